Context: an optimization exercise on an open-source flow, tuned for small area, a short achievable clock period and few clock cycles per item. The choices shown serve that exercise and are no tape-out recipe.
At most, simulation tests tie the RTL to the original design; equivalence was not proved.
Order is by start time. A run may have started before the one above it ended, and the first run may already hold edits.
Some runs may be left out. An edit can pass the tests and still lose a function that they never use.
For runs 2, 3, 5 to 8, 10 and 11, only the layout was checked, not whether the RTL still works.
Power is estimated from default activity; no workload was simulated.

==> design/flow/design.v <==
`timescale 1ns / 1ps
package itrd_pkg;
	localparam int DATA_W   = 32;
	localparam int RADIX_W  = 5;
	localparam int CHAR_W   = 7;
	localparam int CFG_W    = 64;
	localparam int CFG_IDX_W = 2;
	localparam logic [CFG_IDX_W-1:0] REG_LENGTH = 2'd0;
	localparam logic [CFG_IDX_W-1:0] REG_LOW    = 2'd1;
	localparam logic [CFG_IDX_W-1:0] REG_HIGH   = 2'd2;
	localparam logic [7:0] CHAR_PLUS  = 8'h2b;
	localparam logic [7:0] CHAR_MINUS = 8'h2d;
	localparam logic [7:0] CHAR_FIRST = 8'd32;
endpackage
`timescale 1ns / 1ps
import itrd_pkg::*;
module itrd_div
(
	input  logic               clk,
	input  logic               arst_n,
	input  logic               start,
	input  logic [DATA_W-1:0]  dividend,
	input  logic [RADIX_W-1:0] divisor,
	output logic               res_done,
	output logic [DATA_W-1:0]  res_quot,
	output logic [RADIX_W-1:0] res_rem
);
	logic [DATA_W-1:0]  quot_q;
	logic [RADIX_W-1:0] rem_q;
	logic [RADIX_W-1:0] div_q;
	logic [4:0]         cnt_q;
	logic               busy_q;
	logic               done_q;
	logic [RADIX_W:0] trial;
	logic [RADIX_W:0] diff;
	logic             ge;
	assign trial = {rem_q, quot_q[DATA_W-1]};
	assign ge    = trial >= {1'b0, div_q};
	assign diff  = trial - {1'b0, div_q};
	always_ff @(posedge clk or negedge arst_n) begin
		if (!arst_n) begin
			busy_q <= 1'b0;
			done_q <= 1'b0;
			cnt_q  <= '0;
		end else begin
			done_q <= 1'b0;
			if (start) begin
				busy_q <= 1'b1;
				cnt_q  <= '0;
			end else if (busy_q) begin
				cnt_q <= cnt_q + 5'd1;
				if (cnt_q == 5'd31) begin
					busy_q <= 1'b0;
					done_q <= 1'b1;
				end
			end
		end
	end
	always_ff @(posedge clk) begin
		if (start) begin
			quot_q <= dividend;
			rem_q  <= '0;
			div_q  <= divisor;
		end else if (busy_q) begin
			quot_q <= {quot_q[DATA_W-2:0], ge};
			rem_q  <= ge ? diff[RADIX_W-1:0] : trial[RADIX_W-1:0];
		end
	end
	assign res_done = done_q;
	assign res_quot = quot_q;
	assign res_rem  = rem_q;
endmodule
`timescale 1ns / 1ps
import itrd_pkg::*;
module integer_to_radix_digits
#(
	parameter int MAX_ALPHABET = 16
) (
	input  logic                   clk,
	input  logic                   arst_n,
	input  logic                   cfg_we,
	input  logic [CFG_IDX_W-1:0]   cfg_index,
	input  logic [CFG_W-1:0]       cfg_data,
	input  logic                   in_valid,
	output logic                   in_ready,
	input  logic signed [DATA_W-1:0] value,
	output logic                   out_valid,
	input  logic                   out_ready,
	output logic [CHAR_W-1:0]      out_char,
	output logic                   last_char
);
	typedef enum logic [1:0] {
		S_IDLE,
		S_DIV,
		S_EMIT
	} state_t;
	state_t state_q;
	logic [RADIX_W-1:0] alpha_len_q;
	logic [CFG_W-1:0]   alpha_low_q;
	logic [CFG_W-1:0]   alpha_high_q;
	logic [2*CFG_W-1:0] alpha_bytes;
	logic               neg_q;
	logic               sign_pend_q;
	logic [5:0]         nd_q;         
	logic [DATA_W-1:0]  dividend_q;
	logic               div_start_q;
	logic [3:0]         digits_q [32];
	logic               out_valid_q;
	logic [CHAR_W-1:0]  out_char_q;
	logic               last_q;
	logic               alpha_ok;
	logic [4:0]         rd_idx;
	logic [3:0]         rd_digit;
	logic [5:0]         nd_dec;
	logic               out_free;
	logic               div_done;
	logic [DATA_W-1:0]  div_quot;
	logic [RADIX_W-1:0] div_rem;
	assign alpha_bytes = {alpha_high_q, alpha_low_q};
	always_comb begin
		logic [7:0] ci;
		logic       bad;
		bad = 1'b0;
		for (int i = 0; i < 16; i++) begin
			ci = alpha_bytes[i*8 +: 8];
			if (5'(i) < alpha_len_q) begin
				if (ci < CHAR_FIRST || ci[7] || ci == CHAR_PLUS || ci == CHAR_MINUS)
					bad = 1'b1;
				for (int j = i + 1; j < 16; j++) begin
					if (5'(j) < alpha_len_q && alpha_bytes[j*8 +: 8] == ci)
						bad = 1'b1;
				end
			end
		end
		alpha_ok = !bad && alpha_len_q >= 5'd2 && alpha_len_q <= 5'(MAX_ALPHABET);
	end
	itrd_div u_div (
		.clk      (clk),
		.arst_n   (arst_n),
		.start    (div_start_q),
		.dividend (dividend_q),
		.divisor  (alpha_len_q),
		.res_done (div_done),
		.res_quot (div_quot),
		.res_rem  (div_rem)
	);
	assign nd_dec   = nd_q - 6'd1;
	assign rd_idx   = nd_dec[4:0];
	assign rd_digit = digits_q[rd_idx];
	assign out_free = !out_valid_q || out_ready;
	assign in_ready  = state_q == S_IDLE;
	assign out_valid = out_valid_q;
	assign out_char  = out_char_q;
	assign last_char = last_q;
	always_ff @(posedge clk or negedge arst_n) begin
		if (!arst_n) begin
			state_q      <= S_IDLE;
			alpha_len_q  <= '0;
			alpha_low_q  <= '0;
			alpha_high_q <= '0;
			neg_q        <= 1'b0;
			sign_pend_q  <= 1'b0;
			nd_q         <= '0;
			dividend_q   <= '0;
			div_start_q  <= 1'b0;
			out_valid_q  <= 1'b0;
			out_char_q   <= '0;
			last_q       <= 1'b0;
		end else begin
			if (cfg_we) begin
				case (cfg_index)
					REG_LENGTH: alpha_len_q  <= cfg_data[RADIX_W-1:0];
					REG_LOW:    alpha_low_q  <= cfg_data;
					REG_HIGH:   alpha_high_q <= cfg_data;
					default: ;
				endcase
			end
			if (out_valid_q && out_ready && state_q != S_EMIT)
				out_valid_q <= 1'b0;
			case (state_q)
				S_IDLE: begin
					div_start_q <= in_valid && alpha_ok;
					if (in_valid && alpha_ok) begin
						neg_q       <= value[DATA_W-1];
						dividend_q  <= value[DATA_W-1] ? (~value + 32'd1) : value;
						nd_q        <= '0;
						state_q     <= S_DIV;
					end
				end
				S_DIV: begin
					div_start_q <= div_done && div_quot != '0 && nd_q != 6'd31;
					if (div_done) begin
						nd_q <= nd_q + 6'd1;
						if (div_quot == '0 || nd_q == 6'd31) begin
							sign_pend_q <= neg_q;
							state_q     <= S_EMIT;
						end else begin
							dividend_q  <= div_quot;
						end
					end
				end
				S_EMIT: begin
					div_start_q <= 1'b0;
					if (out_free) begin
						out_valid_q <= 1'b1;
						if (sign_pend_q) begin
							out_char_q  <= CHAR_MINUS[CHAR_W-1:0];
							last_q      <= 1'b0;
							sign_pend_q <= 1'b0;
						end else begin
							out_char_q <= alpha_bytes[{rd_digit, 3'b000} +: CHAR_W];
							last_q     <= nd_q == 6'd1;
							nd_q       <= nd_dec;
							if (nd_q == 6'd1)
								state_q <= S_IDLE;
						end
					end
				end
				default: begin
					div_start_q <= 1'b0;
					state_q     <= S_IDLE;
				end
			endcase
		end
	end
	always_ff @(posedge clk) begin
		if (state_q == S_DIV && div_done)
			digits_q[nd_q[4:0]] <= div_rem[3:0];
	end
endmodule
==> design/flow/constraint.sdc <==
create_clock -name core_clock -period 7.0 [get_ports {clk}]
set_input_delay 1.4000 -clock core_clock [delete_from_list [all_inputs] [get_ports {clk}]]
set_output_delay 1.4000 -clock core_clock [all_outputs]
set_load 0.01 [all_outputs]
==> design/flow/config.mk <==
export PLATFORM = sky130hd
export DESIGN_NAME = integer_to_radix_digits
export DESIGN_NICKNAME = integer_to_radix_digits
export VERILOG_FILES = /design/flow/design.v
export SDC_FILE = /design/flow/constraint.sdc
export NUM_CORES = 4
export LEC_CHECK = 0
export CAP_MARGIN = 20
export CORE_MARGIN = 2
export CORE_UTILIZATION = 40
export SLEW_MARGIN = 20
==> design/flow/run.sh <==
#!/bin/bash
# synth_recipe.tcl (not shown) runs the flow's synth.tcl, then flattens the netlist and writes it again
# the make line also repeats each setting of config.mk as NAME=value (left out here)
make -C /OpenROAD-flow-scripts/flow DESIGN_CONFIG=/design/flow/config.mk WORK_HOME=/design/flow/orfs CLKGATE_MAP_FILE= SYNTH_SCRIPT=/design/flow/synth_recipe.tcl finish
==> flow_summary.json, run 1 <==
{
  "path_buf_inv": 3,
  "cts_resized": 0,
  "fin_area_um2": 32600,
  "hold_slack_ns": 0.463,
  "post_synth.cell_area_avg_um2": 10.3,
  "max_cap_viol_count": 0,
  "slew_violations": 0,
  "htree_levels": 2,
  "instances_no_fill": 3836,
  "dpl.cell_count": 3759,
  "syn_area_um2": 29600,
  "cts_max_path_buffers": 3,
  "power.total_mw": 11.9,
  "crit_slowest_cell": "mux2i_4",
  "finalCriticalPeriod_ns": 4.70,
  "ios": 113,
  "seq_power_share_pct": 26.7,
  "yosys_warnings": 2,
  "outcome": "timing/DRC/antenna clean",
  "grt_usage_pct": 28.7,
  "hold_violations": 0,
  "crit_path_end": "out_char_q[1]",
  "drt_wl_total_um": 112000,
  "max_freq_mhz": 213,
  "worstMarginPinSlew_ns": 1.21,
  "finalSetupTns_ns": 0,
  "yosysTopAreaCell": "edfxtp_1",
  "area_delta_synth_final_pct": 10.1,
  "grt_pass1_vias": 23800,
  "die-area_um2": 76300,
  "timing.final.setup_violations": 0,
  "place.gp.congestion": 1.04,
  "synth_edf_count": 165,
  "power_density_nw_per_um2": 364,
  "clockRootBuffer": "clkbuf_16",
  "reg2reg_to": "out_char_q[1]",
  "startpoint": "nd_q[1]",
  "finish.net_count": 2965,
  "mostFrequentLayoutCell": "xor2_1",
  "r2r-start": "nd_q[1]",
  "netlist.area_leader.share_pct": 16.7,
  "cts_inserted_buffers": 42,
  "swShare_pct": 44.9,
  "cp-end-kind": "register",
  "relSlewSlack_pct": 19.1,
  "clk_pin_slew_worst_paths_ns": 0.06,
  "rsz0062_at_grt": "false",
  "antenna_found_initial": 2,
  "max_stage_delay_ns": 0.79,
  "layout_common_cells": "xor2_1, xnor2_1, dfrtp_1",
  "postCtsSetupBuffers": 0,
  "hp-class": "register to register",
  "die_w_um": 276,
  "diodes": 0,
  "pre_cts_slack_ns": 2.27,
  "cp_num_cells": 11,
  "ys.flop_type": "dfrtp_1",
  "skew_ns": 0.0292,
  "period_share_pct": 67.2,
  "crit_fanout": 34,
  "crit_chain": "inv_1, ha_1, buf_4, mux4_2, mux4_2, mux2i_4, buf_4, mux2i_1, a22oi_1, a31oi_1, o21ai_0",
  "syn_inst": 2867,
  "wl_per_cell_um": 29.3,
  "arrival_ns": 5.18,
  "leakage_nw": 11.9,
  "ys_ff_latch": 362,
  "dpl_cell_area_um2": 31300,
  "reg2reg_slack_ns": 2.30,
  "die_height_um": 276,
  "required_ns": 7.48,
  "nFillCells": 6837,
  "drt_first_iter_violations": 3014,
  "cts_sinks": 362,
  "drcViolationCount": 0,
  "core-area_um2": 73200,
  "grt-ovfl-total": 0,
  "synth_cell_types": 76,
  "viasPerCell": 6.16,
  "drt_first_pass_iters": 5,
  "final_layout_size_suffix_gt1_share_pct": 16.8,
  "p_comb_share_pct": 55.3,
  "antenna_left": 0,
  "seq_area_um2": 9870,
  "p_clk_share_pct": 18.0,
  "async_flop_share_pct": 53.0,
  "io_buffer_count": 112,
  "intPower_mw": 6.55,
  "grt_max_degree": 108,
  "cts_hold_buffers": 0,
  "crit_type": "register to register",
  "multi_input_area_um2": 17900,
  "postLayoutCoreUtil_pct": 44.6,
  "vdd_drop_max_mv": 0.218,
  "ys_seq_area_share_pct": 33.3,
  "r2r_cells": 11,
  "syn_nets": 2988,
  "yosys-top-cells-area": "edfxtp_1, dfrtp_1, xor2_1",
  "hpwlAfterDp_um": 74400,
  "setup_slack_ns": 2.30,
  "cts_tree": "built",
  "vias": 23600,
  "initial_core_util_pct": 40.5,
  "insertion_delay_ns": 0.61,
  "switchingPower_mw": 5.35,
  "row_count": 99,
  "worst_setup_path_start_kind": "register",
  "crit_family": "multiplexers",
  "grt_pass1_wl_um": 164000
}
[worst register-to-register path, stage by stage, from the launching register on]
cell	delay, ns
dfrtp_1	0.48
inv_1	0.19
ha_1	0.32
buf_4	0.43
mux4_2	0.44
mux4_2	0.52
mux2i_4	0.79
buf_4	0.44
mux2i_1	0.37
a22oi_1	0.19
a31oi_1	0.31
o21ai_0	0.12
[state kept, by name (all words and copies together) (netlist names), 6 cells and up]
register and count:
alpha_low_q 64, out_char_q 7, alpha_high_q 64, digits_q 128, u_div.quot_q 32, dividend_q 32, nd_q 6
[power groups by stage]
| stage | Clock [mW] | Combinational [mW] | Sequential (mW) |
|---|---|---|---|
| 6_report | 2.14 | 6.58 | 3.17 |
| 3_3_place_gp | 0 | 6.22 | 3.19 |
| 3_5_place_dp | 0 | 6.40 | 3.19 |
| 2_1_floorplan | 0 | 4.99 | 2.75 |
| 4_1_cts | 2.19 | 6.43 | 3.15 |
| 5_1_grt | 2.28 | 6.92 | 3.20 |
[layout make-up]
cell class,count,area share [%]
clock buffers,57,3.58
clock inverters,20,0.540
inverters,26,0.299
multi-input cells,2157,54.8
flip-flops and latches,362,30.2
well taps,959,3.68
repair buffers,255,6.86
[cells by family (layout without fill, tap and decap cells)]
| group | after synthesis | in the layout | synth area share (%) |
|---|---|---|---|
| flops | 362 | 362 | 33.3 |
| xor+xnor | 999 | 999 | 29.5 |
| fa+ha+maj | 18 | 18 | 0.785 |
| buf+inv | 348 | 358 | 6.50 |
| simple gates | 615 | 615 | 11.6 |
| compound gates | 220 | 220 | 4.95 |
| mux | 305 | 305 | 13.4 |
[Yosys cell counts (all sizes together), types with 61 or more instances]
cell type  count
dfrtp        192
edfxtp       165
mux2i         61
buf          286
nor2          77
nor3          63
nand4        135
xnor2        479
xor2         520
nor4         138
nand2         75
mux2         200
o21ai         65
[worst min path at each step]
stage	startpoint	to	slack, ns	cells past startpoint
after CTS	u_div.rem_q[4]	u_div.rem_q[4]	0.46	2
after floorplan	alpha_len_q[2]	u_div.div_q[2]	0.42	0
after global placement	u_div.rem_q[4]	u_div.rem_q[4]	0.44	2
after detailed placement	u_div.rem_q[4]	u_div.rem_q[4]	0.45	2
after global routing	u_div.rem_q[4]	u_div.rem_q[4]	0.49	2
final	u_div.rem_q[4]	u_div.rem_q[4]	0.46	2
[metal layers]
metal	track usage, %	routed length, um	vias to the layer above	share of wire [%]
met2	44.3	49500	1477	44
met3	7.00	12100	466	11
li1	-	-	9962	-
met1	37.5	44100	11700	39
met5	0	19	-	0.017
met4	14.5	6720	2	6.0
Testbench counts, summed over its fixed seeds: cycles 225,441, values 960.
==> run 2, diff against run 1 <==
==> design/flow/design.v (replaced) <==
`timescale 1ns / 1ps
package itrd_pkg;
	localparam int DATA_W   = 32;
	localparam int RADIX_W  = 5;
	localparam int CHAR_W   = 7;
	localparam int CFG_W    = 64;
	localparam int CFG_IDX_W = 2;
	localparam logic [CFG_IDX_W-1:0] REG_LENGTH = 2'd0;
	localparam logic [CFG_IDX_W-1:0] REG_LOW    = 2'd1;
	localparam logic [CFG_IDX_W-1:0] REG_HIGH   = 2'd2;
	localparam logic [7:0] CHAR_PLUS  = 8'h2b;
	localparam logic [7:0] CHAR_MINUS = 8'h2d;
	localparam logic [7:0] CHAR_FIRST = 8'd32;
endpackage
`timescale 1ns / 1ps
import itrd_pkg::*;
module itrd_div
#(
	parameter int K = 2
) (
	input  logic [3:0]   rem_i,    
	input  logic [K-1:0] d_i,      
	input  logic [4:0]   nd,       
	output logic [K-1:0] q_o,      
	output logic [3:0]   rem_o     
);
	always_comb begin
		logic [3:0] r;
		logic [4:0] t;
		r = rem_i;
		for (int b = K - 1; b >= 0; b--) begin
			t = {r, d_i[b]};
			if (t >= nd) begin
				q_o[b] = 1'b1;
				r      = 4'(t - nd);
			end else begin
				q_o[b] = 1'b0;
				r      = t[3:0];
			end
		end
		rem_o = r;
	end
endmodule
`timescale 1ns / 1ps
import itrd_pkg::*;
module integer_to_radix_digits
#(
	parameter int MAX_ALPHABET = 16
) (
	input  logic                   clk,
	input  logic                   arst_n,
	input  logic                   cfg_we,
	input  logic [CFG_IDX_W-1:0]   cfg_index,
	input  logic [CFG_W-1:0]       cfg_data,
	input  logic                   in_valid,
	output logic                   in_ready,
	input  logic signed [DATA_W-1:0] value,
	output logic                   out_valid,
	input  logic                   out_ready,
	output logic [CHAR_W-1:0]      out_char,
	output logic                   last_char
);
	localparam int K  = 2;                  
	localparam int NS = (DATA_W + K - 1) / K;
	localparam int W  = NS * K;
	localparam int S  = 20;                 
	localparam int SW = 5;
	logic [RADIX_W-1:0] alen_q;
	logic               wlo_q;
	logic               whi_q;
	logic [CHAR_W-1:0]  ach_q [16];
	logic [15:0]        badf_q;
	function automatic logic bad_char(input logic [7:0] c);
		bad_char = c[7] || c[6:5] == 2'b00 || c == CHAR_PLUS || c == CHAR_MINUS;
	endfunction
	logic cfg_reg;
	assign cfg_reg = cfg_we && cfg_index != 2'd3;
	always_ff @(posedge clk or negedge arst_n) begin
		if (!arst_n) begin
			alen_q <= '0;
			wlo_q  <= 1'b0;
			whi_q  <= 1'b0;
		end else if (cfg_we) begin
			if (cfg_index == REG_LENGTH)
				alen_q <= cfg_data[RADIX_W-1:0];
			if (cfg_index == REG_LOW)
				wlo_q <= 1'b1;
			if (cfg_index == REG_HIGH)
				whi_q <= 1'b1;
		end
	end
	always_ff @(posedge clk) begin
		if (cfg_we && (cfg_index == REG_LOW || cfg_index == REG_HIGH)) begin
			for (int k = 0; k < 8; k++) begin
				if (cfg_index == REG_LOW) begin
					ach_q[k]  <= cfg_data[8*k +: CHAR_W];
					badf_q[k] <= bad_char(cfg_data[8*k +: 8]);
				end else begin
					ach_q[8+k]  <= cfg_data[8*k +: CHAR_W];
					badf_q[8+k] <= bad_char(cfg_data[8*k +: 8]);
				end
			end
		end
	end
	logic [4:0] nd_q;        
	logic       r2_q;
	logic       r4_q;
	always_ff @(posedge clk) begin
		r2_q <= alen_q == 5'd2;
		r4_q <= alen_q == 5'd4;
		nd_q <= (alen_q == 5'd2 || alen_q == 5'd4) ? 5'd16 : alen_q;
	end
	logic [3:0]        asel;
	logic [CHAR_W-1:0] achar;
	assign achar = ach_q[asel];
	logic       chk_busy_q;
	logic       ok_q;
	logic       dup_q;
	logic [3:0] ci_q;
	logic       lenok;
	logic       badany;
	logic       dupnow;
	logic       chk_last;
	assign lenok = alen_q >= 5'd2 && alen_q <= 5'(MAX_ALPHABET);
	always_comb begin
		badany = 1'b0;
		for (int i = 0; i < 16; i++)
			if (5'(i) < alen_q && (badf_q[i] || (i < 8 ? !wlo_q : !whi_q)))
				badany = 1'b1;
		dupnow = 1'b0;
		for (int j = 1; j < 16; j++)
			if (4'(j) > ci_q && 5'(j) < alen_q && ach_q[j] == achar)
				dupnow = 1'b1;
	end
	assign chk_last = !lenok || ({1'b0, ci_q} + 5'd2 >= alen_q);
	always_ff @(posedge clk or negedge arst_n) begin
		if (!arst_n) begin
			chk_busy_q <= 1'b0;
			ok_q       <= 1'b0;
			dup_q      <= 1'b0;
			ci_q       <= '0;
		end else if (cfg_reg) begin
			chk_busy_q <= 1'b1;
			ok_q       <= 1'b0;
			dup_q      <= 1'b0;
			ci_q       <= '0;
		end else if (chk_busy_q) begin
			dup_q <= dup_q || dupnow;
			ci_q  <= ci_q + 4'd1;
			if (chk_last) begin
				chk_busy_q <= 1'b0;
				ok_q       <= lenok && !badany && !dup_q && !dupnow;
			end
		end
	end
	logic               vfull_q;      
	logic               vent_q;       
	logic [DATA_W-1:0]  vcap_q;
	logic [W-1:0]       uext;         
	logic [NS-1:0]      unz;
	logic [NS-1:0]      utop;         
	assign uext = W'(vcap_q ^ {DATA_W{vcap_q[DATA_W-1]}});
	always_comb begin
		logic seen;
		for (int c = 0; c < NS; c++)
			unz[c] = |uext[c*K +: K];
		seen = 1'b0;
		for (int c = NS - 1; c >= 1; c--) begin
			utop[c] = unz[c] && !seen;
			seen    = seen || unz[c];
		end
		utop[0] = !seen;
	end
	logic [NS-1:0] sv_q;             
	logic [NS-1:0] sf_q;             
	logic [NS-1:0] snz_q;            
	logic [3:0]    srem_q [NS];
	logic [K-1:0]  x_q    [NS];      
	logic [K-1:0]  dch  [NS];
	logic [K-1:0]  qch  [NS];
	logic [3:0]    rout [NS];
	logic [NS-1:0] qnz;
	logic [NS-1:0] trig;             
	logic [NS-1:0] mv;               
	logic [NS-1:0] entc;
	logic [NS-1:0] enty;
	logic [NS-1:0] infa;             
	logic [NS-1:0] free_ge;
	logic          ev_q;
	logic          ef_q;
	logic          eneg_q;
	logic          edone_q;
	logic [3:0]    er_q;
	logic          carry_q;
	logic          curneg_q;
	logic          gstall;
	logic          cin0;
	logic          cont0;
	logic          cin_m1;
	logic [4:0]    sum_m1;
	logic          cout_m1;
	logic [3:0]    dig_m1;
	logic          vneg_m1;
	for (genvar c = 0; c < NS; c++) begin : g_st
		assign dch[c] = sf_q[c] ? uext[c*K +: K] : x_q[c];
		itrd_div #(.K(K)) u_div (
			.rem_i (srem_q[c]),
			.d_i   (dch[c]),
			.nd    (nd_q),
			.q_o   (qch[c]),
			.rem_o (rout[c])
		);
		assign qnz[c] = {srem_q[c], dch[c]} >= (4+K)'(nd_q);
	end
	assign cin_m1  = ef_q ? eneg_q : carry_q;
	assign sum_m1  = {1'b0, er_q} + {4'd0, cin_m1};
	assign cout_m1 = ev_q && sum_m1 == nd_q;
	assign dig_m1  = cout_m1 ? 4'd0 : sum_m1[3:0];
	assign vneg_m1 = ef_q ? eneg_q : curneg_q;
	assign cin0    = sf_q[0] ? vcap_q[DATA_W-1] : cout_m1;
	assign cont0   = ({1'b0, srem_q[0], dch[0]} + (5+K)'(cin0)) >= (5+K)'(nd_q);
	always_comb begin
		logic any;
		for (int c = 1; c < NS; c++)
			trig[c] = sv_q[c] && !snz_q[c] && qnz[c];
		trig[0] = sv_q[0] && !snz_q[0] && cont0;
		mv[0] = !gstall;
		for (int c = 1; c < NS; c++)
			mv[c] = !gstall && (!sv_q[c-1] || (mv[c-1] && !trig[c-1]));
		any = 1'b0;
		for (int c = NS - 1; c >= 0; c--) begin
			any        = any || sv_q[c];
			free_ge[c] = !any;
		end
		for (int c = 0; c < NS; c++) begin
			entc[c] = trig[c] && mv[c];
			enty[c] = vfull_q && !vent_q && utop[c] && free_ge[c] && !gstall;
			infa[c] = (c < NS - 1) ? (sv_q[(c+1) % NS] && mv[(c+1) % NS]) : 1'b0;
		end
	end
	always_ff @(posedge clk or negedge arst_n) begin
		if (!arst_n) begin
			sv_q <= '0;
		end else begin
			for (int c = 0; c < NS; c++)
				sv_q[c] <= entc[c] || enty[c] || infa[c] || (sv_q[c] && !mv[c]);
		end
	end
	always_ff @(posedge clk) begin
		for (int c = 0; c < NS; c++) begin
			if (mv[c])
				x_q[c] <= qch[c];
			if (entc[c] || enty[c]) begin
				sf_q[c]   <= enty[c];
				snz_q[c]  <= 1'b0;
				srem_q[c] <= '0;
			end else if (infa[c]) begin
				sf_q[c]   <= sf_q[(c+1) % NS];
				snz_q[c]  <= snz_q[(c+1) % NS] || qnz[(c+1) % NS];
				srem_q[c] <= rout[(c+1) % NS];
			end
		end
	end
	logic [3:0]    buf_q [S];
	logic [SW-1:0] wp_q;
	logic [SW-1:0] cnt_q;
	logic [1:0]    qn_q;
	logic [SW-1:0] qtop_q [2];
	logic          qneg_q [2];
	logic [1:0]    qst_q  [2];
	logic          m1_go;           
	logic          push;
	logic [1:0]    st_m1;
	always_comb begin
		st_m1 = 2'd0;
		if (r2_q)
			st_m1 = dig_m1[3] ? 2'd3 : dig_m1[2] ? 2'd2 : dig_m1[1] ? 2'd1 : 2'd0;
		else if (r4_q)
			st_m1 = (dig_m1[3] || dig_m1[2]) ? 2'd1 : 2'd0;
	end
	assign gstall = ev_q && (cnt_q == SW'(S) || (edone_q && qn_q == 2'd2));
	assign m1_go  = ev_q && !gstall;
	assign push   = m1_go && edone_q;
	always_ff @(posedge clk or negedge arst_n) begin
		if (!arst_n) begin
			ev_q <= 1'b0;
		end else if (!gstall) begin
			ev_q <= sv_q[0];
		end
	end
	always_ff @(posedge clk) begin
		if (!gstall) begin
			ef_q    <= sf_q[0];
			eneg_q  <= vcap_q[DATA_W-1];
			er_q    <= rout[0];
			edone_q <= !snz_q[0] && !cont0;
		end
		if (m1_go) begin
			carry_q  <= cout_m1;
			curneg_q <= vneg_m1;
			buf_q[wp_q] <= dig_m1;
		end
	end
	logic vrel;
	logic accept;
	assign vrel     = sv_q[0] && sf_q[0] && mv[0];
	assign in_ready = !chk_busy_q && (!ok_q || !vfull_q || vrel);
	assign accept   = in_valid && in_ready;
	always_ff @(posedge clk or negedge arst_n) begin
		if (!arst_n) begin
			vfull_q <= 1'b0;
			vent_q  <= 1'b0;
		end else begin
			if (accept && ok_q) begin
				vfull_q <= 1'b1;
				vent_q  <= 1'b0;
			end else begin
				if (vrel)
					vfull_q <= 1'b0;
				if (|enty)
					vent_q <= 1'b1;
			end
		end
	end
	always_ff @(posedge clk) begin
		if (accept)
			vcap_q <= value;
	end
	logic          busy_q;
	logic [SW-1:0] rp_q;
	logic [SW-1:0] base_q;
	logic [SW-1:0] nb_q;
	logic [SW-1:0] seglen_q;
	logic [1:0]    sub_q;
	logic          spend_q;
	logic          dv_q;
	logic          dminus_q;
	logic [3:0]    dd_q;
	logic          dlast_q;
	logic          out_valid_q;
	logic [CHAR_W-1:0] out_char_q;
	logic          last_q;
	logic          out_free;
	logic          d_free;
	logic          e_go;
	logic [3:0]    ent;
	logic [3:0]    edig;
	logic          at_base;
	logic          seg_end;
	logic [1:0]    spe;
	logic          load_q0;        
	logic          load_push;      
	logic          pop;
	assign out_free = !out_valid_q || out_ready;
	assign d_free   = !dv_q || out_free;
	assign e_go     = busy_q && d_free;
	assign ent      = buf_q[rp_q];
	assign at_base  = rp_q == base_q;
	assign spe      = r2_q ? 2'd3 : r4_q ? 2'd1 : 2'd0;
	assign seg_end  = e_go && !spend_q && sub_q == 2'd0 && at_base;
	always_comb begin
		if (r2_q)
			edig = {3'd0, ent[sub_q]};
		else if (r4_q)
			edig = {2'd0, ent[{sub_q[0], 1'b0} +: 2]};
		else
			edig = ent;
	end
	assign load_q0   = (!busy_q || seg_end) && qn_q != 2'd0;
	assign load_push = (!busy_q || seg_end) && qn_q == 2'd0 && push;
	assign pop       = load_q0;
	function automatic logic [SW-1:0] ring_inc(input logic [SW-1:0] p);
		ring_inc = (p == SW'(S - 1)) ? '0 : p + SW'(1);
	endfunction
	function automatic logic [SW-1:0] ring_dec(input logic [SW-1:0] p);
		ring_dec = (p == '0) ? SW'(S - 1) : p - SW'(1);
	endfunction
	function automatic logic [SW-1:0] ring_len(input logic [SW-1:0] top, input logic [SW-1:0] base);
		logic [SW:0] d;
		d = {1'b0, top} - {1'b0, base};
		if (d[SW])
			d = d + (SW+1)'(S);
		ring_len = d[SW-1:0] + SW'(1);
	endfunction
	logic [SW-1:0] ld_top;
	logic          ld_neg;
	logic [1:0]    ld_st;
	assign ld_top = load_q0 ? qtop_q[0] : wp_q;
	assign ld_neg = load_q0 ? qneg_q[0] : vneg_m1;
	assign ld_st  = load_q0 ? qst_q[0]  : st_m1;
	always_ff @(posedge clk or negedge arst_n) begin
		if (!arst_n) begin
			wp_q    <= '0;
			cnt_q   <= '0;
			qn_q    <= '0;
			busy_q  <= 1'b0;
			nb_q    <= '0;
			dv_q    <= 1'b0;
			out_valid_q <= 1'b0;
		end else begin
			if (m1_go)
				wp_q <= ring_inc(wp_q);
			cnt_q <= cnt_q + SW'(m1_go) - (seg_end ? seglen_q : '0);
			begin
				logic push_q;
				push_q = push && !load_push;
				case ({push_q, pop})
					2'b10: qn_q <= qn_q + 2'd1;
					2'b01: qn_q <= qn_q - 2'd1;
					default: ;
				endcase
			end
			if (load_q0 || load_push) begin
				busy_q <= 1'b1;
				nb_q   <= ring_inc(ld_top);
			end else if (seg_end) begin
				busy_q <= 1'b0;
			end
			if (d_free)
				dv_q <= e_go;
			if (out_free)
				out_valid_q <= dv_q;
		end
	end
	always_ff @(posedge clk) begin
		begin
			logic push_q;
			push_q = push && !load_push;
			if (pop) begin
				qtop_q[0] <= qtop_q[1];
				qneg_q[0] <= qneg_q[1];
				qst_q[0]  <= qst_q[1];
			end
			if (push_q) begin
				if (qn_q == 2'd0 || (qn_q == 2'd1 && pop)) begin
					qtop_q[0] <= wp_q;
					qneg_q[0] <= vneg_m1;
					qst_q[0]  <= st_m1;
				end else begin
					qtop_q[1] <= wp_q;
					qneg_q[1] <= vneg_m1;
					qst_q[1]  <= st_m1;
				end
			end
		end
		if (load_q0 || load_push) begin
			rp_q     <= ld_top;
			sub_q    <= ld_st;
			spend_q  <= ld_neg;
			base_q   <= nb_q;
			seglen_q <= ring_len(ld_top, nb_q);
		end else if (e_go) begin
			if (spend_q) begin
				spend_q <= 1'b0;
			end else if (sub_q != 2'd0) begin
				sub_q <= sub_q - 2'd1;
			end else if (!at_base) begin
				rp_q  <= ring_dec(rp_q);
				sub_q <= spe;
			end
		end
		if (d_free && e_go) begin
			dminus_q <= spend_q;
			dd_q     <= edig;
			dlast_q  <= !spend_q && sub_q == 2'd0 && at_base;
		end
		if (out_free && dv_q) begin
			out_char_q <= dminus_q ? CHAR_MINUS[CHAR_W-1:0] : achar;
			last_q     <= dlast_q;
		end
	end
	assign asel = chk_busy_q ? ci_q : dd_q;
	assign out_valid = out_valid_q;
	assign out_char  = out_char_q;
	assign last_char = last_q;
endmodule
==> flow_summary.json, run 2 <==
{
  "outcome": "timing/DRC/antenna clean",
  "cts_inserted_buffers": 57,
  "startpoint": "ef_q",
  "async_flop_share_pct": 10.9,
  "core-area_um2": 76200,
  "drt_wl_total_um": 86000,
  "power_density_nw_per_um2": 442,
  "die_height_um": 282,
  "grt_usage_pct": 21.6,
  "holdPathStages": 0,
  "period_share_pct": 81.8,
  "place.gp.congestion": 0.932,
  "synth_comb_area_leader": "compound AO/OA/AOI/OAI gates",
  "reg2reg_slack_ns": 1.27,
  "timing.final.setup_violations": 0,
  "insertion_delay_ns": 0.65,
  "clockRootBuffer": "clkbuf_16",
  "syn_inst": 2899,
  "synth_fa_ha_area_share_pct": 12.8,
  "switchingPower_mw": 6.30,
  "viasPerCell": 5.63,
  "synth_cell_types": 87,
  "crit_top_cell": "ha_1",
  "worst_setup_path_start_kind": "register",
  "p_comb_share_pct": 51.2,
  "arrival_ns": 6.04,
  "diodes": 0,
  "ys.flop_type": "edfxtp_1",
  "swShare_pct": 40.4,
  "cts_resized": 0,
  "synth_compound_area_share_pct": 15.0,
  "p_clk_share_pct": 20.8,
  "syn_area_um2": 30800,
  "ios": 113,
  "r2r-start": "ef_q",
  "cts_tree": "built",
  "synth_commonest_cells": "edfxtp_1, ha_1, nor2_1",
  "largest_register_ffs": 112,
  "antenna_found_initial": 0,
  "finish.net_count": 3411,
  "cp-end-kind": "register",
  "drt_first_pass_iters": 5,
  "worstMarginPinSlew_ns": 1.02,
  "vias": 23000,
  "htree_levels": 2,
  "ys_seq_area_share_pct": 43.3,
  "muxShareOfSynthArea_pct": 6.43,
  "die-area_um2": 79400,
  "clk_pin_slew_worst_paths_ns": 0.06,
  "row_count": 101,
  "max_stage_delay_ns": 0.54,
  "antenna_left": 0,
  "skew_ns": 0.0619,
  "dpl_cell_area_um2": 33200,
  "final_layout_size_suffix_gt1_share_pct": 8.40,
  "wl_per_cell_um": 21.0,
  "r2r_cells": 22,
  "required_ns": 7.31,
  "worstHoldStart": "dlast_q",
  "vdd_drop_max_mv": 0.210,
  "die_w_um": 282,
  "layout_common_cells": "edfxtp_1, ha_1, nor2_1",
  "cts_sinks": 485,
  "finalCriticalPeriod_ns": 5.73,
  "grt_max_degree": 54,
  "syn_nets": 3298,
  "nFillCells": 7034,
  "postCtsSetupBuffers": 0,
  "rsz0062_at_grt": "false",
  "seq_power_share_pct": 28.0,
  "netlist.area_leader.share_pct": 32.8,
  "grt-ovfl-total": 0,
  "yosys_warnings": 18,
  "crit_family": "compound AO/OA/AOI/OAI gates",
  "hp-class": "register to register",
  "yosys-top-cells-area": "edfxtp_1, ha_1, dfxtp_1",
  "synth_edf_count": 337,
  "post_synth.cell_area_avg_um2": 10.6,
  "ys_ff_latch": 485,
  "relSlewSlack_pct": 30.2,
  "yosysTopAreaCell": "edfxtp_1",
  "yosys.area_share.simple_pct": 12.5,
  "fin_area_um2": 35200,
  "hpwlAfterDp_um": 63700,
  "drcViolationCount": 0,
  "intPower_mw": 9.27,
  "worstHoldEndpoint": "last_q",
  "max_cap_viol_count": 0,
  "initial_core_util_pct": 40.5,
  "grt_pass1_vias": 23600,
  "cts_hold_buffers": 0,
  "hold_violations": 0,
  "crit_type": "register to register",
  "max_freq_mhz": 175,
  "drt_first_iter_violations": 1976,
  "crit_chain": "nand2_1, o21ai_0, ha_1, ha_1, xnor2_1, a211oi_1, a31oi_1, nor3_1, mux2_2, ha_1, ha_1, ha_1, a21o_1, a21o_1, a21oi_1, o21ai_0, o211ai_1, nand2_1, a31oi_2, o21ai_0, o21ai_1, nand2b_1",
  "crit_slowest_cell": "a31oi_2",
  "cts_max_path_buffers": 3,
  "io_buffer_count": 112,
  "reg2reg_to": "sf_q[10]",
  "crit_fanout": 11,
  "yosysMostFrequentCell": "edfxtp_1",
  "synth_xor_area_share_pct": 6.81,
  "mostFrequentLayoutCell": "edfxtp_1",
  "leakage_nw": 14.8,
  "slew_violations": 0,
  "area_delta_synth_final_pct": 14.2,
  "grt_pass1_wl_um": 135000,
  "path_buf_inv": 0,
  "finalSetupTns_ns": 0
}
==> run 2: cell types whose count changed in the layout (fill, tap and decap cells not counted), moves of 131 or more <==
cell      before  now
xnor2_1      478  159
edfxtp_1     165  337
ha_1          16  263
a21o_1         5  136
nor2_1        76  207
xor2_1       520   81
dfrtp_1      187   53
==> run 2: worst max-delay path by stage <==
stage / endpoint / slack (ns) / cells past startpoint
after detailed placement: seglen_q[4] / 1.00 / 17
after global placement: seglen_q[4] / 1.13 / 18
after CTS: sf_q[13] / 1.21 / 22
after floorplan: er_q[2] / 0.80 / 20
final: sf_q[10] / 1.27 / 22
after global routing: sf_q[10] / 0.54 / 22
==> run 2: metrics by stage <==
stage	instances	power (mW)	utilization, %	hold WS [ns]	setup WS, ns
final	4090	15.6	46.2	0.439	1.27
after global routing	4090	16.7	46.2	0.462	0.539
after CTS	4090	15.6	46.2	0.434	1.21
after detailed placement	3983	12.3	43.6	0.423	1.00
after global placement	3983	12.0	43.6	0.413	1.13
after floorplan	2899	10.2	-	0.400	0.805
==> run 2: layout make-up <==
class	instances	area [um2]	share of cell area, %
multi-input combinational	2157	16500	46.9
sequential	485	13400	37.9
clock buffer	70	1480	4.19
timing repair buffer	151	1420	4.04
tap	1030	1290	3.66
inverter	160	601	1.70
clock inverter	37	569	1.62
==> run 2: cell families after synthesis <==
logic type | count (synthesis)
compound gates | 685
xor+xnor | 240
fa+ha+maj | 296
buf+inv | 257
flops | 485
mux | 161
simple gates | 775
==> run 2: power groups by stage <==
stage | Combinational, mW | Clock, mW | Sequential, mW
6_report | 7.98 | 3.24 | 4.35
5_1_grt | 8.84 | 3.42 | 4.42
4_1_cts | 7.94 | 3.31 | 4.34
3_5_place_dp | 7.87 | 0 | 4.40
3_3_place_gp | 7.61 | 0 | 4.38
2_1_floorplan | 6.08 | 0 | 4.13
==> run 2: worst register-to-register path, stage by stage, from the launching register on <==
cell	delay [ns]
edfxtp_1	0.39
nand2_1	0.10
o21ai_0	0.09
ha_1	0.21
ha_1	0.23
xnor2_1	0.19
a211oi_1	0.30
a31oi_1	0.07
nor3_1	0.27
mux2_2	0.21
ha_1	0.18
ha_1	0.24
ha_1	0.29
a21o_1	0.15
a21o_1	0.17
a21oi_1	0.13
o21ai_0	0.21
o211ai_1	0.33
nand2_1	0.18
a31oi_2	0.54
o21ai_0	0.29
o21ai_1	0.45
nand2b_1	0.18
==> run 2: layer usage <==
metal  global-route usage, %  wire [um]  vias up
met5                       0          0        -
met4                    5.52       1900        0
met3                    2.75       4750      121
met2                    36.8      41000      611
met1                    29.1      38300    11300
li1                        -          -    11000
==> run 3, diff against run 2 <==
--- a/design/flow/design.v
+++ b/design/flow/design.v
@@ -18,3 +18,3 @@
 #(
-	parameter int K = 2
+	parameter int K = 4
 ) (
@@ -22,3 +22,5 @@
 	input  logic [K-1:0] d_i,      
-	input  logic [4:0]   nd,       
+	input  logic         nd16,     
+	input  logic [3:0]   nd4,      
+	input  logic [3:0]   m,
 	output logic [K-1:0] q_o,      
@@ -26,15 +28,27 @@
 );
+	function automatic logic ge4(input logic [3:0] a, input logic [3:0] b);
+		ge4 = (a[3] & ~b[3]) | (~(a[3] ^ b[3]) & ((a[2] & ~b[2]) | (~(a[2] ^ b[2]) &
+		      ((a[1] & ~b[1]) | (~(a[1] ^ b[1]) & (a[0] | ~b[0]))))));
+	endfunction
 	always_comb begin
 		logic [3:0] r;
-		logic [4:0] t;
+		logic [3:0] t;
+		logic [3:0] s;
+		logic       q;
+		logic       c0;
+		logic       c1;
+		logic       c2;
 		r = rem_i;
 		for (int b = K - 1; b >= 0; b--) begin
-			t = {r, d_i[b]};
-			if (t >= nd) begin
-				q_o[b] = 1'b1;
-				r      = 4'(t - nd);
-			end else begin
-				q_o[b] = 1'b0;
-				r      = t[3:0];
-			end
+			t  = {r[2:0], d_i[b]};
+			q  = r[3] | (~nd16 & ge4(t, nd4));
+			s[0] = t[0] ^ m[0];
+			c0   = t[0] & m[0];
+			s[1] = t[1] ^ m[1] ^ c0;
+			c1   = (t[1] & m[1]) | (c0 & (t[1] | m[1]));
+			s[2] = t[2] ^ m[2] ^ c1;
+			c2   = (t[2] & m[2]) | (c1 & (t[2] | m[2]));
+			s[3] = t[3] ^ m[3] ^ c2;
+			q_o[b] = q;
+			r = q ? s : t;
 		end
@@ -62,3 +76,3 @@
 );
-	localparam int K  = 2;                  
+	localparam int K  = 4;                  
 	localparam int NS = (DATA_W + K - 1) / K;
@@ -104,9 +118,21 @@
 	end
-	logic [4:0] nd_q;        
+	logic [4:0] nd;          
 	logic       r2_q;
 	logic       r4_q;
+	logic       nd16_q;      
+	logic [3:0] nd4_q;       
+	logic [3:0] ndm1_q;      
+	logic [3:0] h0_q;        
+	logic [3:0] h1_q;        
+	logic [3:0] m_q;         
+	assign nd = (alen_q == 5'd2 || alen_q == 5'd4) ? 5'd16 : alen_q;
 	always_ff @(posedge clk) begin
-		r2_q <= alen_q == 5'd2;
-		r4_q <= alen_q == 5'd4;
-		nd_q <= (alen_q == 5'd2 || alen_q == 5'd4) ? 5'd16 : alen_q;
+		r2_q   <= alen_q == 5'd2;
+		r4_q   <= alen_q == 5'd4;
+		nd16_q <= nd == 5'd16;
+		nd4_q  <= nd[3:0];
+		ndm1_q <= 4'(nd - 5'd1);
+		h0_q   <= 4'((nd + 5'd1) >> 1);
+		h1_q   <= 4'(nd >> 1);
+		m_q    <= 4'(5'd16 - nd);
 	end
@@ -135,2 +161,6 @@
 	assign chk_last = !lenok || ({1'b0, ci_q} + 5'd2 >= alen_q);
+	logic pre_ok;
+	logic flush;
+	assign pre_ok = lenok && !badany;
+	assign flush  = cfg_reg || (chk_busy_q && chk_last && (!pre_ok || dup_q || dupnow));
 	always_ff @(posedge clk or negedge arst_n) begin
@@ -203,2 +233,7 @@
 	logic          vneg_m1;
+	function automatic logic ge4(input logic [3:0] a, input logic [3:0] b);
+		ge4 = (a[3] & ~b[3]) | (~(a[3] ^ b[3]) & ((a[2] & ~b[2]) | (~(a[2] ^ b[2]) &
+		      ((a[1] & ~b[1]) | (~(a[1] ^ b[1]) & (a[0] | ~b[0]))))));
+	endfunction
+	logic [NS-1:0] dgen;             
 	for (genvar c = 0; c < NS; c++) begin : g_st
@@ -208,3 +243,5 @@
 			.d_i   (dch[c]),
-			.nd    (nd_q),
+			.nd16  (nd16_q),
+			.nd4   (nd4_q),
+			.m     (m_q),
 			.q_o   (qch[c]),
@@ -212,11 +249,20 @@
 		);
-		assign qnz[c] = {srem_q[c], dch[c]} >= (4+K)'(nd_q);
+		assign dgen[c] = !nd16_q && ge4(dch[c], nd4_q);
+		assign qnz[c]  = (|srem_q[c]) || dgen[c];
 	end
 	assign cin_m1  = ef_q ? eneg_q : carry_q;
-	assign sum_m1  = {1'b0, er_q} + {4'd0, cin_m1};
-	assign cout_m1 = ev_q && sum_m1 == nd_q;
-	assign dig_m1  = cout_m1 ? 4'd0 : sum_m1[3:0];
+	assign cout_m1 = ev_q && cin_m1 && er_q == ndm1_q;
+	always_comb begin
+		sum_m1 = '0;
+		if (!cout_m1) begin
+			sum_m1[0] = er_q[0] ^ cin_m1;
+			sum_m1[1] = er_q[1] ^ (er_q[0] & cin_m1);
+			sum_m1[2] = er_q[2] ^ (er_q[1] & er_q[0] & cin_m1);
+			sum_m1[3] = er_q[3] ^ (er_q[2] & er_q[1] & er_q[0] & cin_m1);
+		end
+	end
+	assign dig_m1  = sum_m1[3:0];
 	assign vneg_m1 = ef_q ? eneg_q : curneg_q;
 	assign cin0    = sf_q[0] ? vcap_q[DATA_W-1] : cout_m1;
-	assign cont0   = ({1'b0, srem_q[0], dch[0]} + (5+K)'(cin0)) >= (5+K)'(nd_q);
+	assign cont0   = (|srem_q[0]) || dgen[0] || (cin0 && dch[0] == ndm1_q);
 	always_comb begin
@@ -243,2 +289,4 @@
 			sv_q <= '0;
+		end else if (flush) begin
+			sv_q <= '0;
 		end else begin
@@ -265,3 +313,3 @@
 	logic [SW-1:0] wp_q;
-	logic [SW-1:0] cnt_q;
+	logic [SW:0]   cnt_q;
 	logic [1:0]    qn_q;
@@ -280,3 +328,3 @@
 	end
-	assign gstall = ev_q && (cnt_q == SW'(S) || (edone_q && qn_q == 2'd2));
+	assign gstall = ev_q && (cnt_q == (SW+1)'(S) || (edone_q && qn_q == 2'd2));
 	assign m1_go  = ev_q && !gstall;
@@ -286,2 +334,4 @@
 			ev_q <= 1'b0;
+		end else if (flush) begin
+			ev_q <= 1'b0;
 		end else if (!gstall) begin
@@ -306,3 +356,5 @@
 	assign vrel     = sv_q[0] && sf_q[0] && mv[0];
-	assign in_ready = !chk_busy_q && (!ok_q || !vfull_q || vrel);
+	logic vtake;     
+	assign vtake    = chk_busy_q ? pre_ok : ok_q;
+	assign in_ready = !vtake || !vfull_q || vrel;
 	assign accept   = in_valid && in_ready;
@@ -312,4 +364,7 @@
 			vent_q  <= 1'b0;
+		end else if (flush) begin
+			vfull_q <= 1'b0;
+			vent_q  <= 1'b0;
 		end else begin
-			if (accept && ok_q) begin
+			if (accept && vtake) begin
 				vfull_q <= 1'b1;
@@ -355,3 +410,3 @@
 	assign d_free   = !dv_q || out_free;
-	assign e_go     = busy_q && d_free;
+	assign e_go     = busy_q && d_free && ok_q;
 	assign ent      = buf_q[rp_q];
@@ -399,2 +454,11 @@
 			out_valid_q <= 1'b0;
+		end else if (flush) begin
+			wp_q    <= '0;
+			cnt_q   <= '0;
+			qn_q    <= '0;
+			busy_q  <= 1'b0;
+			nb_q    <= '0;
+			dv_q    <= 1'b0;
+			if (out_free)
+				out_valid_q <= dv_q;
 		end else begin
@@ -402,3 +466,3 @@
 				wp_q <= ring_inc(wp_q);
-			cnt_q <= cnt_q + SW'(m1_go) - (seg_end ? seglen_q : '0);
+			cnt_q <= cnt_q + (SW+1)'(m1_go) - (seg_end ? {1'b0, seglen_q} : '0);
 			begin
==> flow_summary.json, run 3 <==
{
  "outcome": "timing/DRC/antenna clean",
  "cts_max_path_buffers": 3,
  "htree_levels": 2,
  "drt_first_pass_iters": 6,
  "grt_pass1_wl_um": 140000,
  "finalSetupTns_ns": 0,
  "crit_top_cell": "ha_1",
  "mostFrequentLayoutCell": "edfxtp_1",
  "place.gp.congestion": 1.03,
  "yosys-top-cells-area": "edfxtp_1, ha_1, fa_1",
  "cts_sinks": 437,
  "antenna_found_initial": 1,
  "period_share_pct": 96.5,
  "top_usage_layer": "met2",
  "core-area_um2": 71700,
  "yosysTopAreaCell": "edfxtp_1",
  "cts_tree": "built",
  "finish.net_count": 3369,
  "hpwlAfterDp_um": 68100,
  "drt_first_iter_violations": 2107,
  "die_height_um": 274,
  "worst_setup_path_start_kind": "register",
  "post_synth.cell_area_avg_um2": 10.6,
  "largest_register_ffs": 112,
  "met1_usage_pct": 32.5,
  "grt_pass1_vias": 23000,
  "layout_common_cells": "edfxtp_1, ha_1, inv_1",
  "area_delta_synth_final_pct": 18.2,
  "clockRootBuffer": "clkbuf_16",
  "seq_area_um2": 12300,
  "syn_area_um2": 29100,
  "ios": 113,
  "slew_violations": 0,
  "hp-class": "register to register",
  "timing.final.setup_violations": 0,
  "ys.flop_type": "edfxtp_1",
  "synth_cell_types": 103,
  "insertion_delay_ns": 0.64,
  "crit_fanout": 6,
  "max_cap_viol_count": 0,
  "postLayoutCoreUtil_pct": 48.0,
  "antenna_left": 0,
  "max_freq_mhz": 148,
  "ys_ff_latch": 437,
  "cp-end-kind": "register",
  "diodes": 0,
  "grtUsageMet2_pct": 40.2,
  "drcViolationCount": 0,
  "grt-ovfl-total": 0,
  "viasPerCell": 5.83,
  "netlist.area_leader.share_pct": 33.9,
  "cts_inserted_buffers": 50,
  "worstMarginPinSlew_ns": 1.21,
  "crit_type": "register to register",
  "synth_commonest_cells": "edfxtp_1, inv_1, ha_1",
  "syn_inst": 2758,
  "max_stage_delay_ns": 0.53,
  "required_ns": 7.48,
  "vias": 23100,
  "row_count": 98,
  "syn_nets": 3151,
  "die-area_um2": 74900,
  "relSlewSlack_pct": 19.0,
  "final_layout_size_suffix_gt1_share_pct": 14.7,
  "skew_ns": 0.0380,
  "io_buffer_count": 112,
  "nFillCells": 6488,
  "finalCriticalPeriod_ns": 6.75,
  "crit_slowest_cell": "edfxtp_1",
  "yosysMostFrequentCell": "edfxtp_1",
  "synth_edf_count": 329,
  "drt_wl_total_um": 93100,
  "multi_input_area_um2": 15900,
  "clk_pin_slew_worst_paths_ns": 0.06,
  "arrival_ns": 7.23,
  "ys_seq_area_share_pct": 42.2,
  "initial_core_util_pct": 40.6,
  "hold_violations": 0,
  "use_met3_pct": 3.89,
  "die_w_um": 274,
  "grt_max_degree": 57,
  "async_flop_share_pct": 10.5,
  "yosys_warnings": 18,
  "wl_per_cell_um": 23.5,
  "grt_usage_pct": 24.4
}
==> run 3: cell count changes after synthesis, sizes merged, moves of 23 or more <==
cell,before,now
a21o,136,22
inv,157,231
xnor2,159,101
o21ai,142,183
ha,263,226
dfxtp,95,62
a21oi,167,135
fa,33,64
o21a,4,32
nand2b,71,48
xor2,81,58
==> run 3: layout make-up <==
class                   instances  area share, %
multi-input cells            1987           46.3
repair buffers                263           6.78
flip-flops and latches        437           35.7
clock buffers                  66           4.02
clock inverters                27           1.16
inverters                     237           2.59
well taps                     950           3.45
==> run 3: worst max-delay path: cells and delay by family (launching register included) <==
family	cells	cell delay (ns)
xor gates and xnor gates	2	0.26
AOI/OAI and AO/OA	9	1.01
and+or+nand+nor	10	1.32
muxes	3	0.96
buffers and inverters	7	0.71
DFF	1	0.53
adders and majority gates	6	1.80
==> run 3: per-stage QoR <==
stage                     cell area (um2)  hold WS (ns)  instances  worst slack, ns
final                               34400         0.437       3967            0.248
after global routing                34400         0.448       3967           -0.108
after CTS                           33700         0.442       3931          -0.0562
after detailed placement            31900         0.428       3836          -0.0614
after global placement              31900         0.422       3836         -0.00814
after floorplan                     29100         0.400       2758          0.00523
==> run 3: worst paths after layout <==
kind,to,slack [ns],depth (start not counted),from
setup / recovery,srem_q[5][3],0.25,37,vcap_q[31]
hold / removal,last_q,0.44,0,dlast_q
setup reg to reg,srem_q[5][3],0.25,37,vcap_q[31]
hold reg to reg,last_q,0.44,0,dlast_q
max in group asynchronous,sv_q[6],5.47,2,arst_n
min in group asynchronous,dv_q,0.96,2,arst_n
==> run 3: per-layer routing <==
| layer | vias up | part of all wire [%] |
|---|---|---|
| met1 | 11400 | 42 |
| met5 | - | 0 |
| li1 | 10500 | - |
| met3 | 230 | 6.7 |
| met4 | 0 | 3.9 |
| met2 | 928 | 47 |
==> run 3: logic make-up (layout without fill, tap and decap cells) <==
group	after synthesis	count (layout)	synth area share, %
AOI/OAI and AO/OA	661	661	15.1
xor gates and xnor gates	159	159	4.79
adders and majority gates	291	291	14.2
buffers and inverters	334	593	4.70
DFF	437	437	42.2
muxes	146	146	6.27
and+or+nand+nor	730	730	12.8
==> run 3: repair_timing <==
item	in CTS	in global routing
endpoints found under the setup margin	12	40
resized for setup	8	137
gates cloned	0	1
pin swaps	1	31
setup buffers	2	35
hold buffers	0	0
Power of run 3 is not shown: the default activity estimate is doubtful for this run.
==> run 4, diff against run 3 <==
--- a/design/flow/design.v
+++ b/design/flow/design.v
@@ -22,4 +22,4 @@
 	input  logic [K-1:0] d_i,      
-	input  logic         nd16,     
-	input  logic [3:0]   nd4,      
+	input  logic [3:0]   h0,
+	input  logic [3:0]   h1,
 	input  logic [3:0]   m,
@@ -42,4 +42,4 @@
 		for (int b = K - 1; b >= 0; b--) begin
+			q  = d_i[b] ? ge4(r, h1) : ge4(r, h0);
 			t  = {r[2:0], d_i[b]};
-			q  = r[3] | (~nd16 & ge4(t, nd4));
 			s[0] = t[0] ^ m[0];
@@ -243,4 +243,4 @@
 			.d_i   (dch[c]),
-			.nd16  (nd16_q),
-			.nd4   (nd4_q),
+			.h0    (h0_q),
+			.h1    (h1_q),
 			.m     (m_q),
==> flow_summary.json, run 4 <==
{
  "finalSetupTns_ns": 0,
  "crit_fanout": 10,
  "max_stage_delay_ns": 0.51,
  "synth_edf_count": 329,
  "grt_pass1_wl_um": 143000,
  "setup_slack_ns": 0.359,
  "largest_register_ffs": 112,
  "grt_pass1_vias": 23800,
  "die-area_um2": 78900,
  "synth_cell_types": 98,
  "synth_commonest_cells": "edfxtp_1, ha_1, inv_1",
  "cp-end-kind": "register",
  "crit_slowest_cell": "edfxtp_1",
  "relSlewSlack_pct": 27.0,
  "die_w_um": 281,
  "initial_core_util_pct": 40.4,
  "hp-class": "register to register",
  "grt-ovfl-total": 0,
  "r2r_cells": 31,
  "htree_levels": 2,
  "reg2reg_to": "srem_q[2][3]",
  "finish.net_count": 3593,
  "slew_violations": 0,
  "row_count": 101,
  "ys.flop_type": "edfxtp_1",
  "wl_per_cell_um": 22.2,
  "max_freq_mhz": 151,
  "instances_no_fill": 4172,
  "core-area_um2": 75900,
  "finalCriticalPeriod_ns": 6.64,
  "yosys_warnings": 18,
  "vias": 23300,
  "crit_type": "register to register",
  "syn_inst": 2891,
  "netlist.area_leader.share_pct": 32.2,
  "die_height_um": 281,
  "arrival_ns": 7.18,
  "dpl.cell_count": 4051,
  "drcViolationCount": 0,
  "max_cap_viol_count": 0,
  "yosysTopAreaCell": "edfxtp_1",
  "reg2reg_slack_ns": 0.36,
  "syn_area_um2": 30700,
  "worstMarginPinSlew_ns": 1.08,
  "yosys-top-cells-area": "edfxtp_1, ha_1, xnor2_1",
  "antenna_left": 0,
  "cts_max_path_buffers": 3,
  "io_buffer_count": 112,
  "post_synth.cell_area_avg_um2": 10.6,
  "timing.final.setup_violations": 0,
  "drt_first_iter_violations": 1658,
  "worstHoldEndpoint": "base_q[4]",
  "worst_setup_path_start_kind": "register",
  "viasPerCell": 5.59,
  "clockRootBuffer": "clkbuf_16",
  "antenna_found_initial": 0,
  "period_share_pct": 94.9,
  "layout_common_cells": "edfxtp_1, ha_1, inv_1",
  "mostFrequentLayoutCell": "edfxtp_1",
  "insertion_delay_ns": 0.63,
  "required_ns": 7.54,
  "grt_usage_pct": 23.5,
  "clk_pin_slew_worst_paths_ns": 0.07,
  "r2r-start": "vcap_q[31]",
  "hold_slack_ns": 0.450,
  "ios": 113,
  "skew_ns": 0.0341,
  "async_flop_share_pct": 10.4,
  "cts_tree": "built",
  "hpwlAfterDp_um": 69100,
  "hold_violations": 0,
  "holdPathStages": 0,
  "ys_ff_latch": 441,
  "syn_nets": 3384,
  "nFillCells": 6932,
  "outcome": "timing/DRC/antenna clean",
  "pre_cts_slack_ns": -0.00956,
  "ys_seq_area_share_pct": 40.3,
  "grt_max_degree": 59,
  "drt_wl_total_um": 92800,
  "yosysMostFrequentCell": "edfxtp_1",
  "area_delta_synth_final_pct": 17.1,
  "final_layout_size_suffix_gt1_share_pct": 11.5,
  "drt_first_pass_iters": 7,
  "cts_inserted_buffers": 49,
  "worstHoldStart": "nb_q[4]",
  "place.gp.congestion": 0.969,
  "cts_sinks": 441
}
-- run 4: worst max-delay path: cells and delay by family, from the launching register on --
family / cells / cell delay, ns
buffers and inverters: 5 / 0.72
adders and majority gates: 6 / 1.76
AOI/OAI and AO/OA: 11 / 1.88
xor gates and xnor gates: 2 / 0.25
muxes: 2 / 0.64
and+or+nand+nor: 5 / 0.79
DFF: 1 / 0.51
-- run 4: through the flow --
step / utilization, % / cell area, um2
2_1_floorplan: - / 30700
3_3_place_gp: 44.2 / 33600
3_5_place_dp: 44.3 / 33600
4_1_cts: 46.7 / 35500
5_1_grt: 47.3 / 35900
6_report: 47.3 / 35900
-- run 4: repair_timing --
action,in CTS,in global routing
setup buffers,3,23
cloned,0,1
setup endpoints to repair,3,40
gates resized for setup,4,66
pin swaps,0,10
hold buffers,0,0
-- run 4: layout make-up --
type | count | area [um2] | share of cell area [%]
multi-input combinational | 2155 | 17400 | 48.4
tap | 1030 | 1290 | 3.59
timing repair buffer | 237 | 2280 | 6.34
clock buffer | 58 | 1330 | 3.71
clock inverter | 34 | 480 | 1.34
sequential | 441 | 12400 | 34.4
inverter | 216 | 815 | 2.27
antenna | 1 | 2.50 | 0.00696
-- run 4: worst max-delay path by stage --
| stage | startpoint | to | slack, ns | cells past startpoint |
|---|---|---|---|---|
| finish | vcap_q[31] | srem_q[2][3] | 0.36 | 31 |
| floorplan | h0_q[0] | er_q[1] | 0.16 | 30 |
| detailed placement | vcap_q[31] | srem_q[5][3] | -0.01 | 30 |
| global placement | vcap_q[31] | srem_q[3][3] | 0.13 | 31 |
| CTS | vcap_q[31] | srem_q[3][3] | 0.06 | 31 |
| global route | vcap_q[31] | srem_q[3][3] | -0.05 | 31 |
-- run 4: kinds of logic (layout without fill, tap and decap cells) --
| group | after synthesis | count (layout) | share of synthesized area, % |
|---|---|---|---|
| compound gates | 612 | 612 | 13.4 |
| buf+inv | 295 | 545 | 3.96 |
| other cells | 0 | 1 | 0 |
| simple gates | 796 | 796 | 13.1 |
| flops | 441 | 441 | 40.3 |
| mux | 111 | 111 | 4.74 |
| xor+xnor | 246 | 246 | 7.02 |
| fa+ha+maj | 390 | 390 | 17.5 |
-- run 4: metal layers --
| layer | track usage (%) | wire length, um | share of wire (%) |
|---|---|---|---|
| met1 | 32.6 | 41600 | 45 |
| met2 | 38.1 | 43200 | 47 |
| met3 | 3.11 | 5190 | 5.6 |
| met4 | 7.20 | 2690 | 2.9 |
| met5 | 0 | 0 | 0 |
Testbench counts for the RTL of run 4, summed over its fixed seeds: cycles 9,366, values 960.
Power of run 4 is not shown: the default activity estimate is doubtful for this run.
==> run 5, diff against run 4 <==
--- a/design/flow/design.v
+++ b/design/flow/design.v
@@ -18,3 +18,3 @@
 #(
-	parameter int K = 4
+	parameter int K = 2
 ) (
@@ -22,4 +22,4 @@
 	input  logic [K-1:0] d_i,      
-	input  logic [3:0]   h0,
-	input  logic [3:0]   h1,
+	input  logic         nd16,
+	input  logic [3:0]   nd4,
 	input  logic [3:0]   m,
@@ -28,5 +28,8 @@
 );
-	function automatic logic ge4(input logic [3:0] a, input logic [3:0] b);
-		ge4 = (a[3] & ~b[3]) | (~(a[3] ^ b[3]) & ((a[2] & ~b[2]) | (~(a[2] ^ b[2]) &
-		      ((a[1] & ~b[1]) | (~(a[1] ^ b[1]) & (a[0] | ~b[0]))))));
+	function automatic logic ge4f(input logic [3:0] a, input logic [3:0] b);
+		logic [3:0] g;
+		logic [3:0] e;
+		g = a & ~b;
+		e = ~(a ^ b);
+		ge4f = g[3] | (e[3] & g[2]) | (e[3] & e[2] & g[1]) | (e[3] & e[2] & e[1] & (a[0] | ~b[0]));
 	endfunction
@@ -37,16 +40,17 @@
 		logic       q;
-		logic       c0;
 		logic       c1;
 		logic       c2;
+		logic       c3;
 		r = rem_i;
 		for (int b = K - 1; b >= 0; b--) begin
-			q  = d_i[b] ? ge4(r, h1) : ge4(r, h0);
 			t  = {r[2:0], d_i[b]};
+			q  = r[3] | (~nd16 & ge4f(t, nd4));
+			c1 = t[0] & m[0];
+			c2 = (t[1] & m[1]) | (t[1] & t[0] & m[0]) | (m[1] & t[0] & m[0]);
+			c3 = (t[2] & m[2]) | (t[2] & t[1] & m[1]) | (t[2] & t[1] & t[0] & m[0]) | (t[2] & m[1] & t[0] & m[0])
+			   | (m[2] & t[1] & m[1]) | (m[2] & t[1] & t[0] & m[0]) | (m[2] & m[1] & t[0] & m[0]);
 			s[0] = t[0] ^ m[0];
-			c0   = t[0] & m[0];
-			s[1] = t[1] ^ m[1] ^ c0;
-			c1   = (t[1] & m[1]) | (c0 & (t[1] | m[1]));
-			s[2] = t[2] ^ m[2] ^ c1;
-			c2   = (t[2] & m[2]) | (c1 & (t[2] | m[2]));
-			s[3] = t[3] ^ m[3] ^ c2;
+			s[1] = t[1] ^ m[1] ^ c1;
+			s[2] = t[2] ^ m[2] ^ c2;
+			s[3] = t[3] ^ m[3] ^ c3;
 			q_o[b] = q;
@@ -76,3 +80,5 @@
 );
-	localparam int K  = 4;                  
+	localparam int K  = 2;                  
+	localparam int NV = 2;                  
+	localparam int VW = 1;
 	localparam int NS = (DATA_W + K - 1) / K;
@@ -185,9 +191,17 @@
 	end
-	logic               vfull_q;      
-	logic               vent_q;       
-	logic [DATA_W-1:0]  vcap_q;
-	logic [W-1:0]       uext;         
+	logic [NV-1:0]      vfull_q;
+	logic [VW-1:0]      vfp_q;        
+	logic [VW-1:0]      vep_q;        
+	logic [NV-1:0]      vent_q;       
+	logic               vepv_q;       
+	logic [DATA_W-1:0]  vcap_q [NV];
+	logic [W-1:0]       uext   [NV];  
+	logic [W-1:0]       uent;
 	logic [NS-1:0]      unz;
 	logic [NS-1:0]      utop;         
-	assign uext = W'(vcap_q ^ {DATA_W{vcap_q[DATA_W-1]}});
+	for (genvar v = 0; v < NV; v++) begin : g_vx
+		assign uext[v] = W'(vcap_q[v] ^ {DATA_W{vcap_q[v][DATA_W-1]}});
+	end
+	assign uent   = uext[vep_q];
+	assign vepv_q = vfull_q[vep_q] && !vent_q[vep_q];
 	always_comb begin
@@ -195,3 +209,3 @@
 		for (int c = 0; c < NS; c++)
-			unz[c] = |uext[c*K +: K];
+			unz[c] = |uent[c*K +: K];
 		seen = 1'b0;
@@ -205,2 +219,3 @@
 	logic [NS-1:0] sf_q;             
+	logic [VW-1:0] svi_q  [NS];      
 	logic [NS-1:0] snz_q;            
@@ -234,8 +249,12 @@
 	function automatic logic ge4(input logic [3:0] a, input logic [3:0] b);
-		ge4 = (a[3] & ~b[3]) | (~(a[3] ^ b[3]) & ((a[2] & ~b[2]) | (~(a[2] ^ b[2]) &
-		      ((a[1] & ~b[1]) | (~(a[1] ^ b[1]) & (a[0] | ~b[0]))))));
+		logic [3:0] g;
+		logic [3:0] e;
+		g = a & ~b;
+		e = ~(a ^ b);
+		ge4 = g[3] | (e[3] & g[2]) | (e[3] & e[2] & g[1]) | (e[3] & e[2] & e[1] & (a[0] | ~b[0]));
 	endfunction
-	logic [NS-1:0] dgen;             
+	logic [NS-1:0] qlow;             
+	logic [NS-1:0] remhi;            
 	for (genvar c = 0; c < NS; c++) begin : g_st
-		assign dch[c] = sf_q[c] ? uext[c*K +: K] : x_q[c];
+		assign dch[c] = sf_q[c] ? uext[svi_q[c]][c*K +: K] : x_q[c];
 		itrd_div #(.K(K)) u_div (
@@ -243,4 +262,4 @@
 			.d_i   (dch[c]),
-			.h0    (h0_q),
-			.h1    (h1_q),
+			.nd16  (nd16_q),
+			.nd4   (nd4_q),
 			.m     (m_q),
@@ -249,4 +268,5 @@
 		);
-		assign dgen[c] = !nd16_q && ge4(dch[c], nd4_q);
-		assign qnz[c]  = (|srem_q[c]) || dgen[c];
+		assign remhi[c] = srem_q[c][3] || srem_q[c][2];
+		assign qlow[c]  = !nd16_q && ge4({srem_q[c][1:0], dch[c]}, nd4_q);
+		assign qnz[c]   = remhi[c] || qlow[c];
 	end
@@ -265,4 +285,6 @@
 	assign vneg_m1 = ef_q ? eneg_q : curneg_q;
-	assign cin0    = sf_q[0] ? vcap_q[DATA_W-1] : cout_m1;
-	assign cont0   = (|srem_q[0]) || dgen[0] || (cin0 && dch[0] == ndm1_q);
+	logic vneg0;
+	assign vneg0   = vcap_q[svi_q[0]][DATA_W-1];
+	assign cin0    = sf_q[0] ? vneg0 : cout_m1;
+	assign cont0   = qnz[0] || (cin0 && !remhi[0] && {srem_q[0][1:0], dch[0]} == ndm1_q);
 	always_comb begin
@@ -272,5 +294,26 @@
 		trig[0] = sv_q[0] && !snz_q[0] && cont0;
-		mv[0] = !gstall;
-		for (int c = 1; c < NS; c++)
-			mv[c] = !gstall && (!sv_q[c-1] || (mv[c-1] && !trig[c-1]));
+		begin
+			logic [NS-1:0] bg;
+			logic [NS-1:0] bp;
+			logic [NS-1:0] ng;
+			logic [NS-1:0] np;
+			bg = sv_q & trig;
+			bp = sv_q & ~trig;
+			for (int d = 1; d < NS; d = d * 2) begin
+				for (int c = 0; c < NS; c++) begin
+					if (c >= d) begin
+						ng[c] = bg[c] | (bp[c] & bg[c-d]);
+						np[c] = bp[c] & bp[c-d];
+					end else begin
+						ng[c] = bg[c];
+						np[c] = bp[c];
+					end
+				end
+				bg = ng;
+				bp = np;
+			end
+			mv[0] = !gstall;
+			for (int c = 1; c < NS; c++)
+				mv[c] = !gstall && !bg[c-1];
+		end
 		any = 1'b0;
@@ -282,3 +325,3 @@
 			entc[c] = trig[c] && mv[c];
-			enty[c] = vfull_q && !vent_q && utop[c] && free_ge[c] && !gstall;
+			enty[c] = vepv_q && utop[c] && free_ge[c] && !gstall;
 			infa[c] = (c < NS - 1) ? (sv_q[(c+1) % NS] && mv[(c+1) % NS]) : 1'b0;
@@ -302,2 +345,3 @@
 				sf_q[c]   <= enty[c];
+				svi_q[c]  <= vep_q;
 				snz_q[c]  <= 1'b0;
@@ -306,2 +350,3 @@
 				sf_q[c]   <= sf_q[(c+1) % NS];
+				svi_q[c]  <= svi_q[(c+1) % NS];
 				snz_q[c]  <= snz_q[(c+1) % NS] || qnz[(c+1) % NS];
@@ -343,3 +388,3 @@
 			ef_q    <= sf_q[0];
-			eneg_q  <= vcap_q[DATA_W-1];
+			eneg_q  <= vneg0;
 			er_q    <= rout[0];
@@ -353,8 +398,8 @@
 	end
-	logic vrel;
+	logic vrel;      
 	logic accept;
-	assign vrel     = sv_q[0] && sf_q[0] && mv[0];
 	logic vtake;     
+	assign vrel     = sv_q[0] && sf_q[0] && mv[0];
 	assign vtake    = chk_busy_q ? pre_ok : ok_q;
-	assign in_ready = !vtake || !vfull_q || vrel;
+	assign in_ready = !vtake || !vfull_q[vfp_q] || (vrel && svi_q[0] == vfp_q);
 	assign accept   = in_valid && in_ready;
@@ -362,16 +407,22 @@
 		if (!arst_n) begin
-			vfull_q <= 1'b0;
-			vent_q  <= 1'b0;
+			vfull_q <= '0;
+			vent_q  <= '0;
+			vfp_q   <= '0;
+			vep_q   <= '0;
 		end else if (flush) begin
-			vfull_q <= 1'b0;
-			vent_q  <= 1'b0;
+			vfull_q <= '0;
+			vent_q  <= '0;
+			vfp_q   <= '0;
+			vep_q   <= '0;
 		end else begin
+			if (vrel)
+				vfull_q[svi_q[0]] <= 1'b0;
+			if (|enty) begin
+				vent_q[vep_q] <= 1'b1;
+				vep_q         <= VW'(vep_q + VW'(1));
+			end
 			if (accept && vtake) begin
-				vfull_q <= 1'b1;
-				vent_q  <= 1'b0;
-			end else begin
-				if (vrel)
-					vfull_q <= 1'b0;
-				if (|enty)
-					vent_q <= 1'b1;
+				vfull_q[vfp_q] <= 1'b1;
+				vent_q[vfp_q]  <= 1'b0;
+				vfp_q          <= VW'(vfp_q + VW'(1));
 			end
@@ -381,3 +432,3 @@
 		if (accept)
-			vcap_q <= value;
+			vcap_q[vfp_q] <= value;
 	end
==> flow_summary.json, run 5 <==
{
  "outcome": "timing/DRC/antenna clean",
  "layout_common_cells": "edfxtp_1, ha_1, nor2_1",
  "crit_type": "register to register",
  "cts_sinks": 546,
  "cts_max_path_buffers": 3,
  "ys.flop_type": "edfxtp_1",
  "r2r_cells": 16,
  "worstMarginPinSlew_ns": 0.974,
  "clk_pin_slew_worst_paths_ns": 0.06,
  "postCtsSetupBuffers": 0,
  "vias": 26600,
  "ys_ff_latch": 546,
  "hold_violations": 0,
  "rsz0062_at_grt": "false",
  "io_buffer_count": 112,
  "syn_inst": 3459,
  "wl_per_cell_um": 20.6,
  "finalSetupTns_ns": 0,
  "arrival_ns": 6.45,
  "syn_area_um2": 35600,
  "required_ns": 7.40,
  "async_flop_share_pct": 10.6,
  "ys_seq_area_share_pct": 42.4,
  "cts_resized": 0,
  "period_share_pct": 86.4,
  "worstHoldEndpoint": "last_q",
  "reg2reg_to": "svi_q[13]",
  "post_synth.cell_area_avg_um2": 10.3,
  "die_height_um": 302,
  "setup_slack_ns": 0.949,
  "synth_edf_count": 385,
  "finish.net_count": 3968,
  "viasPerCell": 5.59,
  "synth_commonest_cells": "edfxtp_1, ha_1, nor2_1",
  "row_count": 109,
  "final_layout_size_suffix_gt1_share_pct": 9.15,
  "drcViolationCount": 0,
  "htree_levels": 2,
  "ios": 113,
  "grt_usage_pct": 21.4,
  "hp-class": "register to register",
  "crit_fanout": 30,
  "clockRootBuffer": "clkbuf_16",
  "r2r-start": "vcap_q[0][31]",
  "finalCriticalPeriod_ns": 6.05,
  "grt-ovfl-total": 0,
  "mostFrequentLayoutCell": "edfxtp_1",
  "cts_tree": "built",
  "largest_register_ffs": 112,
  "cp-end-kind": "register",
  "diodes": 0,
  "initial_core_util_pct": 40.3,
  "syn_nets": 3872,
  "core-area_um2": 88200,
  "grt_pass1_vias": 25500,
  "yosysMostFrequentCell": "edfxtp_1",
  "slew_violations": 0,
  "drt_first_iter_violations": 2229,
  "yosys-top-cells-area": "edfxtp_1, ha_1, dfxtp_1",
  "antenna_left": 0,
  "synth_cell_types": 98,
  "insertion_delay_ns": 0.66,
  "skew_ns": 0.0277,
  "place.gp.congestion": 0.963,
  "leakage_nw": 16.0,
  "max_freq_mhz": 165,
  "pre_cts_slack_ns": 0.966,
  "drt_first_pass_iters": 7,
  "hpwlAfterDp_um": 72600,
  "yosys_warnings": 22,
  "cts_inserted_buffers": 59,
  "netlist.area_leader.share_pct": 32.5,
  "relSlewSlack_pct": 34.5,
  "max_cap_viol_count": 0,
  "worst_setup_path_start_kind": "register",
  "die_w_um": 302,
  "timing.final.setup_violations": 0,
  "drt_wl_total_um": 98300,
  "reg2reg_slack_ns": 0.95,
  "grt_pass1_wl_um": 153000,
  "holdPathStages": 0,
  "worstHoldStart": "dlast_q",
  "power_density_nw_per_um2": 392,
  "area_delta_synth_final_pct": 12.9,
  "antenna_found_initial": 1,
  "vdd_drop_max_mv": 0.199,
  "die-area_um2": 91300,
  "cts_hold_buffers": 0,
  "grt_max_degree": 59,
  "yosysTopAreaCell": "edfxtp_1"
}
==> run 5: cell count changes after synthesis, moves of 23 or more <==
cell and delta:
mux2_2 +65, fa_1 -62, nor2_1 +72, inv_1 -63
dfxtp_1 +37, nand2b_1 +45, clkbuf_1 +36, edfxtp_1 +56
xnor2_1 +37, xor2_1 +46, nand2_1 +44, nand4_1 +23
a21oi_1 +75
==> run 5: through the flow <==
step / area, um2 / std cells / hold slack, ns / utilization (%) / power, mW
2_1_floorplan: 35600 / 3459 / 0.400 / - / 10.5
3_3_place_gp: 38000 / 4657 / 0.432 / 43.0 / 12.2
3_5_place_dp: 38000 / 4657 / 0.439 / 43.0 / 12.3
4_1_cts: 40100 / 4768 / 0.446 / 45.5 / 15.8
5_1_grt: 40200 / 4770 / 0.446 / 45.5 / 17.0
6_report: 40200 / 4770 / 0.441 / 45.5 / 15.7
==> run 5: critical path, cell delays in order, from the launching register on <==
cell       delay [ns]
edfxtp_1         0.83
buf_4            0.53
xnor2_1          0.17
mux2i_1          0.08
mux2_2           0.30
ha_1             0.28
nor2b_1          0.13
o21a_1           0.16
o21a_1           0.18
o41ai_1          0.45
inv_1            0.13
o31ai_2          0.50
a21oi_1          0.34
nor2_1           0.23
o2111ai_1        0.45
o21bai_1         0.62
mux2_2           0.39
==> run 5: where the power goes <==
| part | switching [mW] | internal [mW] |
|---|---|---|
| Combinational | 4.15 | 3.34 |
| Sequential | 0.652 | 4.17 |
| Clock | 1.41 | 2.02 |
| Total | 6.22 | 9.53 |
==> run 5: kinds of logic (layout without fill, tap and decap cells) <==
family                     Yosys count  in the layout  share of synthesized area (%)
muxes                              193            193                           6.63
DFF                                546            546                           42.4
adders and majority gates          321            321                           11.3
xor gates and xnor gates           330            330                           8.17
AOI/OAI and AO/OA                  728            728                           13.3
buffers and inverters              283            429                           3.26
and+or+nand+nor                   1058           1058                           15.0
==> run 5: how the worst max path moves through the flow <==
stage,cells after the start,endpoint,startpoint,slack [ns]
4_1_cts,16,svi_q[13],vcap_q[0][31],1.04
2_1_floorplan,20,srem_q[7][2],m_q[0],1.73
5_1_grt,16,svi_q[13],vcap_q[0][31],0.48
6_report,16,svi_q[13],vcap_q[0][31],0.95
3_5_place_dp,19,seglen_q[4],out_ready,0.97
3_3_place_gp,19,seglen_q[3],out_ready,1.06
==> run 5: layout make-up <==
| type | instances | area, um2 |
|---|---|---|
| clock inverters | 45 | 623 |
| inverters | 155 | 582 |
| repair buffers | 163 | 1550 |
| well taps | 1165 | 1460 |
| fillers | 8223 | 48100 |
| clock buffers | 66 | 1510 |
| multi-input cells | 2630 | 19300 |
| flip-flops and latches | 546 | 15100 |
==> run 5: metal layers <==
| layer | global-route usage (%) | vias to the layer above | wire length (um) |
|---|---|---|---|
| li1 | - | 12800 | - |
| met1 | 30.1 | 12900 | 45200 |
| met2 | 34.9 | 745 | 45300 |
| met3 | 2.90 | 160 | 5420 |
| met4 | 5.34 | 0 | 2380 |
| met5 | 0 | - | 0 |
==> run 6, diff against run 5 <==
--- a/design/flow/design.v
+++ b/design/flow/design.v
@@ -85,4 +85,4 @@
 	localparam int W  = NS * K;
-	localparam int S  = 20;                 
-	localparam int SW = 5;
+	localparam int S  = 16;                 
+	localparam int SW = 4;
 	logic [RADIX_W-1:0] alen_q;
@@ -126,2 +126,3 @@
 	logic       r2_q;
+	logic       r3_q;
 	logic       r4_q;
@@ -133,5 +134,6 @@
 	logic [3:0] m_q;         
-	assign nd = (alen_q == 5'd2 || alen_q == 5'd4) ? 5'd16 : alen_q;
+	assign nd = (alen_q == 5'd2 || alen_q == 5'd4) ? 5'd16 : (alen_q == 5'd3) ? 5'd9 : alen_q;
 	always_ff @(posedge clk) begin
 		r2_q   <= alen_q == 5'd2;
+		r3_q   <= alen_q == 5'd3;
 		r4_q   <= alen_q == 5'd4;
@@ -196,4 +198,5 @@
 	logic               vepv_q;       
-	logic [DATA_W-1:0]  vcap_q [NV];
-	logic [W-1:0]       uext   [NV];  
+	logic [DATA_W-1:0]  vcap_q [NV];  
+	logic [NV-1:0]      vneg_q;       
+	logic [W-1:0]       uext   [NV];
 	logic [W-1:0]       uent;
@@ -202,3 +205,3 @@
 	for (genvar v = 0; v < NV; v++) begin : g_vx
-		assign uext[v] = W'(vcap_q[v] ^ {DATA_W{vcap_q[v][DATA_W-1]}});
+		assign uext[v] = W'(vcap_q[v]);
 	end
@@ -222,2 +225,4 @@
 	logic [3:0]    srem_q [NS];
+	logic [3:0]    srem   [NS];      
+	logic [NS-1:0] snz;
 	logic [K-1:0]  x_q    [NS];      
@@ -257,6 +262,15 @@
 	logic [NS-1:0] remhi;            
+	for (genvar c = 0; c < NS; c++) begin : g_se
+		if (c == NS - 1) begin : g_top
+			assign srem[c] = '0;
+			assign snz[c]  = 1'b0;
+		end else begin : g_mid
+			assign srem[c] = srem_q[c];
+			assign snz[c]  = snz_q[c];
+		end
+	end
 	for (genvar c = 0; c < NS; c++) begin : g_st
-		assign dch[c] = sf_q[c] ? uext[svi_q[c]][c*K +: K] : x_q[c];
+		assign dch[c] = x_q[c];
 		itrd_div #(.K(K)) u_div (
-			.rem_i (srem_q[c]),
+			.rem_i (srem[c]),
 			.d_i   (dch[c]),
@@ -268,4 +282,4 @@
 		);
-		assign remhi[c] = srem_q[c][3] || srem_q[c][2];
-		assign qlow[c]  = !nd16_q && ge4({srem_q[c][1:0], dch[c]}, nd4_q);
+		assign remhi[c] = srem[c][3] || srem[c][2];
+		assign qlow[c]  = !nd16_q && ge4({srem[c][1:0], dch[c]}, nd4_q);
 		assign qnz[c]   = remhi[c] || qlow[c];
@@ -286,5 +300,5 @@
 	logic vneg0;
-	assign vneg0   = vcap_q[svi_q[0]][DATA_W-1];
+	assign vneg0   = vneg_q[svi_q[0]];
 	assign cin0    = sf_q[0] ? vneg0 : cout_m1;
-	assign cont0   = qnz[0] || (cin0 && !remhi[0] && {srem_q[0][1:0], dch[0]} == ndm1_q);
+	assign cont0   = qnz[0] || (cin0 && !remhi[0] && {srem[0][1:0], dch[0]} == ndm1_q);
 	always_comb begin
@@ -292,4 +306,4 @@
 		for (int c = 1; c < NS; c++)
-			trig[c] = sv_q[c] && !snz_q[c] && qnz[c];
-		trig[0] = sv_q[0] && !snz_q[0] && cont0;
+			trig[c] = sv_q[c] && !snz[c] && qnz[c];
+		trig[0] = sv_q[0] && !snz[0] && cont0;
 		begin
@@ -341,3 +355,7 @@
 		for (int c = 0; c < NS; c++) begin
-			if (mv[c])
+			if (enty[c])
+				x_q[c] <= uent[c*K +: K];
+			else if (infa[c] && sf_q[(c+1) % NS])
+				x_q[c] <= uext[svi_q[(c+1) % NS]][c*K +: K];
+			else if (mv[c])
 				x_q[c] <= qch[c];
@@ -351,3 +369,3 @@
 				svi_q[c]  <= svi_q[(c+1) % NS];
-				snz_q[c]  <= snz_q[(c+1) % NS] || qnz[(c+1) % NS];
+				snz_q[c]  <= snz[(c+1) % NS] || qnz[(c+1) % NS];
 				srem_q[c] <= rout[(c+1) % NS];
@@ -358,3 +376,2 @@
 	logic [SW-1:0] wp_q;
-	logic [SW:0]   cnt_q;
 	logic [1:0]    qn_q;
@@ -372,4 +389,8 @@
 			st_m1 = (dig_m1[3] || dig_m1[2]) ? 2'd1 : 2'd0;
+		else if (r3_q)
+			st_m1 = (dig_m1 >= 4'd3) ? 2'd1 : 2'd0;
 	end
-	assign gstall = ev_q && (cnt_q == (SW+1)'(S) || (edone_q && qn_q == 2'd2));
+	logic [SW-1:0] ob;
+	assign ob     = busy_q ? base_q : nb_q;
+	assign gstall = ev_q && (SW'(wp_q + SW'(1)) == ob || (edone_q && qn_q == 2'd2));
 	assign m1_go  = ev_q && !gstall;
@@ -432,3 +453,5 @@
 		if (accept)
-			vcap_q[vfp_q] <= value;
+			vcap_q[vfp_q] <= value ^ {DATA_W{value[DATA_W-1]}};
+		if (accept)
+			vneg_q[vfp_q] <= value[DATA_W-1];
 	end
@@ -438,3 +461,2 @@
 	logic [SW-1:0] nb_q;
-	logic [SW-1:0] seglen_q;
 	logic [1:0]    sub_q;
@@ -464,3 +486,3 @@
 	assign at_base  = rp_q == base_q;
-	assign spe      = r2_q ? 2'd3 : r4_q ? 2'd1 : 2'd0;
+	assign spe      = r2_q ? 2'd3 : (r4_q || r3_q) ? 2'd1 : 2'd0;
 	assign seg_end  = e_go && !spend_q && sub_q == 2'd0 && at_base;
@@ -471,2 +493,18 @@
 			edig = {2'd0, ent[{sub_q[0], 1'b0} +: 2]};
+		else if (r3_q) begin
+			logic [1:0] hi;
+			logic [1:0] lo;
+			case (ent)
+				4'd0:    begin hi = 2'd0; lo = 2'd0; end
+				4'd1:    begin hi = 2'd0; lo = 2'd1; end
+				4'd2:    begin hi = 2'd0; lo = 2'd2; end
+				4'd3:    begin hi = 2'd1; lo = 2'd0; end
+				4'd4:    begin hi = 2'd1; lo = 2'd1; end
+				4'd5:    begin hi = 2'd1; lo = 2'd2; end
+				4'd6:    begin hi = 2'd2; lo = 2'd0; end
+				4'd7:    begin hi = 2'd2; lo = 2'd1; end
+				default: begin hi = 2'd2; lo = 2'd2; end
+			endcase
+			edig = {2'd0, sub_q[0] ? hi : lo};
+		end
 		else
@@ -477,15 +515,2 @@
 	assign pop       = load_q0;
-	function automatic logic [SW-1:0] ring_inc(input logic [SW-1:0] p);
-		ring_inc = (p == SW'(S - 1)) ? '0 : p + SW'(1);
-	endfunction
-	function automatic logic [SW-1:0] ring_dec(input logic [SW-1:0] p);
-		ring_dec = (p == '0) ? SW'(S - 1) : p - SW'(1);
-	endfunction
-	function automatic logic [SW-1:0] ring_len(input logic [SW-1:0] top, input logic [SW-1:0] base);
-		logic [SW:0] d;
-		d = {1'b0, top} - {1'b0, base};
-		if (d[SW])
-			d = d + (SW+1)'(S);
-		ring_len = d[SW-1:0] + SW'(1);
-	endfunction
 	logic [SW-1:0] ld_top;
@@ -499,3 +524,2 @@
 			wp_q    <= '0;
-			cnt_q   <= '0;
 			qn_q    <= '0;
@@ -507,3 +531,2 @@
 			wp_q    <= '0;
-			cnt_q   <= '0;
 			qn_q    <= '0;
@@ -516,4 +539,3 @@
 			if (m1_go)
-				wp_q <= ring_inc(wp_q);
-			cnt_q <= cnt_q + (SW+1)'(m1_go) - (seg_end ? {1'b0, seglen_q} : '0);
+				wp_q <= SW'(wp_q + SW'(1));
 			begin
@@ -529,3 +551,3 @@
 				busy_q <= 1'b1;
-				nb_q   <= ring_inc(ld_top);
+				nb_q   <= SW'(ld_top + SW'(1));
 			end else if (seg_end) begin
@@ -565,3 +587,2 @@
 			base_q   <= nb_q;
-			seglen_q <= ring_len(ld_top, nb_q);
 		end else if (e_go) begin
@@ -572,3 +593,3 @@
 			end else if (!at_base) begin
-				rp_q  <= ring_dec(rp_q);
+				rp_q  <= SW'(rp_q - SW'(1));
 				sub_q <= spe;
==> flow_summary.json, run 6 <==
{
  "outcome": "timing/DRC/antenna clean",
  "power_density_nw_per_um2": 292,
  "crit_fanout": 27,
  "final_layout_size_suffix_gt1_share_pct": 8.30,
  "drt_first_iter_violations": 2021,
  "grt-ovfl-total": 0,
  "synth_edf_count": 361,
  "r2r-start": "ci_q[1]",
  "clockRootBuffer": "clkbuf_16",
  "clk_pin_slew_worst_paths_ns": 0.06,
  "syn_inst": 3294,
  "drt_wl_total_um": 93600,
  "row_count": 106,
  "required_ns": 5.60,
  "hpwlAfterDp_um": 68100,
  "crit_chain": "inv_1, ha_1, xnor2_1, o41ai_1, and2_1, buf_4, inv_2, nand3_1, o21ai_0, o21ai_0, nand2b_1, clkdlybuf4s50_1",
  "rsz0062_at_grt": "false",
  "vias": 25300,
  "cts_resized": 0,
  "worst_setup_path_start_kind": "register",
  "drcViolationCount": 0,
  "crit_type": "register to output port",
  "initial_core_util_pct": 40.3,
  "cts_max_path_buffers": 3,
  "wl_per_cell_um": 20.7,
  "crit_family": "buffers and inverters",
  "crit_slowest_cell": "clkdlybuf4s50_1",
  "vdd_drop_max_mv": 0.179,
  "antenna_found_initial": 0,
  "r2r_cells": 13,
  "die_height_um": 294,
  "insertion_delay_ns": 0.63,
  "post_synth.cell_area_avg_um2": 10.2,
  "grt_usage_pct": 21.6,
  "viasPerCell": 5.60,
  "cp-end-kind": "output port",
  "netlist.area_leader.share_pct": 32.3,
  "postLayoutCoreUtil_pct": 45.3,
  "place.gp.congestion": 0.983,
  "hp-class": "register to register",
  "yosys_warnings": 24,
  "yosysTopAreaCell": "edfxtp_1",
  "yosysMostFrequentCell": "edfxtp_1",
  "postCtsSetupBuffers": 0,
  "max_stage_delay_ns": 0.56,
  "hold_violations": 0,
  "cts_tree": "built",
  "reg2reg_slack_ns": 1.68,
  "finalCriticalPeriod_ns": 5.75,
  "grt_pass1_wl_um": 145000,
  "timing.final.setup_violations": 0,
  "yosys-top-cells-area": "edfxtp_1, ha_1, dfxtp_1",
  "cts_sinks": 512,
  "die-area_um2": 86100,
  "slew_violations": 0,
  "async_flop_share_pct": 9.77,
  "drt_first_pass_iters": 7,
  "grt_pass1_vias": 24000,
  "max_freq_mhz": 174,
  "ys.flop_type": "edfxtp_1",
  "mostFrequentLayoutCell": "edfxtp_1",
  "htree_levels": 2,
  "die_w_um": 294,
  "antenna_left": 0,
  "syn_nets": 3691,
  "largest_register_ffs": 112,
  "crit_top_cell": "o21ai_0",
  "ys_ff_latch": 512,
  "layout_common_cells": "edfxtp_1, ha_1, nor2_1",
  "arrival_ns": 4.35,
  "relSlewSlack_pct": 27.9,
  "holdPathStages": 0,
  "finish.net_count": 3779,
  "ys_seq_area_share_pct": 42.1,
  "leakage_nw": 15.2,
  "max_cap_viol_count": 0,
  "grt_max_degree": 66,
  "worstMarginPinSlew_ns": 1.05,
  "ios": 113,
  "synth_cell_types": 93,
  "cts_hold_buffers": 0,
  "worstHoldStart": "dlast_q",
  "io_buffer_count": 112,
  "skew_ns": 0.0226,
  "period_share_pct": 82.1,
  "worstHoldEndpoint": "last_q",
  "reg2reg_to": "qn_q[1]",
  "cts_inserted_buffers": 58,
  "synth_commonest_cells": "edfxtp_1, ha_1, nor2_1",
  "finalSetupTns_ns": 0,
  "path_buf_inv": 4,
  "area_delta_synth_final_pct": 12.6,
  "core-area_um2": 83300,
  "syn_area_um2": 33500
}
## run 6: worst max path at each step
| stage | startpoint | to | slack [ns] | cells past startpoint |
|---|---|---|---|---|
| 2_1_floorplan | cfg_index[0] | ach_q[10][0] | 2.06 | 4 |
| 3_3_place_gp | chk_busy_q | vfull_q[0] | 1.91 | 16 |
| 3_5_place_dp | ci_q[1] | qn_q[1] | 1.83 | 13 |
| 4_1_cts | wp_q[0] | in_ready | 1.21 | 12 |
| 5_1_grt | wp_q[0] | in_ready | 0.80 | 12 |
| 6_report | wp_q[0] | in_ready | 1.25 | 12 |
## run 6: area by class of cell
type | instances | area [um2]
Antenna cell | 1 | 2.50
Inverter | 146 | 548
Clock inverter | 36 | 385
Fill cell | 7858 | 45500
Sequential cell | 512 | 14100
Timing Repair Buffer | 150 | 1400
Clock buffer | 74 | 1570
Multi-Input combinational cell | 2514 | 18400
Tap cell | 1080 | 1350
## run 6: kinds of logic after synthesis
| group | Yosys count | synth area share [%] |
|---|---|---|
| and+or+nand+nor | 1031 | 15.1 |
| AOI/OAI and AO/OA | 687 | 13.7 |
| DFF | 512 | 42.1 |
| adders and majority gates | 305 | 11.3 |
| xor gates and xnor gates | 290 | 7.62 |
| buffers and inverters | 268 | 3.21 |
| muxes | 201 | 7.02 |
## run 6: layer usage
layer / GRT usage (%) / vias up / routed length (um)
met1: 31.5 / 12200 / 44100
met5: 0 / - / 0
met3: 3.50 / 126 / 5730
li1: - / 12300 / -
met4: 5.61 / 0 / 2330
met2: 33.3 / 733 / 41500
## run 6: report_power, final
part	internal [mW]	total [mW]	switching, mW
clock	1.85	3.15	1.30
sequential	3.54	3.86	0.320
combinational	1.65	4.03	2.38
total	7.04	11.0	4.00
## run 6: through the flow
stage	cell area, um2	hold slack (ns)	std cells	setup slack, ns	power [mW]
CTS	37700	0.478	4512	1.21	11.1
finish	37800	0.451	4513	1.25	11.0
global placement	35800	0.463	4402	1.91	7.87
floorplan	33500	0.400	3294	2.06	6.81
global route	37700	0.482	4512	0.803	11.8
detailed placement	35800	0.458	4402	1.83	7.91
==> run 7, diff against run 6 <==
--- a/design/flow/config.mk
+++ b/design/flow/config.mk
@@ -7,2 +7,3 @@
 export LEC_CHECK = 0
+export ABC_AREA = 1
 export CAP_MARGIN = 20
==> flow_summary.json, run 7 <==
{
  "grt_usage_pct": 23.3,
  "grt_max_degree": 65,
  "hp-class": "register to register",
  "nFillCells": 8601,
  "crit_type": "register to output port",
  "cts_inserted_buffers": 58,
  "hpwlAfterDp_um": 78100,
  "cts_resized": 0,
  "hold_slack_ns": 0.475,
  "rsz0062_at_grt": "false",
  "postCtsSetupBuffers": 0,
  "async_flop_share_pct": 9.77,
  "grt_pass1_wl_um": 165000,
  "fin_area_um2": 39200,
  "syn_inst": 4398,
  "finish.net_count": 4894,
  "vias": 30000,
  "drcViolationCount": 0,
  "postLayoutCoreUtil_pct": 45.3,
  "row_count": 108,
  "drt_first_iter_violations": 2312,
  "die_w_um": 299,
  "yosys-top-cells-area": "edfxtp_1, nand2_1, ha_1",
  "cts_max_path_buffers": 3,
  "worstMarginPinSlew_ns": 0.975,
  "dpl.cell_count": 5592,
  "clockRootBuffer": "clkbuf_16",
  "syn_nets": 4795,
  "cp-end-kind": "output port",
  "finalCriticalPeriod_ns": 5.24,
  "die_height_um": 299,
  "worst_setup_path_start_kind": "register",
  "hold_violations": 0,
  "grt-ovfl-total": 0,
  "clk_pin_slew_worst_paths_ns": 0.06,
  "timing.final.setup_violations": 0,
  "period_share_pct": 74.8,
  "synth_commonest_cells": "nand2_1, inv_1, nor2_1",
  "layout_common_cells": "nand2_1, inv_1, nor2_1",
  "yosysMostFrequentCell": "nand2_1",
  "instances_no_fill": 5701,
  "required_ns": 5.60,
  "area_delta_synth_final_pct": 12.4,
  "max_freq_mhz": 191,
  "htree_levels": 2,
  "power_density_nw_per_um2": 347,
  "core-area_um2": 86500,
  "antenna_left": 0,
  "cts_tree": "built",
  "leakage_nw": 17.8,
  "syn_area_um2": 34800,
  "initial_core_util_pct": 40.3,
  "mostFrequentLayoutCell": "nand2_1",
  "synth_edf_count": 361,
  "vdd_drop_max_mv": 0.261,
  "grt_pass1_vias": 28800,
  "final_layout_size_suffix_gt1_share_pct": 4.88,
  "yosysTopAreaCell": "edfxtp_1",
  "wl_per_cell_um": 18.5,
  "drt_wl_total_um": 105000,
  "relSlewSlack_pct": 34.8,
  "yosys_warnings": 24,
  "cts_hold_buffers": 0,
  "ys_ff_latch": 512,
  "max_cap_viol_count": 0,
  "ys_seq_area_share_pct": 40.5,
  "diodes": 0,
  "skew_ns": 0.0366,
  "die-area_um2": 89400,
  "dpl_cell_area_um2": 37100,
  "crit_fanout": 40,
  "cts_sinks": 512,
  "synth_cell_types": 59,
  "insertion_delay_ns": 0.67,
  "largest_register_ffs": 112,
  "arrival_ns": 3.84,
  "viasPerCell": 5.26,
  "ios": 113,
  "finalSetupTns_ns": 0,
  "io_buffer_count": 112,
  "ys.flop_type": "edfxtp_1",
  "slew_violations": 0,
  "antenna_found_initial": 3,
  "post_synth.cell_area_avg_um2": 7.92,
  "outcome": "timing/DRC/antenna clean",
  "place.gp.congestion": 0.984,
  "netlist.area_leader.share_pct": 31.1,
  "drt_first_pass_iters": 8
}
[run 7: cell count changes after synthesis, moves of 87 or more]
cell,previous run,this run
nand3_1,68,275
xnor2_1,131,44
nor2_1,294,397
o21ai_0,121,359
nand2_1,232,1067
inv_1,140,557
[run 7: path summary, 6_finish.rpt]
kind	startpoint	endpoint	slack, ns	cells past startpoint
worst max-delay path	wp_q[0]	in_ready	1.76	13
worst min-delay path	srem_q[9][3]	srem_q[9][3]	0.48	2
worst max register to register	chk_busy_q	vfp_q	2.03	20
worst min register to register	srem_q[9][3]	srem_q[9][3]	0.48	2
max in group asynchronous	arst_n	vep_q	5.52	2
min in group asynchronous	arst_n	out_valid_q	0.90	2
[run 7: worst max-delay path, cell delays in order (launching register included)]
cell	delay, ns
dfrtp_1	0.45
inv_1	0.15
ha_1	0.34
xor2_1	0.16
nor2_1	0.05
nand3_1	0.09
nand2_1	0.09
nand2_1	0.06
buf_4	0.41
nand3_1	0.19
o21ai_0	0.30
nand2_1	0.08
nand4_1	0.20
clkdlybuf4s50_1	0.59
[run 7: report_power, final]
group	internal [mW]	switching, mW
logic	2.20	3.96
registers	3.75	0.431
clock network	1.93	1.35
total	7.87	5.74
[run 7: kinds of logic (layout without fill, tap and decap cells)]
family                   Yosys count  after routing  share of synthesized area, %
AO/OA/AOI/OAI                    770            770                          12.5
adder cells (fa/ha/maj)          294            294                          10.6
AND/OR/NAND/NOR                 1966           1966                          24.1
XOR/XNOR                         162            162                          4.07
multiplexers                      24             24                         0.693
flip-flops                       512            512                          40.5
buffers and inverters            670            818                          7.61
[run 7: layer usage]
metal,vias up,wire length [um],GRT usage [%]
li1,14900,-,-
met1,14000,46300,30.5
met2,870,49700,39.6
met3,201,5660,2.86
met4,0,3840,8.62
met5,-,0,0
[run 7: through the flow]
step	total power, mW	worst slack (ns)
after global routing	14.8	1.46
after global placement	10.2	2.25
final	13.6	1.76
after floorplan	8.69	2.06
after detailed placement	10.3	2.16
after CTS	13.6	1.68
[run 7: area by class of cell]
| class | instances | area [um2] | area share, % |
|---|---|---|---|
| clock inverters | 39 | 483 | 1.23 |
| well taps | 1155 | 1450 | 3.69 |
| multi-input cells | 3216 | 18100 | 46.2 |
| inverters | 570 | 2140 | 5.46 |
| repair buffers | 139 | 1330 | 3.39 |
| clock buffers | 70 | 1560 | 3.97 |
| flip-flops and latches | 512 | 14100 | 36.1 |
==> run 8, diff against run 7 <==
--- a/design/flow/design.v
+++ b/design/flow/design.v
@@ -134,2 +134,5 @@
 	logic [3:0] m_q;         
+	logic       nd16b_q;
+	logic [3:0] nd4b_q;
+	logic [3:0] mb_q;
 	assign nd = (alen_q == 5'd2 || alen_q == 5'd4) ? 5'd16 : (alen_q == 5'd3) ? 5'd9 : alen_q;
@@ -145,2 +148,5 @@
 		m_q    <= 4'(5'd16 - nd);
+		nd16b_q <= nd16_q;
+		nd4b_q  <= nd4_q;
+		mb_q    <= m_q;
 	end
@@ -152,2 +158,3 @@
 	logic       dup_q;
+	logic       scan_q;       
 	logic [3:0] ci_q;
@@ -172,3 +179,3 @@
 	assign pre_ok = lenok && !badany;
-	assign flush  = cfg_reg || (chk_busy_q && chk_last && (!pre_ok || dup_q || dupnow));
+	assign flush  = cfg_reg || (chk_busy_q && !scan_q && (!pre_ok || dup_q));
 	always_ff @(posedge clk or negedge arst_n) begin
@@ -176,2 +183,3 @@
 			chk_busy_q <= 1'b0;
+			scan_q     <= 1'b0;
 			ok_q       <= 1'b0;
@@ -181,2 +189,3 @@
 			chk_busy_q <= 1'b1;
+			scan_q     <= 1'b1;
 			ok_q       <= 1'b0;
@@ -184,9 +193,10 @@
 			ci_q       <= '0;
-		end else if (chk_busy_q) begin
+		end else if (scan_q) begin
 			dup_q <= dup_q || dupnow;
 			ci_q  <= ci_q + 4'd1;
-			if (chk_last) begin
-				chk_busy_q <= 1'b0;
-				ok_q       <= lenok && !badany && !dup_q && !dupnow;
-			end
+			if (chk_last)
+				scan_q <= 1'b0;
+		end else if (chk_busy_q) begin
+			chk_busy_q <= 1'b0;
+			ok_q       <= pre_ok && !dup_q;
 		end
@@ -276,5 +286,5 @@
 			.d_i   (dch[c]),
-			.nd16  (nd16_q),
-			.nd4   (nd4_q),
-			.m     (m_q),
+			.nd16  (c < NS / 2 ? nd16_q : nd16b_q),
+			.nd4   (c < NS / 2 ? nd4_q  : nd4b_q),
+			.m     (c < NS / 2 ? m_q    : mb_q),
 			.q_o   (qch[c]),
@@ -283,3 +293,4 @@
 		assign remhi[c] = srem[c][3] || srem[c][2];
-		assign qlow[c]  = !nd16_q && ge4({srem[c][1:0], dch[c]}, nd4_q);
+		assign qlow[c]  = c < NS / 2 ? (!nd16_q && ge4({srem[c][1:0], dch[c]}, nd4_q))
+		                             : (!nd16b_q && ge4({srem[c][1:0], dch[c]}, nd4b_q));
 		assign qnz[c]   = remhi[c] || qlow[c];
@@ -424,3 +435,3 @@
 	assign vtake    = chk_busy_q ? pre_ok : ok_q;
-	assign in_ready = !vtake || !vfull_q[vfp_q] || (vrel && svi_q[0] == vfp_q);
+	assign in_ready = !vtake || !vfull_q[vfp_q];
 	assign accept   = in_valid && in_ready;
@@ -607,3 +618,3 @@
 	end
-	assign asel = chk_busy_q ? ci_q : dd_q;
+	assign asel = scan_q ? ci_q : dd_q;
 	assign out_valid = out_valid_q;
--- a/design/flow/config.mk
+++ b/design/flow/config.mk
@@ -7,3 +7,2 @@
 export LEC_CHECK = 0
-export ABC_AREA = 1
 export CAP_MARGIN = 20
==> flow_summary.json, run 8 <==
{
  "reg2reg_slack_ns": 2.13,
  "max_cap_viol_count": 0,
  "period_share_pct": 76.5,
  "core-area_um2": 86300,
  "ys.flop_type": "edfxtp_1",
  "grt_max_degree": 66,
  "cts_hold_buffers": 0,
  "place.gp.congestion": 1.03,
  "hpwlAfterDp_um": 73600,
  "syn_inst": 3424,
  "grt_pass1_wl_um": 154000,
  "max_freq_mhz": 187,
  "row_count": 108,
  "nFillCells": 8070,
  "drcViolationCount": 0,
  "largest_register_ffs": 112,
  "synth_commonest_cells": "edfxtp_1, nor2_1, ha_1",
  "synth_cell_types": 120,
  "syn_area_um2": 34700,
  "io_buffer_count": 112,
  "rsz0062_at_grt": "false",
  "cts_tree": "built",
  "antenna_found_initial": 1,
  "final_layout_size_suffix_gt1_share_pct": 8.63,
  "drt_first_iter_violations": 2070,
  "outcome": "timing/DRC/antenna clean",
  "hold_violations": 0,
  "finalCriticalPeriod_ns": 5.35,
  "arrival_ns": 3.95,
  "grt_pass1_vias": 25800,
  "clk_pin_slew_worst_paths_ns": 0.06,
  "cp-end-kind": "output port",
  "htree_levels": 2,
  "ys_seq_area_share_pct": 41.2,
  "wl_per_cell_um": 21.1,
  "leakage_nw": 15.3,
  "met1Wirelength_um": 44900,
  "hp-class": "register to register",
  "timing.final.setup_violations": 0,
  "grt_usage_pct": 22.0,
  "multi_input_area_um2": 19300,
  "relSlewSlack_pct": 28.6,
  "yosys-top-cells-area": "edfxtp_1, ha_1, dfxtp_1",
  "clockRootBuffer": "clkbuf_16",
  "initial_core_util_pct": 40.2,
  "async_flop_share_pct": 9.79,
  "crit_fanout": 18,
  "postCtsSetupBuffers": 0,
  "die-area_um2": 89100,
  "die_height_um": 299,
  "wl_met3_um": 5040,
  "skew_ns": 0.0195,
  "area_delta_synth_final_pct": 11.9,
  "routed.top_layer": "met4",
  "synth_edf_count": 361,
  "slew_violations": 0,
  "required_ns": 5.60,
  "cts_resized": 0,
  "drt_first_pass_iters": 6,
  "yosysMostFrequentCell": "edfxtp_1",
  "grt-ovfl-total": 0,
  "crit_type": "register to output port",
  "power.total_mw": 13.4,
  "cts_inserted_buffers": 57,
  "yosys_warnings": 24,
  "cts_sinks": 521,
  "post_synth.cell_area_avg_um2": 10.1,
  "insertion_delay_ns": 0.64,
  "viasPerCell": 5.62,
  "worst_setup_path_start_kind": "register",
  "layout_common_cells": "edfxtp_1, nor2_1, ha_1",
  "finalSetupTns_ns": 0,
  "mostFrequentLayoutCell": "edfxtp_1",
  "seq_area_um2": 14300,
  "route.met2.wl_um": 45700,
  "cts_max_path_buffers": 3,
  "yosysTopAreaCell": "edfxtp_1",
  "ios": 113,
  "antenna_left": 0,
  "die_w_um": 299,
  "vdd_drop_max_mv": 0.265,
  "drt_wl_total_um": 99300,
  "power_density_nw_per_um2": 344,
  "ys_ff_latch": 521,
  "netlist.area_leader.share_pct": 31.2,
  "vias": 26500,
  "finish.net_count": 3908,
  "worstMarginPinSlew_ns": 1.07,
  "syn_nets": 3821
}
run 8: cell count changes in the layout (fill, tap and decap cells not counted), sizes merged, moves of 43 or more:
cell / previous run / this run
a211oi: 11 / 54
xnor2: 44 / 152
nand2: 1088 / 265
mux2: 1 / 76
inv: 571 / 147
nor2b: 0 / 80
nor2: 413 / 300
nand3b: 55 / 7
mux2i: 23 / 113
o21ai: 369 / 155
nand2b: 0 / 63
nand3: 276 / 93
run 8: where the power goes:
group          switching, mW  internal (mW)
sequential             0.550           3.75
clock                   1.28           1.69
combinational           3.47           2.62
total                   5.30           8.06
run 8: kinds of logic (layout without fill, tap and decap cells):
kind of cell               count (synthesis)  count (layout)  share of synthesized area, %
and+or+nand+nor                         1070            1070                          15.2
DFF                                      521             521                          41.2
adders and majority gates                307             307                          11.0
xor gates and xnor gates                 265             265                          6.77
other                                      0               1                             0
muxes                                    209             209                          7.09
AOI/OAI and AO/OA                        783             783                          15.5
buffers and inverters                    269             403                          3.24
run 8: final cells by class:
cell class	count	area share (%)
repair buffers	150	3.60
inverters	147	1.42
diodes	1	0.00645
multi-input cells	2634	49.7
flip-flops and latches	521	36.9
clock buffers	73	3.86
clock inverters	33	0.799
well taps	1155	3.72
run 8: worst paths after layout:
kind | to | start | cells after the start
worst max-delay path | in_ready | alen_q[4] | 9
worst min-delay path | nd4b_q[1] | nd4_q[1] | 0
worst max register to register | svi_q[14] | nd4_q[1] | 13
worst min register to register | nd4b_q[1] | nd4_q[1] | 0
max in group asynchronous | vep_q | arst_n | 2
min in group asynchronous | dup_q | arst_n | 2
run 8: worst max-delay path, stage by stage (launching register included):
cell,delay [ns]
dfrtp_1,0.61
nor2_1,0.43
nand2_1,0.28
nand2_1,0.15
o2111ai_1,0.10
nor3_1,0.23
o211ai_1,0.21
mux2_2,0.39
or2_2,0.40
clkdlybuf4s50_1,0.52
run 8: per-stage QoR:
stage | hold slack [ns] | instance area, um2 | util [%] | setup slack [ns] | instances
floorplan | 0.329 | 34700 | - | 2.06 | 3424
global placement | 0.336 | 37000 | 42.8 | 2.20 | 4606
detailed placement | 0.344 | 37000 | 42.8 | 2.14 | 4607
CTS | 0.362 | 38800 | 44.9 | 1.66 | 4713
global route | 0.369 | 38800 | 44.9 | 1.51 | 4713
finish | 0.362 | 38800 | 44.9 | 1.65 | 4714
run 8: layer usage:
metal	up-vias	global-route usage (%)
met4	0	7.74
met5	-	0
met2	747	36.0
li1	12800	-
met1	12800	30.0
met3	201	2.60
==> run 9, diff against run 8 <==
--- a/design/flow/design.v
+++ b/design/flow/design.v
@@ -177,5 +177,13 @@
 	logic pre_ok;
+	logic pre_ok_q;    
 	logic flush;
 	assign pre_ok = lenok && !badany;
-	assign flush  = cfg_reg || (chk_busy_q && !scan_q && (!pre_ok || dup_q));
+	assign flush  = cfg_reg || (chk_busy_q && !scan_q && (!pre_ok_q || dup_q));
+	always_ff @(posedge clk or negedge arst_n) begin
+		if (!arst_n) begin
+			pre_ok_q <= 1'b0;
+		end else begin
+			pre_ok_q <= pre_ok;
+		end
+	end
 	always_ff @(posedge clk or negedge arst_n) begin
@@ -200,3 +208,3 @@
 			chk_busy_q <= 1'b0;
-			ok_q       <= pre_ok && !dup_q;
+			ok_q       <= pre_ok_q && !dup_q;
 		end
@@ -310,2 +318,6 @@
 	assign vneg_m1 = ef_q ? eneg_q : curneg_q;
+	logic          sgn_q;          
+	logic          esign;          
+	logic          pneg;           
+	assign pneg = vneg_m1 && !sgn_q;
 	logic vneg0;
@@ -430,2 +442,10 @@
 	end
+	always_ff @(posedge clk or negedge arst_n) begin
+		if (!arst_n)
+			sgn_q <= 1'b0;
+		else if (flush || push)
+			sgn_q <= 1'b0;
+		else if (esign)
+			sgn_q <= 1'b1;
+	end
 	logic vrel;      
@@ -434,3 +454,3 @@
 	assign vrel     = sv_q[0] && sf_q[0] && mv[0];
-	assign vtake    = chk_busy_q ? pre_ok : ok_q;
+	assign vtake    = chk_busy_q || ok_q;
 	assign in_ready = !vtake || !vfull_q[vfp_q];
@@ -495,2 +515,3 @@
 	assign e_go     = busy_q && d_free && ok_q;
+	assign esign    = !busy_q && qn_q == 2'd0 && ev_q && pneg && d_free && ok_q;
 	assign ent      = buf_q[rp_q];
@@ -530,3 +551,3 @@
 	assign ld_top = load_q0 ? qtop_q[0] : wp_q;
-	assign ld_neg = load_q0 ? qneg_q[0] : vneg_m1;
+	assign ld_neg = load_q0 ? qneg_q[0] : (pneg && !esign);
 	assign ld_st  = load_q0 ? qst_q[0]  : st_m1;
@@ -567,3 +588,3 @@
 			if (d_free)
-				dv_q <= e_go;
+				dv_q <= e_go || esign;
 			if (out_free)
@@ -584,3 +605,3 @@
 					qtop_q[0] <= wp_q;
-					qneg_q[0] <= vneg_m1;
+					qneg_q[0] <= pneg && !esign;
 					qst_q[0]  <= st_m1;
@@ -588,3 +609,3 @@
 					qtop_q[1] <= wp_q;
-					qneg_q[1] <= vneg_m1;
+					qneg_q[1] <= pneg && !esign;
 					qst_q[1]  <= st_m1;
@@ -608,2 +629,6 @@
 		end
+		if (esign) begin
+			dminus_q <= 1'b1;
+			dlast_q  <= 1'b0;
+		end
 		if (d_free && e_go) begin
==> flow_summary.json, run 9 <==
{
  "insertion_delay_ns": 0.65,
  "htree_levels": 2,
  "outcome": "timing/DRC/antenna clean",
  "worstMarginPinSlew_ns": 1.20,
  "reg2reg_to": "x_q[9][1]",
  "holdPathStages": 0,
  "grt-ovfl-total": 0,
  "place.gp.congestion": 1.02,
  "grt_pass1_vias": 24900,
  "grt_max_degree": 65,
  "cts_max_path_buffers": 3,
  "clk_pin_slew_worst_paths_ns": 0.06,
  "ys_seq_area_share_pct": 42.0,
  "hpwlAfterDp_um": 71900,
  "grt_usage_pct": 22.2,
  "synth_cell_types": 108,
  "yosys.area_share.simple_pct": 14.0,
  "period_share_pct": 75.4,
  "synth_comb_area_leader": "compound AO/OA/AOI/OAI gates",
  "r2r-start": "nd4_q[1]",
  "cts_inserted_buffers": 61,
  "synth_xor_area_share_pct": 7.25,
  "area_delta_synth_final_pct": 13.2,
  "cts_resized": 0,
  "io_buffer_count": 112,
  "crit_slowest_cell": "a21oi_1",
  "max_stage_delay_ns": 0.91,
  "syn_area_um2": 34200,
  "postLayoutCoreUtil_pct": 45.5,
  "viasPerCell": 5.58,
  "core-area_um2": 84900,
  "clockRootBuffer": "clkbuf_16",
  "rsz0062_at_grt": "false",
  "vias": 25900,
  "crit_fanout": 16,
  "vdd_drop_max_mv": 0.249,
  "reg2reg_slack_ns": 1.72,
  "leakage_nw": 15.2,
  "route.met2.wl_um": 43100,
  "cts_sinks": 523,
  "crit_type": "register to register",
  "netlist.area_leader.share_pct": 31.7,
  "ys_ff_latch": 523,
  "ios": 113,
  "antenna_left": 0,
  "synth_fa_ha_area_share_pct": 10.9,
  "synth_edf_count": 361,
  "synth_compound_area_share_pct": 15.3,
  "die_height_um": 296,
  "postCtsSetupBuffers": 0,
  "worstHoldStart": "nd4_q[2]",
  "worstHoldEndpoint": "nd4b_q[2]",
  "drt_first_pass_iters": 6,
  "r2r_cells": 14,
  "muxShareOfSynthArea_pct": 7.38,
  "yosys_warnings": 24,
  "max_cap_viol_count": 0,
  "largest_register_ffs": 112,
  "initial_core_util_pct": 40.2,
  "die-area_um2": 87700,
  "diodes": 0,
  "timing.final.setup_violations": 0,
  "finish.net_count": 3853,
  "cts_hold_buffers": 0,
  "wl_per_cell_um": 21.1,
  "hold_violations": 0,
  "max_freq_mhz": 190,
  "routed.top_layer": "met5",
  "crit_chain": "inv_1, buf_4, ha_1, nor2b_1, o21a_1, o21a_1, o311ai_0, o221ai_2, or4b_4, a31o_1, a21oi_1, nand2_1, o21ai_0, o22ai_1",
  "yosysTopAreaCell": "edfxtp_1",
  "finalSetupTns_ns": 0,
  "mostFrequentLayoutCell": "edfxtp_1",
  "hp-class": "register to register",
  "relSlewSlack_pct": 19.3,
  "layout_common_cells": "edfxtp_1, ha_1, nor2_1",
  "cp-end-kind": "register",
  "async_flop_share_pct": 10.1,
  "syn_inst": 3355,
  "required_ns": 7.37,
  "row_count": 107,
  "antenna_found_initial": 1,
  "post_synth.cell_area_avg_um2": 10.2,
  "drt_wl_total_um": 98100,
  "syn_nets": 3752,
  "ys.flop_type": "edfxtp_1",
  "arrival_ns": 5.64,
  "met1Wirelength_um": 45400,
  "hold_slack_ns": 0.344,
  "die_w_um": 296,
  "drcViolationCount": 0,
  "cts_tree": "built",
  "wl_met3_um": 6230,
  "grt_pass1_wl_um": 150000,
  "dpl_cell_area_um2": 36600,
  "power_density_nw_per_um2": 464,
  "final_layout_size_suffix_gt1_share_pct": 9.32,
  "synth_commonest_cells": "edfxtp_1, ha_1, nor2_1",
  "slew_violations": 0,
  "crit_top_cell": "o21a_1",
  "skew_ns": 0.0242,
  "worst_setup_path_start_kind": "register",
  "yosysMostFrequentCell": "edfxtp_1",
  "fin_area_um2": 38700,
  "yosys-top-cells-area": "edfxtp_1, ha_1, dfxtp_1",
  "drt_first_iter_violations": 1878,
  "finalCriticalPeriod_ns": 5.28
}
[run 9: worst max path at each step]
stage	cells past startpoint	from	endpoint
2_1_floorplan	4	cfg_index[0]	ach_q[10][0]
3_3_place_gp	14	scan_q	dup_q
3_5_place_dp	14	nd4_q[1]	x_q[9][0]
4_1_cts	14	nd4_q[1]	x_q[9][1]
5_1_grt	14	nd4_q[1]	x_q[9][0]
6_report	14	nd4_q[1]	x_q[9][1]
[run 9: final cells by class]
cell class	instances	area [um2]
fillers	8065	46200
well taps	1144	1430
flip-flops and latches	523	14400
clock buffers	82	1750
clock inverters	33	315
inverters	147	552
repair buffers	158	1460
multi-input cells	2565	18800
[run 9: routing by layer]
metal	up-vias	GRT usage, %
met1	12400	31.0
met5	-	0.388
li1	12600	-
met3	172	4.32
met2	789	34.2
met4	4	7.87
[run 9: report_power, final]
group	switching (mW)	leakage [nW]	internal (mW)
clock	1.36	1.01	1.91
combinational	5.36	9.20	4.21
sequential	0.940	4.99	4.16
total	7.66	15.2	10.3
[run 9: metrics by stage]
stage | worst slack, ns | power, mW | instances
finish | 1.72 | 17.9 | 4652
global route | 1.37 | 19.5 | 4652
CTS | 1.81 | 17.9 | 4651
detailed placement | 1.80 | 14.6 | 4536
global placement | 1.82 | 14.5 | 4535
floorplan | 2.06 | 12.2 | 3355
[run 9: kinds of logic (layout without fill, tap and decap cells)]
group,count (synthesis),count (layout)
fa+ha+maj,299,299
flops,523,523
mux,214,214
simple gates,989,989
xor+xnor,281,281
buf+inv,267,420
compound gates,782,782
[run 9: critical path, delay by kind of cell, from the launching register on]
family                     cells  cell delay [ns]
buffers and inverters          2             0.79
adders and majority gates      1             0.24
DFF                            1             0.30
and+or+nand+nor                3             0.98
AOI/OAI and AO/OA              8             2.67
Testbench counts for the RTL of run 9, summed over its fixed seeds: cycles 10,277, values 960.
==> run 10, diff against run 9 <==
--- a/design/flow/design.v
+++ b/design/flow/design.v
@@ -494,6 +494,2 @@
 	logic          spend_q;
-	logic          dv_q;
-	logic          dminus_q;
-	logic [3:0]    dd_q;
-	logic          dlast_q;
 	logic          out_valid_q;
@@ -513,3 +509,3 @@
 	assign out_free = !out_valid_q || out_ready;
-	assign d_free   = !dv_q || out_free;
+	assign d_free   = out_free;
 	assign e_go     = busy_q && d_free && ok_q;
@@ -559,3 +555,2 @@
 			nb_q    <= '0;
-			dv_q    <= 1'b0;
 			out_valid_q <= 1'b0;
@@ -566,5 +561,4 @@
 			nb_q    <= '0;
-			dv_q    <= 1'b0;
 			if (out_free)
-				out_valid_q <= dv_q;
+				out_valid_q <= 1'b0;
 		end else begin
@@ -587,6 +581,4 @@
 			end
-			if (d_free)
-				dv_q <= e_go || esign;
 			if (out_free)
-				out_valid_q <= dv_q;
+				out_valid_q <= e_go || esign;
 		end
@@ -630,16 +622,11 @@
 		if (esign) begin
-			dminus_q <= 1'b1;
-			dlast_q  <= 1'b0;
+			out_char_q <= CHAR_MINUS[CHAR_W-1:0];
+			last_q     <= 1'b0;
 		end
-		if (d_free && e_go) begin
-			dminus_q <= spend_q;
-			dd_q     <= edig;
-			dlast_q  <= !spend_q && sub_q == 2'd0 && at_base;
-		end
-		if (out_free && dv_q) begin
-			out_char_q <= dminus_q ? CHAR_MINUS[CHAR_W-1:0] : achar;
-			last_q     <= dlast_q;
+		if (e_go) begin
+			out_char_q <= spend_q ? CHAR_MINUS[CHAR_W-1:0] : achar;
+			last_q     <= !spend_q && sub_q == 2'd0 && at_base;
 		end
 	end
-	assign asel = scan_q ? ci_q : dd_q;
+	assign asel = scan_q ? ci_q : edig;
 	assign out_valid = out_valid_q;
--- a/design/flow/config.mk
+++ b/design/flow/config.mk
@@ -10,2 +10,3 @@
 export CORE_UTILIZATION = 40
+export SETUP_SLACK_MARGIN = 4.5
 export SLEW_MARGIN = 20
==> flow_summary.json, run 10 <==
{
  "wl_per_cell_um": 21.5,
  "grt-ovfl-total": 0,
  "largest_register_ffs": 112,
  "antenna_left": 0,
  "cts_tree": "built",
  "die_height_um": 295,
  "drt_first_pass_iters": 6,
  "relSlewSlack_pct": 31.5,
  "diodes": 0,
  "syn_nets": 3753,
  "crit_top_cell": "mux4_2",
  "syn_inst": 3356,
  "crit_fanout": 10,
  "io_buffer_count": 112,
  "vias": 27900,
  "cp-end-kind": "register",
  "yosys-top-cells-area": "edfxtp_1, ha_1, dfxtp_1",
  "htree_levels": 2,
  "yosysTopAreaCell": "edfxtp_1",
  "slew_violations": 0,
  "hold_violations": 0,
  "drcViolationCount": 0,
  "area_delta_synth_final_pct": 34.1,
  "leakage_nw": 18.1,
  "crit_slowest_cell": "mux4_2",
  "grt_pass1_wl_um": 161000,
  "rsz0062_at_grt": "true",
  "place.gp.congestion": 0.975,
  "crit_type": "register to register",
  "postLayoutCoreUtil_pct": 54.1,
  "crit_chain": "mux4_2, mux4_2, buf_4, ha_2, a211o_1, o311ai_1, o211ai_1, buf_4, a21o_4, mux4_2, o21a_2, o21ai_0, nor4b_4, nand4_1, o211ai_1, a2111oi_2, a21oi_1",
  "core-area_um2": 83700,
  "worst_setup_path_start_kind": "register",
  "ys_ff_latch": 516,
  "outcome": "timing/DRC/antenna clean",
  "hpwlAfterDp_um": 71500,
  "r2r_cells": 17,
  "synth_cell_types": 111,
  "vdd_drop_max_mv": 0.225,
  "reg2reg_to": "dup_q",
  "clk_pin_slew_worst_paths_ns": 0.06,
  "finish.net_count": 4230,
  "row_count": 106,
  "synth_edf_count": 355,
  "yosysMostFrequentCell": "edfxtp_1",
  "worstMarginPinSlew_ns": 1.03,
  "yosys_warnings": 24,
  "holdPathStages": 0,
  "ys_seq_area_share_pct": 41.9,
  "drt_first_iter_violations": 2379,
  "cts_max_path_buffers": 3,
  "max_freq_mhz": 212,
  "async_flop_share_pct": 10.1,
  "drt_wl_total_um": 108000,
  "max_stage_delay_ns": 0.59,
  "syn_area_um2": 33800,
  "ios": 113,
  "grt_max_degree": 53,
  "post_synth.cell_area_avg_um2": 10.1,
  "hp-class": "register to register",
  "pre_cts_slack_ns": 1.29,
  "die-area_um2": 86800,
  "cts_inserted_buffers": 58,
  "mostFrequentLayoutCell": "edfxtp_1",
  "synth_commonest_cells": "edfxtp_1, nor2_1, ha_1",
  "die_w_um": 295,
  "antenna_found_initial": 3,
  "timing.final.setup_violations": 0,
  "clockRootBuffer": "clkbuf_16",
  "viasPerCell": 5.55,
  "worstHoldStart": "nd4_q[2]",
  "worstHoldEndpoint": "nd4b_q[2]",
  "final_layout_size_suffix_gt1_share_pct": 31.0,
  "hold_slack_ns": 0.366,
  "max_cap_viol_count": 0,
  "layout_common_cells": "edfxtp_1, ha_1, nor2_1",
  "grt_pass1_vias": 26600,
  "initial_core_util_pct": 40.4,
  "arrival_ns": 5.26,
  "setup_slack_ns": 2.29,
  "netlist.area_leader.share_pct": 31.6,
  "cts_sinks": 516,
  "skew_ns": 0.0364,
  "insertion_delay_ns": 0.64,
  "finalSetupTns_ns": 0,
  "ys.flop_type": "edfxtp_1",
  "finalCriticalPeriod_ns": 4.71,
  "period_share_pct": 67.2,
  "power_density_nw_per_um2": 345,
  "required_ns": 7.55,
  "reg2reg_slack_ns": 2.29,
  "grt_usage_pct": 24.1,
  "power.total_mw": 15.6
}
run 10: cell types whose count changed in the layout (fill, tap and decap cells not counted), sizes merged, moves of 33 or more:
cell,delta
o21a,-47
a21oi,+33
nor2,+40
nand2,+35
inv,-38
buf,+373
run 10: how the worst max path moves through the flow:
stage	startpoint	to	slack, ns	cells past startpoint
floorplan	register	dup_q	2.83	15
global placement	register	dup_q	1.34	15
detailed placement	register	dup_q	1.29	15
CTS	register	dup_q	2.36	16
global route	register	dup_q	2.10	17
finish	register	dup_q	2.29	17
run 10: cell families (layout without fill, tap and decap cells):
logic type | after synthesis | count (layout) | share of synthesized area, %
AOI/OAI and AO/OA | 723 | 725 | 13.8
xor gates and xnor gates | 259 | 259 | 6.78
adders and majority gates | 305 | 305 | 11.2
buffers and inverters | 229 | 747 | 2.97
DFF | 516 | 516 | 41.9
muxes | 231 | 232 | 7.63
and+or+nand+nor | 1093 | 1097 | 15.7
run 10: worst max-delay path: cells and delay by family (launching register included):
family                     cells  cell delay, ns
AOI/OAI and AO/OA              9            1.57
and+or+nand+nor                2            0.57
DFF                            1            0.41
buffers and inverters          2            0.37
muxes                          3            1.54
adders and majority gates      1            0.17
run 10: per-stage QoR:
stage          instances  cell area (um2)
2_1_floorplan       3356            35300
3_3_place_gp        4523            37300
3_5_place_dp        4523            37300
4_1_cts             4916            43400
5_1_grt             5015            45300
6_report            5015            45300
run 10: what timing repair did:
action                     CTS  global route
setup buffers              279            98
gates cloned                 6             1
resized for setup          521           243
pin swaps                  193           164
hold buffers                 0             0
setup endpoints to repair  562           478
run 10: area by class of cell:
class | instances | area, um2
timing repair buffer | 520 | 5000
sequential | 516 | 14200
multi-input combinational | 2618 | 22300
clock inverter | 29 | 215
tap | 1134 | 1420
fill | 7150 | 38400
inverter | 119 | 518
clock buffer | 79 | 1600
run 10: layer usage:
| layer | share of wire [%] | global-route usage (%) | vias up |
|---|---|---|---|
| met2 | 48 | 40.5 | 804 |
| met3 | 5.5 | 3.16 | 213 |
| met5 | 0.032 | 0 | - |
| met4 | 3.1 | 7.06 | 6 |
| li1 | - | - | 13200 |
| met1 | 43 | 32.2 | 13600 |
run 10: report_power, final:
group	internal (mW)	switching (mW)
sequential	3.81	0.553
combinational	3.74	4.57
clock	1.67	1.28
total	9.22	6.40
==> run 11, diff against run 10 <==
--- a/design/flow/config.mk
+++ b/design/flow/config.mk
@@ -10,3 +10,3 @@
 export CORE_UTILIZATION = 40
-export SETUP_SLACK_MARGIN = 4.5
+export SETUP_SLACK_MARGIN = 3.5
 export SLEW_MARGIN = 20
==> flow_summary.json, run 11 <==
{
  "die_height_um": 295,
  "netlist.area_leader.share_pct": 31.6,
  "ios": 113,
  "insertion_delay_ns": 0.63,
  "cts_max_path_buffers": 3,
  "yosys-top-cells-area": "edfxtp_1, ha_1, dfxtp_1",
  "syn_nets": 3753,
  "crit_fanout": 5,
  "row_count": 106,
  "vdd_drop_max_mv": 0.300,
  "ys.flop_type": "edfxtp_1",
  "grt_max_degree": 66,
  "max_freq_mhz": 215,
  "cts_tree": "built",
  "rsz0062_at_grt": "true",
  "ys_seq_area_share_pct": 41.9,
  "hold_slack_ns": 0.372,
  "synth_cell_types": 111,
  "area_delta_synth_final_pct": 32.6,
  "grt_usage_pct": 23.8,
  "worstHoldEndpoint": "nd4b_q[3]",
  "yosys_warnings": 24,
  "max_cap_viol_count": 0,
  "clk_pin_slew_worst_paths_ns": 0.07,
  "leakage_nw": 17.9,
  "yosysTopAreaCell": "edfxtp_1",
  "timing.final.setup_violations": 0,
  "clockRootBuffer": "clkbuf_16",
  "viasPerCell": 5.60,
  "mostFrequentLayoutCell": "edfxtp_1",
  "reg2reg_to": "dup_q",
  "grt_pass1_vias": 26800,
  "cts_sinks": 516,
  "drt_first_iter_violations": 2074,
  "synth_commonest_cells": "edfxtp_1, nor2_1, ha_1",
  "hold_violations": 0,
  "syn_inst": 3356,
  "ys_ff_latch": 516,
  "die_w_um": 295,
  "outcome": "timing/DRC/antenna clean",
  "layout_common_cells": "edfxtp_1, ha_1, nor2_1",
  "cts_hold_buffers": 0,
  "finish.net_count": 4189,
  "finalSetupTns_ns": 0,
  "hp-class": "register to register",
  "post_synth.cell_area_avg_um2": 10.1,
  "finalCriticalPeriod_ns": 4.65,
  "slew_violations": 0,
  "yosysMostFrequentCell": "edfxtp_1",
  "power.total_mw": 16.4,
  "power_density_nw_per_um2": 366,
  "hpwlAfterDp_um": 72000,
  "synth_edf_count": 355,
  "antenna_left": 0,
  "drt_first_pass_iters": 7,
  "relSlewSlack_pct": 22.8,
  "reg2reg_slack_ns": 2.35,
  "skew_ns": 0.0209,
  "initial_core_util_pct": 40.4,
  "largest_register_ffs": 112,
  "syn_area_um2": 33800,
  "final_layout_size_suffix_gt1_share_pct": 29.1,
  "async_flop_share_pct": 10.1,
  "holdPathStages": 0,
  "wl_per_cell_um": 21.7,
  "period_share_pct": 66.5,
  "worst_setup_path_start_kind": "register",
  "core-area_um2": 83700,
  "antenna_found_initial": 3,
  "arrival_ns": 5.16,
  "htree_levels": 2,
  "io_buffer_count": 112,
  "worstMarginPinSlew_ns": 1.16,
  "drcViolationCount": 0,
  "die-area_um2": 86800,
  "drt_wl_total_um": 108000,
  "crit_type": "register to register",
  "required_ns": 7.50,
  "worstHoldStart": "nd4_q[3]",
  "place.gp.congestion": 1.01,
  "cp-end-kind": "register",
  "r2r_cells": 17,
  "grt_pass1_wl_um": 161000,
  "grt-ovfl-total": 0,
  "cts_inserted_buffers": 57,
  "vias": 27900
}
## run 11: how the worst max path moves through the flow
stage / start / endpoint / slack [ns] / depth (start not counted)
CTS: register / dup_q / 2.46 / 15
floorplan: register / dup_q / 2.83 / 15
detailed placement: register / dup_q / 1.35 / 14
global route: register / dup_q / 2.23 / 18
global placement: register / dup_q / 1.42 / 14
finish: register / dup_q / 2.35 / 17
## run 11: worst max-delay path: stages, from the launching register on
cell,delay [ns]
dfxtp_4,0.39
mux4_2,0.51
mux4_2,0.58
ha_4,0.22
nand4_1,0.13
o2111ai_4,0.16
buf_4,0.18
a221o_1,0.36
buf_4,0.16
a221oi_4,0.30
a211oi_4,0.09
a211oi_2,0.37
o32ai_2,0.15
o221a_1,0.18
a41oi_2,0.17
o211ai_1,0.14
a2111oi_2,0.34
a21oi_1,0.11
## run 11: layout make-up
type                            instances  area (um2)
Antenna cell                            1        2.50
Clock buffer                           80        1600
Clock inverter                         27         335
Fill cell                            7297       38900
Inverter                              119         467
Multi-Input combinational cell       2618       22100
Sequential cell                       516       14200
Tap cell                             1134        1420
Timing Repair Buffer                  479        4710
Timing Repair inverter                  1        7.51
## run 11: where the power goes
part	leakage [nW]	total, mW	internal, mW	switching (mW)
registers	4.96	4.41	3.81	0.598
clock network	0.950	3.15	1.85	1.30
logic	12.0	8.83	4.10	4.74
total	17.9	16.4	9.76	6.63
## run 11: metal layers
layer / part of all wire [%] / wire [um] / global-route usage, %
met5: 0 / 0 / 0
met4: 2.9 / 3150 / 6.76
met3: 5.9 / 6390 / 3.47
met1: 44 / 47500 / 32.6
met2: 47 / 50700 / 39.1
## run 11: cells by family after synthesis
group,Yosys count,share of synthesized area (%)
compound gates,723,13.8
xor+xnor,259,6.78
fa+ha+maj,305,11.2
buf+inv,229,2.97
flops,516,41.9
mux,231,7.63
simple gates,1093,15.7
## run 11: what timing repair did
item	in CTS	in global routing
cloned	9	3
pin swaps	215	204
endpoints found under the setup margin	297	246
gates resized for setup	494	326
setup buffers	235	95
## run 11: per-stage QoR
stage,worst slack [ns],std cells,utilization (%),area [um2]
floorplan,2.83,3356,-,34400
global placement,1.42,4525,43.7,36600
detailed placement,1.35,4525,43.7,36600
CTS,2.46,4876,50.9,42600
global route,2.23,4974,53.5,44800
finish,2.35,4975,53.5,44800
==> run 12, diff against run 11 <==
--- a/design/flow/design.v
+++ b/design/flow/design.v
@@ -494,2 +494,6 @@
 	logic          spend_q;
+	logic          dv_q;
+	logic          dminus_q;
+	logic [3:0]    dd_q;
+	logic          dlast_q;
 	logic          out_valid_q;
@@ -509,3 +513,3 @@
 	assign out_free = !out_valid_q || out_ready;
-	assign d_free   = out_free;
+	assign d_free   = !dv_q || out_free;
 	assign e_go     = busy_q && d_free && ok_q;
@@ -555,2 +559,3 @@
 			nb_q    <= '0;
+			dv_q    <= 1'b0;
 			out_valid_q <= 1'b0;
@@ -561,4 +566,5 @@
 			nb_q    <= '0;
+			dv_q    <= 1'b0;
 			if (out_free)
-				out_valid_q <= 1'b0;
+				out_valid_q <= dv_q;
 		end else begin
@@ -581,4 +587,6 @@
 			end
+			if (d_free)
+				dv_q <= e_go || esign;
 			if (out_free)
-				out_valid_q <= e_go || esign;
+				out_valid_q <= dv_q;
 		end
@@ -622,11 +630,16 @@
 		if (esign) begin
-			out_char_q <= CHAR_MINUS[CHAR_W-1:0];
-			last_q     <= 1'b0;
+			dminus_q <= 1'b1;
+			dlast_q  <= 1'b0;
 		end
-		if (e_go) begin
-			out_char_q <= spend_q ? CHAR_MINUS[CHAR_W-1:0] : achar;
-			last_q     <= !spend_q && sub_q == 2'd0 && at_base;
+		if (d_free && e_go) begin
+			dminus_q <= spend_q;
+			dd_q     <= edig;
+			dlast_q  <= !spend_q && sub_q == 2'd0 && at_base;
+		end
+		if (out_free && dv_q) begin
+			out_char_q <= dminus_q ? CHAR_MINUS[CHAR_W-1:0] : achar;
+			last_q     <= dlast_q;
 		end
 	end
-	assign asel = scan_q ? ci_q : edig;
+	assign asel = scan_q ? ci_q : dd_q;
 	assign out_valid = out_valid_q;
--- a/design/flow/config.mk
+++ b/design/flow/config.mk
@@ -10,3 +10,3 @@
 export CORE_UTILIZATION = 40
-export SETUP_SLACK_MARGIN = 3.5
+export SETUP_SLACK_MARGIN = 3.0
 export SLEW_MARGIN = 20
==> flow_summary.json, run 12 <==
{
  "outcome": "timing/DRC/antenna clean",
  "worstHoldEndpoint": "nd4b_q[2]",
  "antenna_found_initial": 1,
  "vdd_drop_max_mv": 0.245,
  "max_cap_viol_count": 0,
  "slew_violations": 0,
  "cts_inserted_buffers": 58,
  "max_freq_mhz": 250,
  "period_share_pct": 57.1,
  "ys.flop_type": "edfxtp_1",
  "cts_sinks": 523,
  "crit_chain": "clkinvlp_4, ha_4, nor2b_4, o2111a_1, or4_4, o221ai_4, o221ai_4, or4b_4, a31o_4, buf_12, a21oi_4, o211ai_1, buf_4, o21a_1, o31ai_1",
  "crit_top_cell": "o221ai_4",
  "ios": 113,
  "max_stage_delay_ns": 0.59,
  "cts_tree": "built",
  "power_density_nw_per_um2": 464,
  "hpwlAfterDp_um": 70300,
  "vias": 26500,
  "syn_area_um2": 34200,
  "relSlewSlack_pct": 29.6,
  "wl_per_cell_um": 20.8,
  "crit_slowest_cell": "or4b_4",
  "yosys_warnings": 24,
  "die_height_um": 296,
  "top_usage_layer": "met2",
  "arrival_ns": 4.44,
  "seq_area_um2": 14400,
  "clockRootBuffer": "clkbuf_16",
  "reg2reg_to": "x_q[14][1]",
  "worstMarginPinSlew_ns": 1.06,
  "hp-class": "register to register",
  "ys_seq_area_share_pct": 42.0,
  "r2r_cells": 15,
  "ys_ff_latch": 523,
  "use_met3_pct": 2.86,
  "cts_max_path_buffers": 3,
  "area_delta_synth_final_pct": 17.8,
  "die_w_um": 296,
  "met1_usage_pct": 29.3,
  "htree_levels": 2,
  "grt_pass1_vias": 25400,
  "mostFrequentLayoutCell": "edfxtp_1",
  "pre_cts_slack_ns": 1.86,
  "core-area_um2": 84900,
  "multi_input_area_um2": 19500,
  "post_synth.cell_area_avg_um2": 10.2,
  "row_count": 107,
  "grt_pass1_wl_um": 151000,
  "postLayoutCoreUtil_pct": 47.4,
  "required_ns": 7.45,
  "layout_common_cells": "edfxtp_1, ha_1, nor2_1",
  "nFillCells": 7949,
  "holdPathStages": 0,
  "async_flop_share_pct": 10.1,
  "grt_usage_pct": 22.2,
  "crit_type": "register to register",
  "syn_inst": 3355,
  "synth_cell_types": 108,
  "cts_hold_buffers": 0,
  "r2r-start": "nd4_q[1]",
  "drt_first_pass_iters": 6,
  "clk_pin_slew_worst_paths_ns": 0.06,
  "netlist.area_leader.share_pct": 31.7,
  "synth_edf_count": 361,
  "worst_setup_path_start_kind": "register",
  "timing.final.setup_violations": 0,
  "io_buffer_count": 112,
  "largest_register_ffs": 112,
  "grtUsageMet2_pct": 36.9,
  "instances_no_fill": 4747,
  "crit_fanout": 8,
  "leakage_nw": 15.8,
  "worstHoldStart": "nd4_q[2]",
  "finish.net_count": 3950,
  "drt_first_iter_violations": 2029,
  "viasPerCell": 5.58,
  "drcViolationCount": 0,
  "final_layout_size_suffix_gt1_share_pct": 14.9,
  "reg2reg_slack_ns": 3.00,
  "synth_commonest_cells": "edfxtp_1, ha_1, nor2_1",
  "antenna_left": 0,
  "rsz0062_at_grt": "true",
  "yosysMostFrequentCell": "edfxtp_1",
  "hold_slack_ns": 0.411,
  "finalSetupTns_ns": 0,
  "yosys-top-cells-area": "edfxtp_1, ha_1, dfxtp_1",
  "place.gp.congestion": 0.950,
  "grt_max_degree": 66,
  "die-area_um2": 87700,
  "syn_nets": 3752,
  "cp-end-kind": "register",
  "insertion_delay_ns": 0.64,
  "skew_ns": 0.0416,
  "yosysTopAreaCell": "edfxtp_1",
  "initial_core_util_pct": 40.2,
  "grt-ovfl-total": 0,
  "hold_violations": 0,
  "drt_wl_total_um": 99000,
  "finalCriticalPeriod_ns": 4.00,
  "setup_slack_ns": 3.00,
  "dpl.cell_count": 4544
}
run 12: cell types whose count changed after synthesis, moves of 22 or more:
cell / delta
o21a_1: +47
a21oi_1: -34
nand2_1: -33
nor2_1: -31
inv_1: +28
o21ai_0: +27
mux2i_1: -24
nand2b_1: -22
run 12: cell families after synthesis:
kind of cell	count (synthesis)	share of synthesized area, %
compound gates	782	15.3
xor+xnor	281	7.25
fa+ha+maj	299	10.9
buf+inv	267	3.12
flops	523	42.0
mux	214	7.38
simple gates	989	14.0
run 12: final cells by class:
type                       count  share of cell area (%)
multi-input combinational   2565                    48.4
sequential                   523                    35.8
timing repair buffer         257                    5.91
clock buffer                  75                    4.02
tap                         1144                    3.56
inverter                     147                    1.44
clock inverter                34                   0.858
timing repair inverter         1                  0.0187
antenna                        1                 0.00622
run 12: worst max path at each step:
stage / startpoint / end / slack (ns) / cells past startpoint
after floorplan: nd4_q[1] / svi_q[12] / 2.92 / 14
after global placement: nd4_q[1] / x_q[14][1] / 1.98 / 13
after detailed placement: nd4_q[1] / x_q[14][1] / 1.86 / 13
after CTS: nd4_q[1] / x_q[14][1] / 2.89 / 15
after global routing: nd4_q[1] / x_q[14][1] / 2.87 / 15
final: nd4_q[1] / x_q[14][1] / 3.00 / 15
run 12: per-layer routing:
| layer | wire length (um) | up-vias |
|---|---|---|
| met4 | 4180 | 0 |
| li1 | - | 12700 |
| met1 | 43100 | 12800 |
| met3 | 4870 | 204 |
| met5 | 0 | - |
| met2 | 46800 | 763 |
run 12: stage by stage:
stage | instance area [um2] | total power, mW
3_3_place_gp | 36700 | 14.5
3_5_place_dp | 36700 | 14.6
6_report | 40200 | 18.7
4_1_cts | 39500 | 18.3
5_1_grt | 40200 | 20.2
2_1_floorplan | 34200 | 12.2
run 12: where the power goes:
group          switching (mW)  leakage, nW  internal [mW]  total [mW]
Combinational            5.73         9.85           4.75        10.5
Clock                    1.31        0.955           1.82        3.13
Sequential              0.890         4.98           4.17        5.06
Total                    7.93         15.8           10.7        18.7
run 12: timing repair:
| item | in CTS | in global routing |
|---|---|---|
| setup endpoints to repair | 204 | 154 |
| cloned | 1 | 0 |
| resized for setup | 89 | 92 |
| setup buffers | 54 | 38 |
| pin swaps | 25 | 23 |
run 12: critical path, delay by kind of cell (launching register included):
kind | cells | cell delay [ns]
buffers and inverters | 3 | 0.50
flip-flops | 1 | 0.37
AND/OR/NAND/NOR | 3 | 1.16
AO/OA/AOI/OAI | 8 | 1.56
adder cells (fa/ha/maj) | 1 | 0.24
Testbench counts for the RTL of run 12, summed over its fixed seeds: cycles 10,277, values 960.
==> run 13, diff against run 12 <==
--- a/design/flow/config.mk
+++ b/design/flow/config.mk
@@ -10,3 +10,3 @@
 export CORE_UTILIZATION = 40
-export SETUP_SLACK_MARGIN = 3.0
+export SETUP_SLACK_MARGIN = 3.5
 export SLEW_MARGIN = 20
==> flow_summary.json, run 13 <==
{
  "ys_seq_area_share_pct": 42.0,
  "hold_violations": 0,
  "synth_xor_area_share_pct": 7.25,
  "wl_per_cell_um": 21.4,
  "skew_ns": 0.0629,
  "drt_first_pass_iters": 6,
  "ys_ff_latch": 523,
  "synth_edf_count": 361,
  "slew_violations": 0,
  "die-area_um2": 87700,
  "path_buf_inv": 2,
  "cts_max_path_buffers": 3,
  "antenna_left": 0,
  "worstMarginPinSlew_ns": 1.06,
  "netlist.area_leader.share_pct": 31.7,
  "place.gp.congestion": 1.04,
  "finalCriticalPeriod_ns": 3.95,
  "grt-ovfl-total": 0,
  "required_ns": 7.41,
  "syn_area_um2": 34200,
  "arrival_ns": 4.36,
  "seq_area_um2": 14400,
  "power.total_mw": 20.1,
  "cts_hold_buffers": 0,
  "insertion_delay_ns": 0.69,
  "grt_pass1_vias": 26200,
  "htree_levels": 2,
  "layout_common_cells": "edfxtp_1, ha_1, nor2_1",
  "leakage_nw": 16.8,
  "yosysTopAreaCell": "edfxtp_1",
  "max_freq_mhz": 253,
  "drt_first_iter_violations": 2401,
  "period_share_pct": 56.4,
  "crit_family": "compound AO/OA/AOI/OAI gates",
  "fin_area_um2": 42700,
  "initial_core_util_pct": 40.2,
  "die_w_um": 296,
  "vdd_drop_max_mv": 0.262,
  "antenna_found_initial": 3,
  "p_clk_share_pct": 16.9,
  "synth_compound_area_share_pct": 15.3,
  "dpl_cell_area_um2": 36800,
  "cts_inserted_buffers": 61,
  "largest_register_ffs": 112,
  "yosys.area_share.simple_pct": 14.0,
  "finish.net_count": 4068,
  "finalSetupTns_ns": 0,
  "relSlewSlack_pct": 28.6,
  "muxShareOfSynthArea_pct": 7.38,
  "synth_fa_ha_area_share_pct": 10.9,
  "post_synth.cell_area_avg_um2": 10.2,
  "io_buffer_count": 112,
  "viasPerCell": 5.61,
  "cts_sinks": 523,
  "crit_chain": "buf_4, inv_4, o2111a_1, or4_4, o221ai_4, o221ai_2, or4b_4, a31o_4, a211oi_4, or2_4, a21oi_4, mux2_4",
  "instances_no_fill": 4869,
  "syn_nets": 3752,
  "area_delta_synth_final_pct": 25.0,
  "cp-end-kind": "register",
  "dpl.cell_count": 4535,
  "rsz0062_at_grt": "true",
  "startpoint": "nd16_q",
  "ios": 113,
  "yosys-top-cells-area": "edfxtp_1, ha_1, dfxtp_1",
  "timing.final.setup_violations": 0,
  "row_count": 107,
  "core-area_um2": 84900,
  "worstHoldStart": "nd4_q[1]",
  "synth_cell_types": 108,
  "switchingPower_mw": 8.51,
  "synth_comb_area_leader": "compound AO/OA/AOI/OAI gates",
  "max_cap_viol_count": 0,
  "mostFrequentLayoutCell": "edfxtp_1",
  "drt_wl_total_um": 104000,
  "grt_usage_pct": 23.2,
  "multi_input_area_um2": 20600,
  "cts_tree": "built",
  "nFillCells": 7669,
  "crit_slowest_cell": "or4b_4",
  "worst_setup_path_start_kind": "register",
  "synth_commonest_cells": "edfxtp_1, ha_1, nor2_1",
  "power_density_nw_per_um2": 471,
  "async_flop_share_pct": 10.1,
  "outcome": "timing/DRC/antenna clean",
  "die_height_um": 296,
  "yosys_warnings": 24,
  "hpwlAfterDp_um": 71600,
  "crit_type": "register to register",
  "swShare_pct": 42.4,
  "r2r-start": "nd16_q",
  "clk_pin_slew_worst_paths_ns": 0.06,
  "clockRootBuffer": "clkbuf_16",
  "crit_fanout": 20,
  "drcViolationCount": 0,
  "ys.flop_type": "edfxtp_1",
  "grt_max_degree": 66,
  "syn_inst": 3355,
  "p_comb_share_pct": 57.7,
  "grt_pass1_wl_um": 158000,
  "seq_power_share_pct": 25.4,
  "hp-class": "register to register",
  "vias": 27300,
  "final_layout_size_suffix_gt1_share_pct": 22.2,
  "yosysMostFrequentCell": "edfxtp_1",
  "intPower_mw": 11.6,
  "max_stage_delay_ns": 0.55
}
## run 13: cell counts after synthesis
Identical to the previous run, type by type.
## run 13: power by group through the flow
stage / logic [mW] / registers, mW / clock network, mW
CTS: 10.9 / 5.06 / 3.44
detailed placement: 9.62 / 5.12 / 0
global route: 12.8 / 5.20 / 3.57
floorplan: 7.65 / 4.71 / 0
global placement: 9.50 / 5.12 / 0
finish: 11.6 / 5.10 / 3.39
## run 13: worst register-to-register path, cell delays in order, from the launching register on
cell and delay [ns]:
dfxtp_1 0.30, buf_4 0.36, inv_4 0.24, o2111a_1 0.22, or4_4 0.44, o221ai_4 0.19, o221ai_2 0.13, or4b_4 0.55
a31o_4 0.32, a211oi_4 0.30, or2_4 0.19, a21oi_4 0.09, mux2_4 0.33
## run 13: metrics by stage
step	setup slack [ns]	hold WS [ns]	utilization, %
after floorplan	2.89	0.329	-
after global placement	1.77	0.335	43.3
after detailed placement	2.00	0.344	43.3
after CTS	2.98	0.385	48.9
after global routing	2.92	0.387	50.3
final	3.05	0.382	50.3
## run 13: routing by layer
metal / vias up / track usage (%) / part of all wire (%)
met4: 4 / 7.22 / 3.5
li1: 13000 / - / -
met3: 198 / 3.78 / 6.4
met1: 13300 / 33.2 / 46
met2: 896 / 35.8 / 44
met5: - / 0 / 0.032
## run 13: area by class of cell
type	instances	share of cell area (%)
clock buffer	70	3.78
tap	1144	3.35
clock inverter	46	1.27
antenna	1	0.00586
sequential	523	33.7
inverter	147	1.39
timing repair buffer	372	8.32
multi-input combinational	2566	48.2
## run 13: path summary, 6_finish.rpt
path | to | slack, ns | cells past startpoint
hold reg to reg | nd4b_q[1] | 0.38 | 0
min in group asynchronous | dv_q | 0.90 | 1
hold / removal | nd4b_q[1] | 0.38 | 0
setup reg to reg | svi_q[13] | 3.05 | 12
max in group asynchronous | ci_q[0] | 5.40 | 1
setup / recovery | svi_q[13] | 3.05 | 12
## run 13: timing repair
action / in CTS / in global routing
setup endpoints to repair: 229 / 230
setup buffers: 158 / 52
pin swaps: 104 / 95
cloned: 4 / 3
gates resized for setup: 311 / 164
## run 13: cells by family (layout without fill, tap and decap cells)
logic type	after synthesis	count (layout)
AO/OA/AOI/OAI	782	783
XOR/XNOR	281	281
adder cells (fa/ha/maj)	299	299
buffers and inverters	267	635
flip-flops	523	523
multiplexers	214	214
other	0	1
AND/OR/NAND/NOR	989	989
==> run 14, diff against run 13 <==
--- a/design/flow/config.mk
+++ b/design/flow/config.mk
@@ -7,2 +7,3 @@
 export LEC_CHECK = 0
+export ABC_AREA = 1
 export CAP_MARGIN = 20
@@ -10,3 +11,3 @@
 export CORE_UTILIZATION = 40
-export SETUP_SLACK_MARGIN = 3.5
+export SETUP_SLACK_MARGIN = 3.0
 export SLEW_MARGIN = 20
==> flow_summary.json, run 14 <==
{
  "outcome": "timing/DRC/antenna clean",
  "hold_violations": 0,
  "ys_ff_latch": 523,
  "synth_edf_count": 361,
  "async_flop_share_pct": 10.1,
  "ios": 113,
  "die_height_um": 301,
  "crit_family": "simple AND/OR/NAND/NOR gates",
  "worstMarginPinSlew_ns": 0.965,
  "p_clk_share_pct": 18.9,
  "yosys_warnings": 24,
  "wl_per_cell_um": 17.6,
  "crit_type": "register to register",
  "dpl_cell_area_um2": 37500,
  "p_comb_share_pct": 52.9,
  "drcViolationCount": 0,
  "arrival_ns": 4.43,
  "drt_first_iter_violations": 2615,
  "cts_inserted_buffers": 57,
  "hp-class": "register to register",
  "max_cap_viol_count": 0,
  "crit_chain": "inv_4, nand2_2, nand2_4, nor2_2, buf_4, nand2_2, or2_1, o21ai_4, nor2_1, nor2_1, nand2_1, nor2_1, nor2_1, nand2_1, nor2_1, nand3_1, nand3_1, nand2_1",
  "intPower_mw": 9.32,
  "yosysMostFrequentCell": "nand2_1",
  "syn_area_um2": 35200,
  "antenna_left": 0,
  "swShare_pct": 45.0,
  "rsz0062_at_grt": "false",
  "crit_top_cell": "nor2_1",
  "path_buf_inv": 2,
  "top_usage_layer": "met2",
  "synth_commonest_cells": "nand2_1, inv_1, nor2_1",
  "finalSetupTns_ns": 0,
  "switchingPower_mw": 7.63,
  "leakage_nw": 18.4,
  "fin_area_um2": 39800,
  "crit_slowest_cell": "or2_1",
  "grt_pass1_wl_um": 158000,
  "period_share_pct": 55.5,
  "post_synth.cell_area_avg_um2": 7.93,
  "max_freq_mhz": 257,
  "finish.net_count": 4968,
  "required_ns": 7.54,
  "cts_tree": "built",
  "clockRootBuffer": "clkbuf_16",
  "syn_inst": 4444,
  "ys.flop_type": "edfxtp_1",
  "io_buffer_count": 112,
  "hpwlAfterDp_um": 73000,
  "slew_violations": 0,
  "timing.final.setup_violations": 0,
  "vias": 30300,
  "seq_power_share_pct": 28.2,
  "relSlewSlack_pct": 35.3,
  "grt_max_degree": 65,
  "worst_setup_path_start_kind": "register",
  "grt-ovfl-total": 0,
  "htree_levels": 2,
  "max_stage_delay_ns": 0.72,
  "crit_fanout": 22,
  "clk_pin_slew_worst_paths_ns": 0.07,
  "syn_nets": 4841,
  "cp-end-kind": "register",
  "grt_pass1_vias": 28300,
  "core-area_um2": 87000,
  "die-area_um2": 90500,
  "final_layout_size_suffix_gt1_share_pct": 6.04,
  "row_count": 108,
  "place.gp.congestion": 0.949,
  "synth_cell_types": 58,
  "largest_register_ffs": 112,
  "diodes": 0,
  "insertion_delay_ns": 0.65,
  "met1_usage_pct": 30.8,
  "netlist.area_leader.share_pct": 30.8,
  "antenna_found_initial": 0,
  "grt_usage_pct": 22.2,
  "yosys-top-cells-area": "edfxtp_1, nand2_1, ha_1",
  "die_w_um": 301,
  "layout_common_cells": "nand2_1, inv_1, edfxtp_1",
  "ys_seq_area_share_pct": 40.7,
  "vdd_drop_max_mv": 0.259,
  "cts_max_path_buffers": 3,
  "grtUsageMet2_pct": 35.1,
  "finalCriticalPeriod_ns": 3.89,
  "drt_wl_total_um": 102000,
  "skew_ns": 0.0471,
  "area_delta_synth_final_pct": 12.9,
  "viasPerCell": 5.25,
  "cts_sinks": 523,
  "drt_first_pass_iters": 6,
  "mostFrequentLayoutCell": "nand2_1",
  "power_density_nw_per_um2": 426,
  "initial_core_util_pct": 40.5,
  "yosysTopAreaCell": "edfxtp_1",
  "use_met3_pct": 3.05
}
[run 14: cell types whose count changed in the layout (fill, tap and decap cells not counted), moves of 96 or more]
cell     delta
nor2_1    +108
buf_4     -143
nand2_1   +885
o21ai_0   +187
nand3_1   +287
xnor2_1    -96
inv_1     +421
[run 14: worst paths after layout]
kind	start	to	slack (ns)	cells past startpoint
worst max-delay path	scan_q	dup_q	3.11	18
max in group asynchronous	arst_n	vep_q	5.42	2
worst max register to register	scan_q	dup_q	3.11	18
worst min-delay path	nd4_q[3]	nd4b_q[3]	0.35	0
min in group asynchronous	arst_n	sv_q[11]	0.96	2
worst min register to register	nd4_q[3]	nd4b_q[3]	0.35	0
[run 14: through the flow]
| step | instances | total power [mW] | util [%] | setup slack [ns] | hold slack, ns |
|---|---|---|---|---|---|
| floorplan | 4444 | 11.4 | - | 3.17 | 0.331 |
| finish | 5773 | 17.0 | 45.7 | 3.11 | 0.348 |
| global placement | 5640 | 13.4 | 43.1 | 2.41 | 0.338 |
| detailed placement | 5640 | 13.6 | 43.1 | 2.34 | 0.337 |
| global route | 5773 | 18.5 | 45.7 | 2.95 | 0.362 |
| CTS | 5746 | 16.8 | 45.4 | 3.02 | 0.347 |
[run 14: area by class of cell]
type	instances	area, um2
Multi-Input combinational cell	3244	18300
Tap cell	1155	1450
Clock buffer	77	1560
Sequential cell	523	14400
Clock inverter	29	410
Fill cell	8692	47200
Inverter	581	2200
Timing Repair Buffer	164	1550
[run 14: layer usage]
layer	vias up	wire length, um
met1	14000	46500
met3	199	6510
met4	0	3740
li1	15100	-
met2	922	45100
met5	-	0
[run 14: power groups by stage]
stage          clock, mW  sequential (mW)  combinational (mW)
2_1_floorplan          0             4.59                6.78
3_3_place_gp           0             4.84                8.56
3_5_place_dp           0             4.83                8.73
4_1_cts             3.24             4.78                8.79
5_1_grt             3.36             4.88                10.3
6_report            3.20             4.78                8.97
[run 14: cells by family (layout without fill, tap and decap cells)]
logic type	after synthesis	after routing	synth area share, %
simple gates	2027	2029	24.7
mux	20	20	0.568
fa+ha+maj	294	294	10.4
xor+xnor	157	157	3.90
flops	523	523	40.7
compound gates	744	744	12.0
buf+inv	679	851	7.67
[run 14: what timing repair did]
item,in CTS,in global routing
endpoints found under the setup margin,4,116
hold buffers,0,0
resized for setup,3,30
pin swaps,0,6
cloned,0,2
setup buffers,0,24
==> run 15, diff against run 14 <==
--- a/design/flow/config.mk
+++ b/design/flow/config.mk
@@ -10,3 +10,4 @@
 export CORE_MARGIN = 2
-export CORE_UTILIZATION = 40
+export CORE_UTILIZATION = 60
+export PLACE_DENSITY = 0.75
 export SETUP_SLACK_MARGIN = 3.0
==> flow_summary.json, run 15 <==
{
  "arrival_ns": 4.39,
  "diodes": 0,
  "timing.final.setup_violations": 0,
  "clockRootBuffer": "clkbuf_16",
  "viasPerCell": 5.81,
  "yosysTopAreaCell": "edfxtp_1",
  "synth_cell_types": 58,
  "relSlewSlack_pct": 25.1,
  "dpl_cell_area_um2": 37000,
  "wl_per_cell_um": 18.5,
  "max_freq_mhz": 258,
  "power_density_nw_per_um2": 433,
  "row_count": 88,
  "intPower_mw": 9.29,
  "htree_levels": 2,
  "use_met3_pct": 5.15,
  "yosys_warnings": 24,
  "cts_hold_buffers": 0,
  "mostFrequentLayoutCell": "nand2_1",
  "syn_inst": 4444,
  "top_usage_layer": "met2",
  "cts_max_path_buffers": 3,
  "antenna_left": 0,
  "swShare_pct": 45.5,
  "max_stage_delay_ns": 0.58,
  "crit_slowest_cell": "o21ai_4",
  "crit_family": "simple AND/OR/NAND/NOR gates",
  "synth_edf_count": 361,
  "vdd_drop_max_mv": 0.298,
  "max_cap_viol_count": 0,
  "clk_pin_slew_worst_paths_ns": 0.07,
  "skew_ns": 0.0243,
  "seq_power_share_pct": 28.2,
  "grt_usage_pct": 32.3,
  "crit_fanout": 18,
  "cp-end-kind": "register",
  "async_flop_share_pct": 10.1,
  "crit_chain": "inv_4, nand2_1, nand2_1, nand2_2, inv_2, nand3_1, nand2_1, nor2_1, nand2_1, o21ai_4, inv_1, nor2_1, nor2_1, nand2_1, nor2_1, nor2_1, nand2_1, nor2_1, nand3_1, nand3_1, nand2_1",
  "outcome": "timing/DRC/antenna clean",
  "syn_area_um2": 35200,
  "final_layout_size_suffix_gt1_share_pct": 6.52,
  "path_buf_inv": 3,
  "slew_violations": 0,
  "hp-class": "register to register",
  "finalCriticalPeriod_ns": 3.87,
  "grtUsageMet2_pct": 51.7,
  "leakage_nw": 18.4,
  "p_comb_share_pct": 53.0,
  "crit_top_cell": "nand2_1",
  "fin_area_um2": 39300,
  "worst_setup_path_start_kind": "register",
  "grt_pass1_wl_um": 154000,
  "ys_seq_area_share_pct": 40.7,
  "die_w_um": 246,
  "period_share_pct": 55.3,
  "switchingPower_mw": 7.76,
  "io_buffer_count": 112,
  "hpwlAfterDp_um": 70500,
  "hold_violations": 0,
  "die_height_um": 246,
  "grt-ovfl-total": 0,
  "yosys-top-cells-area": "edfxtp_1, nand2_1, ha_1",
  "cts_inserted_buffers": 56,
  "drt_first_iter_violations": 3010,
  "grt_pass1_vias": 28900,
  "insertion_delay_ns": 0.63,
  "drt_wl_total_um": 99500,
  "met1_usage_pct": 44.3,
  "place.gp.congestion": 1.02,
  "ios": 113,
  "netlist.area_leader.share_pct": 30.8,
  "area_delta_synth_final_pct": 11.7,
  "syn_nets": 4841,
  "layout_common_cells": "nand2_1, inv_1, edfxtp_1",
  "grt_max_degree": 65,
  "finalSetupTns_ns": 0,
  "p_clk_share_pct": 18.8,
  "drt_first_pass_iters": 6,
  "rsz0062_at_grt": "true",
  "largest_register_ffs": 112,
  "required_ns": 7.52,
  "initial_core_util_pct": 60.8,
  "worstMarginPinSlew_ns": 1.12,
  "ys.flop_type": "edfxtp_1",
  "ys_ff_latch": 523,
  "cts_tree": "built",
  "core-area_um2": 57900,
  "yosysMostFrequentCell": "nand2_1",
  "vias": 31300,
  "finish.net_count": 4963,
  "drcViolationCount": 0,
  "antenna_found_initial": 0,
  "crit_type": "register to register",
  "synth_commonest_cells": "nand2_1, inv_1, nor2_1",
  "cts_sinks": 523,
  "die-area_um2": 60700,
  "post_synth.cell_area_avg_um2": 7.93
}
==> run 15: cell counts after synthesis <==
No cell type changed its count.
==> run 15: cells by family after synthesis <==
kind of cell	synth area share, %
adders and majority gates	10.4
buffers and inverters	7.67
xor gates and xnor gates	3.90
DFF	40.7
and+or+nand+nor	24.7
muxes	0.568
AOI/OAI and AO/OA	12.0
==> run 15: area by class of cell <==
| class | instances | area, um2 |
|---|---|---|
| Clock inverter | 35 | 394 |
| Fill cell | 4876 | 18600 |
| Timing Repair inverter | 1 | 7.51 |
| Tap cell | 765 | 957 |
| Sequential cell | 523 | 14400 |
| Inverter | 581 | 2200 |
| Timing Repair Buffer | 158 | 1480 |
| Multi-Input combinational cell | 3245 | 18300 |
| Clock buffer | 71 | 1600 |
==> run 15: per-stage QoR <==
step / worst slack [ns] / hold slack [ns] / util (%) / total power, mW / cells
2_1_floorplan: 3.17 / 0.331 / - / 11.4 / 4444
3_3_place_gp: 2.50 / 0.335 / 63.9 / 13.3 / 5248
3_5_place_dp: 2.41 / 0.341 / 63.9 / 13.5 / 5248
4_1_cts: 3.02 / 0.353 / 67.4 / 16.8 / 5354
5_1_grt: 2.91 / 0.361 / 67.9 / 18.5 / 5379
6_report: 3.13 / 0.354 / 67.9 / 17.1 / 5379
==> run 15: path summary, 6_finish.rpt <==
kind                            startpoint         to  slack [ns]  cells past startpoint
worst min-delay path              nd4_q[3]  nd4b_q[3]        0.35                      0
max in group asynchronous           arst_n      vep_q        5.39                      2
min in group asynchronous           arst_n   sv_q[10]        0.97                      2
worst max-delay path                scan_q      dup_q        3.13                     21
worst min register to register    nd4_q[3]  nd4b_q[3]        0.35                      0
worst max register to register      scan_q      dup_q        3.13                     21
==> run 15: what timing repair did <==
item | in CTS | in global routing
resized for setup | 3 | 54
cloned | 0 | 4
setup buffers | 0 | 21
setup endpoints to repair | 7 | 165
pin swaps | 0 | 5
==> run 15: power by group through the flow <==
stage / clock, mW / sequential [mW] / combinational, mW
2_1_floorplan: 0 / 4.59 / 6.78
3_3_place_gp: 0 / 4.83 / 8.43
3_5_place_dp: 0 / 4.84 / 8.69
4_1_cts: 3.23 / 4.78 / 8.78
5_1_grt: 3.35 / 4.87 / 10.3
6_report: 3.20 / 4.81 / 9.05
==> run 15: metal layers <==
| layer | vias up | wire length (um) |
|---|---|---|
| met5 | - | 0 |
| met2 | 1371 | 44600 |
| met3 | 257 | 8910 |
| met1 | 14500 | 42400 |
| li1 | 15100 | - |
| met4 | 0 | 3620 |
==> run 16, diff against run 15 <==
--- a/design/flow/config.mk
+++ b/design/flow/config.mk
@@ -10,5 +10,4 @@
 export CORE_MARGIN = 2
-export CORE_UTILIZATION = 60
-export PLACE_DENSITY = 0.75
-export SETUP_SLACK_MARGIN = 3.0
+export CORE_UTILIZATION = 50
+export SETUP_SLACK_MARGIN = 3.3
 export SLEW_MARGIN = 20
==> flow_summary.json, run 16 <==
{
  "cp-end-kind": "output port",
  "clk_pin_slew_worst_paths_ns": 0.06,
  "worstHoldStart": "nd4_q[1]",
  "yosysMostFrequentCell": "nand2_1",
  "yosys-top-cells-area": "edfxtp_1, nand2_1, ha_1",
  "worstHoldEndpoint": "nd4b_q[1]",
  "row_count": 97,
  "max_cap_viol_count": 0,
  "finish.net_count": 5001,
  "initial_core_util_pct": 50.4,
  "vdd_drop_max_mv": 0.243,
  "r2r_cells": 10,
  "netlist.area_leader.share_pct": 30.8,
  "yosys_warnings": 24,
  "crit_slowest_cell": "clkdlybuf4s50_1",
  "crit_fanout": 4,
  "layout_common_cells": "nand2_1, inv_1, edfxtp_1",
  "grt-ovfl-total": 0,
  "viasPerCell": 5.49,
  "drt_first_iter_violations": 2610,
  "synth_commonest_cells": "nand2_1, inv_1, nor2_1",
  "insertion_delay_ns": 0.65,
  "syn_area_um2": 35200,
  "hp-class": "register to register",
  "skew_ns": 0.0225,
  "clockRootBuffer": "clkbuf_16",
  "grt_pass1_vias": 28300,
  "max_freq_mhz": 279,
  "diodes": 0,
  "power_density_nw_per_um2": 431,
  "cts_hold_buffers": 0,
  "relSlewSlack_pct": 29.1,
  "drt_first_pass_iters": 6,
  "holdPathStages": 0,
  "outcome": "timing/DRC/antenna clean",
  "final_layout_size_suffix_gt1_share_pct": 7.48,
  "core-area_um2": 69900,
  "cts_tree": "built",
  "drt_wl_total_um": 103000,
  "place.gp.congestion": 0.950,
  "async_flop_share_pct": 10.1,
  "hpwlAfterDp_um": 73100,
  "largest_register_ffs": 112,
  "synth_edf_count": 361,
  "rsz0062_at_grt": "false",
  "worstMarginPinSlew_ns": 1.06,
  "grt_pass1_wl_um": 158000,
  "leakage_nw": 18.6,
  "required_ns": 5.60,
  "ys_seq_area_share_pct": 40.7,
  "die_w_um": 269,
  "drcViolationCount": 0,
  "ys_ff_latch": 523,
  "wl_per_cell_um": 18.5,
  "postLayoutCoreUtil_pct": 57.2,
  "grt_usage_pct": 27.5,
  "max_stage_delay_ns": 0.60,
  "reg2reg_to": "svi_q[4]",
  "hold_violations": 0,
  "cts_sinks": 523,
  "ios": 113,
  "arrival_ns": 2.19,
  "cts_inserted_buffers": 58,
  "ys.flop_type": "edfxtp_1",
  "die_height_um": 269,
  "finalSetupTns_ns": 0,
  "syn_nets": 4841,
  "timing.final.setup_violations": 0,
  "nFillCells": 6629,
  "synth_cell_types": 58,
  "fin_area_um2": 40000,
  "grt_max_degree": 65,
  "r2r-start": "vep_q",
  "post_synth.cell_area_avg_um2": 7.93,
  "io_buffer_count": 112,
  "antenna_found_initial": 2,
  "die-area_um2": 72600,
  "yosysTopAreaCell": "edfxtp_1",
  "crit_chain": "nor2_2, a21oi_1, o21ai_2, clkdlybuf4s50_1",
  "antenna_left": 0,
  "finalCriticalPeriod_ns": 3.59,
  "slew_violations": 0,
  "cts_max_path_buffers": 3,
  "htree_levels": 2,
  "crit_type": "register to output port",
  "vias": 30700,
  "period_share_pct": 51.3,
  "dpl_cell_area_um2": 37300,
  "syn_inst": 4444,
  "reg2reg_slack_ns": 3.46,
  "area_delta_synth_final_pct": 13.4,
  "mostFrequentLayoutCell": "nand2_1",
  "worst_setup_path_start_kind": "register"
}
run 16: routing by layer:
metal	up-vias	track usage, %	wire, um
li1	15200	-	-
met1	14300	38.9	47200
met2	988	43.4	45900
met3	183	4.13	7230
met4	2	8.58	2980
met5	-	0	13
run 16: kinds of logic (layout without fill, tap and decap cells):
family / Yosys count / after routing / share of synthesized area [%]
fa+ha+maj: 294 / 294 / 10.4
flops: 523 / 523 / 40.7
xor+xnor: 157 / 157 / 3.90
buf+inv: 679 / 885 / 7.67
compound gates: 744 / 744 / 12.0
mux: 20 / 20 / 0.568
simple gates: 2027 / 2030 / 24.7
run 16: through the flow:
stage / total power, mW / cells / setup WS (ns) / hold WS (ns)
5_1_grt: 18.8 / 5593 / 3.27 / 0.364
4_1_cts: 16.8 / 5542 / 3.31 / 0.356
2_1_floorplan: 11.4 / 4444 / 3.59 / 0.331
3_3_place_gp: 13.5 / 5427 / 2.47 / 0.345
3_5_place_dp: 13.6 / 5427 / 2.42 / 0.344
6_report: 17.2 / 5593 / 3.41 / 0.357
run 16: cell type report:
class / count / area [um2] / share of cell area (%)
Inverter: 581 / 2210 / 5.53
Clock buffer: 80 / 1590 / 3.99
Sequential cell: 523 / 14400 / 35.9
Multi-Input combinational cell: 3245 / 18400 / 46.1
Clock inverter: 29 / 323 / 0.808
Timing Repair Buffer: 195 / 1870 / 4.67
Tap cell: 940 / 1180 / 2.94
run 16: timing repair:
item / in CTS / in global routing
pin swaps: 2 / 19
setup endpoints to repair: 111 / 180
endpoints found under the hold margin: 0 / 0
cloned: 1 / 2
resized for setup: 18 / 92
setup buffers: 5 / 49
run 16: worst max-delay path by stage:
stage                    endpoint  cells past startpoint          from
CTS                     x_q[7][1]                     16      nd4_q[3]
floorplan             ach_q[0][0]                      4  cfg_index[1]
global route        srem_q[12][2]                     21     nd4b_q[3]
detailed placement        nb_q[3]                     18     out_ready
finish                   in_ready                      4          ok_q
global placement          nb_q[3]                     18     out_ready
run 16: worst max-delay path: cells and delay by family, from the launching register on:
kind	cells	cell delay (ns)
flops	1	0.45
simple gates	1	0.28
compound gates	2	0.22
buf+inv	1	0.60
run 16: power breakdown:
group	switching (mW)	internal [mW]
clock network	1.33	1.78
logic	5.82	3.51
registers	0.665	4.12
total	7.81	9.42
==> run 17, diff against run 16 <==
--- a/design/flow/config.mk
+++ b/design/flow/config.mk
@@ -11,3 +11,3 @@
 export CORE_UTILIZATION = 50
-export SETUP_SLACK_MARGIN = 3.3
+export SETUP_SLACK_MARGIN = 3.9
 export SLEW_MARGIN = 20
==> flow_summary.json, run 17 <==
{
  "initial_core_util_pct": 50.4,
  "drt_first_iter_violations": 3121,
  "largest_register_ffs": 112,
  "hp-class": "register to register",
  "skew_ns": 0.0216,
  "post_synth.cell_area_avg_um2": 7.93,
  "syn_area_um2": 35200,
  "die-area_um2": 72600,
  "slew_violations": 0,
  "mostFrequentLayoutCell": "nand2_1",
  "finalSetupTns_ns": 0,
  "clockRootBuffer": "clkbuf_16",
  "syn_nets": 4841,
  "netlist.area_leader.share_pct": 30.8,
  "async_flop_share_pct": 10.1,
  "yosysTopAreaCell": "edfxtp_1",
  "layout_common_cells": "nand2_1, inv_1, edfxtp_1",
  "io_buffer_count": 112,
  "clk_pin_slew_worst_paths_ns": 0.06,
  "finalCriticalPeriod_ns": 3.39,
  "grt_usage_pct": 30.0,
  "switchingPower_mw": 9.90,
  "p_comb_share_pct": 63.9,
  "die_w_um": 269,
  "yosys_warnings": 24,
  "worst_setup_path_start_kind": "register",
  "seq_power_share_pct": 22.1,
  "p_clk_share_pct": 14.0,
  "antenna_left": 0,
  "multi_input_area_um2": 21700,
  "wl_per_cell_um": 19.7,
  "crit_type": "register to register",
  "leakage_nw": 21.2,
  "grt_pass1_wl_um": 173000,
  "nFillCells": 5748,
  "drt_first_pass_iters": 7,
  "cts_max_path_buffers": 3,
  "power_density_nw_per_um2": 470,
  "yosys-top-cells-area": "edfxtp_1, nand2_1, ha_1",
  "viasPerCell": 5.61,
  "drcViolationCount": 0,
  "cts_tree": "built",
  "grt_pass1_vias": 30500,
  "cp-end-kind": "register",
  "vdd_drop_max_mv": 0.297,
  "die_height_um": 269,
  "place.gp.congestion": 0.960,
  "area_delta_synth_final_pct": 32.9,
  "yosysMostFrequentCell": "nand2_1",
  "syn_inst": 4444,
  "drt_wl_total_um": 117000,
  "cts_inserted_buffers": 59,
  "hold_slack_ns": 0.349,
  "antenna_found_initial": 1,
  "seq_area_um2": 14400,
  "max_cap_viol_count": 0,
  "rsz0062_at_grt": "true",
  "crit_fanout": 5,
  "cts_hold_buffers": 0,
  "intPower_mw": 12.1,
  "insertion_delay_ns": 0.65,
  "ys_ff_latch": 523,
  "hpwlAfterDp_um": 73600,
  "max_freq_mhz": 295,
  "period_share_pct": 48.5,
  "core-area_um2": 69900,
  "ys.flop_type": "edfxtp_1",
  "synth_edf_count": 361,
  "grt_max_degree": 58,
  "outcome": "timing/DRC/antenna clean",
  "relSlewSlack_pct": 39.2,
  "vias": 33400,
  "cts_sinks": 523,
  "diodes": 0,
  "timing.final.setup_violations": 0,
  "power.total_mw": 22.0,
  "synth_cell_types": 58,
  "hold_violations": 0,
  "worstMarginPinSlew_ns": 0.911,
  "final_layout_size_suffix_gt1_share_pct": 25.6,
  "required_ns": 7.36,
  "swShare_pct": 44.9,
  "finish.net_count": 5362,
  "synth_commonest_cells": "nand2_1, inv_1, nor2_1",
  "ys_seq_area_share_pct": 40.7,
  "row_count": 97,
  "htree_levels": 2,
  "grt-ovfl-total": 0,
  "arrival_ns": 3.75,
  "ios": 113
}
run 17: final cells by class:
cell class,count,share of cell area [%]
Multi-Input combinational cell,3251,46.3
Sequential cell,523,30.7
Timing Repair Buffer,547,11.3
Inverter,581,5.02
Clock buffer,84,3.61
Tap cell,940,2.51
Clock inverter,28,0.492
Timing Repair inverter,2,0.0294
run 17: power by group through the flow:
stage / Clock, mW / Sequential [mW] / Combinational, mW
after floorplan: 0 / 4.59 / 6.86
after global placement: 0 / 4.84 / 8.76
after detailed placement: 0 / 4.84 / 8.86
after CTS: 3.13 / 4.80 / 11.3
after global routing: 3.24 / 4.95 / 15.4
final: 3.08 / 4.87 / 14.1
run 17: final timing paths:
check                           slack [ns]          to      start  cells after the start
max in group asynchronous             5.37       vep_q     arst_n                      2
worst min-delay path                  0.35   nd4b_q[1]   nd4_q[1]                      0
worst max-delay path                  3.61  x_q[12][1]  nd4b_q[1]                     23
min in group asynchronous             0.95    sv_q[12]     arst_n                      2
worst max register to register        3.61  x_q[12][1]  nd4b_q[1]                     23
worst min register to register        0.35   nd4b_q[1]   nd4_q[1]                      0
run 17: logic make-up (layout without fill, tap and decap cells):
family / count (synthesis) / in the layout / share of synthesized area (%)
AO/OA/AOI/OAI: 744 / 744 / 12.0
XOR/XNOR: 157 / 157 / 3.90
multiplexers: 20 / 20 / 0.568
AND/OR/NAND/NOR: 2027 / 2036 / 24.7
flip-flops: 523 / 523 / 40.7
buffers and inverters: 679 / 1242 / 7.67
adder cells (fa/ha/maj): 294 / 294 / 10.4
run 17: metrics by stage:
stage                     utilization [%]  setup WS [ns]  area [um2]  cells
after detailed placement             53.5           2.77       37400   5426
after CTS                            61.3           3.73       42900   5758
after floorplan                         -           3.83       35400   4444
final                                67.0           3.61       46800   5956
after global placement               53.5           2.84       37400   5426
after global routing                 67.0           3.41       46800   5956
run 17: repair_timing:
action,CTS,global route
endpoints found under the setup margin,303,349
gates cloned,9,13
pin swaps,199,256
setup buffers,211,185
gates resized for setup,494,609
run 17: metal layers:
| layer | up-vias | GRT usage, % | share of wire, % |
|---|---|---|---|
| met2 | 1344 | 48.5 | 46 |
| met1 | 15700 | 41.5 | 42 |
| met4 | 0 | 9.31 | 4.2 |
| met3 | 362 | 4.52 | 7.9 |
| met5 | - | 0 | 0 |
| li1 | 16000 | - | - |
run 17: critical path, stage by stage (launching register included):
cell        delay [ns]
dfxtp_2           0.35
clkinvlp_4        0.16
buf_12            0.18
buf_6             0.11
buf_8             0.13
ha_1              0.27
nand4_1           0.08
nand3_1           0.08
nand2_1           0.07
nand3_2           0.12
nand3_4           0.11
nand2_4           0.09
inv_1             0.06
nand2_2           0.08
inv_1             0.06
nand2_2           0.08
inv_1             0.04
nand2_1           0.09
nand3_1           0.09
nand3b_1          0.25
buf_6             0.17
nor2_4            0.20
nand2_2           0.11
nand3_2           0.10
==> run 18, diff against run 17 <==
--- a/design/flow/config.mk
+++ b/design/flow/config.mk
@@ -11,3 +11,3 @@
 export CORE_UTILIZATION = 50
-export SETUP_SLACK_MARGIN = 3.9
+export SETUP_SLACK_MARGIN = 3.6
 export SLEW_MARGIN = 20
==> flow_summary.json, run 18 <==
{
  "finish.net_count": 5074,
  "ys_ff_latch": 523,
  "antenna_found_initial": 1,
  "multi_input_area_um2": 19000,
  "r2r_cells": 11,
  "rsz0062_at_grt": "true",
  "grt_usage_pct": 27.9,
  "timing.final.setup_violations": 0,
  "crit_slowest_cell": "dfrtp_4",
  "yosys-top-cells-area": "edfxtp_1, nand2_1, ha_1",
  "drcViolationCount": 0,
  "reg2reg_to": "svi_q[4]",
  "place.gp.congestion": 0.950,
  "die_w_um": 269,
  "max_freq_mhz": 305,
  "crit_type": "register to register",
  "max_stage_delay_ns": 0.56,
  "finalSetupTns_ns": 0,
  "hold_violations": 0,
  "drt_first_pass_iters": 6,
  "yosys.area_share.simple_pct": 24.7,
  "worstHoldStart": "nd4_q[3]",
  "hpwlAfterDp_um": 73100,
  "synth_commonest_cells": "nand2_1, inv_1, nor2_1",
  "worst_setup_path_start_kind": "register",
  "power_density_nw_per_um2": 437,
  "finalCriticalPeriod_ns": 3.28,
  "max_cap_viol_count": 0,
  "cts_tree": "built",
  "holdPathStages": 0,
  "cts_sinks": 523,
  "synth_xor_area_share_pct": 3.90,
  "row_count": 97,
  "vias": 31200,
  "grt_pass1_vias": 28600,
  "arrival_ns": 3.63,
  "vdd_drop_max_mv": 0.248,
  "htree_levels": 2,
  "yosysMostFrequentCell": "nand2_1",
  "ys.flop_type": "edfxtp_1",
  "r2r-start": "vep_q",
  "worstMarginPinSlew_ns": 0.987,
  "skew_ns": 0.0216,
  "insertion_delay_ns": 0.65,
  "yosys_warnings": 24,
  "grt_max_degree": 65,
  "die_height_um": 269,
  "clk_pin_slew_worst_paths_ns": 0.07,
  "final_layout_size_suffix_gt1_share_pct": 11.4,
  "synth_comb_area_leader": "simple AND/OR/NAND/NOR gates",
  "cts_inserted_buffers": 58,
  "antenna_left": 0,
  "ios": 113,
  "die-area_um2": 72600,
  "ys_seq_area_share_pct": 40.7,
  "synth_compound_area_share_pct": 12.0,
  "netlist.area_leader.share_pct": 30.8,
  "async_flop_share_pct": 10.1,
  "post_synth.cell_area_avg_um2": 7.93,
  "cts_max_path_buffers": 3,
  "outcome": "timing/DRC/antenna clean",
  "worstHoldEndpoint": "nd4b_q[3]",
  "initial_core_util_pct": 50.4,
  "reg2reg_slack_ns": 3.72,
  "area_delta_synth_final_pct": 17.1,
  "path_buf_inv": 3,
  "grt_pass1_wl_um": 161000,
  "leakage_nw": 19.1,
  "required_ns": 7.35,
  "hp-class": "register to register",
  "io_buffer_count": 112,
  "seq_area_um2": 14400,
  "drt_first_iter_violations": 2736,
  "clockRootBuffer": "clkbuf_16",
  "drt_wl_total_um": 107000,
  "crit_top_cell": "nand2_1",
  "synth_fa_ha_area_share_pct": 10.4,
  "diodes": 0,
  "relSlewSlack_pct": 34.1,
  "core-area_um2": 69900,
  "viasPerCell": 5.51,
  "syn_inst": 4444,
  "nFillCells": 6523,
  "largest_register_ffs": 112,
  "synth_cell_types": 58,
  "cts_hold_buffers": 0,
  "muxShareOfSynthArea_pct": 0.568,
  "crit_family": "simple AND/OR/NAND/NOR gates",
  "grt-ovfl-total": 0,
  "crit_chain": "buf_4, nor2_1, a32o_1, clkinvlp_4, nor3_2, nand2_1, nor2_2, nand3_2, nand2_2, inv_1, nand2_1",
  "period_share_pct": 46.9,
  "syn_area_um2": 35200,
  "crit_fanout": 26,
  "power.total_mw": 18.1,
  "mostFrequentLayoutCell": "nand2_1",
  "hold_slack_ns": 0.376,
  "synth_edf_count": 361,
  "layout_common_cells": "nand2_1, inv_1, edfxtp_1",
  "wl_per_cell_um": 19.0,
  "syn_nets": 4841,
  "slew_violations": 0,
  "yosysTopAreaCell": "edfxtp_1",
  "cp-end-kind": "register"
}
-- run 18: cell counts after synthesis --
Identical to the previous run, type by type.
-- run 18: kinds of logic (layout without fill, tap and decap cells) --
| group | Yosys count | after routing |
|---|---|---|
| AOI/OAI and AO/OA | 744 | 744 |
| xor gates and xnor gates | 157 | 157 |
| adders and majority gates | 294 | 294 |
| buffers and inverters | 679 | 957 |
| DFF | 523 | 523 |
| muxes | 20 | 20 |
| and+or+nand+nor | 2027 | 2031 |
-- run 18: layout make-up --
| type | instances | area share (%) |
|---|---|---|
| clock buffer | 80 | 3.86 |
| clock inverter | 29 | 0.782 |
| inverter | 581 | 5.42 |
| multi-input combinational | 3246 | 46.0 |
| sequential | 523 | 34.8 |
| tap | 940 | 2.85 |
| timing repair buffer | 266 | 6.19 |
| timing repair inverter | 1 | 0.0182 |
-- run 18: repair_timing --
action | in CTS | in global routing
setup endpoints to repair | 226 | 259
gates resized for setup | 80 | 233
hold endpoints to repair | 0 | 0
pin swaps | 18 | 58
gates cloned | 3 | 6
setup buffers | 41 | 80
-- run 18: through the flow --
step           worst slack, ns  area [um2]  util [%]  std cells
6_report                  3.72       41300      59.0       5666
5_1_grt                   3.52       41300      59.0       5666
4_1_cts                   3.60       39800      56.9       5580
3_5_place_dp              2.42       37300      53.3       5427
3_3_place_gp              2.47       37300      53.3       5427
2_1_floorplan             3.59       35200         -       4444
-- run 18: worst max path at each step --
stage | depth (start not counted) | from | to
global placement | 18 | out_ready | nb_q[3]
global route | 20 | vep_q | svi_q[0]
detailed placement | 18 | out_ready | nb_q[3]
floorplan | 4 | cfg_index[1] | ach_q[0][0]
finish | 11 | vep_q | svi_q[4]
CTS | 14 | nd4_q[3] | x_q[3][1]
-- run 18: power by group --
part           switching, mW  internal, mW
Clock                   1.34          1.78
Sequential             0.674          4.13
Combinational           6.14          3.99
Total                   8.15          9.90
-- run 18: metal layers --
layer	global-route usage (%)	part of all wire [%]	vias up
met1	39.6	45	14600
met4	8.01	2.8	0
met5	0	0	-
met2	44.3	45	1100
met3	3.98	6.9	187
li1	-	-	15400
==> run 19, diff against run 18 <==
--- a/design/flow/config.mk
+++ b/design/flow/config.mk
@@ -10,3 +10,3 @@
 export CORE_MARGIN = 2
-export CORE_UTILIZATION = 50
+export CORE_UTILIZATION = 60
 export SETUP_SLACK_MARGIN = 3.6
==> flow_summary.json, run 19 <==
{
  "worstMarginPinSlew_ns": 0.985,
  "finalCriticalPeriod_ns": 3.38,
  "die_height_um": 246,
  "drt_first_iter_violations": 3063,
  "nFillCells": 4696,
  "wl_per_cell_um": 19.1,
  "crit_family": "compound AO/OA/AOI/OAI gates",
  "antenna_left": 0,
  "ys_ff_latch": 523,
  "synth_commonest_cells": "nand2_1, inv_1, nor2_1",
  "die-area_um2": 60700,
  "grt_pass1_wl_um": 160000,
  "ys.flop_type": "edfxtp_1",
  "path_buf_inv": 5,
  "cts_sinks": 523,
  "antenna_found_initial": 1,
  "postLayoutCoreUtil_pct": 72.1,
  "cts_tree": "built",
  "hold_violations": 0,
  "crit_type": "register to register",
  "largest_register_ffs": 112,
  "yosysTopAreaCell": "edfxtp_1",
  "htree_levels": 2,
  "crit_top_cell": "o21ai_0",
  "worst_setup_path_start_kind": "register",
  "mostFrequentLayoutCell": "nand2_1",
  "insertion_delay_ns": 0.65,
  "leakage_nw": 19.2,
  "pre_cts_slack_ns": 2.39,
  "netlist.area_leader.share_pct": 30.8,
  "cts_max_path_buffers": 3,
  "finalSetupTns_ns": 0,
  "place.gp.congestion": 0.985,
  "drt_first_pass_iters": 7,
  "async_flop_share_pct": 10.1,
  "cp-end-kind": "register",
  "initial_core_util_pct": 60.8,
  "final_layout_size_suffix_gt1_share_pct": 13.7,
  "period_share_pct": 48.3,
  "area_delta_synth_final_pct": 18.5,
  "setup_slack_ns": 3.62,
  "reg2reg_to": "srem_q[9][0]",
  "io_buffer_count": 112,
  "grt_max_degree": 60,
  "rsz0062_at_grt": "true",
  "synth_cell_types": 58,
  "ios": 113,
  "grt-ovfl-total": 0,
  "outcome": "timing/DRC/antenna clean",
  "yosys-top-cells-area": "edfxtp_1, nand2_1, ha_1",
  "die_w_um": 246,
  "yosys_warnings": 24,
  "syn_inst": 4444,
  "max_cap_viol_count": 0,
  "relSlewSlack_pct": 34.3,
  "worstHoldStart": "nd4_q[1]",
  "crit_fanout": 12,
  "crit_chain": "inv_2, buf_12, ha_4, nand3_1, nor2_1, o21ai_0, nand2_1, inv_1, or2_2, o21ai_0, inv_1, ha_1, o21a_1, o21ai_1, nand2_2, inv_2, o21ai_0, o21ai_0, a21oi_1",
  "arrival_ns": 3.96,
  "core-area_um2": 57900,
  "cp_num_cells": 19,
  "max_freq_mhz": 295,
  "syn_nets": 4841,
  "startpoint": "nd4b_q[3]",
  "r2r-start": "nd4b_q[3]",
  "yosysMostFrequentCell": "nand2_1",
  "layout_common_cells": "nand2_1, inv_1, edfxtp_1",
  "vdd_drop_max_mv": 0.362,
  "finish.net_count": 5088,
  "synth_edf_count": 361,
  "hpwlAfterDp_um": 71700,
  "slew_violations": 0,
  "power.total_mw": 18.6,
  "viasPerCell": 5.80,
  "skew_ns": 0.0336,
  "cts_inserted_buffers": 57,
  "drt_wl_total_um": 105000,
  "vias": 31900,
  "power_density_nw_per_um2": 445,
  "post_synth.cell_area_avg_um2": 7.93,
  "clockRootBuffer": "clkbuf_16",
  "hp-class": "register to register",
  "ys_seq_area_share_pct": 40.7,
  "r2r_cells": 19,
  "syn_area_um2": 35200,
  "diodes": 0,
  "crit_slowest_cell": "dfxtp_1",
  "max_stage_delay_ns": 0.37,
  "required_ns": 7.58,
  "clk_pin_slew_worst_paths_ns": 0.06,
  "grt_pass1_vias": 29400,
  "grt_usage_pct": 33.6,
  "reg2reg_slack_ns": 3.62,
  "timing.final.setup_violations": 0,
  "row_count": 88,
  "drcViolationCount": 0,
  "crit_path_end": "srem_q[9][0]"
}
-- run 19: worst register-to-register path, cell delays in order, from the launching register on --
cell and delay (ns):
dfxtp_1 0.37, inv_2 0.10, buf_12 0.18, ha_4 0.31
nand3_1 0.06, nor2_1 0.09, o21ai_0 0.09, nand2_1 0.16
inv_1 0.10, or2_2 0.30, o21ai_0 0.15, inv_1 0.12
ha_1 0.30, o21a_1 0.12, o21ai_1 0.07, nand2_2 0.15
inv_2 0.06, o21ai_0 0.31, o21ai_0 0.15, a21oi_1 0.12
-- run 19: per-stage QoR --
stage                     hold WS (ns)  area, um2  std cells
after floorplan                  0.331      35200       4444
after detailed placement         0.341      37000       5248
final                            0.356      41700       5504
after CTS                        0.357      39900       5416
after global routing             0.366      41700       5504
after global placement           0.333      37000       5248
-- run 19: area by class of cell --
cell class	instances	area (um2)	share of cell area (%)
tap	765	957	2.29
clock inverter	35	438	1.05
clock buffer	72	1600	3.82
timing repair buffer	279	2660	6.37
sequential	523	14400	34.4
inverter	581	2240	5.36
multi-input combinational	3249	19500	46.7
-- run 19: how the worst min path moves through the flow --
stage	slack [ns]	to	cells after the start
final	0.36	nd4b_q[1]	0
after CTS	0.36	nd4b_q[1]	0
after global routing	0.37	nd4b_q[2]	0
after global placement	0.33	nd4b_q[2]	0
after floorplan	0.33	nd16b_q	0
after detailed placement	0.34	nd4b_q[1]	0
-- run 19: per-layer routing --
layer / GRT usage, % / routed length [um] / vias to the layer above
met5: 0 / 0 / -
met4: 12.1 / 3890 / 0
met3: 5.10 / 9590 / 272
met2: 53.3 / 47200 / 1419
met1: 46.7 / 44700 / 14800
li1: - / - / 15400
-- run 19: what timing repair did --
action                                  CTS  global route
pin swaps                                30            92
gates cloned                              4             5
setup buffers                            57            83
hold buffers                              0             0
resized for setup                       141           299
endpoints found under the setup margin  261           233
-- run 19: where the power goes --
| group | internal, mW | switching, mW | leakage, nW |
|---|---|---|---|
| sequential | 4.13 | 0.704 | 4.97 |
| combinational | 4.20 | 6.31 | 13.3 |
| clock | 1.92 | 1.32 | 0.994 |
-- run 19: cell families after synthesis --
family	after synthesis	share of synthesized area (%)
muxes	20	0.568
adders and majority gates	294	10.4
and+or+nand+nor	2027	24.7
AOI/OAI and AO/OA	744	12.0
DFF	523	40.7
xor gates and xnor gates	157	3.90
buffers and inverters	679	7.67
==> run 20, diff against run 19 <==
--- a/design/flow/config.mk
+++ b/design/flow/config.mk
@@ -7,6 +7,5 @@
 export LEC_CHECK = 0
-export ABC_AREA = 1
 export CAP_MARGIN = 20
 export CORE_MARGIN = 2
-export CORE_UTILIZATION = 60
+export CORE_UTILIZATION = 50
 export SETUP_SLACK_MARGIN = 3.6
==> flow_summary.json, run 20 <==
{
  "outcome": "timing/DRC/antenna clean",
  "insertion_delay_ns": 0.66,
  "place.gp.congestion": 0.978,
  "synth_xor_area_share_pct": 7.25,
  "hpwlAfterDp_um": 74400,
  "drt_first_pass_iters": 5,
  "drcViolationCount": 0,
  "hold_violations": 0,
  "grtUsageMet2_pct": 48.6,
  "cts_sinks": 523,
  "clk_pin_slew_worst_paths_ns": 0.07,
  "die_w_um": 265,
  "viasPerCell": 6.08,
  "ios": 113,
  "drt_first_iter_violations": 2499,
  "final_layout_size_suffix_gt1_share_pct": 23.2,
  "met1_usage_pct": 42.5,
  "post_synth.cell_area_avg_um2": 10.2,
  "ys.flop_type": "edfxtp_1",
  "layout_common_cells": "edfxtp_1, ha_1, nor2_1",
  "leakage_nw": 17.0,
  "io_buffer_count": 112,
  "cp-end-kind": "register",
  "syn_inst": 3355,
  "required_ns": 7.39,
  "fin_area_um2": 42700,
  "synth_cell_types": 108,
  "grt_pass1_vias": 27900,
  "top_usage_layer": "met2",
  "async_flop_share_pct": 10.1,
  "max_cap_viol_count": 0,
  "multi_input_area_um2": 20800,
  "relSlewSlack_pct": 33.2,
  "htree_levels": 2,
  "ys_seq_area_share_pct": 42.0,
  "cts_hold_buffers": 0,
  "grt_usage_pct": 30.2,
  "crit_chain": "clkinvlp_4, buf_8, ha_4, nor2b_4, o2111a_1, or4_4, o221ai_4, o221ai_4, or4b_4, buf_4, buf_6, buf_6, a41oi_4, and2_4, a21o_4, mux2_4",
  "row_count": 95,
  "finalSetupTns_ns": 0,
  "worst_setup_path_start_kind": "register",
  "crit_type": "register to register",
  "finalCriticalPeriod_ns": 4.10,
  "synth_compound_area_share_pct": 15.3,
  "worstMarginPinSlew_ns": 0.993,
  "period_share_pct": 58.5,
  "die-area_um2": 70400,
  "largest_register_ffs": 112,
  "netlist.area_leader.share_pct": 31.7,
  "yosys.area_share.simple_pct": 14.0,
  "yosysTopAreaCell": "edfxtp_1",
  "setup_slack_ns": 2.90,
  "yosysMostFrequentCell": "edfxtp_1",
  "synth_commonest_cells": "edfxtp_1, ha_1, nor2_1",
  "skew_ns": 0.0342,
  "max_stage_delay_ns": 0.53,
  "mostFrequentLayoutCell": "edfxtp_1",
  "arrival_ns": 4.49,
  "hp-class": "register to register",
  "wl_per_cell_um": 23.5,
  "max_freq_mhz": 244,
  "cts_max_path_buffers": 3,
  "slew_violations": 0,
  "yosys_warnings": 24,
  "cts_tree": "built",
  "clockRootBuffer": "clkbuf_16",
  "ys_ff_latch": 523,
  "power_density_nw_per_um2": 485,
  "crit_fanout": 5,
  "dpl_cell_area_um2": 36500,
  "die_height_um": 265,
  "vias": 28100,
  "use_met3_pct": 4.13,
  "rsz0062_at_grt": "true",
  "muxShareOfSynthArea_pct": 7.38,
  "vdd_drop_max_mv": 0.265,
  "finish.net_count": 4105,
  "seq_area_um2": 14400,
  "crit_slowest_cell": "or4b_4",
  "drt_wl_total_um": 109000,
  "initial_core_util_pct": 50.7,
  "grt_pass1_wl_um": 165000,
  "cts_inserted_buffers": 58,
  "postLayoutCoreUtil_pct": 63.4,
  "synth_fa_ha_area_share_pct": 10.9,
  "timing.final.setup_violations": 0,
  "grt_max_degree": 66,
  "antenna_left": 0,
  "grt-ovfl-total": 0,
  "synth_edf_count": 361,
  "core-area_um2": 67400,
  "area_delta_synth_final_pct": 25.0,
  "yosys-top-cells-area": "edfxtp_1, ha_1, dfxtp_1",
  "syn_area_um2": 34200,
  "syn_nets": 3752,
  "hold_slack_ns": 0.374,
  "antenna_found_initial": 1,
  "synth_comb_area_leader": "compound AO/OA/AOI/OAI gates",
  "nFillCells": 5373,
  "pre_cts_slack_ns": 1.80
}
-- run 20: layout make-up --
class,count,share of cell area [%]
multi-input cells,2566,48.7
flip-flops and latches,523,33.7
repair buffers,412,9.08
clock buffers,78,3.69
well taps,873,2.56
inverters,147,1.36
clock inverters,30,0.955
diodes,1,0.00586
-- run 20: cell families after synthesis --
| logic type | count (synthesis) |
|---|---|
| xor+xnor | 281 |
| fa+ha+maj | 299 |
| buf+inv | 267 |
| flops | 523 |
| mux | 214 |
| compound gates | 782 |
| simple gates | 989 |
-- run 20: where the power goes --
| part | switching, mW | internal (mW) | total (mW) |
|---|---|---|---|
| logic | 6.57 | 5.82 | 12.4 |
| clock network | 1.34 | 1.85 | 3.19 |
| registers | 0.952 | 4.17 | 5.12 |
| total | 8.86 | 11.8 | 20.7 |
-- run 20: path summary, 6_finish.rpt --
check / cells past startpoint / slack [ns] / endpoint / startpoint
max: 16 / 2.90 / svi_q[7] / nd4_q[1]
min in group asynchronous: 2 / 0.94 / dup_q / arst_n
max reg2reg: 16 / 2.90 / svi_q[7] / nd4_q[1]
min: 0 / 0.37 / nd4b_q[1] / nd4_q[1]
max in group asynchronous: 2 / 5.28 / vep_q / arst_n
min reg2reg: 0 / 0.37 / nd4b_q[1] / nd4_q[1]
-- run 20: critical path: cells and delay by family, from the launching register on --
family | cells | cell delay [ns]
AOI/OAI and AO/OA | 5 | 1.00
adders and majority gates | 1 | 0.22
buffers and inverters | 5 | 0.63
DFF | 1 | 0.35
muxes | 1 | 0.30
and+or+nand+nor | 4 | 1.34
-- run 20: stage by stage --
stage | cells | power, mW
6_report | 4630 | 20.7
5_1_grt | 4629 | 22.1
4_1_cts | 4562 | 19.9
3_5_place_dp | 4266 | 15.0
3_3_place_gp | 4266 | 14.7
2_1_floorplan | 3355 | 12.4
-- run 20: routing by layer --
metal / vias to the layer above / share of wire (%)
met5: - / 0
met4: 0 / 2.9
met3: 203 / 6.5
met2: 1017 / 46
met1: 13900 / 45
li1: 13000 / -
-- run 20: timing repair --
action / in CTS / in global routing
pin swaps: 132 / 73
endpoints found under the setup margin: 262 / 221
resized for setup: 353 / 144
cloned: 6 / 0
setup buffers: 182 / 67
==> run 21, diff against run 20 <==
--- a/design/flow/config.mk
+++ b/design/flow/config.mk
@@ -7,2 +7,3 @@
 export LEC_CHECK = 0
+export ABC_AREA = 1
 export CAP_MARGIN = 20
@@ -10,3 +11,3 @@
 export CORE_UTILIZATION = 50
-export SETUP_SLACK_MARGIN = 3.6
+export SETUP_SLACK_MARGIN = 3.75
 export SLEW_MARGIN = 20
==> flow_summary.json, run 21 <==
{
  "crit_fanout": 14,
  "finalSetupTns_ns": 0,
  "async_flop_share_pct": 10.1,
  "htree_levels": 2,
  "syn_nets": 4841,
  "skew_ns": 0.0580,
  "drt_first_pass_iters": 6,
  "io_buffer_count": 112,
  "grt_pass1_vias": 29200,
  "hold_slack_ns": 0.351,
  "ys_ff_latch": 523,
  "yosys_warnings": 24,
  "ys.flop_type": "edfxtp_1",
  "largest_register_ffs": 112,
  "antenna_left": 0,
  "syn_inst": 4444,
  "power.total_mw": 19.6,
  "max_freq_mhz": 306,
  "rsz0062_at_grt": "true",
  "crit_type": "register to register",
  "cts_sinks": 523,
  "worstMarginPinSlew_ns": 0.959,
  "wl_per_cell_um": 19.1,
  "drt_first_iter_violations": 2750,
  "period_share_pct": 46.6,
  "grt_pass1_wl_um": 165000,
  "grt_max_degree": 65,
  "leakage_nw": 19.8,
  "worst_setup_path_start_kind": "register",
  "synth_commonest_cells": "nand2_1, inv_1, nor2_1",
  "syn_area_um2": 35200,
  "slew_violations": 0,
  "cts_inserted_buffers": 59,
  "layout_common_cells": "nand2_1, inv_1, edfxtp_1",
  "netlist.area_leader.share_pct": 30.8,
  "fin_area_um2": 43600,
  "mostFrequentLayoutCell": "nand2_1",
  "clk_pin_slew_worst_paths_ns": 0.06,
  "grt_usage_pct": 28.8,
  "diodes": 0,
  "place.gp.congestion": 0.959,
  "row_count": 97,
  "clockRootBuffer": "clkbuf_16",
  "yosysTopAreaCell": "edfxtp_1",
  "insertion_delay_ns": 0.67,
  "vdd_drop_max_mv": 0.292,
  "hold_violations": 0,
  "antenna_found_initial": 0,
  "cts_hold_buffers": 0,
  "power_density_nw_per_um2": 450,
  "ios": 113,
  "cts_tree": "built",
  "arrival_ns": 3.82,
  "grt-ovfl-total": 0,
  "die_w_um": 269,
  "timing.final.setup_violations": 0,
  "core-area_um2": 69900,
  "finalCriticalPeriod_ns": 3.26,
  "max_cap_viol_count": 0,
  "ys_seq_area_share_pct": 40.7,
  "outcome": "timing/DRC/antenna clean",
  "die_height_um": 269,
  "finish.net_count": 5177,
  "synth_edf_count": 361,
  "required_ns": 7.56,
  "area_delta_synth_final_pct": 23.6,
  "yosysMostFrequentCell": "nand2_1",
  "drcViolationCount": 0,
  "hp-class": "register to register",
  "hpwlAfterDp_um": 73100,
  "vias": 31800,
  "yosys-top-cells-area": "edfxtp_1, nand2_1, ha_1",
  "final_layout_size_suffix_gt1_share_pct": 18.1,
  "post_synth.cell_area_avg_um2": 7.93,
  "die-area_um2": 72600,
  "synth_cell_types": 58,
  "cp-end-kind": "register",
  "cts_max_path_buffers": 3,
  "viasPerCell": 5.52,
  "relSlewSlack_pct": 35.6,
  "initial_core_util_pct": 50.4,
  "drt_wl_total_um": 110000,
  "dpl_cell_area_um2": 37300
}
run 21: cell count changes after synthesis, sizes merged, moves of 97 or more:
cell,change
inv,+433
nand2,+872
nand3,+273
nor2,+110
o21ai,+151
xnor2,-97
run 21: worst paths after layout:
path / start / endpoint / slack (ns) / cells past startpoint
worst max-delay path: ci_q[1] / dup_q / 3.74 / 23
worst max register to register: ci_q[1] / dup_q / 3.74 / 23
worst min-delay path: nd4_q[1] / nd4b_q[1] / 0.35 / 0
min in group asynchronous: arst_n / busy_q / 0.92 / 2
max in group asynchronous: arst_n / vep_q / 5.41 / 2
worst min register to register: nd4_q[1] / nd4b_q[1] / 0.35 / 0
run 21: final cells by class:
type	count	area, um2
clock buffers	78	1700
clock inverters	33	333
fillers	6252	26400
inverters	581	2280
multi-input cells	3247	20300
flip-flops and latches	523	14400
well taps	940	1180
repair buffers	367	3420
repair inverters	1	7.51
run 21: cell families (layout without fill, tap and decap cells):
kind of cell	after synthesis	count (layout)	share of synthesized area (%)
xor gates and xnor gates	157	157	3.90
buffers and inverters	679	1060	7.67
DFF	523	523	40.7
and+or+nand+nor	2027	2032	24.7
AOI/OAI and AO/OA	744	744	12.0
muxes	20	20	0.568
adders and majority gates	294	294	10.4
run 21: routing by layer:
metal / track usage, % / vias to the layer above / wire, um
met2: 45.0 / 1182 / 49200
met5: 0 / - / 0
met3: 4.74 / 245 / 8280
met4: 9.66 / 0 / 3860
li1: - / 15600 / -
met1: 40.5 / 14800 / 48600
run 21: through the flow:
stage               worst slack [ns]  utilization, %  cells
floorplan                       3.73               -   4444
CTS                             3.69            58.5   5646
finish                          3.74            62.3   5770
global placement                2.52            53.3   5423
detailed placement              2.46            53.3   5423
global route                    3.61            62.3   5770
run 21: what timing repair did:
action	in CTS	in global routing
setup buffers	106	120
pin swaps	56	161
endpoints found under the setup margin	249	246
resized for setup	223	444
cloned	6	4
run 21: critical path, cell delays in order (launching register included):
cell	delay, ns
dfrtp_1	0.49
inv_4	0.17
nand2_1	0.12
nand2_4	0.16
nand2_4	0.10
inv_2	0.24
nand3_1	0.11
nand2_1	0.13
nor2_1	0.06
nand2_1	0.18
inv_1	0.11
nand2_4	0.18
buf_4	0.17
nand3b_1	0.07
nand2_1	0.07
nor2_1	0.04
nand2_1	0.06
nor2_1	0.05
nor2_1	0.13
nand2_1	0.06
nor2_1	0.15
nand3_1	0.14
nand3_1	0.09
nand2_1	0.05
run 21: power breakdown:
group          total (mW)  internal [mW]  switching (mW)
clock network        3.21           1.86            1.35
logic                11.5           4.83            6.71
registers            4.88           4.13           0.753
total                19.6           10.8            8.80
==> run 22, diff against run 21 <==
--- a/design/flow/config.mk
+++ b/design/flow/config.mk
@@ -11,3 +11,3 @@
 export CORE_UTILIZATION = 50
-export SETUP_SLACK_MARGIN = 3.75
+export SETUP_SLACK_MARGIN = 3.45
 export SLEW_MARGIN = 20
==> flow_summary.json, run 22 <==
{
  "antenna_left": 0,
  "finish.net_count": 5022,
  "yosys_warnings": 24,
  "period_share_pct": 48.9,
  "wl_per_cell_um": 18.5,
  "place.gp.congestion": 0.950,
  "netlist.area_leader.share_pct": 30.8,
  "grt_max_degree": 65,
  "relSlewSlack_pct": 29.2,
  "required_ns": 7.54,
  "cts_sinks": 523,
  "timing.final.setup_violations": 0,
  "hpwlAfterDp_um": 73100,
  "dpl_cell_area_um2": 37300,
  "finalCriticalPeriod_ns": 3.42,
  "die_w_um": 269,
  "arrival_ns": 3.96,
  "finalSetupTns_ns": 0,
  "htree_levels": 2,
  "core-area_um2": 69900,
  "max_cap_viol_count": 0,
  "reg2reg_slack_ns": 3.58,
  "grt_usage_pct": 27.7,
  "drcViolationCount": 0,
  "hold_slack_ns": 0.357,
  "synth_edf_count": 361,
  "die-area_um2": 72600,
  "ys_seq_area_share_pct": 40.7,
  "io_buffer_count": 112,
  "worst_setup_path_start_kind": "register",
  "yosys-top-cells-area": "edfxtp_1, nand2_1, ha_1",
  "synth_cell_types": 58,
  "final_layout_size_suffix_gt1_share_pct": 8.92,
  "holdPathStages": 0,
  "worstHoldStart": "nd4_q[1]",
  "skew_ns": 0.0212,
  "syn_area_um2": 35200,
  "crit_fanout": 14,
  "power.total_mw": 17.5,
  "pre_cts_slack_ns": 2.42,
  "hp-class": "register to register",
  "slew_violations": 0,
  "synth_commonest_cells": "nand2_1, inv_1, nor2_1",
  "post_synth.cell_area_avg_um2": 7.93,
  "grt_pass1_vias": 28500,
  "syn_nets": 4841,
  "drt_first_iter_violations": 2647,
  "fin_area_um2": 40300,
  "startpoint": "ci_q[1]",
  "yosysMostFrequentCell": "nand2_1",
  "syn_inst": 4444,
  "cts_max_path_buffers": 3,
  "largest_register_ffs": 112,
  "crit_type": "register to register",
  "hold_violations": 0,
  "drt_first_pass_iters": 6,
  "grt-ovfl-total": 0,
  "rsz0062_at_grt": "true",
  "leakage_nw": 18.7,
  "r2r_cells": 22,
  "vias": 30800,
  "antenna_found_initial": 1,
  "insertion_delay_ns": 0.65,
  "r2r-start": "ci_q[1]",
  "power_density_nw_per_um2": 434,
  "worstMarginPinSlew_ns": 1.06,
  "die_height_um": 269,
  "nFillCells": 6607,
  "ys.flop_type": "edfxtp_1",
  "initial_core_util_pct": 50.4,
  "row_count": 97,
  "setup_slack_ns": 3.58,
  "max_freq_mhz": 292,
  "viasPerCell": 5.48,
  "async_flop_share_pct": 10.1,
  "layout_common_cells": "nand2_1, inv_1, edfxtp_1",
  "vdd_drop_max_mv": 0.242,
  "clk_pin_slew_worst_paths_ns": 0.06,
  "ys_ff_latch": 523,
  "cts_inserted_buffers": 58,
  "mostFrequentLayoutCell": "nand2_1",
  "outcome": "timing/DRC/antenna clean",
  "cp-end-kind": "register",
  "cts_tree": "built",
  "grt_pass1_wl_um": 160000,
  "reg2reg_to": "dup_q",
  "area_delta_synth_final_pct": 14.5,
  "drt_wl_total_um": 104000,
  "ios": 113,
  "yosysTopAreaCell": "edfxtp_1",
  "clockRootBuffer": "clkbuf_16",
  "worstHoldEndpoint": "nd4b_q[1]",
  "diodes": 0
}
-- run 22: changes by cell type in the layout (fill, tap and decap cells not counted), moves of 33 or more --
cell,change
inv_1,+51
buf_4,-129
a21oi_1,+33
nand2_1,+65
ha_4,-33
inv_2,-37
nand2_2,-35
o21ai_0,+52
-- run 22: worst max-delay path by stage --
stage,slack [ns],end
floorplan,3.59,ach_q[0][0]
CTS,3.43,x_q[12][0]
detailed placement,2.42,nb_q[3]
finish,3.58,dup_q
global placement,2.47,nb_q[3]
global route,3.33,x_q[8][0]
-- run 22: cells by family (layout without fill, tap and decap cells) --
| family | after synthesis | count (layout) | share of synthesized area, % |
|---|---|---|---|
| mux | 20 | 20 | 0.568 |
| compound gates | 744 | 744 | 12.0 |
| fa+ha+maj | 294 | 294 | 10.4 |
| xor+xnor | 157 | 157 | 3.90 |
| flops | 523 | 523 | 40.7 |
| simple gates | 2027 | 2030 | 24.7 |
| buf+inv | 679 | 906 | 7.67 |
-- run 22: report_power, final --
part           switching, mW  internal [mW]  leakage, nW  total, mW
Clock                   1.33           1.78        0.920       3.11
Combinational           5.94           3.66         12.8       9.60
Sequential             0.664           4.12         4.97       4.79
Total                   7.93           9.57         18.7       17.5
-- run 22: what timing repair did --
| item | in CTS | in global routing |
|---|---|---|
| setup endpoints to repair | 181 | 219 |
| setup buffers | 16 | 59 |
| gates resized for setup | 39 | 154 |
| hold buffers | 0 | 0 |
| pin swaps | 8 | 31 |
| gates cloned | 2 | 1 |
-- run 22: worst max-delay path, stage by stage (launching register included) --
cell	delay (ns)
dfrtp_1	0.47
inv_1	0.30
nand2_1	0.15
nand2_4	0.17
nand2_4	0.10
inv_2	0.25
nand3_1	0.21
nand2_1	0.12
nor2_1	0.04
nand2_1	0.14
inv_1	0.07
nand2_2	0.24
nand3b_1	0.14
nand2_1	0.09
nor2_1	0.04
nand2_1	0.05
nor2_1	0.05
nor2_1	0.16
nand2_1	0.07
nor2_1	0.18
nand3_1	0.14
nand3_1	0.10
nand2_1	0.05
-- run 22: per-stage QoR --
step	utilization, %	cells
2_1_floorplan	-	4444
3_3_place_gp	53.3	5427
3_5_place_dp	53.3	5427
4_1_cts	56.4	5554
5_1_grt	57.7	5614
6_report	57.7	5614
-- run 22: cell type report --
cell class	instances	area, um2	share of cell area (%)
repair buffers	216	2040	5.05
well taps	940	1180	2.92
flip-flops and latches	523	14400	35.6
inverters	581	2210	5.48
clock inverters	29	323	0.800
clock buffers	80	1590	3.95
multi-input cells	3245	18600	46.2
-- run 22: metal layers --
layer	vias up	global-route usage [%]	wire, um
met4	0	8.65	3050
met3	182	4.14	7450
met2	1073	43.7	46100
met1	14300	39.3	47300
met5	-	0	0
li1	15200	-	-

[what the ideal ports hide]
In the flow no input, the clock included, has a driving cell. The finished layouts below were timed again as built, in two steps. Step 1 sets driving cells, clkbuf_16 on the clock port and buf_2 on the other inputs (assumed; they add their load-dependent delay and slew). Step 2 also shifts input and output timing later by t, the mid clock arrival at the registers, as if the neighbouring blocks saw the same clock. Three values: ideal ports, drivers, drivers and shift; two values: the first two.
| run | shift t [ns] | setup WS [ns] | hold WS [ns] | worst data-port slew with drivers (ns) |
|---|---|---|---|---|
| run 1 | 0.662 | 2.296 / 2.296 / 2.253 | 0.463 / 0.463 / 0.463 | 0.06 |
| run 2 | 0.682 | 1.271 / 1.271 / 0.994 | 0.439 / 0.439 / 0.439 | 0.05 |
| run 3 | 0.679 | 0.248 / 0.248 / 0.248 | 0.437 / 0.437 / 0.437 | 0.04 |
| run 4 | 0.683 | 0.359 / 0.359 / 0.359 | 0.450 / 0.450 / 0.450 | 0.05 |
| run 5 | 0.709 | 0.949 / 0.949 / 0.927 | 0.441 / 0.441 / 0.441 | 0.08 |
| run 6 | 0.690 | 1.254 / 1.185 / 1.677 | 0.451 / 0.451 / 0.451 | 0.07 |
| run 7 | 0.718 | 1.762 / 1.690 / 2.035 | 0.475 / 0.475 / 0.475 | 0.10 |
| run 8 | 0.693 | 1.648 / 1.582 / 2.126 | 0.362 / 0.362 / 0.362 | 0.13 |
| run 9 | 0.708 | 1.724 / 1.724 / 1.724 | 0.344 / 0.344 / 0.344 | 0.05 |
| run 10 | 0.693 | 2.293 / 2.293 / 2.293 | 0.366 / 0.366 / 0.366 | 0.16 |
| run 11 | 0.681 | 2.348 / 2.348 / 2.348 | 0.372 / 0.372 / 0.372 | 0.13 |
| run 12 | 0.682 | 3.002 / 3.002 / 2.580 | 0.411 / 0.411 / 0.411 | 0.12 |
| run 13 | 0.725 | 3.049 / 3.049 / 2.900 | 0.382 / 0.382 / 0.382 | 0.07 |
| run 14 | 0.688 | 3.114 / 3.109 / 2.795 | 0.348 / 0.348 / 0.348 | 0.04 |
| run 15 | 0.689 | 3.129 / 3.129 / 2.736 | 0.354 / 0.354 / 0.354 | 0.04 |
| run 16 | 0.708 | 3.411 / 3.345 / 2.892 | 0.357 / 0.357 / 0.357 | 0.04 |
| run 17 | 0.704 | 3.606 / 3.606 / 3.381 | 0.349 / 0.349 / 0.349 | 0.07 |
| run 18 | 0.712 | 3.720 / 3.700 / 3.115 | 0.376 / 0.376 / 0.376 | 0.04 |
| run 19 | 0.695 | 3.616 / 3.616 / 3.086 | 0.356 / 0.356 / 0.356 | 0.05 |
| run 20 | 0.708 | 2.904 / 2.904 / 2.904 | 0.374 / 0.374 / 0.374 | 0.05 |
| run 21 | 0.706 | 3.736 / 3.736 / 3.189 | 0.351 / 0.351 / 0.351 | 0.04 |
| run 22 | 0.708 | 3.580 / 3.580 / 2.982 | 0.357 / 0.357 / 0.357 | 0.04 |
After both steps setup and hold are still met in every run listed. The setup slack of run 18, which loses most, moves by -0.020 ns with the drivers and by -0.605 ns with both steps.
